Context: an optimization exercise on an open-source flow, tuned for small area, a short achievable clock period and few clock cycles per item. The choices shown serve that exercise and are no tape-out recipe.
Function was checked by simulation only, so behaviour that the tests miss may differ from the original.
Order is by start time. A run may have started before the one above it ended, and the first run may already hold edits.
Some runs may be left out. An edit can pass the tests and still lose a function that they never use.
Power figures rest on the tool's default switching activity, not on a simulated workload.

## flow/run.sh

```bash
#!/bin/bash
# synth_recipe.tcl (not shown) runs the flow's synth.tcl, then flattens the netlist and writes it again
# the make line also repeats each setting of config.mk as NAME=value (left out here)
make -C /OpenROAD-flow-scripts/flow DESIGN_CONFIG=/design/flow/config.mk WORK_HOME=/design/flow/orfs CLKGATE_MAP_FILE= SYNTH_SCRIPT=/design/flow/synth_recipe.tcl finish
```

## flow/config.mk

```make
export PLATFORM = sky130hd
export DESIGN_NAME = iir_biquad_mc
export DESIGN_NICKNAME = iir_biquad_mc
export VERILOG_FILES = /design/flow/design.v
export SDC_FILE = /design/flow/constraint.sdc
export NUM_CORES = 4
export LEC_CHECK = 0
export CAP_MARGIN = 20
export CORE_MARGIN = 2
export CORE_UTILIZATION = 40
export SLEW_MARGIN = 20
```

## flow/constraint.sdc

```tcl
create_clock -name core_clock -period 14.0 [get_ports {clk_i}]
set_input_delay 2.8000 -clock core_clock [delete_from_list [all_inputs] [get_ports {clk_i}]]
set_output_delay 2.8000 -clock core_clock [all_outputs]
set_load 0.01 [all_outputs]
```

## flow/design.v

```verilog
package lib_switchblock_pkg;
  typedef enum logic [2:0] {
    TAP_B0 = 3'd0,
    TAP_B1 = 3'd1,
    TAP_B2 = 3'd2,
    TAP_A1 = 3'd3,
    TAP_A2 = 3'd4
  } biquad_tap_e;
  typedef enum logic [1:0] {
    IDLE = 2'd0,
    MAC  = 2'd1,
    OUT  = 2'd2
  } biquad_state_e;
  localparam logic [4:0] BIQUAD_UNITY = 5'b00001;
endpackage
module iir_round_sat #(
  parameter int ACC_W  = 37,
  parameter int FRAC_W = 16,
  parameter int DATA_W = 16
) (
  input  logic signed [ACC_W-1:0]  acc_i,
  output logic signed [DATA_W-1:0] data_o,
  output logic                     sat_o
);
  localparam int SUM_W = ACC_W + 1;
  localparam int SH_W  = SUM_W - FRAC_W;
  localparam logic signed [SH_W-1:0] MAX_V = {{(SH_W-DATA_W+1){1'b0}}, {(DATA_W-1){1'b1}}};
  localparam logic signed [SH_W-1:0] MIN_V = {{(SH_W-DATA_W+1){1'b1}}, {(DATA_W-1){1'b0}}};
  logic signed [SUM_W-1:0] sum;
  logic signed [SH_W-1:0]  shifted;
  always_comb begin
    sum     = {acc_i[ACC_W-1], acc_i} + (SUM_W'(1) << (FRAC_W - 1));
    shifted = SH_W'(sum >>> FRAC_W);
    sat_o   = 1'b0;
    data_o  = shifted[DATA_W-1:0];
    if (shifted > MAX_V) begin
      sat_o  = 1'b1;
      data_o = MAX_V[DATA_W-1:0];
    end else if (shifted < MIN_V) begin
      sat_o  = 1'b1;
      data_o = MIN_V[DATA_W-1:0];
    end
  end
endmodule
module iir_biquad_mc #(
  parameter int DATA_W = 16,
  parameter int COEF_W = 18,
  parameter int FRAC_W = 16,
  parameter int NUM_CH = 4,
  localparam int CH_W  = (NUM_CH > 1) ? $clog2(NUM_CH) : 1,
  localparam int ACC_W = DATA_W + COEF_W + 3
) (
  input  logic              clk_i,
  input  logic              reset_ni,
  input  logic              in_valid_i,
  output logic              in_ready_o,
  input  logic [CH_W-1:0]   in_ch_i,
  input  logic [DATA_W-1:0] in_data_i,
  input  logic              bypass_i,
  input  logic              state_clr_i,
  input  logic              coef_we_i,
  input  logic [2:0]        coef_sel_i,
  input  logic [COEF_W-1:0] coef_data_i,
  output logic              out_valid_o,
  output logic [CH_W-1:0]   out_ch_o,
  output logic [DATA_W-1:0] out_data_o,
  output logic              out_sat_o
);
  localparam int PROD_W = DATA_W + COEF_W;
  localparam logic signed [COEF_W-1:0] COEF_ONE = COEF_W'(1) << FRAC_W;
  localparam logic [CH_W:0] NUM_CH_L = (CH_W + 1)'(NUM_CH);
  lib_switchblock_pkg::biquad_state_e state_q, state_d;
  lib_switchblock_pkg::biquad_tap_e   tap_q, tap_d;
  logic                     ready_q;
  logic [CH_W-1:0]          ch_q;
  logic signed [DATA_W-1:0] x_q;
  logic                     byp_q;
  logic                     drop_q;
  logic signed [ACC_W-1:0]  acc_q, acc_d;
  logic signed [COEF_W-1:0] coef_q [5];
  logic signed [DATA_W-1:0] x1_q [NUM_CH];
  logic signed [DATA_W-1:0] x2_q [NUM_CH];
  logic signed [DATA_W-1:0] y1_q [NUM_CH];
  logic signed [DATA_W-1:0] y2_q [NUM_CH];
  logic                     out_valid_q;
  logic [CH_W-1:0]          out_ch_q;
  logic [DATA_W-1:0]        out_data_q;
  logic                     out_sat_q;
  logic                     accept;
  logic                     last_tap;
  logic [CH_W-1:0]          hidx;
  logic signed [DATA_W-1:0] opnd;
  logic signed [COEF_W-1:0] coef_m;
  logic signed [PROD_W-1:0] prod;
  logic signed [ACC_W-1:0]  term;
  logic signed [DATA_W-1:0] y_rs, y_fin;
  logic                     sat_rs, sat_fin;
  assign accept   = ready_q && in_valid_i && !state_clr_i;
  assign last_tap = (state_q == lib_switchblock_pkg::MAC) && (tap_q == lib_switchblock_pkg::TAP_A2);
  always_comb begin
    hidx   = drop_q ? '0 : ch_q;
    opnd   = x_q;
    coef_m = coef_q[0];
    case (tap_q)
      lib_switchblock_pkg::TAP_B0:  begin opnd = x_q;        coef_m = coef_q[0]; end
      lib_switchblock_pkg::TAP_B1:  begin opnd = x1_q[hidx]; coef_m = coef_q[1]; end
      lib_switchblock_pkg::TAP_B2:  begin opnd = x2_q[hidx]; coef_m = coef_q[2]; end
      lib_switchblock_pkg::TAP_A1:  begin opnd = y1_q[hidx]; coef_m = coef_q[3]; end
      lib_switchblock_pkg::TAP_A2:  begin opnd = y2_q[hidx]; coef_m = coef_q[4]; end
      default: begin opnd = x_q;        coef_m = coef_q[0]; end
    endcase
    prod  = opnd * coef_m;
    term  = {{(ACC_W-PROD_W){prod[PROD_W-1]}}, prod};
    acc_d = (tap_q == lib_switchblock_pkg::TAP_A1 || tap_q == lib_switchblock_pkg::TAP_A2) ? acc_q - term : acc_q + term;
  end
  iir_round_sat #(
    .ACC_W (ACC_W),
    .FRAC_W(FRAC_W),
    .DATA_W(DATA_W)
  ) u_round_sat (
    .acc_i (acc_d),
    .data_o(y_rs),
    .sat_o (sat_rs)
  );
  assign y_fin   = byp_q ? x_q : y_rs;
  assign sat_fin = byp_q ? 1'b0 : sat_rs;
  always_comb begin
    state_d = state_q;
    tap_d   = tap_q;
    case (state_q)
      lib_switchblock_pkg::IDLE: if (accept) begin
        state_d = lib_switchblock_pkg::MAC;
        tap_d   = lib_switchblock_pkg::TAP_B0;
      end
      lib_switchblock_pkg::MAC: begin
        if (tap_q == lib_switchblock_pkg::TAP_A2) state_d = lib_switchblock_pkg::OUT;
        else                 tap_d   = lib_switchblock_pkg::biquad_tap_e'(tap_q + 3'd1);
      end
      lib_switchblock_pkg::OUT:     state_d = lib_switchblock_pkg::IDLE;
      default: state_d = lib_switchblock_pkg::IDLE;
    endcase
    if (state_clr_i) state_d = lib_switchblock_pkg::IDLE;
  end
  always_ff @(posedge clk_i or negedge reset_ni) begin
    if (!reset_ni) begin
      state_q     <= lib_switchblock_pkg::IDLE;
      tap_q       <= lib_switchblock_pkg::TAP_B0;
      ready_q     <= 1'b0;
      ch_q        <= '0;
      x_q         <= '0;
      byp_q       <= 1'b0;
      drop_q      <= 1'b0;
      acc_q       <= '0;
      out_valid_q <= 1'b0;
      out_ch_q    <= '0;
      out_data_q  <= '0;
      out_sat_q   <= 1'b0;
      for (int i = 0; i < 5; i++) coef_q[i] <= lib_switchblock_pkg::BIQUAD_UNITY[i] ? COEF_ONE : '0;
      for (int i = 0; i < NUM_CH; i++) begin
        x1_q[i] <= '0;
        x2_q[i] <= '0;
        y1_q[i] <= '0;
        y2_q[i] <= '0;
      end
    end else begin
      state_q     <= state_d;
      tap_q       <= tap_d;
      ready_q     <= (state_d == lib_switchblock_pkg::IDLE);
      out_valid_q <= 1'b0;
      if (accept) begin
        ch_q   <= in_ch_i;
        x_q    <= in_data_i;
        byp_q  <= bypass_i;
        drop_q <= ({1'b0, in_ch_i} >= NUM_CH_L);
        acc_q  <= '0;
      end else if (state_q == lib_switchblock_pkg::MAC) begin
        acc_q  <= acc_d;
      end
      if (ready_q && coef_we_i && coef_sel_i <= 3'd4) coef_q[coef_sel_i] <= coef_data_i;
      if (state_clr_i) begin
        for (int i = 0; i < NUM_CH; i++) begin
          x1_q[i] <= '0;
          x2_q[i] <= '0;
          y1_q[i] <= '0;
          y2_q[i] <= '0;
        end
      end else if (last_tap && !drop_q) begin
        out_valid_q    <= 1'b1;
        out_ch_q       <= ch_q;
        out_data_q     <= y_fin;
        out_sat_q      <= sat_fin;
        x2_q[ch_q]     <= x1_q[ch_q];
        x1_q[ch_q]     <= x_q;
        y2_q[ch_q]     <= y1_q[ch_q];
        y1_q[ch_q]     <= y_fin;
      end
    end
  end
  assign in_ready_o  = ready_q;
  assign out_valid_o = out_valid_q;
  assign out_ch_o    = out_ch_q;
  assign out_data_o  = out_data_q;
  assign out_sat_o   = out_sat_q;
endmodule
```

==> run_summary.xml, run 1 <==
<?xml version="1.0" encoding="UTF-8"?>
<metrics>
  <group name="status">
    <metric name="outcome" unit="">timing/DRC/antenna clean</metric>
  </group>
  <group name="yosys">
    <metric name="synth.most_common_cell" unit="">sky130_fd_sc_hd__nand2_1</metric>
    <metric name="synth_flop_cell" unit="">sky130_fd_sc_hd__dfrtp_1</metric>
    <metric name="yosys-top-cells-count" unit="">sky130_fd_sc_hd__nand2_1 (468), sky130_fd_sc_hd__dfrtp_1 (427), sky130_fd_sc_hd__nor2_1 (419)</metric>
    <metric name="adder_and_majority_gate_portion_of_the_synthesized_area" unit="%">21.5</metric>
    <metric name="synth.avg_cell_area" unit="sq um">9.32</metric>
    <metric name="combinational_family_with_the_most_area_after_synthesis" unit="">adder cells</metric>
    <metric name="synth.area.top_cells" unit="">sky130_fd_sc_hd__dfrtp_1 (31%), sky130_fd_sc_hd__fa_1 (17%), sky130_fd_sc_hd__nand2_1 (5.1%)</metric>
    <metric name="synthesis.nets" unit="">4178</metric>
    <metric name="async_flop_share" unit="%">100</metric>
    <metric name="postSynthRegisterBits" unit="">428</metric>
    <metric name="netlist_instances" unit="">3713</metric>
    <metric name="ys_seq_area_share" unit="%">30.9</metric>
    <metric name="synth_compound_area_share" unit="%">13.5</metric>
    <metric name="post_synthesis_simple_gate_area_fraction" unit="%">14.5</metric>
    <metric name="netlist-cell-type-count" unit="">97</metric>
    <metric name="synthDominantCellAreaShare" unit="%">30.9</metric>
    <metric name="yosys-mux-area-fraction" unit="%">10.5</metric>
    <metric name="synth_edf_count" unit="">0</metric>
    <metric name="post_synth_instance_area" unit="sq um">34600</metric>
    <metric name="synth_area_leader_cell" unit="">sky130_fd_sc_hd__dfrtp_1</metric>
    <metric name="yosys_warnings" unit="">7</metric>
    <metric name="synthXorXnorAreaFrac" unit="%">2.65</metric>
  </group>
  <group name="timing">
    <metric name="final-max-slew-violation-count" unit="">0</metric>
    <metric name="timing.final.hold_violations" unit="">0</metric>
    <metric name="setup_viol_count_final" unit="">0</metric>
    <metric name="timing.slew.headroom" unit="%">25.7</metric>
    <metric name="final_period_minus_worst_setup_slack" unit="ns">13.32</metric>
    <metric name="max_slew.worst_pin.slew" unit="ns">1.11</metric>
    <metric name="fmax" unit="MHz">75.1</metric>
    <metric name="post-route-period-util" unit="%">95.1</metric>
    <metric name="rsz0062_at_grt" unit="">no</metric>
    <metric name="finalSetupTns" unit="ns">0</metric>
    <metric name="clock_skew" unit="ns">0.0274</metric>
  </group>
  <group name="floorplan">
    <metric name="boundaryPins" unit="">66</metric>
    <metric name="dieWidth" unit="um">298</metric>
    <metric name="initial_core_util" unit="%">40.5</metric>
    <metric name="std_cell_rows" unit="">107</metric>
    <metric name="fp.dieH" unit="um">298</metric>
    <metric name="die-area" unit="sq um">88900</metric>
    <metric name="core-area" unit="sq um">85400</metric>
  </group>
  <group name="routing">
    <metric name="drt_iter0_markers" unit="">2377</metric>
    <metric name="antenna_violating_nets_post_route" unit="">0</metric>
    <metric name="post_drt_via_cell_ratio" unit="">5.58</metric>
    <metric name="detail_route.drc_violations" unit="">0</metric>
    <metric name="drtPass1Iterations" unit="">5</metric>
    <metric name="via_count" unit="">27404</metric>
    <metric name="wl_per_cell" unit="um">20.8</metric>
    <metric name="route.final.wire_length" unit="um">102000</metric>
  </group>
  <group name="clock_network">
    <metric name="clock_sinks" unit="">428</metric>
    <metric name="tritoncts" unit="">done</metric>
    <metric name="clockRootBuffer" unit="">sky130_fd_sc_hd__clkbuf_16</metric>
    <metric name="number_of_h_tree_levels" unit="">2</metric>
    <metric name="cts_inserted_buffers" unit="">49</metric>
    <metric name="cts.path.max_buffers" unit="">3</metric>
    <metric name="clk_pin_slew_worst_paths" unit="ns">0.06</metric>
    <metric name="cts_hold_buf" unit="">0</metric>
    <metric name="clock_insertion_delay_worst_skew" unit="ns">0.62</metric>
  </group>
  <group name="placement">
    <metric name="placed_cells" unit="">4815</metric>
    <metric name="port-buffer-count" unit="">65</metric>
    <metric name="post_dp_cell_area" unit="sq um">36800</metric>
    <metric name="gp_routability_congestion" unit="">0.924</metric>
    <metric name="hpwlAfterDp" unit="um">72700</metric>
  </group>
  <group name="global_routing">
    <metric name="grt_antenna_before_repair" unit="">2</metric>
    <metric name="grt_pass1_vias" unit="">27551</metric>
    <metric name="grt_pass1_wl" unit="um">163000</metric>
    <metric name="grt_overflow" unit="">0</metric>
    <metric name="grt_max_degree" unit="">165</metric>
    <metric name="globalRouteTotalUtil" unit="%">23.1</metric>
  </group>
  <group name="final_layout">
    <metric name="final-instance-count-excl-fill" unit="">4915</metric>
    <metric name="stdcell_area" unit="sq um">38600</metric>
    <metric name="post_route_cells_drive_above_1_share" unit="%">11.7</metric>
    <metric name="nNetsFinal" unit="">4198</metric>
    <metric name="flow.area_growth_from_synthesis" unit="%">11.5</metric>
    <metric name="antenna-diode-count" unit="">0</metric>
  </group>
  <group name="critical_path">
    <metric name="cp-start-kind" unit="">flip-flop</metric>
    <metric name="timing.critical_path.mode_cell" unit="">sky130_fd_sc_hd__fa_1</metric>
    <metric name="critPathSlowestCell" unit="">sky130_fd_sc_hd__o2bb2ai_1</metric>
    <metric name="worst_path_largest_cell_delay" unit="ns">0.66</metric>
    <metric name="worst-endpoint-required" unit="ns">14.45</metric>
    <metric name="setup.worst_path.class" unit="">flip-flop to flip-flop</metric>
    <metric name="ff2ff_setup_slack" unit="ns">0.68</metric>
    <metric name="kind_of_end_point_of_the_critical_path" unit="">flip-flop</metric>
    <metric name="path_max_fanout" unit="">23</metric>
    <metric name="critPathArrivalTime" unit="ns">13.77</metric>
  </group>
  <group name="min_path">
    <metric name="min_path_type" unit="">flip-flop to flip-flop</metric>
  </group>
  <group name="job">
    <metric name="cap_violations" unit="">0</metric>
  </group>
</metrics>
## layout by cell type (no fill, tap or decap), types with 20 or more instances in the layout
cell type                         netlist  layout
sky130_fd_sc_hd__a22oi_1               51      51
sky130_fd_sc_hd__o21ai_1               39      39
sky130_fd_sc_hd__mux2i_1              164     164
sky130_fd_sc_hd__nand2_1              468     468
sky130_fd_sc_hd__and3_1                21      20
sky130_fd_sc_hd__buf_4                  3     107
sky130_fd_sc_hd__xnor2_1               63      63
sky130_fd_sc_hd__a21oi_1              198     197
sky130_fd_sc_hd__o21ai_0              137     135
sky130_fd_sc_hd__clkbuf_16              0      49
sky130_fd_sc_hd__mux4_2                32      32
sky130_fd_sc_hd__o21a_1                29      29
sky130_fd_sc_hd__xor2_1                38      38
sky130_fd_sc_hd__inv_1                365     365
sky130_fd_sc_hd__nor3_1                41      38
sky130_fd_sc_hd__mux2_2               113     113
sky130_fd_sc_hd__a31oi_1               35      34
sky130_fd_sc_hd__clkdlybuf4s50_1        0      63
sky130_fd_sc_hd__nand3_1               60      60
sky130_fd_sc_hd__a21o_1                31      31
sky130_fd_sc_hd__ha_1                 128     126
sky130_fd_sc_hd__nor2_1               419     412
sky130_fd_sc_hd__nand2b_1              34      34
sky130_fd_sc_hd__dfrtp_1              427     425
sky130_fd_sc_hd__fa_1                 292     292
## metrics by stage
step / utilization, % / setup slack (ns) / hold slack [ns]
after floorplan: - / 1.27 / 0.445
after global placement: 43.0 / 0.552 / 0.458
after detailed placement: 43.0 / 0.365 / 0.463
after CTS: 45.0 / 0.255 / 0.481
after global routing: 45.2 / 0.0291 / 0.510
final: 45.2 / 0.682 / 0.478
## logic make-up after synthesis
logic type / Yosys count
compound gates: 719
fa+ha+maj: 420
simple gates: 1157
buf+inv: 577
flops: 428
xor+xnor: 103
mux: 309
## worst max-delay path: cells and delay by family, from the launching register on
| kind | cells | cell delay, ns |
|---|---|---|
| simple gates | 12 | 3.30 |
| fa+ha+maj | 9 | 4.20 |
| buf+inv | 8 | 1.12 |
| mux | 1 | 0.19 |
| flops | 1 | 0.40 |
| xor+xnor | 2 | 0.69 |
| compound gates | 14 | 3.26 |
## path summary, 6_finish.rpt
kind / start / to / cells past startpoint
max: tap_q[0]$_DFFE_PN0P_ / y1_q[1][1]$_DFFE_PN0P_ / 46
min: out_data_q[1]$_DFFE_PN0P_ / out_data_q[1]$_DFFE_PN0P_ / 2
max reg2reg: tap_q[0]$_DFFE_PN0P_ / y1_q[1][1]$_DFFE_PN0P_ / 46
min reg2reg: out_data_q[1]$_DFFE_PN0P_ / out_data_q[1]$_DFFE_PN0P_ / 2
max in group asynchronous: reset_ni / acc_q[18]$_DFFE_PN0P_ / 2
min in group asynchronous: reset_ni / out_valid_q$_DFF_PN0_ / 1
## timing repair
action	4_1_cts	5_1_grt
gates resized for setup	0	16
setup buffers	0	10
endpoints found under the setup margin	0	76
## sequential cells by signal, indices dropped and copies added (netlist names)
register / flops
y1_q: 64
out_ch_q: 2
x2_q: 64
x1_q: 64
out_sat_q: 1
ch_q: 2
acc_q: 37
x_q: 16
tap_q: 3
out_data_q: 16
ready_q: 1
out_valid_q: 1
y2_q: 64
coef_q: 90
state_q: 2
byp_q: 1
## cell type report
cell class	instances	area, sq um
Tap cell	1144	1430
Multi-Input combinational cell	2709	21800
Clock buffer	70	1460
Clock inverter	19	213
Fill cell	8336	46800
Inverter	369	1390
Timing Repair Buffer	176	1530
Sequential cell	428	10700
## metal layers
layer,up-vias,share of wire [%],global-route usage (%)
met2,914,43,34.9
met3,186,7.0,3.99
met1,13765,47,34.3
met4,4,2.8,5.95
met5,-,0.023,0
li1,12535,-,-
Testbench counts, summed over its fixed seeds: cycles 14,336, items 2,048.
Power of run 1 is not shown: default switching activity piles up to over one toggle a cycle in this logic, so the estimate is an artifact.
==> run 2: too many edits to list; what changed since run 1 <==
flow/design.v: 204 -> 2667 lines; modules unchanged: 1
  iir_biquad_mc: edited, 160 -> 2623 lines, shown in part
==> module iir_biquad_mc as of run 2, first 52 of 2623 lines <==
module iir_biquad_mc #(
  parameter int DATA_W = 16,
  parameter int COEF_W = 18,
  parameter int FRAC_W = 16,
  parameter int NUM_CH = 4,
  localparam int CH_W  = (NUM_CH > 1) ? $clog2(NUM_CH) : 1,
  localparam int ACC_W = DATA_W + COEF_W + 3
) (
  input  logic              clk_i,
  input  logic              reset_ni,
  input  logic              in_valid_i,
  output logic              in_ready_o,
  input  logic [CH_W-1:0]   in_ch_i,
  input  logic [DATA_W-1:0] in_data_i,
  input  logic              bypass_i,
  input  logic              state_clr_i,
  input  logic              coef_we_i,
  input  logic [2:0]        coef_sel_i,
  input  logic [COEF_W-1:0] coef_data_i,
  output logic              out_valid_o,
  output logic [CH_W-1:0]   out_ch_o,
  output logic [DATA_W-1:0] out_data_o,
  output logic              out_sat_o
);
  logic        ready_q;
  logic        v0_q, st0_q, v1_q, v2_q;      
  logic [1:0]  ch0_q, ch1_q, ch2_q;
  logic [15:0] op_x_q, op_x1_q, op_x2_q, op_y1_q, op_y2_q;
  logic [17:0] cf0_q;                         
  logic        byp0_q;
  logic [186:0] cs1_q;
  logic [67:0] cs2_q;
  logic        out_valid_q;
  logic [1:0]  out_ch_q;
  logic [15:0] out_data_q;
  logic        out_sat_q;
  logic [17:0] coef_q [5];
  logic [15:0] hx1_q [4];
  logic [15:0] hx2_q [4];
  logic [15:0] hy1_q [4];
  logic [15:0] hy2_q [4];
  logic [3:0]  nzx1_q, nzx2_q, nzy1_q, nzy2_q;
  logic [15:0] y_res;
  logic        sat_res;
  logic       accept, adv0;
  logic [1:0] rsel;
  logic       conflict, v0_n, st0_n;
  assign accept = ready_q & in_valid_i & ~state_clr_i;
  assign adv0   = v0_q & ~st0_q;
  assign rsel   = st0_q ? ch0_q : in_ch_i;
  assign conflict = (adv0 & ~st0_q & (ch0_q == rsel)) | (v1_q & (ch1_q == rsel)) |
                    (v2_q & (ch2_q == rsel));
removed: flow/run.sh
==> flow/flow/run.sh (new file) <==
#!/bin/bash
# Layout flow: the standard layout (standard.sh, unchanged synthesis) with two changes:
#  - timing repair aims for setup slack of at least MARGIN ns at the design's clock period,
#    so the resizer sizes and buffers the pipeline for a short achieved period;
#  - port buffers use a plain buffer cell instead of the default delay-buffer choice.
# Each make step writes its own log under orfs/logs; make's output goes to flow_make.log.
set -euo pipefail
MARGIN=9.5
bash standard.sh "SETUP_SLACK_MARGIN=$MARGIN" \
  "BUFFER_PORTS_ARGS=-buffer_cell sky130_fd_sc_hd__buf_4" finish > flow_make.log 2>&1
==> flow/standard.sh (new file) <==
#!/bin/bash
# synth_recipe.tcl (not shown) runs the flow's synth.tcl, then flattens the netlist and writes it again
# the make line also repeats each setting of config.mk as NAME=value (left out here)
make -C /OpenROAD-flow-scripts/flow DESIGN_CONFIG=/design/flow/config.mk WORK_HOME=/design/flow/orfs CLKGATE_MAP_FILE= SYNTH_SCRIPT=/design/flow/synth_recipe.tcl "${@:-finish}"
--- a/flow/config.mk
+++ b/flow/config.mk
@@ -5,6 +5,7 @@
 export SDC_FILE = /design/flow/constraint.sdc
 export NUM_CORES = 4
 export LEC_CHECK = 0
+export ABC_AREA = 1
 export CAP_MARGIN = 20
 export CORE_MARGIN = 2
 export CORE_UTILIZATION = 40
==> run_summary.xml, run 2 <==
<?xml version="1.0" encoding="UTF-8"?>
<metrics>
  <group name="status">
    <metric name="outcome" unit="">timing/DRC/antenna clean</metric>
  </group>
  <group name="power">
    <metric name="internal_cell_power" unit="mW">6.15</metric>
    <metric name="pwr-share-clk" unit="%">19.0</metric>
    <metric name="sw_frac_of_total" unit="%">45.0</metric>
    <metric name="pwr-share-comb" unit="%">52.4</metric>
    <metric name="power_density" unit="nW/um^2">182</metric>
    <metric name="peakVddDrop" unit="V">0.000124</metric>
    <metric name="leakagePower" unit="nW">27.0</metric>
    <metric name="pwr-share-seq" unit="%">28.6</metric>
    <metric name="switchingPower" unit="mW">5.04</metric>
  </group>
  <group name="global_routing">
    <metric name="grt_pass1_wl" unit="um">298000</metric>
    <metric name="grt_overflow" unit="">0</metric>
    <metric name="grt_antenna_before_repair" unit="">14</metric>
    <metric name="globalRouteTotalUtil" unit="%">29.0</metric>
    <metric name="grt_max_degree" unit="">71</metric>
    <metric name="grt_pass1_vias" unit="">42896</metric>
  </group>
  <group name="min_path">
    <metric name="whs_endpoint" unit="">cs2_q[36]$_DFF_P_</metric>
    <metric name="min_path_type" unit="">flip-flop to flip-flop</metric>
    <metric name="whs_path_depth" unit="">0</metric>
    <metric name="hp-start" unit="">cs1_q[6]$_DFF_P_</metric>
  </group>
  <group name="critical_path">
    <metric name="critPathArrivalTime" unit="ns">5.11</metric>
    <metric name="setup.worst_path.class" unit="">flip-flop to flip-flop</metric>
    <metric name="path_max_fanout" unit="">23</metric>
    <metric name="critical_path.reg2reg.startpoint" unit="">op_y2_q[9]$_DFF_P_</metric>
    <metric name="worst_r2r_path_depth" unit="">13</metric>
    <metric name="kind_of_end_point_of_the_critical_path" unit="">flip-flop</metric>
    <metric name="cp-start-kind" unit="">flip-flop</metric>
    <metric name="crit-reg2reg-capture" unit="">cs1_q[51]$_DFF_P_</metric>
    <metric name="worst-endpoint-required" unit="ns">14.60</metric>
    <metric name="ff2ff_setup_slack" unit="ns">9.49</metric>
  </group>
  <group name="final_layout">
    <metric name="area.sequential" unit="sq um">18700</metric>
    <metric name="final-instance-count-excl-fill" unit="">7398</metric>
    <metric name="reg.largest.list" unit="">cs1_q x187, coef_q x90, cs2_q x68</metric>
    <metric name="commonest_cells_after_routing_fill_and_taps_aside" unit="">sky130_fd_sc_hd__inv_1 (963), sky130_fd_sc_hd__fa_1 (732), sky130_fd_sc_hd__xor2_1 (720)</metric>
    <metric name="area_of_the_multi_input_gates" unit="sq um">32300</metric>
    <metric name="max_flop_register" unit="">cs1_q</metric>
    <metric name="post_route_cells_drive_above_1_share" unit="%">7.84</metric>
    <metric name="nNetsFinal" unit="">6378</metric>
    <metric name="flow.area_growth_from_synthesis" unit="%">10.4</metric>
    <metric name="largest_register_ff_count" unit="">187</metric>
    <metric name="layout_commonest_cell" unit="">sky130_fd_sc_hd__inv_1</metric>
    <metric name="final.fill_count" unit="">13137</metric>
  </group>
  <group name="yosys">
    <metric name="postSynthRegisterBits" unit="">747</metric>
    <metric name="synth.avg_cell_area" unit="sq um">10.0</metric>
    <metric name="synth.most_common_cell" unit="">sky130_fd_sc_hd__inv_1</metric>
    <metric name="netlist_instances" unit="">5555</metric>
    <metric name="async_flop_share" unit="%">15.0</metric>
    <metric name="synthesis.nets" unit="">6396</metric>
    <metric name="synth_flop_cell" unit="">sky130_fd_sc_hd__edfxtp_1</metric>
    <metric name="ys_seq_area_share" unit="%">33.7</metric>
    <metric name="yosys_warnings" unit="">6</metric>
    <metric name="synth_edf_count" unit="">322</metric>
    <metric name="synth.area.top_cells" unit="">sky130_fd_sc_hd__fa_1 (26%), sky130_fd_sc_hd__edfxtp_1 (17%), sky130_fd_sc_hd__xor2_1 (11%)</metric>
    <metric name="yosys-top-cells-count" unit="">sky130_fd_sc_hd__inv_1 (968), sky130_fd_sc_hd__fa_1 (732), sky130_fd_sc_hd__xor2_1 (721)</metric>
    <metric name="post_synth_instance_area" unit="sq um">55700</metric>
    <metric name="synthDominantCellAreaShare" unit="%">26.3</metric>
    <metric name="netlist-cell-type-count" unit="">52</metric>
    <metric name="synth_area_leader_cell" unit="">sky130_fd_sc_hd__fa_1</metric>
  </group>
  <group name="timing">
    <metric name="rsz0062_at_grt" unit="">yes</metric>
    <metric name="finalSetupTns" unit="ns">0</metric>
    <metric name="post-route-period-util" unit="%">32.2</metric>
    <metric name="max_slew.worst_pin.slew" unit="ns">1.25</metric>
    <metric name="clock_skew" unit="ns">0.0318</metric>
    <metric name="final-max-slew-violation-count" unit="">0</metric>
    <metric name="timing.slew.headroom" unit="%">15.6</metric>
    <metric name="setup_viol_count_final" unit="">0</metric>
    <metric name="final_period_minus_worst_setup_slack" unit="ns">4.51</metric>
    <metric name="timing.final.hold_violations" unit="">0</metric>
    <metric name="fmax" unit="MHz">222</metric>
  </group>
  <group name="floorplan">
    <metric name="initial_core_util" unit="%">40.4</metric>
    <metric name="dieWidth" unit="um">377</metric>
    <metric name="core-area" unit="sq um">138000</metric>
    <metric name="boundaryPins" unit="">66</metric>
    <metric name="fp.dieH" unit="um">377</metric>
    <metric name="std_cell_rows" unit="">136</metric>
    <metric name="die-area" unit="sq um">142000</metric>
  </group>
  <group name="routing">
    <metric name="detail_route.drc_violations" unit="">0</metric>
    <metric name="drtPass1Iterations" unit="">7</metric>
    <metric name="via_count" unit="">42771</metric>
    <metric name="post_drt_via_cell_ratio" unit="">5.78</metric>
    <metric name="drt_iter0_markers" unit="">6154</metric>
    <metric name="wl_per_cell" unit="um">28.0</metric>
    <metric name="antenna_violating_nets_post_route" unit="">0</metric>
    <metric name="route.final.wire_length" unit="um">207000</metric>
  </group>
  <group name="placement">
    <metric name="hpwlAfterDp" unit="um">158000</metric>
    <metric name="placed_cells" unit="">7206</metric>
    <metric name="gp_routability_congestion" unit="">1.02</metric>
    <metric name="port-buffer-count" unit="">65</metric>
  </group>
  <group name="clock_network">
    <metric name="cts_inserted_buffers" unit="">81</metric>
    <metric name="clk_pin_slew_worst_paths" unit="ns">0.08</metric>
    <metric name="cts_hold_buf" unit="">0</metric>
    <metric name="cts.path.max_buffers" unit="">3</metric>
    <metric name="tritoncts" unit="">done</metric>
    <metric name="number_of_h_tree_levels" unit="">3</metric>
    <metric name="clock_sinks" unit="">747</metric>
    <metric name="clockRootBuffer" unit="">sky130_fd_sc_hd__clkbuf_16</metric>
    <metric name="clock_insertion_delay_worst_skew" unit="ns">0.70</metric>
  </group>
  <group name="job">
    <metric name="cap_violations" unit="">0</metric>
  </group>
</metrics>
[run 2: logic make-up (layout without fill, tap and decap cells)]
family	count (synthesis)	count (layout)	synth area share, %
buffers and inverters	1302	1349	8.93
AO/OA/AOI/OAI	1013	1013	11.3
other	0	1	0
adder cells (fa/ha/maj)	796	796	27.8
AND/OR/NAND/NOR	971	972	6.98
flip-flops	747	747	33.7
XOR/XNOR	726	726	11.4
[run 2: repair_timing]
action,in CTS,in global routing
setup buffers,11,22
endpoints found under the hold margin,0,0
cloned,4,1
gates resized for setup,28,45
setup endpoints to repair,287,137
pin swaps,3,6
[run 2: final cells by class]
cell class	count	area share [%]
tap	1794	3.65
sequential	747	30.5
clock inverter	30	0.627
clock buffer	119	3.73
antenna	1	0.00407
timing repair inverter	4	0.0326
timing repair buffer	207	2.86
multi-input combinational	3507	52.5
inverter	989	6.11
[run 2: power by group through the flow]
stage,logic (mW),clock network (mW),registers [mW]
2_1_floorplan,3.36,0,3.15
3_3_place_gp,5.66,0,3.24
3_5_place_dp,5.79,0,3.25
4_1_cts,5.80,2.17,3.21
5_1_grt,6.54,2.25,3.24
6_report,5.87,2.12,3.20
[run 2: metal layers]
metal | global-route usage, % | part of all wire, %
met5 | 0.823 | 0.097
met4 | 12.7 | 5.4
met3 | 11.3 | 14
met2 | 41.7 | 42
met1 | 38.5 | 39
[run 2: how the worst max path moves through the flow]
| stage | from | endpoint | cells after the start |
|---|---|---|---|
| after floorplan | in_ch_i[0] | nzx2_q[1]$_DFFE_PN0P_ | 8 |
| after global placement | in_ch_i[0] | op_y1_q[9]$_DFF_P_ | 10 |
| after detailed placement | in_ch_i[0] | op_y2_q[8]$_DFF_P_ | 10 |
| after CTS | state_clr_i | nzx2_q[2]$_DFFE_PN0P_ | 7 |
| after global routing | state_clr_i | nzx2_q[3]$_DFFE_PN0P_ | 7 |
| final | op_y2_q[9]$_DFF_P_ | cs1_q[51]$_DFF_P_ | 13 |
[run 2: critical path, stage by stage (launching register included)]
cell and delay [ns]:
sky130_fd_sc_hd__dfxtp_1 0.32, sky130_fd_sc_hd__buf_4 0.46, sky130_fd_sc_hd__inv_1 0.37, sky130_fd_sc_hd__o21ai_2 0.21, sky130_fd_sc_hd__buf_4 0.36, sky130_fd_sc_hd__o22ai_1 0.14, sky130_fd_sc_hd__xor2_1 0.25, sky130_fd_sc_hd__fa_1 0.49
sky130_fd_sc_hd__fa_1 0.56, sky130_fd_sc_hd__inv_1 0.08, sky130_fd_sc_hd__fa_1 0.53, sky130_fd_sc_hd__inv_1 0.06, sky130_fd_sc_hd__fa_1 0.53, sky130_fd_sc_hd__inv_1 0.04
[run 2: through the flow]
stage	power (mW)	setup slack (ns)	utilization [%]	hold WS [ns]	area, sq um
after detailed placement	9.04	8.35	42.1	0.312	58100
after floorplan	6.51	9.68	-	0.310	55700
after global routing	12.0	9.45	44.6	0.330	61500
after CTS	11.2	9.26	44.3	0.325	61000
after global placement	8.90	8.42	42.1	0.311	58100
final	11.2	9.49	44.6	0.325	61500
Testbench counts for the RTL of run 2, summed over its fixed seeds: cycles 2,080, items 2,048.
==> run 3: too many edits to list; what changed since run 2 <==
flow/design.v: 2667 -> 2561 lines; modules unchanged: 1
  iir_biquad_mc: edited, 2623 -> 2517 lines, shown in part
==> module iir_biquad_mc, changes in run 3, first 49 of 4945 lines <==
@@ -23,17 +23,23 @@
   output logic              out_sat_o
 );
   logic        ready_q;
-  logic        v0_q, st0_q, v1_q, v2_q;      
-  logic [1:0]  ch0_q, ch1_q, ch2_q;
-  logic [15:0] op_x_q, op_x1_q, op_x2_q, op_y1_q, op_y2_q;
-  logic [17:0] cf0_q;                         
+  logic        v0_q, v1_q, v2_q, v3_q;        
+  logic [1:0]  ch0_q, ch1_q, ch2_q, ch3_q;
+  logic [15:0] x0_q;
   logic        byp0_q;
-  logic [186:0] cs1_q;
-  logic [67:0] cs2_q;
+  logic [7:0]  dg1_q [5];                     
+  logic [7:0]  dg2_q [5];                     
+  logic [7:0]  dgn_q [5];                     
+  logic [17:0] cf0_q;                         
+  logic [136:0] cs1_q;
+  logic [66:0] cs2_q;
   logic        out_valid_q;
   logic [1:0]  out_ch_q;
   logic [15:0] out_data_q;
   logic        out_sat_q;
+  logic        cw_v_q;
+  logic [2:0]  cw_sel_q;
+  logic [17:0] cw_data_q;
   logic [17:0] coef_q [5];
   logic [15:0] hx1_q [4];
   logic [15:0] hx2_q [4];
@@ -42,69 +48,85 @@
   logic [3:0]  nzx1_q, nzx2_q, nzy1_q, nzy2_q;
   logic [15:0] y_res;
   logic        sat_res;
-  logic       accept, adv0;
-  logic [1:0] rsel;
-  logic       conflict, v0_n, st0_n;
-  assign accept = ready_q & in_valid_i & ~state_clr_i;
-  assign adv0   = v0_q & ~st0_q;
-  assign rsel   = st0_q ? ch0_q : in_ch_i;
-  assign conflict = (adv0 & ~st0_q & (ch0_q == rsel)) | (v1_q & (ch1_q == rsel)) |
-                    (v2_q & (ch2_q == rsel));
-  assign v0_n  = ~state_clr_i & (st0_q ? v0_q : accept);
-  assign st0_n = v0_n & conflict;
+  logic       accept, conflict, hold, adv0;
+  logic       v0_n, v1_n, v2_n, v3_n, conflict_n;
+  logic [1:0] ch0_n;
+  assign accept   = ready_q & in_valid_i & ~state_clr_i;
+  assign conflict = (v1_q & (ch1_q == ch0_q)) | (v2_q & (ch2_q == ch0_q)) |
==> flow/flow/run.sh (replaced) <==
#!/bin/bash
# Layout flow: the standard layout (standard.sh) with these changes:
#  - after the standard synthesis (unchanged), flow/polarity.py removes inverters between
#    full adders by choosing each full adder's polarity (registers and ports untouched);
#  - timing repair aims for setup slack of at least MARGIN ns at the design's clock period,
#    so the resizer sizes and buffers the pipeline for a short achieved period;
#  - port buffers use a plain buffer cell instead of the default delay-buffer choice.
# Logs: flow_synth.log, flow_polarity.log, flow_make.log here, and each step's under orfs/logs.
set -euo pipefail
MARGIN=9.5
R=orfs/results/sky130hd/iir_biquad_mc/base
bash standard.sh synth > flow_synth.log 2>&1
python3 flow/polarity.py "$R/1_2_yosys.v" > flow_polarity.log 2>&1
bash standard.sh "SETUP_SLACK_MARGIN=$MARGIN" \
  "BUFFER_PORTS_ARGS=-buffer_cell sky130_fd_sc_hd__buf_4" finish > flow_make.log 2>&1
==> flow/flow/polarity.py (new file) <==
#!/usr/bin/env python3
"""Remove inverters between full adders in a flat gate-level netlist (Yosys write_verilog).

A full adder is self-dual: complementing its three inputs complements both outputs. An
XOR2/XNOR2 gate absorbs an inverted input by swapping to the other of the two. The
synthesised carry-save trees leave many inverters between such cells because each full adder
was extracted in an arbitrary polarity. This script chooses a polarity for every full adder
and an output polarity for every XOR/XNOR gate (local search) so that as few signals as
possible are needed in complemented form, then rewires the netlist with one inverter per
signal that is still needed complemented. Registers, ports and all other cells are unchanged;
the logic function of every register input and output port is the same.

usage: polarity.py NETLIST.v   (rewritten in place; the original is kept as NETLIST.v.orig)
"""
import re
import sys
import shutil
import random

path = sys.argv[1]
text = open(path).read()

m = re.search(r"^module\s+(\S+)\s*\((.*?)\);\n", text, re.M | re.S)
body_start = m.end()
end = text.rindex("endmodule")
head = text[:body_start]
body = text[body_start:end]

# split body into statements: declarations and instances
inst_re = re.compile(r"^  (sky130_fd_sc_hd__\w+)\s+(\S+)\s*\((.*?)\);\n", re.M | re.S)
pin_re = re.compile(r"\.(\w+)\(((?:[^()]|\\\S+\s)*?)\)")
decls = []
insts = []        # [type, name, [(pin, net)]]
pos = 0
for im in inst_re.finditer(body):
    decls.append(body[pos:im.start()])
    pins = [(p, n.strip()) for p, n in pin_re.findall(im.group(3))]
    insts.append([im.group(1), im.group(2), pins])
    pos = im.end()
decls.append(body[pos:])
decl_text = "".join(decls)
if re.search(r"^\s*assign\b", decl_text, re.M):
    sys.exit("polarity.py: netlist has assign statements; left unchanged")

outputs = set()
for om in re.finditer(r"^\s*output\s+(\[(\d+):(\d+)\]\s+)?(\S+);", decl_text, re.M):
    if om.group(1):
        hi, lo = int(om.group(2)), int(om.group(3))
        for k in range(min(hi, lo), max(hi, lo) + 1):
            outputs.add(f"{om.group(4)}[{k}]")
    else:
        outputs.add(om.group(4))

OUT_PINS = {"X", "Y", "Q", "Q_N", "SUM", "COUT", "HI", "LO"}
def is_inv(t):
    return re.fullmatch(r"sky130_fd_sc_hd__(inv|clkinv)_\d+", t) is not None
def is_fa(t):
    return re.fullmatch(r"sky130_fd_sc_hd__fa_\d+", t) is not None
def xor_kind(t):
    mm = re.fullmatch(r"sky130_fd_sc_hd__(xor2|xnor2)_(\d+)", t)
    return (mm.group(1) == "xnor2", mm.group(2)) if mm else None

driver = {}
for idx, (t, name, pins) in enumerate(insts):
    for p, n in pins:
        if p in OUT_PINS:
            driver[n] = (idx, p)

# inverters that drive a port stay; all others are collapsed
collapsible = set()
for idx, (t, name, pins) in enumerate(insts):
    if is_inv(t):
        y = dict(pins)["Y"]
        if y not in outputs:
            collapsible.add(idx)

def root_of(n):
    par = 0
    seen = 0
    while n in driver and driver[n][0] in collapsible:
        idx = driver[n][0]
        n = dict(insts[idx][2])["A"]
        par ^= 1
        seen += 1
        if seen > 1000:
            raise SystemExit("inverter loop")
    return n, par

# variables: full adders (flip) and XOR gates (output phase)
var_of_root = {}        # root net -> variable index (its phase)
var_cell = []           # variable -> instance index
for idx, (t, name, pins) in enumerate(insts):
    if is_fa(t) or xor_kind(t):
        v = len(var_cell)
        var_cell.append(idx)
        for p, n in pins:
            if p in OUT_PINS:
                var_of_root[n] = v
fa_var = {var_cell[v]: v for v in range(len(var_cell)) if is_fa(insts[var_cell[v]][0])}

# sinks: (root, parity, kind, var) ; kind 0 fixed, 1 fa input (var = fa variable)
sinks = []
for idx, (t, name, pins) in enumerate(insts):
    if idx in collapsible:
        continue
    if xor_kind(t):
        continue                       # XOR inputs absorb any parity
    for p, n in pins:
        if p in OUT_PINS:
            continue
        r, par = root_of(n)
        if is_fa(t):
            sinks.append((r, par, 1, fa_var[idx]))
        else:
            sinks.append((r, par, 0, -1))
fixed_vars = set()
for n in outputs:
    if n in var_of_root:
        fixed_vars.add(var_of_root[n])

nv = len(var_cell)
phase = [0] * nv
root_sinks = {}
for s in sinks:
    root_sinks.setdefault(s[0], []).append(s)
var_roots = [[] for _ in range(nv)]
for r, v in var_of_root.items():
    if r in root_sinks:
        var_roots[v].append(r)
var_sink_roots = [set() for _ in range(nv)]
for s in sinks:
    if s[2] == 1:
        var_sink_roots[s[3]].add(s[0])

def root_cost(r):
    ph = phase[var_of_root[r]] if r in var_of_root else 0
    for (rr, par, kind, v) in root_sinks[r]:
        need = ph ^ par ^ (phase[v] if kind == 1 else 0)
        if need:
            return 1
    return 0

def total():
    return sum(root_cost(r) for r in root_sinks)

before = total()
import math
rng = random.Random(1)
order = [v for v in range(nv) if v not in fixed_vars]
aff_of = [set(var_roots[v]) | var_sink_roots[v] for v in range(nv)]
cur = before
best = cur
best_phase = list(phase)
SWEEPS = 300
for sweep in range(SWEEPS):
    temp = 0.6 * (1 - sweep / SWEEPS) + 0.01
    rng.shuffle(order)
    for v in order:
        aff = aff_of[v]
        c0 = sum(root_cost(r) for r in aff)
        phase[v] ^= 1
        c1 = sum(root_cost(r) for r in aff)
        dlt = c1 - c0
        if dlt <= 0 or rng.random() < math.exp(-dlt / temp):
            cur += dlt
            if cur < best:
                best = cur
                best_phase = list(phase)
        else:
            phase[v] ^= 1
phase = best_phase
after = total()

# ------------------------------------------------------------------ rewrite
inv_net = {}
new_decl = []
new_insts = []
def ref(r, need):
    if not need:
        return r
    if r not in inv_net:
        k = len(inv_net)
        inv_net[r] = f"_polinv{k}_"
        new_decl.append(f"  wire _polinv{k}_;\n")
        new_insts.append(["sky130_fd_sc_hd__inv_1", f"_polinv_cell{k}_", [("A", r), ("Y", f"_polinv{k}_")]])
    return inv_net[r]

def ph_of(r):
    return phase[var_of_root[r]] if r in var_of_root else 0

for idx, inst in enumerate(insts):
    t, name, pins = inst
    if idx in collapsible:
        continue
    xk = xor_kind(t)
    if xk:
        is_xnor, size = xk
        d = 0
        newpins = []
        for p, n in pins:
            if p in OUT_PINS:
                continue
            r, par = root_of(n)
            d ^= ph_of(r) ^ par
            newpins.append((p, r))
        v = var_of_root[dict(pins)["X" if not is_xnor else "Y"]]
        tn = int(is_xnor) ^ phase[v] ^ d
        outnet = dict(pins)["X" if not is_xnor else "Y"]
        inst[0] = f"sky130_fd_sc_hd__{'xnor2' if tn else 'xor2'}_{size}"
        newpins.append(("Y" if tn else "X", outnet))
        inst[2] = newpins
        continue
    f = phase[fa_var[idx]] if is_fa(t) else 0
    newpins = []
    for p, n in pins:
        if p in OUT_PINS:
            newpins.append((p, n))
            continue
        r, par = root_of(n)
        newpins.append((p, ref(r, ph_of(r) ^ par ^ f)))
    inst[2] = newpins

def fmt(inst):
    t, name, pins = inst
    ps = ",\n".join(f"    .{p}({n}{' ' if n.startswith(chr(92)) else ''})" for p, n in pins)
    return f"  {t} {name} (\n{ps}\n  );\n"

out = [head, decls[0]]
out.extend(new_decl)
for idx, inst in enumerate(insts):
    if idx not in collapsible:
        out.append(fmt(inst))
    out.append(decls[idx + 1])
for inst in new_insts:
    out.append(fmt(inst))
out.append(text[end:])
shutil.copyfile(path, path + ".orig")
open(path, "w").write("".join(out))
print(f"polarity.py: {len(collapsible)} inverters collapsed, signals needing a complement "
      f"{before} -> {after}, {len(inv_net)} inverters written")
==> run_summary.xml, run 3 <==
<?xml version="1.0" encoding="UTF-8"?>
<metrics>
  <group name="critical_path">
    <metric name="crit-reg2reg-capture" unit="">cs1_q[31]$_DFF_P_</metric>
    <metric name="critical_path.startpoint" unit="">cf0_q[9]$_SDFF_PP0_</metric>
    <metric name="cp-start-kind" unit="">flip-flop</metric>
    <metric name="critPathArrivalTime" unit="ns">5.22</metric>
    <metric name="critPathSlowestCell" unit="">sky130_fd_sc_hd__inv_1</metric>
    <metric name="number_of_buffer_and_inverter_instances_along_the_worst_setup_path" unit="">2</metric>
    <metric name="setup.worst_path.class" unit="">flip-flop to flip-flop</metric>
    <metric name="worst_path_largest_cell_delay" unit="ns">0.70</metric>
    <metric name="worst_r2r_path_depth" unit="">9</metric>
    <metric name="worst-endpoint-required" unit="ns">14.62</metric>
    <metric name="path_max_fanout" unit="">16</metric>
    <metric name="timing.critical_path.mode_cell" unit="">sky130_fd_sc_hd__fa_1</metric>
    <metric name="cp_cell_sequence" unit="">inv_1 &gt; o22ai_1 &gt; xnor2_1 &gt; fa_1 &gt; fa_1 &gt; fa_1 &gt; fa_1 &gt; fa_1 &gt; inv_1</metric>
    <metric name="ff2ff_setup_slack" unit="ns">9.40</metric>
    <metric name="kind_of_end_point_of_the_critical_path" unit="">flip-flop</metric>
    <metric name="critical_path.reg2reg.startpoint" unit="">cf0_q[9]$_SDFF_PP0_</metric>
    <metric name="worst_path_dominant_cell_family" unit="">adder cells</metric>
  </group>
  <group name="power">
    <metric name="peakVddDrop" unit="V">0.000204</metric>
    <metric name="leakagePower" unit="nW">23.3</metric>
    <metric name="power_density" unit="nW/um^2">185</metric>
    <metric name="fin_total_pwr" unit="mW">11.0</metric>
  </group>
  <group name="routing">
    <metric name="post_drt_via_cell_ratio" unit="">5.83</metric>
    <metric name="wl_per_cell" unit="um">31.9</metric>
    <metric name="route.final.wire_length" unit="um">218000</metric>
    <metric name="drtPass1Iterations" unit="">9</metric>
    <metric name="via_count" unit="">39780</metric>
    <metric name="detail_route.drc_violations" unit="">0</metric>
    <metric name="drt_iter0_markers" unit="">4586</metric>
    <metric name="antenna_violating_nets_post_route" unit="">0</metric>
  </group>
  <group name="timing">
    <metric name="clock_skew" unit="ns">0.0523</metric>
    <metric name="final-max-slew-violation-count" unit="">0</metric>
    <metric name="timing.slew.headroom" unit="%">20.9</metric>
    <metric name="post-route-period-util" unit="%">32.9</metric>
    <metric name="fin_ws" unit="ns">9.40</metric>
    <metric name="timing.final.hold_violations" unit="">0</metric>
    <metric name="finalSetupTns" unit="ns">0</metric>
    <metric name="hold-worst-slack" unit="ns">0.324</metric>
    <metric name="rsz0062_at_grt" unit="">yes</metric>
    <metric name="fmax" unit="MHz">217</metric>
    <metric name="setup_viol_count_final" unit="">0</metric>
    <metric name="final_period_minus_worst_setup_slack" unit="ns">4.60</metric>
    <metric name="max_slew.worst_pin.slew" unit="ns">1.19</metric>
  </group>
  <group name="final_layout">
    <metric name="area_of_the_multi_input_gates" unit="sq um">32100</metric>
    <metric name="post_route_cells_drive_above_1_share" unit="%">7.85</metric>
    <metric name="final_util" unit="%">44.6</metric>
    <metric name="final.fill_count" unit="">12586</metric>
    <metric name="layout_commonest_cell" unit="">sky130_fd_sc_hd__fa_1</metric>
    <metric name="nNetsFinal" unit="">5828</metric>
    <metric name="commonest_cells_after_routing_fill_and_taps_aside" unit="">sky130_fd_sc_hd__fa_1 (733), sky130_fd_sc_hd__o22ai_1 (689), sky130_fd_sc_hd__inv_1 (528)</metric>
    <metric name="largest_register_ff_count" unit="">137</metric>
    <metric name="area.sequential" unit="sq um">18900</metric>
    <metric name="max_flop_register" unit="">cs1_q</metric>
    <metric name="reg.largest.list" unit="">cs1_q x137, coef_q x90, cs2_q x67</metric>
    <metric name="stdcell_area" unit="sq um">59700</metric>
    <metric name="final-instance-count-excl-fill" unit="">6827</metric>
    <metric name="flow.area_growth_from_synthesis" unit="%">10.4</metric>
  </group>
  <group name="placement">
    <metric name="placed_cells" unit="">6613</metric>
    <metric name="worst_slack_at_placement" unit="ns">9.13</metric>
    <metric name="post_dp_cell_area" unit="sq um">56200</metric>
    <metric name="gp_routability_congestion" unit="">1.01</metric>
    <metric name="port-buffer-count" unit="">65</metric>
    <metric name="hpwlAfterDp" unit="um">174000</metric>
  </group>
  <group name="floorplan">
    <metric name="die-area" unit="sq um">138000</metric>
    <metric name="boundaryPins" unit="">66</metric>
    <metric name="initial_core_util" unit="%">40.4</metric>
    <metric name="core-area" unit="sq um">134000</metric>
    <metric name="fp.dieH" unit="um">372</metric>
    <metric name="dieWidth" unit="um">372</metric>
    <metric name="std_cell_rows" unit="">134</metric>
  </group>
  <group name="global_routing">
    <metric name="grt_antenna_before_repair" unit="">3</metric>
    <metric name="grt_pass1_wl" unit="um">305000</metric>
    <metric name="grt_overflow" unit="">0</metric>
    <metric name="grt_max_degree" unit="">58</metric>
    <metric name="globalRouteTotalUtil" unit="%">31.6</metric>
    <metric name="grt_pass1_vias" unit="">39483</metric>
  </group>
  <group name="job">
    <metric name="cap_violations" unit="">0</metric>
  </group>
  <group name="clock_network">
    <metric name="cts.path.max_buffers" unit="">3</metric>
    <metric name="cts_inserted_buffers" unit="">83</metric>
    <metric name="clk_pin_slew_worst_paths" unit="ns">0.06</metric>
    <metric name="cts_hold_buf" unit="">0</metric>
    <metric name="clock_insertion_delay_worst_skew" unit="ns">0.74</metric>
    <metric name="clock_sinks" unit="">776</metric>
    <metric name="clockRootBuffer" unit="">sky130_fd_sc_hd__clkbuf_16</metric>
    <metric name="number_of_h_tree_levels" unit="">3</metric>
    <metric name="tritoncts" unit="">done</metric>
  </group>
  <group name="yosys">
    <metric name="synth.avg_cell_area" unit="sq um">10.8</metric>
    <metric name="synthesis.nets" unit="">5829</metric>
    <metric name="post_synth_instance_area" unit="sq um">54100</metric>
    <metric name="yosys_warnings" unit="">10</metric>
    <metric name="netlist_instances" unit="">4989</metric>
  </group>
  <group name="min_path">
    <metric name="hp-start" unit="">cs1_q[1]$_DFF_P_</metric>
    <metric name="whs_endpoint" unit="">cs2_q[35]$_DFF_P_</metric>
    <metric name="min_path_type" unit="">flip-flop to flip-flop</metric>
    <metric name="whs_path_depth" unit="">0</metric>
  </group>
  <group name="status">
    <metric name="outcome" unit="">timing/DRC/antenna clean</metric>
  </group>
</metrics>
-- run 3: cell count changes in the layout (fill, tap and decap cells not counted), sizes merged, moves of 62 or more --
cell,before,now
nand3,119,43
a41oi,64,2
xor2,721,460
xnor2,5,347
nand2,657,492
inv,978,536
dfxtp,313,390
-- run 3: layout make-up --
cell class / instances / area share, %
Tap cell: 1768 / 3.71
Timing Repair Buffer: 182 / 2.43
Sequential cell: 776 / 31.6
Multi-Input combinational cell: 3389 / 53.8
Clock inverter: 37 / 0.889
Inverter: 556 / 3.65
Antenna cell: 1 / 0.00419
Clock buffer: 118 / 3.93
-- run 3: worst max path at each step --
stage	to	cells after the start
floorplan	cs1_q[58]$_DFF_P_	10
global placement	cs1_q[51]$_DFF_P_	8
detailed placement	cs1_q[51]$_DFF_P_	8
CTS	cs1_q[51]$_DFF_P_	8
global route	cs1_q[58]$_DFF_P_	8
finish	cs1_q[31]$_DFF_P_	9
-- run 3: what timing repair did --
item / 4_1_cts / 5_1_grt
gates resized for setup: 17 / 25
setup endpoints to repair: 63 / 36
setup buffers: 18 / 37
-- run 3: where the power goes --
group          switching (mW)  internal, mW
Clock                   0.994          1.30
Sequential              0.271          2.96
Combinational            3.57          1.93
-- run 3: metal layers --
layer | global-route usage [%] | share of wire (%) | vias to the layer above
li1 | - | - | 16635
met1 | 42.7 | 41 | 20428
met2 | 48.1 | 44 | 2255
met3 | 8.43 | 10 | 460
met4 | 13.2 | 4.9 | 2
met5 | 0 | 0.0060 | -
Testbench counts for the RTL of run 3, summed over its fixed seeds: cycles 2,088, items 2,048.
==> run 4, diff against run 3 <==
--- a/flow/design.v
+++ b/flow/design.v
@@ -66,7 +66,8 @@
   output logic [DATA_W-1:0] out_data_o,
   output logic              out_sat_o
 );
-  logic        ready_q;
+  logic        ready_q;                       
+  logic        busy_q;                        
   logic        v0_q, v1_q, v2_q, v3_q;        
   logic [1:0]  ch0_q, ch1_q, ch2_q, ch3_q;
   logic [15:0] x0_q;
@@ -75,8 +76,8 @@
   logic [7:0]  dg2_q [5];                     
   logic [7:0]  dgn_q [5];                     
   logic [17:0] cf0_q;                         
-  logic [136:0] cs1_q;
-  logic [66:0] cs2_q;
+  logic [186:0] cs1_q;
+  logic [67:0] cs2_q;
   logic        out_valid_q;
   logic [1:0]  out_ch_q;
   logic [15:0] out_data_q;
@@ -95,7 +96,7 @@
   logic       accept, conflict, hold, adv0;
   logic       v0_n, v1_n, v2_n, v3_n, conflict_n;
   logic [1:0] ch0_n;
-  assign accept   = ready_q & in_valid_i & ~state_clr_i;
+  assign accept   = ~busy_q & in_valid_i & ~state_clr_i;
   assign conflict = (v1_q & (ch1_q == ch0_q)) | (v2_q & (ch2_q == ch0_q)) |
                     (v3_q & (ch3_q == ch0_q));
   assign hold     = v0_q & conflict;
@@ -110,6 +111,7 @@
   always_ff @(posedge clk_i or negedge reset_ni) begin
     if (!reset_ni) begin
       ready_q     <= 1'b0;
+      busy_q      <= 1'b1;
       v0_q        <= 1'b0;
       v1_q        <= 1'b0;
       v2_q        <= 1'b0;
@@ -118,12 +120,13 @@
       cw_v_q      <= 1'b0;
     end else begin
       ready_q     <= ~(v0_n & conflict_n);
+      busy_q      <= v0_n & conflict_n;
       v0_q        <= v0_n;
       v1_q        <= v1_n;
       v2_q        <= v2_n;
       v3_q        <= v3_n;
       out_valid_q <= v3_q & ~state_clr_i;
-      cw_v_q      <= ready_q & coef_we_i & ~(coef_sel_i[2] & (coef_sel_i[1] | coef_sel_i[0]));
+      cw_v_q      <= ~busy_q & coef_we_i & ~(coef_sel_i[2] & (coef_sel_i[1] | coef_sel_i[0]));
     end
   end
   always_ff @(posedge clk_i) begin
@@ -2252,297 +2255,297 @@
   assign {c1244, s1243} = {1'b0, s861} + {1'b0, c1088} + {1'b0, c1090};
   wire s1245, c1246;
   assign {c1246, s1245} = {1'b0, s865} + {1'b0, c1092} + {1'b0, c1094};
-  wire s1247, c1248;
-  assign {c1248, s1247} = {1'b0, s873} + {1'b0, c1102} + {1'b0, s1103};
-  wire s1249, c1250;
-  assign {c1250, s1249} = {1'b0, s1105} + {1'b0, c874} + {1'b0, s877};
+  always_ff @(posedge clk_i) begin
+    cs1_q <= {c1100, s1099, c1098, s1097, c1096, c1246, s1095, s1245, c1244, s1093, s1091, s1243, c1242, s1089, s1087, s1241, c1240, s1085, s1083, s1239, c1238, c1236, s1079, s1237, s1235, c1234, c1232, s1075, s1073, s1233, s1231, c1230, c1228, s1069, s1067, s1229, s1227, c1226, c1224, s1061, s1059, s1225, s1223, c1222, c1220, c1218, s1053, s1221, s1219, s1217, c1216, c1214, c1212, s1045, s1043, s1215, s1213, s1211, c1210, c1208, c1206, s1037, s1035, s1209, s1207, s1205, c1204, c1202, c1200, c1198, s1203, s1201, s1199, s1197, c1196, c1194, c1192, c1190, s1195, s1193, s1191, s1189, c1188, c1186, c1184, c1182, s1005, s1187, s1185, s1183, s1181, c1180, c1178, c1176, c1174, s1179, s1177, s1175, s1173, c1172, c1170, c1168, c1166, s981, s1171, s1169, s1167, s1165, c1164, c1162, c1160, c1158, s1163, s1161, s1159, s1157, c1156, c1154, c1152, c1150, s1155, s1153, s1151, s1149, c1148, c1146, c1144, s945, s943, s1147, s1145, s1143, c1142, c1140, c1138, s1141, s1139, s1137, c1136, c1134, c1132, s923, s1135, s1133, s1131, c1130, c1128, c1126, s1129, s1127, s1125, c1124, c1122, s907, s1123, s1121, c1120, c1118, s899, s897, s1119, s1117, c1116, c1114, s893, s1115, s1113, c1112, s887, s885, s1111, c1110, c1108, s1109, s1107, c1106, s877, c874, s1105, c1104, s873, s1103, c1102, s1101, s869, s519, s5};
+  end
+  wire s1247 = cs1_q[39] ^ cs1_q[40];
+  wire c1248 = cs1_q[39] & cs1_q[40];
+  wire s1249 = cs1_q[46] ^ cs1_q[47];
+  wire c1250 = cs1_q[46] & cs1_q[47];
   wire s1251, c1252;
-  assign {c1252, s1251} = {1'b0, c1106} + {1'b0, s1107} + {1'b0, s1109};
-  wire s1253, c1254;
-  assign {c1254, s1253} = {1'b0, c1108} + {1'b0, s885} + {1'b0, s887};
+  assign {c1252, s1251} = {1'b0, cs1_q[52]} + {1'b0, cs1_q[53]} + {1'b0, cs1_q[54]};
+  wire s1253 = cs1_q[55] ^ cs1_q[56];
+  wire c1254 = cs1_q[55] & cs1_q[56];
   wire s1255, c1256;
-  assign {c1256, s1255} = {1'b0, s893} + {1'b0, c1112} + {1'b0, s1113};
-  wire s1257, c1258;
-  assign {c1258, s1257} = {1'b0, s897} + {1'b0, s899} + {1'b0, c1114};
+  assign {c1256, s1255} = {1'b0, cs1_q[60]} + {1'b0, cs1_q[61]} + {1'b0, cs1_q[62]};
+  wire s1257 = cs1_q[63] ^ cs1_q[64];
+  wire c1258 = cs1_q[63] & cs1_q[64];
   wire s1259, c1260;
-  assign {c1260, s1259} = {1'b0, c1116} + {1'b0, s1117} + {1'b0, s1119};
+  assign {c1260, s1259} = {1'b0, cs1_q[67]} + {1'b0, cs1_q[68]} + {1'b0, cs1_q[69]};
   wire s1261, c1262;
-  assign {c1262, s1261} = {1'b0, s907} + {1'b0, c1118} + {1'b0, c1120};
+  assign {c1262, s1261} = {1'b0, cs1_q[70]} + {1'b0, cs1_q[71]} + {1'b0, cs1_q[72]};
   wire s1263, c1264;
-  assign {c1264, s1263} = {1'b0, c1122} + {1'b0, c1124} + {1'b0, s1125};
+  assign {c1264, s1263} = {1'b0, cs1_q[75]} + {1'b0, cs1_q[76]} + {1'b0, cs1_q[77]};
   wire s1265, c1266;
-  assign {c1266, s1265} = {1'b0, s923} + {1'b0, c1126} + {1'b0, c1128};
-  wire s1267, c1268;
-  assign {c1268, s1267} = {1'b0, c1130} + {1'b0, s1131} + {1'b0, s1133};
+  assign {c1266, s1265} = {1'b0, cs1_q[78]} + {1'b0, cs1_q[79]} + {1'b0, cs1_q[80]};
+  wire s1267 = cs1_q[81] ^ cs1_q[82];
+  wire c1268 = cs1_q[81] & cs1_q[82];
   wire s1269, c1270;
-  assign {c1270, s1269} = {1'b0, c1132} + {1'b0, c1134} + {1'b0, c1136};
+  assign {c1270, s1269} = {1'b0, cs1_q[84]} + {1'b0, cs1_q[85]} + {1'b0, cs1_q[86]};
   wire s1271, c1272;
-  assign {c1272, s1271} = {1'b0, s1137} + {1'b0, s1139} + {1'b0, s1141};
-  wire s1273, c1274;
-  assign {c1274, s1273} = {1'b0, s943} + {1'b0, s945} + {1'b0, c1138};
+  assign {c1272, s1271} = {1'b0, cs1_q[87]} + {1'b0, cs1_q[88]} + {1'b0, cs1_q[89]};
+  wire s1273 = cs1_q[90] ^ cs1_q[91];
+  wire c1274 = cs1_q[90] & cs1_q[91];
   wire s1275, c1276;
-  assign {c1276, s1275} = {1'b0, c1140} + {1'b0, c1142} + {1'b0, s1143};
+  assign {c1276, s1275} = {1'b0, cs1_q[92]} + {1'b0, cs1_q[93]} + {1'b0, cs1_q[94]};
   wire s1277, c1278;
-  assign {c1278, s1277} = {1'b0, c1144} + {1'b0, c1146} + {1'b0, c1148};
+  assign {c1278, s1277} = {1'b0, cs1_q[95]} + {1'b0, cs1_q[96]} + {1'b0, cs1_q[97]};
   wire s1279, c1280;
-  assign {c1280, s1279} = {1'b0, s1149} + {1'b0, s1151} + {1'b0, s1153};
+  assign {c1280, s1279} = {1'b0, cs1_q[98]} + {1'b0, cs1_q[99]} + {1'b0, cs1_q[100]};
   wire s1281, c1282;
-  assign {c1282, s1281} = {1'b0, c1150} + {1'b0, c1152} + {1'b0, c1154};
+  assign {c1282, s1281} = {1'b0, cs1_q[101]} + {1'b0, cs1_q[102]} + {1'b0, cs1_q[103]};
   wire s1283, c1284;
-  assign {c1284, s1283} = {1'b0, c1156} + {1'b0, s1157} + {1'b0, s1159};
-  wire s1285, c1286;
-  assign {c1286, s1285} = {1'b0, s981} + {1'b0, c1158} + {1'b0, c1160};
+  assign {c1284, s1283} = {1'b0, cs1_q[104]} + {1'b0, cs1_q[105]} + {1'b0, cs1_q[106]};
+  wire s1285 = cs1_q[107] ^ cs1_q[108];
+  wire c1286 = cs1_q[107] & cs1_q[108];
   wire s1287, c1288;
-  assign {c1288, s1287} = {1'b0, c1162} + {1'b0, c1164} + {1'b0, s1165};
+  assign {c1288, s1287} = {1'b0, cs1_q[109]} + {1'b0, cs1_q[110]} + {1'b0, cs1_q[111]};
   wire s1289, c1290;
-  assign {c1290, s1289} = {1'b0, s1167} + {1'b0, s1169} + {1'b0, s1171};
-  wire s1291, c1292;
-  assign {c1292, s1291} = {1'b0, c1166} + {1'b0, c1168} + {1'b0, c1170};
+  assign {c1290, s1289} = {1'b0, cs1_q[112]} + {1'b0, cs1_q[113]} + {1'b0, cs1_q[114]};
+  wire s1291 = cs1_q[115] ^ cs1_q[116];
+  wire c1292 = cs1_q[115] & cs1_q[116];
   wire s1293, c1294;
-  assign {c1294, s1293} = {1'b0, c1172} + {1'b0, s1173} + {1'b0, s1175};
+  assign {c1294, s1293} = {1'b0, cs1_q[117]} + {1'b0, cs1_q[118]} + {1'b0, cs1_q[119]};
   wire s1295, c1296;
-  assign {c1296, s1295} = {1'b0, s1005} + {1'b0, c1174} + {1'b0, c1176};
+  assign {c1296, s1295} = {1'b0, cs1_q[120]} + {1'b0, cs1_q[121]} + {1'b0, cs1_q[122]};
   wire s1297, c1298;
-  assign {c1298, s1297} = {1'b0, c1178} + {1'b0, c1180} + {1'b0, s1181};
+  assign {c1298, s1297} = {1'b0, cs1_q[123]} + {1'b0, cs1_q[124]} + {1'b0, cs1_q[125]};
   wire s1299, c1300;
-  assign {c1300, s1299} = {1'b0, s1183} + {1'b0, s1185} + {1'b0, s1187};
+  assign {c1300, s1299} = {1'b0, cs1_q[126]} + {1'b0, cs1_q[127]} + {1'b0, cs1_q[128]};
   wire s1301, c1302;
-  assign {c1302, s1301} = {1'b0, c1182} + {1'b0, c1184} + {1'b0, c1186};
-  wire s1303, c1304;
-  assign {c1304, s1303} = {1'b0, c1188} + {1'b0, s1189} + {1'b0, s1191};
+  assign {c1302, s1301} = {1'b0, cs1_q[129]} + {1'b0, cs1_q[130]} + {1'b0, cs1_q[131]};
+  wire s1303 = cs1_q[132] ^ cs1_q[133];
+  wire c1304 = cs1_q[132] & cs1_q[133];
   wire s1305, c1306;
-  assign {c1306, s1305} = {1'b0, c1190} + {1'b0, c1192} + {1'b0, c1194};
+  assign {c1306, s1305} = {1'b0, cs1_q[134]} + {1'b0, cs1_q[135]} + {1'b0, cs1_q[136]};
   wire s1307, c1308;
-  assign {c1308, s1307} = {1'b0, c1196} + {1'b0, s1197} + {1'b0, s1199};
+  assign {c1308, s1307} = {1'b0, cs1_q[137]} + {1'b0, cs1_q[138]} + {1'b0, cs1_q[139]};
   wire s1309, c1310;
-  assign {c1310, s1309} = {1'b0, s1035} + {1'b0, s1037} + {1'b0, c1198};
-  wire s1311, c1312;
-  assign {c1312, s1311} = {1'b0, c1200} + {1'b0, c1202} + {1'b0, c1204};
+  assign {c1310, s1309} = {1'b0, cs1_q[141]} + {1'b0, cs1_q[142]} + {1'b0, cs1_q[143]};
+  wire s1311 = cs1_q[144] ^ cs1_q[145];
+  wire c1312 = cs1_q[144] & cs1_q[145];
   wire s1313, c1314;
-  assign {c1314, s1313} = {1'b0, s1205} + {1'b0, s1207} + {1'b0, s1209};
-  wire s1315, c1316;
-  assign {c1316, s1315} = {1'b0, s1043} + {1'b0, s1045} + {1'b0, c1206};
-  wire s1317, c1318;
-  assign {c1318, s1317} = {1'b0, c1208} + {1'b0, c1210} + {1'b0, s1211};
-  wire s1319, c1320;
-  assign {c1320, s1319} = {1'b0, s1053} + {1'b0, c1212} + {1'b0, c1214};
+  assign {c1314, s1313} = {1'b0, cs1_q[148]} + {1'b0, cs1_q[149]} + {1'b0, cs1_q[150]};
+  wire s1315 = cs1_q[154] ^ cs1_q[155];
+  wire c1316 = cs1_q[154] & cs1_q[155];
+  wire s1317 = cs1_q[14] ^ cs1_q[15];
+  wire c1318 = cs1_q[14] & cs1_q[15];
+  wire s1319 = cs1_q[19] ^ cs1_q[20];
+  wire c1320 = cs1_q[19] & cs1_q[20];
   wire s1321, c1322;
-  assign {c1322, s1321} = {1'b0, c1216} + {1'b0, s1217} + {1'b0, s1219};
-  wire s1323, c1324;
-  assign {c1324, s1323} = {1'b0, s1059} + {1'b0, s1061} + {1'b0, c1218};
+  assign {c1322, s1321} = {1'b0, cs1_q[23]} + {1'b0, cs1_q[24]} + {1'b0, cs1_q[25]};
+  wire s1323 = cs1_q[26] ^ cs1_q[27];
+  wire c1324 = cs1_q[26] & cs1_q[27];
   wire s1325, c1326;
-  assign {c1326, s1325} = {1'b0, c1220} + {1'b0, c1222} + {1'b0, s1223};
-  wire s1327, c1328;
-  assign {c1328, s1327} = {1'b0, s1067} + {1'b0, s1069} + {1'b0, c1224};
+  assign {c1326, s1325} = {1'b0, cs1_q[29]} + {1'b0, cs1_q[30]} + {1'b0, cs1_q[31]};
+  wire s1327 = cs1_q[32] ^ cs1_q[33];
+  wire c1328 = cs1_q[32] & cs1_q[33];
   wire s1329, c1330;
-  assign {c1330, s1329} = {1'b0, c1226} + {1'b0, s1227} + {1'b0, s1229};
-  wire s1331, c1332;
-  assign {c1332, s1331} = {1'b0, s1073} + {1'b0, s1075} + {1'b0, c1228};
+  assign {c1330, s1329} = {1'b0, cs1_q[34]} + {1'b0, cs1_q[35]} + {1'b0, cs1_q[36]};
+  wire s1331 = cs1_q[37] ^ cs1_q[38];
+  wire c1332 = cs1_q[37] & cs1_q[38];
   wire s1333, c1334;
-  assign {c1334, s1333} = {1'b0, c1230} + {1'b0, s1231} + {1'b0, s1233};
+  assign {c1334, s1333} = {1'b0, cs1_q[41]} + {1'b0, cs1_q[42]} + {1'b0, cs1_q[43]};
   wire s1335, c1336;
-  assign {c1336, s1335} = {1'b0, s1079} + {1'b0, c1232} + {1'b0, c1234};
+  assign {c1336, s1335} = {1'b0, cs1_q[44]} + {1'b0, cs1_q[45]} + {1'b0, s1247};
   wire s1337, c1338;
-  assign {c1338, s1337} = {1'b0, s1083} + {1'b0, s1085} + {1'b0, c1236};
+  assign {c1338, s1337} = {1'b0, cs1_q[48]} + {1'b0, cs1_q[49]} + {1'b0, cs1_q[50]};
   wire s1339, c1340;
-  assign {c1340, s1339} = {1'b0, s1087} + {1'b0, s1089} + {1'b0, c1240};
+  assign {c1340, s1339} = {1'b0, cs1_q[51]} + {1'b0, c1248} + {1'b0, s1249};
   wire s1341, c1342;
-  assign {c1342, s1341} = {1'b0, s1091} + {1'b0, s1093} + {1'b0, c1242};
+  assign {c1342, s1341} = {1'b0, cs1_q[57]} + {1'b0, cs1_q[58]} + {1'b0, cs1_q[59]};
   wire s1343, c1344;
-  assign {c1344, s1343} = {1'b0, s1095} + {1'b0, c1244} + {1'b0, s1245};
+  assign {c1344, s1343} = {1'b0, c1250} + {1'b0, s1253} + {1'b0, s1251};
   wire s1345, c1346;
-  assign {c1346, s1345} = {1'b0, c1096} + {1'b0, s1097} + {1'b0, c1246};
-  always_ff @(posedge clk_i) begin
-    cs1_q <= {c1100, s1099, c1098, c1346, s1345, c1344, s1343, c1342, s1243, s1341, c1340, s1241, s1339, c1338, s1239, c1238, s1337, c1336, s1237, s1235, s1335, c1334, c1332, s1333, s1331, c1330, c1328, s1329, s1327, c1326, c1324, s1225, s1325, s1323, c1322, c1320, s1221, s1321, s1319, c1318, c1316, s1215, s1213, s1317, s1315, c1314, c1312, c1310, s1313, s1311, s1309, c1308, c1306, s1203, s1201, s1307, s1305, c1304, c1302, s1195, s1193, s1303, s1301, c1300, c1298, c1296, s1299, s1297, s1295, c1294, c1292, s1179, s1177, s1293, s1291, c1290, c1288, c1286, s1289, s1287, s1285, c1284, c1282, s1163, s1161, s1283, s1281, c1280, c1278, s1155, s1279, s1277, c1276, c1274, s1147, s1145, s1275, s1273, c1272, c1270, s1271, s1269, c1268, c1266, s1135, s1267, s1265, c1264, s1129, s1127, s1263, c1262, s1123, s1121, s1261, c1260, c1258, s1259, s1257, c1256, s1115, s1255, c1254, s1111, c1110, s1253, c1252, s1251, c1250, c1104, s1249, c1248, s1247, s1101, s869, s519, s5};
-  end
-  wire s1347 = cs1_q[59] ^ cs1_q[60];
-  wire c1348 = cs1_q[59] & cs1_q[60];
-  wire s1349 = cs1_q[71] ^ cs1_q[72];
-  wire c1350 = cs1_q[71] & cs1_q[72];
-  wire s1351 = cs1_q[78] ^ cs1_q[79];
-  wire c1352 = cs1_q[78] & cs1_q[79];
-  wire s1353 = cs1_q[89] ^ cs1_q[90];
-  wire c1354 = cs1_q[89] & cs1_q[90];
-  wire s1355 = cs1_q[20] ^ cs1_q[21];
-  wire c1356 = cs1_q[20] & cs1_q[21];
-  wire s1357 = cs1_q[25] ^ cs1_q[26];
-  wire c1358 = cs1_q[25] & cs1_q[26];
-  wire s1359 = cs1_q[29] ^ cs1_q[30];
-  wire c1360 = cs1_q[29] & cs1_q[30];
-  wire s1361 = cs1_q[33] ^ cs1_q[34];
-  wire c1362 = cs1_q[33] & cs1_q[34];
+  assign {c1346, s1345} = {1'b0, cs1_q[65]} + {1'b0, cs1_q[66]} + {1'b0, c1254};
+  wire s1347, c1348;
+  assign {c1348, s1347} = {1'b0, s1257} + {1'b0, c1252} + {1'b0, s1255};
+  wire s1349, c1350;
+  assign {c1350, s1349} = {1'b0, cs1_q[73]} + {1'b0, cs1_q[74]} + {1'b0, c1258};
+  wire s1351, c1352;
+  assign {c1352, s1351} = {1'b0, c1256} + {1'b0, s1259} + {1'b0, s1261};
+  wire s1353, c1354;
+  assign {c1354, s1353} = {1'b0, cs1_q[83]} + {1'b0, s1267} + {1'b0, c1260};
+  wire s1355, c1356;
+  assign {c1356, s1355} = {1'b0, c1262} + {1'b0, s1263} + {1'b0, s1265};
+  wire s1357, c1358;
+  assign {c1358, s1357} = {1'b0, c1268} + {1'b0, s1273} + {1'b0, c1264};
+  wire s1359, c1360;
+  assign {c1360, s1359} = {1'b0, c1266} + {1'b0, s1269} + {1'b0, s1271};
+  wire s1361, c1362;
+  assign {c1362, s1361} = {1'b0, c1274} + {1'b0, c1270} + {1'b0, c1272};
   wire s1363, c1364;
-  assign {c1364, s1363} = {1'b0, cs1_q[37]} + {1'b0, cs1_q[38]} + {1'b0, cs1_q[39]};
-  wire s1365 = cs1_q[40] ^ cs1_q[41];
-  wire c1366 = cs1_q[40] & cs1_q[41];
+  assign {c1364, s1363} = {1'b0, s1275} + {1'b0, s1277} + {1'b0, s1279};
+  wire s1365, c1366;
+  assign {c1366, s1365} = {1'b0, s1285} + {1'b0, c1276} + {1'b0, c1278};
   wire s1367, c1368;
-  assign {c1368, s1367} = {1'b0, cs1_q[43]} + {1'b0, cs1_q[44]} + {1'b0, cs1_q[45]};
-  wire s1369 = cs1_q[46] ^ cs1_q[47];
-  wire c1370 = cs1_q[46] & cs1_q[47];
+  assign {c1368, s1367} = {1'b0, c1280} + {1'b0, s1281} + {1'b0, s1283};
+  wire s1369, c1370;
+  assign {c1370, s1369} = {1'b0, c1286} + {1'b0, s1291} + {1'b0, c1282};
   wire s1371, c1372;
-  assign {c1372, s1371} = {1'b0, cs1_q[48]} + {1'b0, cs1_q[49]} + {1'b0, cs1_q[50]};
+  assign {c1372, s1371} = {1'b0, c1284} + {1'b0, s1287} + {1'b0, s1289};
   wire s1373, c1374;
-  assign {c1374, s1373} = {1'b0, cs1_q[51]} + {1'b0, cs1_q[52]} + {1'b0, cs1_q[53]};
+  assign {c1374, s1373} = {1'b0, c1292} + {1'b0, c1288} + {1'b0, c1290};
   wire s1375, c1376;
-  assign {c1376, s1375} = {1'b0, cs1_q[54]} + {1'b0, cs1_q[55]} + {1'b0, cs1_q[56]};
-  wire s1377 = cs1_q[57] ^ cs1_q[58];
-  wire c1378 = cs1_q[57] & cs1_q[58];
+  assign {c1376, s1375} = {1'b0, s1293} + {1'b0, s1295} + {1'b0, s1297};
+  wire s1377, c1378;
+  assign {c1378, s1377} = {1'b0, s1303} + {1'b0, c1294} + {1'b0, c1296};
   wire s1379, c1380;
-  assign {c1380, s1379} = {1'b0, cs1_q[61]} + {1'b0, cs1_q[62]} + {1'b0, cs1_q[63]};
+  assign {c1380, s1379} = {1'b0, c1298} + {1'b0, s1299} + {1'b0, s1301};
   wire s1381, c1382;
-  assign {c1382, s1381} = {1'b0, cs1_q[64]} + {1'b0, cs1_q[65]} + {1'b0, s1347};
+  assign {c1382, s1381} = {1'b0, cs1_q[140]} + {1'b0, c1304} + {1'b0, c1300};
   wire s1383, c1384;
-  assign {c1384, s1383} = {1'b0, cs1_q[66]} + {1'b0, cs1_q[67]} + {1'b0, cs1_q[68]};
+  assign {c1384, s1383} = {1'b0, c1302} + {1'b0, s1305} + {1'b0, s1307};
   wire s1385, c1386;
-  assign {c1386, s1385} = {1'b0, cs1_q[69]} + {1'b0, cs1_q[70]} + {1'b0, c1348};
+  assign {c1386, s1385} = {1'b0, cs1_q[146]} + {1'b0, cs1_q[147]} + {1'b0, s1311};
   wire s1387, c1388;
-  assign {c1388, s1387} = {1'b0, cs1_q[73]} + {1'b0, cs1_q[74]} + {1'b0, cs1_q[75]};
+  assign {c1388, s1387} = {1'b0, c1306} + {1'b0, c1308} + {1'b0, s1309};
   wire s1389, c1390;
-  assign {c1390, s1389} = {1'b0, cs1_q[76]} + {1'b0, cs1_q[77]} + {1'b0, s1349};
+  assign {c1390, s1389} = {1'b0, cs1_q[151]} + {1'b0, cs1_q[152]} + {1'b0, cs1_q[153]};
   wire s1391, c1392;
-  assign {c1392, s1391} = {1'b0, cs1_q[80]} + {1'b0, cs1_q[81]} + {1'b0, cs1_q[82]};
+  assign {c1392, s1391} = {1'b0, c1312} + {1'b0, c1310} + {1'b0, s1313};
   wire s1393, c1394;
-  assign {c1394, s1393} = {1'b0, cs1_q[83]} + {1'b0, c1350} + {1'b0, s1351};
+  assign {c1394, s1393} = {1'b0, cs1_q[156]} + {1'b0, cs1_q[157]} + {1'b0, cs1_q[158]};
   wire s1395, c1396;
-  assign {c1396, s1395} = {1'b0, cs1_q[84]} + {1'b0, cs1_q[85]} + {1'b0, cs1_q[86]};
+  assign {c1396, s1395} = {1'b0, cs1_q[159]} + {1'b0, s1315} + {1'b0, c1314};
   wire s1397, c1398;
-  assign {c1398, s1397} = {1'b0, cs1_q[87]} + {1'b0, cs1_q[88]} + {1'b0, c1352};
+  assign {c1398, s1397} = {1'b0, cs1_q[160]} + {1'b0, cs1_q[161]} + {1'b0, cs1_q[162]};
   wire s1399, c1400;
-  assign {c1400, s1399} = {1'b0, cs1_q[91]} + {1'b0, cs1_q[92]} + {1'b0, cs1_q[93]};
+  assign {c1400, s1399} = {1'b0, cs1_q[163]} + {1'b0, cs1_q[164]} + {1'b0, c1316};
   wire s1401, c1402;
-  assign {c1402, s1401} = {1'b0, cs1_q[94]} + {1'b0, cs1_q[95]} + {1'b0, s1353};
-  wire s1403, c1404;
-  assign {c1404, s1403} = {1'b0, cs1_q[96]} + {1'b0, cs1_q[97]} + {1'b0, cs1_q[98]};
+  assign {c1402, s1401} = {1'b0, cs1_q[165]} + {1'b0, cs1_q[166]} + {1'b0, cs1_q[167]};
+  wire s1403 = cs1_q[168] ^ cs1_q[169];
+  wire c1404 = cs1_q[168] & cs1_q[169];
   wire s1405, c1406;
-  assign {c1406, s1405} = {1'b0, cs1_q[99]} + {1'b0, cs1_q[100]} + {1'b0, c1354};
-  wire s1407, c1408;
-  assign {c1408, s1407} = {1'b0, cs1_q[101]} + {1'b0, cs1_q[102]} + {1'b0, cs1_q[103]};
-  wire s1409 = cs1_q[104] ^ cs1_q[105];
-  wire c1410 = cs1_q[104] & cs1_q[105];
-  wire s1411, c1412;
-  assign {c1412, s1411} = {1'b0, cs1_q[106]} + {1'b0, cs1_q[107]} + {1'b0, cs1_q[108]};
-  wire s1413 = cs1_q[110] ^ cs1_q[111];
-  wire c1414 = cs1_q[110] & cs1_q[111];
+  assign {c1406, s1405} = {1'b0, cs1_q[170]} + {1'b0, cs1_q[171]} + {1'b0, cs1_q[172]};
+  wire s1407 = cs1_q[174] ^ cs1_q[175];
+  wire c1408 = cs1_q[174] & cs1_q[175];
+  wire s1409 = cs1_q[7] ^ cs1_q[8];
+  wire c1410 = cs1_q[7] & cs1_q[8];
+  wire s1411 = cs1_q[11] ^ cs1_q[12];
+  wire c1412 = cs1_q[11] & cs1_q[12];
+  wire s1413, c1414;
+  assign {c1414, s1413} = {1'b0, cs1_q[16]} + {1'b0, cs1_q[17]} + {1'b0, cs1_q[18]};
   wire s1415, c1416;
-  assign {c1416, s1415} = {1'b0, cs1_q[114]} + {1'b0, cs1_q[115]} + {1'b0, cs1_q[116]};
-  wire s1417 = cs1_q[119] ^ cs1_q[120];
-  wire c1418 = cs1_q[119] & cs1_q[120];
-  wire s1419 = cs1_q[10] ^ cs1_q[11];
-  wire c1420 = cs1_q[10] & cs1_q[11];
-  wire s1421 = cs1_q[14] ^ cs1_q[15];
-  wire c1422 = cs1_q[14] & cs1_q[15];
-  wire s1423 = cs1_q[17] ^ cs1_q[18];
-  wire c1424 = cs1_q[17] & cs1_q[18];
+  assign {c1416, s1415} = {1'b0, cs1_q[21]} + {1'b0, cs1_q[22]} + {1'b0, c1318};
+  wire s1417, c1418;
+  assign {c1418, s1417} = {1'b0, cs1_q[28]} + {1'b0, c1320} + {1'b0, s1323};
+  wire s1419, c1420;
+  assign {c1420, s1419} = {1'b0, c1324} + {1'b0, s1327} + {1'b0, c1322};
+  wire s1421, c1422;
+  assign {c1422, s1421} = {1'b0, c1328} + {1'b0, s1331} + {1'b0, c1326};
+  wire s1423, c1424;
+  assign {c1424, s1423} = {1'b0, c1332} + {1'b0, c1330} + {1'b0, s1333};
   wire s1425, c1426;
-  assign {c1426, s1425} = {1'b0, cs1_q[22]} + {1'b0, cs1_q[23]} + {1'b0, cs1_q[24]};
+  assign {c1426, s1425} = {1'b0, c1334} + {1'b0, s1337} + {1'b0, c1336};
   wire s1427, c1428;
-  assign {c1428, s1427} = {1'b0, cs1_q[27]} + {1'b0, cs1_q[28]} + {1'b0, c1356};
+  assign {c1428, s1427} = {1'b0, c1338} + {1'b0, s1341} + {1'b0, c1340};
   wire s1429, c1430;
-  assign {c1430, s1429} = {1'b0, cs1_q[31]} + {1'b0, cs1_q[32]} + {1'b0, c1358};
+  assign {c1430, s1429} = {1'b0, c1342} + {1'b0, s1345} + {1'b0, c1344};
   wire s1431, c1432;
-  assign {c1432, s1431} = {1'b0, cs1_q[35]} + {1'b0, cs1_q[36]} + {1'b0, c1360};
+  assign {c1432, s1431} = {1'b0, c1346} + {1'b0, s1349} + {1'b0, c1348};
   wire s1433, c1434;
-  assign {c1434, s1433} = {1'b0, cs1_q[42]} + {1'b0, c1362} + {1'b0, s1365};
+  assign {c1434, s1433} = {1'b0, c1350} + {1'b0, c1352} + {1'b0, s1353};
   wire s1435, c1436;
-  assign {c1436, s1435} = {1'b0, c1366} + {1'b0, s1369} + {1'b0, c1364};
+  assign {c1436, s1435} = {1'b0, c1354} + {1'b0, c1356} + {1'b0, s1357};
   wire s1437, c1438;
-  assign {c1438, s1437} = {1'b0, c1370} + {1'b0, c1368} + {1'b0, s1371};
+  assign {c1438, s1437} = {1'b0, c1358} + {1'b0, c1360} + {1'b0, s1361};
   wire s1439, c1440;
-  assign {c1440, s1439} = {1'b0, s1377} + {1'b0, c1372} + {1'b0, c1374};
+  assign {c1440, s1439} = {1'b0, c1362} + {1'b0, c1364} + {1'b0, s1365};
   wire s1441, c1442;
-  assign {c1442, s1441} = {1'b0, c1378} + {1'b0, c1376} + {1'b0, s1379};
+  assign {c1442, s1441} = {1'b0, c1366} + {1'b0, c1368} + {1'b0, s1369};
   wire s1443, c1444;
-  assign {c1444, s1443} = {1'b0, c1380} + {1'b0, s1383} + {1'b0, c1382};
+  assign {c1444, s1443} = {1'b0, c1370} + {1'b0, c1372} + {1'b0, s1373};
   wire s1445, c1446;
-  assign {c1446, s1445} = {1'b0, c1384} + {1'b0, s1387} + {1'b0, c1386};
+  assign {c1446, s1445} = {1'b0, c1374} + {1'b0, c1376} + {1'b0, s1377};
   wire s1447, c1448;
-  assign {c1448, s1447} = {1'b0, c1388} + {1'b0, s1391} + {1'b0, c1390};
+  assign {c1448, s1447} = {1'b0, c1378} + {1'b0, c1380} + {1'b0, s1381};
   wire s1449, c1450;
-  assign {c1450, s1449} = {1'b0, c1392} + {1'b0, s1395} + {1'b0, c1394};
+  assign {c1450, s1449} = {1'b0, s1385} + {1'b0, c1382} + {1'b0, c1384};
   wire s1451, c1452;
-  assign {c1452, s1451} = {1'b0, c1396} + {1'b0, s1399} + {1'b0, c1398};
+  assign {c1452, s1451} = {1'b0, s1389} + {1'b0, c1386} + {1'b0, c1388};
   wire s1453, c1454;
-  assign {c1454, s1453} = {1'b0, c1400} + {1'b0, s1403} + {1'b0, c1402};
+  assign {c1454, s1453} = {1'b0, c1390} + {1'b0, s1393} + {1'b0, c1392};
   wire s1455, c1456;
-  assign {c1456, s1455} = {1'b0, s1409} + {1'b0, c1404} + {1'b0, s1407};
+  assign {c1456, s1455} = {1'b0, c1394} + {1'b0, s1397} + {1'b0, s1399};
   wire s1457, c1458;
-  assign {c1458, s1457} = {1'b0, cs1_q[109]} + {1'b0, c1410} + {1'b0, c1408};
+  assign {c1458, s1457} = {1'b0, s1403} + {1'b0, c1398} + {1'b0, s1401};
   wire s1459, c1460;
-  assign {c1460, s1459} = {1'b0, cs1_q[112]} + {1'b0, cs1_q[113]} + {1'b0, s1413};
+  assign {c1460, s1459} = {1'b0, cs1_q[173]} + {1'b0, c1404} + {1'b0, c1402};
   wire s1461, c1462;
-  assign {c1462, s1461} = {1'b0, cs1_q[117]} + {1'b0, cs1_q[118]} + {1'b0, c1414};
+  assign {c1462, s1461} = {1'b0, cs1_q[176]} + {1'b0, cs1_q[177]} + {1'b0, s1407};
   wire s1463, c1464;
-  assign {c1464, s1463} = {1'b0, cs1_q[121]} + {1'b0, cs1_q[122]} + {1'b0, s1417};
-  wire s1465, c1466;
-  assign {c1466, s1465} = {1'b0, cs1_q[123]} + {1'b0, cs1_q[124]} + {1'b0, cs1_q[125]};
-  wire s1467 = cs1_q[126] ^ cs1_q[127];
-  wire c1468 = cs1_q[126] & cs1_q[127];
-  wire s1469 = cs1_q[5] ^ cs1_q[6];
-  wire c1470 = cs1_q[5] & cs1_q[6];
-  wire s1471 = cs1_q[8] ^ cs1_q[9];
-  wire c1472 = cs1_q[8] & cs1_q[9];
+  assign {c1464, s1463} = {1'b0, cs1_q[178]} + {1'b0, cs1_q[179]} + {1'b0, cs1_q[180]};
+  wire s1465 = cs1_q[181] ^ cs1_q[182];
+  wire c1466 = cs1_q[181] & cs1_q[182];
+  wire s1467 = cs1_q[4] ^ cs1_q[5];
+  wire c1468 = cs1_q[4] & cs1_q[5];
+  wire s1469, c1470;
+  assign {c1470, s1469} = {1'b0, cs1_q[9]} + {1'b0, cs1_q[10]} + {1'b0, s1409};
+  wire s1471, c1472;
+  assign {c1472, s1471} = {1'b0, cs1_q[13]} + {1'b0, c1410} + {1'b0, s1411};
   wire s1473, c1474;
-  assign {c1474, s1473} = {1'b0, cs1_q[12]} + {1'b0, cs1_q[13]} + {1'b0, s1419};
+  assign {c1474, s1473} = {1'b0, c1412} + {1'b0, s1317} + {1'b0, s1413};
   wire s1475, c1476;
-  assign {c1476, s1475} = {1'b0, cs1_q[16]} + {1'b0, c1420} + {1'b0, s1421};
+  assign {c1476, s1475} = {1'b0, s1319} + {1'b0, c1414} + {1'b0, s1415};
   wire s1477, c1478;
-  assign {c1478, s1477} = {1'b0, cs1_q[19]} + {1'b0, c1422} + {1'b0, s1423};
+  assign {c1478, s1477} = {1'b0, s1321} + {1'b0, c1416} + {1'b0, s1417};
   wire s1479, c1480;
-  assign {c1480, s1479} = {1'b0, c1424} + {1'b0, s1355} + {1'b0, s1425};
+  assign {c1480, s1479} = {1'b0, s1325} + {1'b0, c1418} + {1'b0, s1419};
   wire s1481, c1482;
-  assign {c1482, s1481} = {1'b0, s1357} + {1'b0, c1426} + {1'b0, s1427};
+  assign {c1482, s1481} = {1'b0, s1329} + {1'b0, c1420} + {1'b0, s1421};
   wire s1483, c1484;
-  assign {c1484, s1483} = {1'b0, s1359} + {1'b0, c1428} + {1'b0, s1429};
+  assign {c1484, s1483} = {1'b0, s1335} + {1'b0, c1422} + {1'b0, s1423};
   wire s1485, c1486;
-  assign {c1486, s1485} = {1'b0, s1361} + {1'b0, c1430} + {1'b0, s1431};
+  assign {c1486, s1485} = {1'b0, s1339} + {1'b0, c1424} + {1'b0, s1425};
   wire s1487, c1488;
-  assign {c1488, s1487} = {1'b0, s1363} + {1'b0, c1432} + {1'b0, s1433};
+  assign {c1488, s1487} = {1'b0, s1343} + {1'b0, c1426} + {1'b0, s1427};
   wire s1489, c1490;
-  assign {c1490, s1489} = {1'b0, s1367} + {1'b0, c1434} + {1'b0, s1435};
+  assign {c1490, s1489} = {1'b0, s1347} + {1'b0, c1428} + {1'b0, s1429};
   wire s1491, c1492;
-  assign {c1492, s1491} = {1'b0, s1373} + {1'b0, c1436} + {1'b0, s1437};
+  assign {c1492, s1491} = {1'b0, s1351} + {1'b0, c1430} + {1'b0, s1431};
   wire s1493, c1494;
-  assign {c1494, s1493} = {1'b0, s1375} + {1'b0, c1438} + {1'b0, s1439};
+  assign {c1494, s1493} = {1'b0, s1355} + {1'b0, c1432} + {1'b0, s1433};
   wire s1495, c1496;
-  assign {c1496, s1495} = {1'b0, s1381} + {1'b0, c1440} + {1'b0, s1441};
+  assign {c1496, s1495} = {1'b0, s1359} + {1'b0, c1434} + {1'b0, s1435};
   wire s1497, c1498;
-  assign {c1498, s1497} = {1'b0, s1385} + {1'b0, c1442} + {1'b0, s1443};
+  assign {c1498, s1497} = {1'b0, s1363} + {1'b0, c1436} + {1'b0, s1437};
   wire s1499, c1500;
-  assign {c1500, s1499} = {1'b0, s1389} + {1'b0, c1444} + {1'b0, s1445};
+  assign {c1500, s1499} = {1'b0, s1367} + {1'b0, c1438} + {1'b0, s1439};
   wire s1501, c1502;
-  assign {c1502, s1501} = {1'b0, s1393} + {1'b0, c1446} + {1'b0, s1447};
+  assign {c1502, s1501} = {1'b0, s1371} + {1'b0, c1440} + {1'b0, s1441};
   wire s1503, c1504;
-  assign {c1504, s1503} = {1'b0, s1397} + {1'b0, c1448} + {1'b0, s1449};
+  assign {c1504, s1503} = {1'b0, s1375} + {1'b0, c1442} + {1'b0, s1443};
   wire s1505, c1506;
-  assign {c1506, s1505} = {1'b0, s1401} + {1'b0, c1450} + {1'b0, s1451};
+  assign {c1506, s1505} = {1'b0, s1379} + {1'b0, c1444} + {1'b0, s1445};
   wire s1507, c1508;
-  assign {c1508, s1507} = {1'b0, s1405} + {1'b0, c1452} + {1'b0, s1453};
+  assign {c1508, s1507} = {1'b0, s1383} + {1'b0, c1446} + {1'b0, s1447};
   wire s1509, c1510;
-  assign {c1510, s1509} = {1'b0, c1406} + {1'b0, s1455} + {1'b0, c1454};
+  assign {c1510, s1509} = {1'b0, s1387} + {1'b0, c1448} + {1'b0, s1449};
   wire s1511, c1512;
-  assign {c1512, s1511} = {1'b0, s1411} + {1'b0, c1456} + {1'b0, s1457};
+  assign {c1512, s1511} = {1'b0, s1391} + {1'b0, c1450} + {1'b0, s1451};
   wire s1513, c1514;
-  assign {c1514, s1513} = {1'b0, c1412} + {1'b0, s1459} + {1'b0, c1458};
+  assign {c1514, s1513} = {1'b0, s1395} + {1'b0, c1452} + {1'b0, s1453};
   wire s1515, c1516;
-  assign {c1516, s1515} = {1'b0, s1415} + {1'b0, c1460} + {1'b0, s1461};
+  assign {c1516, s1515} = {1'b0, c1396} + {1'b0, s1455} + {1'b0, c1454};
   wire s1517, c1518;
-  assign {c1518, s1517} = {1'b0, c1416} + {1'b0, c1462} + {1'b0, s1463};
+  assign {c1518, s1517} = {1'b0, c1400} + {1'b0, s1457} + {1'b0, c1456};
   wire s1519, c1520;
-  assign {c1520, s1519} = {1'b0, c1418} + {1'b0, s1465} + {1'b0, c1464};
+  assign {c1520, s1519} = {1'b0, s1405} + {1'b0, c1458} + {1'b0, s1459};
   wire s1521, c1522;
-  assign {c1522, s1521} = {1'b0, cs1_q[128]} + {1'b0, s1467} + {1'b0, c1466};
+  assign {c1522, s1521} = {1'b0, c1406} + {1'b0, s1461} + {1'b0, c1460};
   wire s1523, c1524;
-  assign {c1524, s1523} = {1'b0, cs1_q[129]} + {1'b0, cs1_q[130]} + {1'b0, c1468};
-  wire s1525 = cs1_q[131] ^ cs1_q[132];
-  wire c1526 = cs1_q[131] & cs1_q[132];
+  assign {c1524, s1523} = {1'b0, c1408} + {1'b0, s1463} + {1'b0, c1462};
+  wire s1525, c1526;
+  assign {c1526, s1525} = {1'b0, cs1_q[183]} + {1'b0, s1465} + {1'b0, c1464};
   wire s1527, c1528;
-  assign {c1528, s1527} = {1'b0, cs1_q[133]} + {1'b0, cs1_q[134]} + {1'b0, cs1_q[135]};
+  assign {c1528, s1527} = {1'b0, cs1_q[184]} + {1'b0, cs1_q[185]} + {1'b0, c1466};
   always_ff @(posedge clk_i) begin
-    cs2_q <= {cs1_q[136], s1527, s1525, s1523, s1521, s1519, s1517, s1515, s1513, s1511, s1509, s1507, s1505, s1503, s1501, s1499, s1497, s1495, s1493, s1491, s1489, s1487, s1485, s1483, s1481, s1479, s1477, s1475, s1473, s1471, cs1_q[7], cs1_q[1], c1528, c1526, c1524, c1522, c1520, c1518, c1516, c1514, c1512, c1510, c1508, c1506, c1504, c1502, c1500, c1498, c1496, c1494, c1492, c1490, c1488, c1486, c1484, c1482, c1480, c1478, c1476, c1474, c1472, c1470, s1469, cs1_q[4], cs1_q[3], cs1_q[2], cs1_q[0]};
+    cs2_q <= {cs1_q[186], s1527, s1525, s1523, s1521, s1519, s1517, s1515, s1513, s1511, s1509, s1507, s1505, s1503, s1501, s1499, s1497, s1495, s1493, s1491, s1489, s1487, s1485, s1483, s1481, s1479, s1477, s1475, s1473, s1471, s1469, cs1_q[6], cs1_q[1], c1528, c1526, c1524, c1522, c1520, c1518, c1516, c1514, c1512, c1510, c1508, c1506, c1504, c1502, c1500, c1498, c1496, c1494, c1492, c1490, c1488, c1486, c1484, c1482, c1480, c1478, c1476, c1474, c1472, c1470, c1468, s1467, cs1_q[3], cs1_q[2], cs1_q[0]};
   end
   logic [35:0] row_a, row_b, acc;
   assign row_a = {1'b1, cs2_q[34], cs2_q[33], cs2_q[32], cs2_q[31], cs2_q[30], cs2_q[29], cs2_q[28], cs2_q[27], cs2_q[26], cs2_q[25], cs2_q[24], cs2_q[23], cs2_q[22], cs2_q[21], cs2_q[20], cs2_q[19], cs2_q[18], cs2_q[17], cs2_q[16], cs2_q[15], cs2_q[14], cs2_q[13], cs2_q[12], cs2_q[11], cs2_q[10], cs2_q[9], cs2_q[8], cs2_q[7], cs2_q[6], cs2_q[5], cs2_q[4], cs2_q[3], cs2_q[2], cs2_q[1], cs2_q[0]};
-  assign row_b = {1'b0, cs2_q[66], cs2_q[65], cs2_q[64], cs2_q[63], cs2_q[62], cs2_q[61], cs2_q[60], cs2_q[59], cs2_q[58], cs2_q[57], cs2_q[56], cs2_q[55], cs2_q[54], cs2_q[53], cs2_q[52], cs2_q[51], cs2_q[50], cs2_q[49], cs2_q[48], cs2_q[47], cs2_q[46], cs2_q[45], cs2_q[44], cs2_q[43], cs2_q[42], cs2_q[41], cs2_q[40], cs2_q[39], cs2_q[38], cs2_q[37], cs2_q[36], 1'b0, 1'b0, 1'b0, cs2_q[35]};
+  assign row_b = {1'b0, cs2_q[67], cs2_q[66], cs2_q[65], cs2_q[64], cs2_q[63], cs2_q[62], cs2_q[61], cs2_q[60], cs2_q[59], cs2_q[58], cs2_q[57], cs2_q[56], cs2_q[55], cs2_q[54], cs2_q[53], cs2_q[52], cs2_q[51], cs2_q[50], cs2_q[49], cs2_q[48], cs2_q[47], cs2_q[46], cs2_q[45], cs2_q[44], cs2_q[43], cs2_q[42], cs2_q[41], cs2_q[40], cs2_q[39], cs2_q[38], cs2_q[37], cs2_q[36], 1'b0, 1'b0, cs2_q[35]};
   assign acc = row_a + row_b;    
   logic in_range;
   assign in_range = (&acc[35:31]) | ~(|acc[35:31]);
--- a/flow/flow/run.sh
+++ b/flow/flow/run.sh
@@ -7,7 +7,7 @@
 #  - port buffers use a plain buffer cell instead of the default delay-buffer choice.
 # Logs: flow_synth.log, flow_polarity.log, flow_make.log here, and each step's under orfs/logs.
 set -euo pipefail
-MARGIN=9.5
+MARGIN=9.9
 R=orfs/results/sky130hd/iir_biquad_mc/base
 bash standard.sh synth > flow_synth.log 2>&1
 python3 flow/polarity.py "$R/1_2_yosys.v" > flow_polarity.log 2>&1
--- a/flow/config.mk
+++ b/flow/config.mk
@@ -8,5 +8,7 @@
 export ABC_AREA = 1
 export CAP_MARGIN = 20
 export CORE_MARGIN = 2
-export CORE_UTILIZATION = 40
+export CORE_UTILIZATION = 60
+export CTS_CLUSTER_DIAMETER = 80
+export CTS_CLUSTER_SIZE = 20
 export SLEW_MARGIN = 20
==> run_summary.xml, run 4 <==
<?xml version="1.0" encoding="UTF-8"?>
<metrics>
  <group name="final_layout">
    <metric name="final.fill_count" unit="">7398</metric>
    <metric name="final_util" unit="%">64.0</metric>
    <metric name="post_route_cells_drive_above_1_share" unit="%">5.24</metric>
    <metric name="largest_register_ff_count" unit="">187</metric>
    <metric name="flow.area_growth_from_synthesis" unit="%">6.06</metric>
    <metric name="commonest_cells_after_routing_fill_and_taps_aside" unit="">sky130_fd_sc_hd__fa_1 (732), sky130_fd_sc_hd__o22ai_1 (690), sky130_fd_sc_hd__inv_1 (568)</metric>
    <metric name="antenna-diode-count" unit="">0</metric>
    <metric name="reg.largest.list" unit="">cs1_q x187, coef_q x90, cs2_q x68</metric>
    <metric name="nNetsFinal" unit="">5818</metric>
    <metric name="max_flop_register" unit="">cs1_q</metric>
    <metric name="layout_commonest_cell" unit="">sky130_fd_sc_hd__fa_1</metric>
  </group>
  <group name="floorplan">
    <metric name="core-area" unit="sq um">91400</metric>
    <metric name="dieWidth" unit="um">307</metric>
    <metric name="fp.dieH" unit="um">307</metric>
    <metric name="initial_core_util" unit="%">60.3</metric>
    <metric name="std_cell_rows" unit="">111</metric>
    <metric name="boundaryPins" unit="">66</metric>
    <metric name="die-area" unit="sq um">94400</metric>
  </group>
  <group name="timing">
    <metric name="fmax" unit="MHz">241</metric>
    <metric name="timing.final.hold_violations" unit="">0</metric>
    <metric name="post-route-period-util" unit="%">29.7</metric>
    <metric name="timing.slew.headroom" unit="%">27.0</metric>
    <metric name="final-max-slew-violation-count" unit="">0</metric>
    <metric name="final_period_minus_worst_setup_slack" unit="ns">4.16</metric>
    <metric name="hold-worst-slack" unit="ns">0.330</metric>
    <metric name="clock_skew" unit="ns">0.0428</metric>
    <metric name="setup_viol_count_final" unit="">0</metric>
    <metric name="max_slew.worst_pin.slew" unit="ns">1.09</metric>
    <metric name="fin_ws" unit="ns">9.84</metric>
    <metric name="finalSetupTns" unit="ns">0</metric>
    <metric name="rsz0062_at_grt" unit="">no</metric>
  </group>
  <group name="routing">
    <metric name="drtPass1Iterations" unit="">9</metric>
    <metric name="via_count" unit="">40436</metric>
    <metric name="wl_per_cell" unit="um">32.4</metric>
    <metric name="drt_iter0_markers" unit="">5787</metric>
    <metric name="detail_route.drc_violations" unit="">0</metric>
    <metric name="antenna_violating_nets_post_route" unit="">0</metric>
    <metric name="route.final.wire_length" unit="um">201000</metric>
    <metric name="post_drt_via_cell_ratio" unit="">6.51</metric>
  </group>
  <group name="clock_network">
    <metric name="clockRootBuffer" unit="">sky130_fd_sc_hd__clkbuf_16</metric>
    <metric name="cts.path.max_buffers" unit="">3</metric>
    <metric name="cts_hold_buf" unit="">0</metric>
    <metric name="clock_insertion_delay_worst_skew" unit="ns">0.72</metric>
    <metric name="clock_sinks" unit="">828</metric>
    <metric name="tritoncts" unit="">done</metric>
    <metric name="clk_pin_slew_worst_paths" unit="ns">0.09</metric>
    <metric name="cts_inserted_buffers" unit="">55</metric>
    <metric name="number_of_h_tree_levels" unit="">2</metric>
  </group>
  <group name="global_routing">
    <metric name="grt_antenna_before_repair" unit="">6</metric>
    <metric name="grt_pass1_wl" unit="um">286000</metric>
    <metric name="grt_max_degree" unit="">72</metric>
    <metric name="grt_overflow" unit="">0</metric>
    <metric name="grt_pass1_vias" unit="">39607</metric>
    <metric name="globalRouteTotalUtil" unit="%">42.9</metric>
  </group>
  <group name="power">
    <metric name="leakagePower" unit="nW">22.6</metric>
    <metric name="power_density" unit="nW/um^2">183</metric>
    <metric name="peakVddDrop" unit="V">0.000155</metric>
  </group>
  <group name="critical_path">
    <metric name="critPathSlowestCell" unit="">sky130_fd_sc_hd__dfxtp_1</metric>
    <metric name="worst_path_largest_cell_delay" unit="ns">0.87</metric>
    <metric name="kind_of_end_point_of_the_critical_path" unit="">flip-flop</metric>
    <metric name="cp_cell_sequence" unit="">xor2_1 &gt; fa_1 &gt; fa_1 &gt; fa_1 &gt; fa_1 &gt; inv_1</metric>
    <metric name="crit_path_end" unit="">cs1_q[38]$_DFF_P_</metric>
    <metric name="path_max_fanout" unit="">10</metric>
    <metric name="setup.worst_path.class" unit="">flip-flop to flip-flop</metric>
    <metric name="critical_path.startpoint" unit="">dgn_q[0][5]$_DFF_P_</metric>
    <metric name="crit-reg2reg-capture" unit="">cs1_q[38]$_DFF_P_</metric>
    <metric name="worst-endpoint-required" unit="ns">14.60</metric>
    <metric name="critical_path.reg2reg.startpoint" unit="">dgn_q[0][5]$_DFF_P_</metric>
    <metric name="ff2ff_setup_slack" unit="ns">9.84</metric>
    <metric name="critPathArrivalTime" unit="ns">4.76</metric>
    <metric name="cp-start-kind" unit="">flip-flop</metric>
    <metric name="timing.critical_path.mode_cell" unit="">sky130_fd_sc_hd__fa_1</metric>
    <metric name="worst_r2r_path_depth" unit="">6</metric>
  </group>
  <group name="status">
    <metric name="outcome" unit="">timing/DRC/antenna clean</metric>
  </group>
  <group name="placement">
    <metric name="gp_routability_congestion" unit="">1.10</metric>
    <metric name="worst_slack_at_placement" unit="ns">9.80</metric>
    <metric name="hpwlAfterDp" unit="um">158000</metric>
    <metric name="port-buffer-count" unit="">65</metric>
  </group>
  <group name="yosys">
    <metric name="yosys_warnings" unit="">10</metric>
    <metric name="synth.avg_cell_area" unit="sq um">10.9</metric>
    <metric name="netlist_instances" unit="">5064</metric>
    <metric name="post_synth_instance_area" unit="sq um">55200</metric>
    <metric name="synthesis.nets" unit="">5905</metric>
  </group>
  <group name="job">
    <metric name="cap_violations" unit="">0</metric>
  </group>
  <group name="min_path">
    <metric name="min_path_type" unit="">flip-flop to flip-flop</metric>
  </group>
</metrics>
run 4: area by class of cell:
| cell class | count | area [sq um] | area share [%] |
|---|---|---|---|
| Multi-Input combinational cell | 3388 | 32100 | 54.9 |
| Sequential cell | 828 | 19900 | 34.0 |
| Inverter | 579 | 2200 | 3.76 |
| Clock buffer | 84 | 1520 | 2.59 |
| Tap cell | 1186 | 1480 | 2.54 |
| Timing Repair Buffer | 125 | 1030 | 1.76 |
| Clock inverter | 18 | 280 | 0.479 |
run 4: critical path, delay by kind of cell, from the launching register on:
kind	cells	cell delay, ns
buf+inv	1	0.05
xor+xnor	1	0.82
flops	1	0.87
fa+ha+maj	4	2.29
run 4: routing by layer:
metal	track usage, %	up-vias	wire (um)
met5	0	-	73
met4	18.5	10	12100
met3	17.7	685	29100
met2	63.3	2908	85300
met1	55.8	20173	74500
li1	-	16660	-
run 4: worst min-delay path by stage:
stage	start	endpoint	slack [ns]	cells after the start
floorplan	cs1_q[0]$_DFF_P_	cs2_q[0]$_DFF_P_	0.31	0
global placement	cs1_q[3]$_DFF_P_	cs2_q[2]$_DFF_P_	0.31	0
global route	cs1_q[3]$_DFF_P_	cs2_q[2]$_DFF_P_	0.34	0
detailed placement	cs1_q[3]$_DFF_P_	cs2_q[2]$_DFF_P_	0.31	0
CTS	cs1_q[3]$_DFF_P_	cs2_q[2]$_DFF_P_	0.33	0
finish	cs1_q[1]$_DFF_P_	cs2_q[35]$_DFF_P_	0.33	0
run 4: what timing repair did:
item	4_1_cts	5_1_grt
setup buffers	0	24
setup endpoints to repair	11	17
gates resized for setup	5	12
run 4: metrics by stage:
stage	area [sq um]	total power [mW]	std cells
CTS	58200	10.5	6180
global route	58500	11.2	6208
detailed placement	56300	8.78	6078
floorplan	55200	6.48	5064
finish	58500	10.7	6208
global placement	56300	8.67	6077
run 4: where the power goes:
part	internal [mW]	switching [mW]
Clock	0.801	0.924
Combinational	1.97	3.58
Sequential	3.14	0.265
Total	5.92	4.76
Testbench counts for the RTL of run 4, summed over its fixed seeds: cycles 2,088, items 2,048.
## Run 5: large edit since run 4, in outline
flow/design.v: 2564 -> 2582 lines; modules unchanged: 1
  iir_biquad_mc: edited, 2520 -> 2538 lines, shown in part
==> module iir_biquad_mc, changes in run 5, first 48 of 1678 lines <==
@@ -28,12 +28,12 @@
   logic [1:0]  ch0_q, ch1_q, ch2_q, ch3_q;
   logic [15:0] x0_q;
   logic        byp0_q;
-  logic [7:0]  dg1_q [5];                     
-  logic [7:0]  dg2_q [5];                     
+  logic [7:0]  dg1n_q [5];                    
+  logic [7:0]  dg2n_q [5];                    
   logic [7:0]  dgn_q [5];                     
-  logic [17:0] cf0_q;                         
+  logic [17:0] cf0n_q;                        
   logic [186:0] cs1_q;
-  logic [67:0] cs2_q;
+  logic [37:0] cs2_q;
   logic        out_valid_q;
   logic [1:0]  out_ch_q;
   logic [15:0] out_data_q;
@@ -41,7 +41,7 @@
   logic        cw_v_q;
   logic [2:0]  cw_sel_q;
   logic [17:0] cw_data_q;
-  logic [17:0] coef_q [5];
+  logic [17:0] coefn_q [5];                   
   logic [15:0] hx1_q [4];
   logic [15:0] hx2_q [4];
   logic [15:0] hy1_q [4];
@@ -99,10 +99,10 @@
   end
   always_ff @(posedge clk_i or negedge reset_ni) begin
     if (!reset_ni) begin
-      coef_q[0] <= 18'h10000;
-      for (int i = 1; i < 5; i++) coef_q[i] <= '0;
+      coefn_q[0] <= ~18'h10000;
+      for (int i = 1; i < 5; i++) coefn_q[i] <= '1;
     end else if (cw_v_q) begin
-      coef_q[cw_sel_q] <= cw_data_q;
+      coefn_q[cw_sel_q] <= ~cw_data_q;
     end
   end
   logic [15:0] opa [5];
@@ -114,14 +114,14 @@
   always_ff @(posedge clk_i) begin
     for (int p = 0; p < 5; p++) begin
       for (int i = 0; i < 8; i++) begin
-        dg1_q[p][i] <= opa[p][2*i] ^ ((i == 0) ? 1'b0 : opa[p][(i == 0) ? 0 : 2*i-1]);
-        dg2_q[p][i] <= (opa[p][2*i+1] ^ opa[p][2*i]) &
-                       ~(opa[p][2*i] ^ ((i == 0) ? 1'b0 : opa[p][(i == 0) ? 0 : 2*i-1]));
+        dg1n_q[p][i] <= ~opa[p][2*i] ^ ((i == 0) ? 1'b0 : opa[p][(i == 0) ? 0 : 2*i-1]);
==> flow/flow/run.sh (replaced) <==
#!/bin/bash
# Layout flow: the standard layout (standard.sh) with these changes:
#  - after the standard synthesis (unchanged), flow/polarity.py removes inverters between
#    full adders by choosing each full adder's polarity (registers and ports untouched);
#  - timing repair aims for setup slack of at least MARGIN ns at the design's clock period,
#    so the resizer sizes and buffers the pipeline for a short achieved period;
#  - port buffers use a plain buffer cell instead of the default delay-buffer choice;
#  - clock tree: sink clusters of at most 20 flip-flops within 80 um, no dummy loads.
# Logs: flow_synth.log, flow_polarity.log, flow_make.log here, and each step's under orfs/logs.
set -euo pipefail
MARGIN=9.9
R=orfs/results/sky130hd/iir_biquad_mc/base
bash standard.sh synth > flow_synth.log 2>&1
python3 flow/polarity.py "$R/1_2_yosys.v" > flow_polarity.log 2>&1
bash standard.sh "SETUP_SLACK_MARGIN=$MARGIN" \
  "BUFFER_PORTS_ARGS=-buffer_cell sky130_fd_sc_hd__buf_4" \
  "CTS_ARGS=-sink_clustering_enable -repair_clock_nets -sink_clustering_size 20 -sink_clustering_max_diameter 80 -dont_use_dummy_load" \
  finish > flow_make.log 2>&1
==> run_summary.xml, run 5 <==
<?xml version="1.0" encoding="UTF-8"?>
<metrics>
  <group name="power">
    <metric name="pwr-share-seq" unit="%">38.1</metric>
    <metric name="sw_frac_of_total" unit="%">42.7</metric>
    <metric name="power_density" unit="nW/um^2">178</metric>
    <metric name="pwr-share-clk" unit="%">14.3</metric>
    <metric name="pwr-share-comb" unit="%">47.6</metric>
    <metric name="leakagePower" unit="nW">21.8</metric>
    <metric name="internal_cell_power" unit="mW">5.72</metric>
    <metric name="switchingPower" unit="mW">4.27</metric>
    <metric name="peakVddDrop" unit="V">0.000145</metric>
    <metric name="fin_total_pwr" unit="mW">9.99</metric>
  </group>
  <group name="timing">
    <metric name="max_slew.worst_pin.slew" unit="ns">1.33</metric>
    <metric name="final-max-slew-violation-count" unit="">0</metric>
    <metric name="finalSetupTns" unit="ns">0</metric>
    <metric name="timing.final.hold_violations" unit="">0</metric>
    <metric name="post-route-period-util" unit="%">29.8</metric>
    <metric name="rsz0062_at_grt" unit="">yes</metric>
    <metric name="final_period_minus_worst_setup_slack" unit="ns">4.17</metric>
    <metric name="clock_skew" unit="ns">0.102</metric>
    <metric name="timing.slew.headroom" unit="%">11.5</metric>
    <metric name="hold-worst-slack" unit="ns">0.344</metric>
    <metric name="setup_viol_count_final" unit="">0</metric>
    <metric name="fin_ws" unit="ns">9.83</metric>
    <metric name="fmax" unit="MHz">240</metric>
  </group>
  <group name="min_path">
    <metric name="hp-start" unit="">cs1_q[186]$_DFF_P_</metric>
    <metric name="whs_endpoint" unit="">cs2_q[37]$_DFF_P_</metric>
    <metric name="whs_path_depth" unit="">0</metric>
    <metric name="min_path_type" unit="">flip-flop to flip-flop</metric>
  </group>
  <group name="critical_path">
    <metric name="timing.critical_path.mode_cell" unit="">sky130_fd_sc_hd__fa_1</metric>
    <metric name="critical_path.reg2reg.startpoint" unit="">dg1n_q[2][1]$_DFF_P_</metric>
    <metric name="kind_of_end_point_of_the_critical_path" unit="">flip-flop</metric>
    <metric name="critPathSlowestCell" unit="">sky130_fd_sc_hd__dfxtp_1</metric>
    <metric name="ff2ff_setup_slack" unit="ns">9.83</metric>
    <metric name="cp_cell_sequence" unit="">o22ai_1 &gt; xnor2_1 &gt; fa_1 &gt; fa_1 &gt; fa_1 &gt; fa_1 &gt; inv_1</metric>
    <metric name="worst_r2r_path_depth" unit="">7</metric>
    <metric name="worst_path_largest_cell_delay" unit="ns">1.21</metric>
    <metric name="critPathArrivalTime" unit="ns">4.69</metric>
    <metric name="path_max_fanout" unit="">19</metric>
    <metric name="cp-start-kind" unit="">flip-flop</metric>
    <metric name="crit-reg2reg-capture" unit="">cs1_q[66]$_DFF_P_</metric>
    <metric name="worst-endpoint-required" unit="ns">14.52</metric>
    <metric name="setup.worst_path.class" unit="">flip-flop to flip-flop</metric>
  </group>
  <group name="floorplan">
    <metric name="dieWidth" unit="um">304</metric>
    <metric name="boundaryPins" unit="">66</metric>
    <metric name="die-area" unit="sq um">92200</metric>
    <metric name="std_cell_rows" unit="">109</metric>
    <metric name="initial_core_util" unit="%">60.8</metric>
    <metric name="fp.dieH" unit="um">304</metric>
    <metric name="core-area" unit="sq um">88600</metric>
  </group>
  <group name="final_layout">
    <metric name="layout_commonest_cell" unit="">sky130_fd_sc_hd__fa_1</metric>
    <metric name="largest_register_ff_count" unit="">187</metric>
    <metric name="nNetsFinal" unit="">5412</metric>
    <metric name="reg.largest.list" unit="">cs1_q x187, coefn_q x90</metric>
    <metric name="max_flop_register" unit="">cs1_q</metric>
    <metric name="final.fill_count" unit="">7187</metric>
    <metric name="commonest_cells_after_routing_fill_and_taps_aside" unit="">sky130_fd_sc_hd__fa_1 (734), sky130_fd_sc_hd__o22ai_1 (692), sky130_fd_sc_hd__xor2_1 (455)</metric>
    <metric name="post_route_cells_drive_above_1_share" unit="%">7.25</metric>
    <metric name="flow.area_growth_from_synthesis" unit="%">3.89</metric>
    <metric name="final-instance-count-excl-fill" unit="">5733</metric>
    <metric name="antenna-diode-count" unit="">0</metric>
  </group>
  <group name="clock_network">
    <metric name="cts_inserted_buffers" unit="">53</metric>
    <metric name="clock_sinks" unit="">799</metric>
    <metric name="number_of_h_tree_levels" unit="">2</metric>
    <metric name="clockRootBuffer" unit="">sky130_fd_sc_hd__clkbuf_16</metric>
    <metric name="clock_insertion_delay_worst_skew" unit="ns">0.68</metric>
    <metric name="tritoncts" unit="">done</metric>
    <metric name="clk_pin_slew_worst_paths" unit="ns">0.09</metric>
    <metric name="cts_hold_buf" unit="">0</metric>
    <metric name="cts.path.max_buffers" unit="">3</metric>
  </group>
  <group name="global_routing">
    <metric name="globalRouteTotalUtil" unit="%">40.7</metric>
    <metric name="grt_overflow" unit="">0</metric>
    <metric name="grt_pass1_wl" unit="um">270000</metric>
    <metric name="grt_pass1_vias" unit="">37901</metric>
    <metric name="grt_antenna_before_repair" unit="">4</metric>
    <metric name="grt_max_degree" unit="">65</metric>
  </group>
  <group name="routing">
    <metric name="drt_iter0_markers" unit="">5324</metric>
    <metric name="detail_route.drc_violations" unit="">0</metric>
    <metric name="wl_per_cell" unit="um">32.9</metric>
    <metric name="antenna_violating_nets_post_route" unit="">0</metric>
    <metric name="drtPass1Iterations" unit="">9</metric>
    <metric name="post_drt_via_cell_ratio" unit="">6.72</metric>
    <metric name="via_count" unit="">38545</metric>
    <metric name="route.final.wire_length" unit="um">189000</metric>
  </group>
  <group name="yosys">
    <metric name="netlist_instances" unit="">4837</metric>
    <metric name="synthesis.nets" unit="">5679</metric>
    <metric name="synth.avg_cell_area" unit="sq um">11.1</metric>
    <metric name="post_synth_instance_area" unit="sq um">53900</metric>
    <metric name="yosys_warnings" unit="">10</metric>
  </group>
  <group name="placement">
    <metric name="gp_routability_congestion" unit="">1.04</metric>
    <metric name="worst_slack_at_placement" unit="ns">9.81</metric>
    <metric name="port-buffer-count" unit="">65</metric>
    <metric name="placed_cells" unit="">5672</metric>
    <metric name="hpwlAfterDp" unit="um">142000</metric>
  </group>
  <group name="job">
    <metric name="cap_violations" unit="">0</metric>
  </group>
  <group name="status">
    <metric name="outcome" unit="">timing/DRC/antenna clean</metric>
  </group>
</metrics>
run 5: what timing repair did:
item / 4_1_cts / 5_1_grt
setup buffers: 4 / 0
gates resized for setup: 6 / 11
setup endpoints to repair: 8 / 33
run 5: routing by layer:
| metal | up-vias | GRT usage [%] | routed length, um |
|---|---|---|---|
| li1 | 15619 | - | - |
| met1 | 19258 | 56.3 | 72800 |
| met2 | 3097 | 56.4 | 76100 |
| met3 | 563 | 19.5 | 31300 |
| met4 | 8 | 13.0 | 8040 |
| met5 | - | 1.91 | 422 |
run 5: worst max-delay path: cells and delay by family (launching register included):
kind                       cells  cell delay (ns)
adders and majority gates      4             2.26
DFF                            1             1.21
xor gates and xnor gates       1             0.33
AOI/OAI and AO/OA              1             0.21
buffers and inverters          1             0.04
run 5: cell type report:
| class | count | area (sq um) | share of cell area, % |
|---|---|---|---|
| multi-input cells | 3296 | 31700 | 56.6 |
| flip-flops and latches | 799 | 19400 | 34.7 |
| well taps | 1165 | 1460 | 2.60 |
| clock buffers | 53 | 1330 | 2.37 |
| inverters | 302 | 1140 | 2.03 |
| repair buffers | 118 | 951 | 1.70 |
run 5: power groups by stage:
stage	registers, mW	logic (mW)	clock network (mW)
after floorplan	3.26	3.28	0
after global placement	3.79	4.58	0
after detailed placement	3.79	4.70	0
after CTS	3.74	4.72	1.44
after global routing	3.81	5.32	1.52
final	3.81	4.76	1.43
run 5: how the worst max path moves through the flow:
stage	start	endpoint	cells after the start
floorplan	state_clr_i	nzy2_q[0]$_DFFE_PN0P_	3
global placement	reset_ni	cw_v_q$_DFF_PN0_	2
detailed placement	reset_ni	coefn_q[0][16]$_DFFE_PN0P_	2
CTS	dgn_q[0][2]$_DFF_P_	cs1_q[74]$_DFF_P_	7
global route	dgn_q[0][0]$_DFF_P_	cs1_q[82]$_DFF_P_	7
finish	dg1n_q[2][1]$_DFF_P_	cs1_q[66]$_DFF_P_	7
run 5: stage by stage:
stage,area (sq um),util (%)
4_1_cts,55900,63.0
6_report,56000,63.2
3_3_place_gp,54500,61.5
5_1_grt,56000,63.2
2_1_floorplan,53900,-
3_5_place_dp,54500,61.5
Testbench counts for the RTL of run 5, summed over its fixed seeds: cycles 2,088, items 2,048.
==> run 6, diff against run 5 <==
--- a/flow/flow/run.sh
+++ b/flow/flow/run.sh
@@ -8,7 +8,7 @@
 #  - clock tree: sink clusters of at most 20 flip-flops within 80 um, no dummy loads.
 # Logs: flow_synth.log, flow_polarity.log, flow_make.log here, and each step's under orfs/logs.
 set -euo pipefail
-MARGIN=9.9
+MARGIN=9.96
 R=orfs/results/sky130hd/iir_biquad_mc/base
 bash standard.sh synth > flow_synth.log 2>&1
 python3 flow/polarity.py "$R/1_2_yosys.v" > flow_polarity.log 2>&1
--- a/flow/config.mk
+++ b/flow/config.mk
@@ -8,7 +8,7 @@
 export ABC_AREA = 1
 export CAP_MARGIN = 20
 export CORE_MARGIN = 2
-export CORE_UTILIZATION = 60
+export CORE_UTILIZATION = 70
 export CTS_CLUSTER_DIAMETER = 80
 export CTS_CLUSTER_SIZE = 20
 export SLEW_MARGIN = 20
==> run_summary.xml, run 6 <==
<?xml version="1.0" encoding="UTF-8"?>
<metrics>
  <group name="status">
    <metric name="outcome" unit="">timing/DRC/antenna clean</metric>
  </group>
  <group name="clock_network">
    <metric name="clock_insertion_delay_worst_skew" unit="ns">0.65</metric>
    <metric name="number_of_h_tree_levels" unit="">2</metric>
    <metric name="clk_pin_slew_worst_paths" unit="ns">0.08</metric>
    <metric name="tritoncts" unit="">done</metric>
    <metric name="clockRootBuffer" unit="">sky130_fd_sc_hd__clkbuf_16</metric>
    <metric name="cts.path.max_buffers" unit="">3</metric>
    <metric name="clock_sinks" unit="">799</metric>
    <metric name="cts_inserted_buffers" unit="">52</metric>
    <metric name="cts_hold_buf" unit="">0</metric>
  </group>
  <group name="timing">
    <metric name="fmax" unit="MHz">247</metric>
    <metric name="final_period_minus_worst_setup_slack" unit="ns">4.05</metric>
    <metric name="timing.final.hold_violations" unit="">0</metric>
    <metric name="timing.slew.headroom" unit="%">14.5</metric>
    <metric name="max_slew.worst_pin.slew" unit="ns">1.28</metric>
    <metric name="post-route-period-util" unit="%">28.9</metric>
    <metric name="finalSetupTns" unit="ns">0</metric>
    <metric name="setup_viol_count_final" unit="">0</metric>
    <metric name="final-max-slew-violation-count" unit="">0</metric>
    <metric name="clock_skew" unit="ns">0.0604</metric>
    <metric name="rsz0062_at_grt" unit="">yes</metric>
  </group>
  <group name="power">
    <metric name="fin_total_pwr" unit="mW">10.1</metric>
    <metric name="internal_cell_power" unit="mW">5.75</metric>
    <metric name="peakVddDrop" unit="V">0.000165</metric>
    <metric name="pwr-share-comb" unit="%">48.4</metric>
    <metric name="power_density" unit="nW/um^2">181</metric>
    <metric name="sw_frac_of_total" unit="%">43.0</metric>
    <metric name="switchingPower" unit="mW">4.35</metric>
    <metric name="pwr-share-seq" unit="%">37.6</metric>
    <metric name="leakagePower" unit="nW">21.9</metric>
    <metric name="pwr-share-clk" unit="%">13.9</metric>
  </group>
  <group name="critical_path">
    <metric name="setup.worst_path.class" unit="">flip-flop to flip-flop</metric>
    <metric name="critPathSlowestCell" unit="">sky130_fd_sc_hd__dfxtp_1</metric>
    <metric name="kind_of_end_point_of_the_critical_path" unit="">flip-flop</metric>
    <metric name="number_of_buffer_and_inverter_instances_along_the_worst_setup_path" unit="">1</metric>
    <metric name="worst_path_dominant_cell_family" unit="">adder cells</metric>
    <metric name="timing.critical_path.mode_cell" unit="">sky130_fd_sc_hd__fa_1</metric>
    <metric name="cp_cell_sequence" unit="">o22ai_1 &gt; xnor2_1 &gt; fa_1 &gt; fa_1 &gt; fa_1 &gt; fa_1 &gt; inv_1</metric>
    <metric name="cp-start-kind" unit="">flip-flop</metric>
    <metric name="worst_path_largest_cell_delay" unit="ns">0.98</metric>
    <metric name="critPathArrivalTime" unit="ns">4.55</metric>
    <metric name="ff2ff_setup_slack" unit="ns">9.95</metric>
    <metric name="path_max_fanout" unit="">19</metric>
    <metric name="worst-endpoint-required" unit="ns">14.50</metric>
  </group>
  <group name="global_routing">
    <metric name="grt_overflow" unit="">0</metric>
    <metric name="grt_pass1_vias" unit="">39080</metric>
    <metric name="globalRouteTotalUtil" unit="%">46.5</metric>
    <metric name="grt_max_degree" unit="">91</metric>
    <metric name="grt_antenna_before_repair" unit="">1</metric>
    <metric name="grt_pass1_wl" unit="um">263000</metric>
  </group>
  <group name="final_layout">
    <metric name="flow.area_growth_from_synthesis" unit="%">3.65</metric>
    <metric name="layout_commonest_cell" unit="">sky130_fd_sc_hd__fa_1</metric>
    <metric name="final.fill_count" unit="">5325</metric>
    <metric name="max_flop_register" unit="">cs1_q</metric>
    <metric name="reg.largest.list" unit="">cs1_q x187, coefn_q x90</metric>
    <metric name="post_route_cells_drive_above_1_share" unit="%">7.56</metric>
    <metric name="commonest_cells_after_routing_fill_and_taps_aside" unit="">sky130_fd_sc_hd__fa_1 (734), sky130_fd_sc_hd__o22ai_1 (692), sky130_fd_sc_hd__xor2_1 (455)</metric>
    <metric name="nNetsFinal" unit="">5419</metric>
    <metric name="largest_register_ff_count" unit="">187</metric>
  </group>
  <group name="floorplan">
    <metric name="initial_core_util" unit="%">70.8</metric>
    <metric name="boundaryPins" unit="">66</metric>
    <metric name="die-area" unit="sq um">79200</metric>
    <metric name="std_cell_rows" unit="">101</metric>
    <metric name="fp.dieH" unit="um">281</metric>
    <metric name="dieWidth" unit="um">281</metric>
    <metric name="core-area" unit="sq um">76100</metric>
  </group>
  <group name="yosys">
    <metric name="post_synth_instance_area" unit="sq um">53900</metric>
    <metric name="yosys_warnings" unit="">10</metric>
    <metric name="netlist_instances" unit="">4837</metric>
    <metric name="synth.avg_cell_area" unit="sq um">11.1</metric>
    <metric name="synthesis.nets" unit="">5679</metric>
  </group>
  <group name="routing">
    <metric name="wl_per_cell" unit="um">32.4</metric>
    <metric name="via_count" unit="">39227</metric>
    <metric name="top_signal_layer_used" unit="">met5</metric>
    <metric name="post_drt_via_cell_ratio" unit="">7.00</metric>
    <metric name="route.final.wire_length" unit="um">182000</metric>
    <metric name="met3RoutedLength" unit="um">32200</metric>
    <metric name="drt_iter0_markers" unit="">6024</metric>
    <metric name="antenna_violating_nets_post_route" unit="">0</metric>
    <metric name="routed-wl-met2" unit="um">74600</metric>
    <metric name="drtPass1Iterations" unit="">10</metric>
    <metric name="detail_route.drc_violations" unit="">0</metric>
    <metric name="routedLengthMet1" unit="um">65000</metric>
  </group>
  <group name="min_path">
    <metric name="min_path_type" unit="">flip-flop to flip-flop</metric>
  </group>
  <group name="placement">
    <metric name="hpwlAfterDp" unit="um">138000</metric>
    <metric name="gp_routability_congestion" unit="">1.06</metric>
    <metric name="port-buffer-count" unit="">65</metric>
  </group>
  <group name="job">
    <metric name="cap_violations" unit="">0</metric>
  </group>
</metrics>
run 6: worst paths after layout:
kind                                            from                          to  cells after the start
worst min register to register    cs1_q[186]$_DFF_P_           cs2_q[37]$_DFF_P_                      0
worst max register to register  dg1n_q[1][1]$_DFF_P_           cs1_q[66]$_DFF_P_                      7
min in group asynchronous                   reset_ni       nzy2_q[1]$_DFFE_PN0P_                      1
worst max-delay path            dg1n_q[1][1]$_DFF_P_           cs1_q[66]$_DFF_P_                      7
max in group asynchronous                   reset_ni  coefn_q[0][16]$_DFFE_PN0P_                      2
worst min-delay path              cs1_q[186]$_DFF_P_           cs2_q[37]$_DFF_P_                      0
run 6: through the flow:
stage	utilization, %	cells	worst slack [ns]	instance area [sq um]	hold slack [ns]
floorplan	-	4837	10.32	53900	0.310
global placement	71.4	5534	9.82	54300	0.342
detailed placement	71.4	5534	9.83	54300	0.333
CTS	73.2	5596	9.91	55700	0.352
global route	73.4	5605	9.94	55900	0.356
finish	73.4	5606	9.95	55900	0.356
run 6: final cells by class:
class	count	area [sq um]	area share, %
well taps	1030	1290	2.31
diodes	1	2.50	0.00448
clock buffers	52	1300	2.33
inverters	302	1150	2.06
multi-input cells	3297	31700	56.7
flip-flops and latches	799	19400	34.8
repair buffers	125	991	1.77
run 6: metal layers:
layer	up-vias	GRT usage (%)
met5	-	7.69
met3	761	24.6
met1	19416	60.6
li1	15640	-
met4	24	17.6
met2	3386	65.1
run 6: power groups by stage:
stage | registers, mW | logic (mW) | clock network, mW
6_report | 3.80 | 4.89 | 1.41
5_1_grt | 3.80 | 5.36 | 1.48
4_1_cts | 3.73 | 4.80 | 1.42
3_5_place_dp | 3.77 | 4.73 | 0
3_3_place_gp | 3.76 | 4.49 | 0
2_1_floorplan | 3.26 | 3.28 | 0
run 6: timing repair:
item	4_1_cts	5_1_grt
setup endpoints to repair	16	49
gates cloned	0	1
setup buffers	10	5
resized for setup	11	17
pin swaps	0	1
## Run 7: large edit since run 6, in outline
flow/design.v: 2582 -> 2582 lines; modules unchanged: 1
  iir_biquad_mc: edited, 2538 -> 2538 lines, shown in part
==> module iir_biquad_mc, changes in run 7, first 36 of 2345 lines <==
@@ -32,7 +32,7 @@
   logic [7:0]  dg2n_q [5];                    
   logic [7:0]  dgn_q [5];                     
   logic [17:0] cf0n_q;                        
-  logic [186:0] cs1_q;
+  logic [184:0] cs1_q;
   logic [37:0] cs2_q;
   logic        out_valid_q;
   logic [1:0]  out_ch_q;
@@ -983,1530 +983,1530 @@
   wire s5, c6;
   assign {c6, s5} = {1'b0, pp_1_0_0} + {1'b0, pp_2_0_0} + {1'b0, pp_3_0_0};
   wire s7, c8;
-  assign {c8, s7} = {1'b0, pp_0_0_1} + {1'b0, pp_1_0_1} + {1'b0, pp_2_0_1};
+  assign {c8, s7} = {1'b0, pp_4_0_0} + {1'b0, s1} + {1'b0, s3};
   wire s9, c10;
-  assign {c10, s9} = {1'b0, dgn_q[0][1]} + {1'b0, dgn_q[1][1]} + {1'b0, dgn_q[2][1]};
+  assign {c10, s9} = {1'b0, pp_0_0_1} + {1'b0, pp_1_0_1} + {1'b0, pp_2_0_1};
   wire s11, c12;
-  assign {c12, s11} = {1'b0, dgn_q[3][1]} + {1'b0, dgn_q[4][1]} + {1'b0, pp_0_0_2};
+  assign {c12, s11} = {1'b0, pp_3_0_1} + {1'b0, pp_4_0_1} + {1'b0, c2};
   wire s13, c14;
-  assign {c14, s13} = {1'b0, pp_0_1_0} + {1'b0, pp_1_0_2} + {1'b0, pp_1_1_0};
+  assign {c14, s13} = {1'b0, c4} + {1'b0, c6} + {1'b0, s9};
   wire s15, c16;
-  assign {c16, s15} = {1'b0, pp_2_0_2} + {1'b0, pp_2_1_0} + {1'b0, pp_3_0_2};
+  assign {c16, s15} = {1'b0, s11} + {1'b0, c8} + {1'b0, s13};
   wire s17, c18;
-  assign {c18, s17} = {1'b0, pp_3_1_0} + {1'b0, pp_4_0_2} + {1'b0, pp_4_1_0};
+  assign {c18, s17} = {1'b0, dgn_q[0][1]} + {1'b0, dgn_q[1][1]} + {1'b0, dgn_q[2][1]};
   wire s19, c20;
-  assign {c20, s19} = {1'b0, pp_0_0_3} + {1'b0, pp_0_1_1} + {1'b0, pp_1_0_3};
+  assign {c20, s19} = {1'b0, dgn_q[3][1]} + {1'b0, dgn_q[4][1]} + {1'b0, pp_0_0_2};
   wire s21, c22;
-  assign {c22, s21} = {1'b0, pp_1_1_1} + {1'b0, pp_2_0_3} + {1'b0, pp_2_1_1};
+  assign {c22, s21} = {1'b0, pp_0_1_0} + {1'b0, pp_1_0_2} + {1'b0, pp_1_1_0};
==> flow/flow/run.sh (replaced) <==
#!/bin/bash
# Layout flow: the standard layout (standard.sh) with these changes:
#  - after the standard synthesis (unchanged), flow/polarity.py removes inverters between
#    full adders by choosing each full adder's polarity (registers and ports untouched);
#  - timing repair aims for setup slack of at least MARGIN ns at the design's clock period,
#    so the resizer sizes and buffers the pipeline for a short achieved period;
#  - port buffers use a plain buffer cell instead of the default delay-buffer choice;
#  - clock tree: sink clusters of at most 25 flip-flops within 90 um, no dummy loads.
# Logs: flow_synth.log, flow_polarity.log, flow_make.log here, and each step's under orfs/logs.
set -euo pipefail
MARGIN=10.15
R=orfs/results/sky130hd/iir_biquad_mc/base
bash standard.sh synth > flow_synth.log 2>&1
python3 flow/polarity.py "$R/1_2_yosys.v" > flow_polarity.log 2>&1
bash standard.sh "SETUP_SLACK_MARGIN=$MARGIN" \
  "BUFFER_PORTS_ARGS=-buffer_cell sky130_fd_sc_hd__buf_4" \
  "CTS_ARGS=-sink_clustering_enable -repair_clock_nets -sink_clustering_size 25 -sink_clustering_max_diameter 90 -dont_use_dummy_load" \
  finish > flow_make.log 2>&1
--- a/flow/config.mk
+++ b/flow/config.mk
@@ -8,7 +8,7 @@
 export ABC_AREA = 1
 export CAP_MARGIN = 20
 export CORE_MARGIN = 2
-export CORE_UTILIZATION = 70
-export CTS_CLUSTER_DIAMETER = 80
-export CTS_CLUSTER_SIZE = 20
+export CORE_UTILIZATION = 75
+export CTS_CLUSTER_DIAMETER = 90
+export CTS_CLUSTER_SIZE = 25
 export SLEW_MARGIN = 20
==> run_summary.xml, run 7 <==
<?xml version="1.0" encoding="UTF-8"?>
<metrics>
  <group name="status">
    <metric name="outcome" unit="">timing/DRC/antenna clean</metric>
  </group>
  <group name="clock_network">
    <metric name="clock_sinks" unit="">797</metric>
    <metric name="cts_hold_buf" unit="">0</metric>
    <metric name="clockRootBuffer" unit="">sky130_fd_sc_hd__clkbuf_16</metric>
    <metric name="cts.path.max_buffers" unit="">3</metric>
    <metric name="tritoncts" unit="">done</metric>
    <metric name="clk_pin_slew_worst_paths" unit="ns">0.10</metric>
    <metric name="clock_insertion_delay_worst_skew" unit="ns">0.66</metric>
    <metric name="cts_inserted_buffers" unit="">42</metric>
    <metric name="number_of_h_tree_levels" unit="">2</metric>
  </group>
  <group name="timing">
    <metric name="timing.final.hold_violations" unit="">0</metric>
    <metric name="clock_skew" unit="ns">0.101</metric>
    <metric name="fmax" unit="MHz">252</metric>
    <metric name="final-max-slew-violation-count" unit="">0</metric>
    <metric name="max_slew.worst_pin.slew" unit="ns">1.23</metric>
    <metric name="finalSetupTns" unit="ns">0</metric>
    <metric name="post-route-period-util" unit="%">28.4</metric>
    <metric name="timing.slew.headroom" unit="%">17.7</metric>
    <metric name="final_period_minus_worst_setup_slack" unit="ns">3.98</metric>
    <metric name="hold-worst-slack" unit="ns">0.342</metric>
    <metric name="setup_viol_count_final" unit="">0</metric>
    <metric name="rsz0062_at_grt" unit="">yes</metric>
  </group>
  <group name="final_layout">
    <metric name="final-instance-count-excl-fill" unit="">5659</metric>
    <metric name="largest_register_ff_count" unit="">185</metric>
    <metric name="reg.largest.list" unit="">cs1_q x185, coefn_q x90</metric>
    <metric name="post_route_cells_drive_above_1_share" unit="%">11.0</metric>
    <metric name="max_flop_register" unit="">cs1_q</metric>
    <metric name="layout_commonest_cell" unit="">sky130_fd_sc_hd__fa_1</metric>
    <metric name="nNetsFinal" unit="">5550</metric>
    <metric name="flow.area_growth_from_synthesis" unit="%">4.27</metric>
    <metric name="commonest_cells_after_routing_fill_and_taps_aside" unit="">sky130_fd_sc_hd__fa_1 (734), sky130_fd_sc_hd__o22ai_1 (686), sky130_fd_sc_hd__nand2_1 (483)</metric>
  </group>
  <group name="critical_path">
    <metric name="critical_path.reg2reg.startpoint" unit="">cf0n_q[5]$_SDFF_PP1_</metric>
    <metric name="critPathArrivalTime" unit="ns">1.18</metric>
    <metric name="path_max_fanout" unit="">1</metric>
    <metric name="number_of_buffer_and_inverter_instances_along_the_worst_setup_path" unit="">1</metric>
    <metric name="cp_cell_sequence" unit="">buf_6</metric>
    <metric name="worst_path_largest_cell_delay" unit="ns">0.39</metric>
    <metric name="kind_of_end_point_of_the_critical_path" unit="">primary output</metric>
    <metric name="critPathSlowestCell" unit="">sky130_fd_sc_hd__dfrtp_1</metric>
    <metric name="cp-start-kind" unit="">flip-flop</metric>
    <metric name="setup.worst_path.class" unit="">flip-flop to primary output</metric>
    <metric name="worst-endpoint-required" unit="ns">11.20</metric>
    <metric name="critical_path.startpoint" unit="">ready_q$_DFF_PN0_</metric>
    <metric name="worst_path_dominant_cell_family" unit="">flip-flops</metric>
  </group>
  <group name="global_routing">
    <metric name="grt_pass1_wl" unit="um">280000</metric>
    <metric name="globalRouteTotalUtil" unit="%">52.7</metric>
    <metric name="grt_max_degree" unit="">80</metric>
    <metric name="grt_antenna_before_repair" unit="">5</metric>
    <metric name="grt_overflow" unit="">0</metric>
    <metric name="grt_pass1_vias" unit="">41742</metric>
  </group>
  <group name="floorplan">
    <metric name="std_cell_rows" unit="">98</metric>
    <metric name="boundaryPins" unit="">66</metric>
    <metric name="initial_core_util" unit="%">75.9</metric>
    <metric name="fp.dieH" unit="um">273</metric>
    <metric name="die-area" unit="sq um">74600</metric>
    <metric name="dieWidth" unit="um">273</metric>
    <metric name="core-area" unit="sq um">71600</metric>
  </group>
  <group name="yosys">
    <metric name="yosys_warnings" unit="">10</metric>
    <metric name="netlist_instances" unit="">4921</metric>
    <metric name="post_synth_instance_area" unit="sq um">54300</metric>
    <metric name="synthesis.nets" unit="">5763</metric>
    <metric name="synth.avg_cell_area" unit="sq um">11.0</metric>
  </group>
  <group name="job">
    <metric name="cap_violations" unit="">0</metric>
  </group>
  <group name="routing">
    <metric name="drtPass1Iterations" unit="">17</metric>
    <metric name="drt_iter0_markers" unit="">7565</metric>
    <metric name="wl_per_cell" unit="um">34.6</metric>
    <metric name="route.final.wire_length" unit="um">196000</metric>
    <metric name="post_drt_via_cell_ratio" unit="">7.42</metric>
    <metric name="detail_route.drc_violations" unit="">0</metric>
    <metric name="antenna_violating_nets_post_route" unit="">0</metric>
    <metric name="via_count" unit="">41986</metric>
  </group>
  <group name="placement">
    <metric name="placed_cells" unit="">5534</metric>
    <metric name="hpwlAfterDp" unit="um">141000</metric>
    <metric name="gp_routability_congestion" unit="">1.09</metric>
    <metric name="port-buffer-count" unit="">65</metric>
  </group>
  <group name="power">
    <metric name="leakagePower" unit="nW">22.3</metric>
    <metric name="peakVddDrop" unit="V">0.000425</metric>
    <metric name="power_density" unit="nW/um^2">185</metric>
  </group>
  <group name="min_path">
    <metric name="min_path_type" unit="">flip-flop to flip-flop</metric>
    <metric name="hp-start" unit="">cs1_q[184]$_DFF_P_</metric>
  </group>
</metrics>
run 7: per-stage QoR:
| stage | power, mW | instance area [sq um] | utilization (%) | worst slack [ns] |
|---|---|---|---|---|
| after global routing | 10.9 | 56600 | 79.1 | 10.01 |
| after floorplan | 6.65 | 54300 | - | 10.32 |
| after detailed placement | 8.74 | 54500 | 76.1 | 9.94 |
| after global placement | 8.35 | 54500 | 76.1 | 9.95 |
| after CTS | 10.1 | 56200 | 78.4 | 10.03 |
| final | 10.5 | 56700 | 79.1 | 10.02 |
run 7: cell type report:
cell class,count,area [sq um]
diodes,3,7.51
fillers,4288,15000
flip-flops and latches,797,19500
repair buffers,183,1570
clock buffers,42,1050
inverters,334,1350
well taps,950,1190
multi-input cells,3350,32000
run 7: layer usage:
layer,track usage [%],part of all wire [%]
met5,7.51,0.43
met4,24.1,7.3
met3,32.7,20
met2,73.1,40
met1,64.7,32
run 7: final timing paths:
kind / to / slack (ns) / cells past startpoint
setup / recovery: in_ready_o / 10.02 / 1
hold / removal: cs2_q[37]$_DFF_P_ / 0.34 / 0
setup reg to reg: cs1_q[49]$_DFF_P_ / 10.09 / 7
hold reg to reg: cs2_q[37]$_DFF_P_ / 0.34 / 0
max in group asynchronous: coefn_q[3][2]$_DFFE_PN1P_ / 10.59 / 2
min in group asynchronous: nzx1_q[2]$_DFFE_PN0P_ / 2.10 / 1
run 7: timing repair:
item                       CTS  global route
setup buffers               48            29
hold endpoints to repair     0             0
resized for setup           77            81
setup endpoints to repair  112           117
run 7: power by group:
group	total (mW)	internal [mW]	switching, mW
sequential	3.82	3.08	0.736
clock	1.27	0.536	0.733
combinational	5.38	2.14	3.24
total	10.5	5.75	4.71
Testbench counts for the RTL of run 7, summed over its fixed seeds: cycles 2,088, items 2,048.
==> run 8, diff against run 7 <==
--- a/flow/config.mk
+++ b/flow/config.mk
@@ -8,7 +8,7 @@
 export ABC_AREA = 1
 export CAP_MARGIN = 20
 export CORE_MARGIN = 2
-export CORE_UTILIZATION = 75
+export CORE_UTILIZATION = 60
 export CTS_CLUSTER_DIAMETER = 90
 export CTS_CLUSTER_SIZE = 25
 export SLEW_MARGIN = 20
==> run_summary.xml, run 8 <==
<?xml version="1.0" encoding="UTF-8"?>
<metrics>
  <group name="power">
    <metric name="leakagePower" unit="nW">22.4</metric>
    <metric name="pwr-share-clk" unit="%">12.6</metric>
    <metric name="peakVddDrop" unit="V">0.000159</metric>
    <metric name="sw_frac_of_total" unit="%">44.0</metric>
    <metric name="power_density" unit="nW/um^2">179</metric>
    <metric name="switchingPower" unit="mW">4.50</metric>
    <metric name="pwr-share-seq" unit="%">37.1</metric>
    <metric name="pwr-share-comb" unit="%">50.2</metric>
    <metric name="internal_cell_power" unit="mW">5.72</metric>
    <metric name="fin_total_pwr" unit="mW">10.2</metric>
  </group>
  <group name="routing">
    <metric name="post_drt_via_cell_ratio" unit="">6.64</metric>
    <metric name="antenna_violating_nets_post_route" unit="">0</metric>
    <metric name="wl_per_cell" unit="um">32.8</metric>
    <metric name="via_count" unit="">39192</metric>
    <metric name="drtPass1Iterations" unit="">7</metric>
    <metric name="route.final.wire_length" unit="um">193000</metric>
    <metric name="detail_route.drc_violations" unit="">0</metric>
    <metric name="drt_iter0_markers" unit="">6065</metric>
  </group>
  <group name="critical_path">
    <metric name="worst-endpoint-required" unit="ns">11.20</metric>
    <metric name="kind_of_end_point_of_the_critical_path" unit="">primary output</metric>
    <metric name="setup.worst_path.class" unit="">flip-flop to primary output</metric>
    <metric name="critPathArrivalTime" unit="ns">1.20</metric>
    <metric name="cp-start-kind" unit="">flip-flop</metric>
    <metric name="cp_cell_sequence" unit="">buf_6</metric>
    <metric name="critical_path.reg2reg.startpoint" unit="">coefn_q[1][7]$_DFFE_PN1P_</metric>
    <metric name="critPathSlowestCell" unit="">sky130_fd_sc_hd__dfrtp_1</metric>
    <metric name="number_of_buffer_and_inverter_instances_along_the_worst_setup_path" unit="">1</metric>
    <metric name="critical_path.startpoint" unit="">ready_q$_DFF_PN0_</metric>
    <metric name="worst_path_largest_cell_delay" unit="ns">0.40</metric>
    <metric name="worst_path_dominant_cell_family" unit="">flip-flops</metric>
    <metric name="path_max_fanout" unit="">1</metric>
  </group>
  <group name="floorplan">
    <metric name="boundaryPins" unit="">66</metric>
    <metric name="core-area" unit="sq um">89900</metric>
    <metric name="std_cell_rows" unit="">110</metric>
    <metric name="dieWidth" unit="um">305</metric>
    <metric name="die-area" unit="sq um">93000</metric>
    <metric name="initial_core_util" unit="%">60.5</metric>
    <metric name="fp.dieH" unit="um">305</metric>
  </group>
  <group name="global_routing">
    <metric name="grt_pass1_wl" unit="um">275000</metric>
    <metric name="grt_max_degree" unit="">61</metric>
    <metric name="grt_pass1_vias" unit="">38254</metric>
    <metric name="grt_antenna_before_repair" unit="">4</metric>
    <metric name="globalRouteTotalUtil" unit="%">41.5</metric>
    <metric name="grt_overflow" unit="">0</metric>
  </group>
  <group name="clock_network">
    <metric name="clk_pin_slew_worst_paths" unit="ns">0.10</metric>
    <metric name="number_of_h_tree_levels" unit="">2</metric>
    <metric name="cts_hold_buf" unit="">0</metric>
    <metric name="tritoncts" unit="">done</metric>
    <metric name="clock_insertion_delay_worst_skew" unit="ns">0.68</metric>
    <metric name="cts_inserted_buffers" unit="">44</metric>
    <metric name="clockRootBuffer" unit="">sky130_fd_sc_hd__clkbuf_16</metric>
    <metric name="clock_sinks" unit="">797</metric>
    <metric name="cts.path.max_buffers" unit="">3</metric>
  </group>
  <group name="yosys">
    <metric name="post_synth_instance_area" unit="sq um">54300</metric>
    <metric name="netlist_instances" unit="">4921</metric>
    <metric name="synth.avg_cell_area" unit="sq um">11.0</metric>
    <metric name="synthesis.nets" unit="">5763</metric>
    <metric name="yosys_warnings" unit="">10</metric>
  </group>
  <group name="status">
    <metric name="outcome" unit="">timing/DRC/antenna clean</metric>
  </group>
  <group name="placement">
    <metric name="port-buffer-count" unit="">65</metric>
    <metric name="placed_cells" unit="">5773</metric>
    <metric name="worst_slack_at_placement" unit="ns">9.72</metric>
    <metric name="gp_routability_congestion" unit="">1.08</metric>
    <metric name="hpwlAfterDp" unit="um">146000</metric>
  </group>
  <group name="timing">
    <metric name="post-route-period-util" unit="%">28.6</metric>
    <metric name="finalSetupTns" unit="ns">0</metric>
    <metric name="fmax" unit="MHz">250</metric>
    <metric name="max_slew.worst_pin.slew" unit="ns">1.06</metric>
    <metric name="setup_viol_count_final" unit="">0</metric>
    <metric name="final-max-slew-violation-count" unit="">0</metric>
    <metric name="timing.slew.headroom" unit="%">29.6</metric>
    <metric name="timing.final.hold_violations" unit="">0</metric>
    <metric name="rsz0062_at_grt" unit="">yes</metric>
    <metric name="clock_skew" unit="ns">0.0945</metric>
    <metric name="fin_ws" unit="ns">10.00</metric>
    <metric name="final_period_minus_worst_setup_slack" unit="ns">4.00</metric>
  </group>
  <group name="final_layout">
    <metric name="nNetsFinal" unit="">5565</metric>
    <metric name="max_flop_register" unit="">cs1_q</metric>
    <metric name="reg.largest.list" unit="">cs1_q x185, coefn_q x90</metric>
    <metric name="largest_register_ff_count" unit="">185</metric>
    <metric name="layout_commonest_cell" unit="">sky130_fd_sc_hd__fa_1</metric>
    <metric name="commonest_cells_after_routing_fill_and_taps_aside" unit="">sky130_fd_sc_hd__fa_1 (734), sky130_fd_sc_hd__o22ai_1 (686), sky130_fd_sc_hd__nand2_1 (482)</metric>
    <metric name="post_route_cells_drive_above_1_share" unit="%">11.2</metric>
    <metric name="flow.area_growth_from_synthesis" unit="%">5.05</metric>
    <metric name="final-instance-count-excl-fill" unit="">5898</metric>
  </group>
  <group name="min_path">
    <metric name="hp-start" unit="">ch2_q[1]$_DFF_P_</metric>
    <metric name="min_path_type" unit="">flip-flop to flip-flop</metric>
  </group>
  <group name="job">
    <metric name="cap_violations" unit="">0</metric>
  </group>
</metrics>
## run 8: cell type report
cell class / instances / area, sq um
Antenna cell: 1 / 2.50
Clock buffer: 44 / 1100
Fill cell: 7286 / 32800
Inverter: 334 / 1350
Multi-Input combinational cell: 3350 / 32000
Sequential cell: 797 / 19500
Tap cell: 1176 / 1470
Timing Repair Buffer: 196 / 1670
## run 8: power groups by stage
stage / clock, mW / combinational [mW] / sequential [mW]
floorplan: 0 / 3.39 / 3.26
global placement: 0 / 4.95 / 3.77
detailed placement: 0 / 5.05 / 3.78
CTS: 1.31 / 5.10 / 3.73
global route: 1.38 / 5.73 / 3.80
finish: 1.29 / 5.13 / 3.80
## run 8: metal layers
layer | routed length, um | track usage [%]
met1 | 73300 | 56.8
met2 | 79600 | 58.5
met3 | 30100 | 17.3
met4 | 10100 | 16.6
met5 | 218 | 1.19
## run 8: worst register-to-register path, cell delays in order (launching register included)
cell	delay, ns
sky130_fd_sc_hd__dfstp_2	0.87
sky130_fd_sc_hd__o22ai_1	0.18
sky130_fd_sc_hd__xnor2_1	0.23
sky130_fd_sc_hd__fa_1	0.48
sky130_fd_sc_hd__fa_1	0.88
sky130_fd_sc_hd__fa_1	0.51
sky130_fd_sc_hd__fa_1	0.52
sky130_fd_sc_hd__inv_1	0.04
## run 8: path summary, 6_finish.rpt
path	depth (start not counted)	to	slack, ns
max in group asynchronous	2	v2_q$_DFF_PN0_	10.43
hold / removal	0	ch3_q[1]$_DFF_P_	0.35
hold reg to reg	0	ch3_q[1]$_DFF_P_	0.35
min in group asynchronous	1	cw_v_q$_DFF_PN0_	2.22
setup reg to reg	7	cs1_q[49]$_DFF_P_	10.13
setup / recovery	1	in_ready_o	10.00
## run 8: what timing repair did
item | CTS | global route
setup buffers | 40 | 36
endpoints found under the setup margin | 145 | 97
resized for setup | 82 | 71
## run 8: metrics by stage
stage / util (%) / area (sq um) / hold slack [ns]
floorplan: - / 54300 / 0.310
global placement: 61.1 / 54900 / 0.350
detailed placement: 61.1 / 54900 / 0.354
CTS: 62.9 / 56500 / 0.343
global route: 63.5 / 57100 / 0.358
finish: 63.5 / 57100 / 0.349
==> run 9, diff against run 8 <==
--- a/flow/design.v
+++ b/flow/design.v
@@ -75,7 +75,7 @@
   logic [7:0]  dg1n_q [5];                    
   logic [7:0]  dg2n_q [5];                    
   logic [7:0]  dgn_q [5];                     
-  logic [17:0] cf0n_q;                        
+  logic        byp1_q;                        
   logic [184:0] cs1_q;
   logic [37:0] cs2_q;
   logic        out_valid_q;
@@ -164,8 +164,7 @@
         dgn_q[p][i] <= opa[p][2*i+1] ^ (p >= 3);
       end
     end
-    cf0n_q <= byp0_q ? ~18'h10000 :
-              ((cw_v_q && cw_sel_q == 3'd0) ? ~cw_data_q : coefn_q[0]);
+    byp1_q <= byp0_q;
   end
   always_ff @(posedge clk_i) begin
     for (int c = 0; c < 4; c++) begin
@@ -204,7 +203,7 @@
     end
   end
   logic [17:0] cfb_0, cfb_1, cfb_2, cfb_3, cfb_4;
-  assign cfb_0 = ~cf0n_q;
+  assign cfb_0 = byp1_q ? 18'h10000 : ~coefn_q[0];
   assign cfb_1 = ~coefn_q[1];
   assign cfb_2 = ~coefn_q[2];
   assign cfb_3 = ~coefn_q[3];
==> run_summary.xml, run 9 <==
<?xml version="1.0" encoding="UTF-8"?>
<metrics>
  <group name="status">
    <metric name="outcome" unit="">timing/DRC/antenna clean</metric>
  </group>
  <group name="final_layout">
    <metric name="largest_register_ff_count" unit="">185</metric>
    <metric name="max_flop_register" unit="">cs1_q</metric>
    <metric name="antenna-diode-count" unit="">0</metric>
    <metric name="area.sequential" unit="sq um">19100</metric>
    <metric name="final.fill_count" unit="">7127</metric>
    <metric name="layout_commonest_cell" unit="">sky130_fd_sc_hd__fa_1</metric>
    <metric name="commonest_cells_after_routing_fill_and_taps_aside" unit="">sky130_fd_sc_hd__fa_1 (734), sky130_fd_sc_hd__o22ai_1 (693), sky130_fd_sc_hd__xor2_1 (440)</metric>
    <metric name="stdcell_area" unit="sq um">56000</metric>
    <metric name="flow.area_growth_from_synthesis" unit="%">5.00</metric>
    <metric name="reg.largest.list" unit="">cs1_q x185, coefn_q x90</metric>
    <metric name="final_util" unit="%">63.5</metric>
    <metric name="area_of_the_multi_input_gates" unit="sq um">31700</metric>
    <metric name="post_route_cells_drive_above_1_share" unit="%">10.4</metric>
    <metric name="nNetsFinal" unit="">5416</metric>
  </group>
  <group name="global_routing">
    <metric name="grt_overflow" unit="">0</metric>
    <metric name="globalRouteTotalUtil" unit="%">41.7</metric>
    <metric name="grt_max_degree" unit="">82</metric>
    <metric name="grt_pass1_wl" unit="um">270000</metric>
    <metric name="grt_pass1_vias" unit="">37363</metric>
    <metric name="grt_antenna_before_repair" unit="">5</metric>
  </group>
  <group name="floorplan">
    <metric name="initial_core_util" unit="%">60.5</metric>
    <metric name="die-area" unit="sq um">91300</metric>
    <metric name="boundaryPins" unit="">66</metric>
    <metric name="dieWidth" unit="um">302</metric>
    <metric name="core-area" unit="sq um">88200</metric>
    <metric name="fp.dieH" unit="um">302</metric>
    <metric name="std_cell_rows" unit="">109</metric>
  </group>
  <group name="timing">
    <metric name="hold-worst-slack" unit="ns">0.347</metric>
    <metric name="fmax" unit="MHz">252</metric>
    <metric name="final_period_minus_worst_setup_slack" unit="ns">3.96</metric>
    <metric name="max_slew.worst_pin.slew" unit="ns">1.16</metric>
    <metric name="clock_skew" unit="ns">0.0855</metric>
    <metric name="timing.slew.headroom" unit="%">22.4</metric>
    <metric name="finalSetupTns" unit="ns">0</metric>
    <metric name="post-route-period-util" unit="%">28.3</metric>
    <metric name="rsz0062_at_grt" unit="">yes</metric>
    <metric name="final-max-slew-violation-count" unit="">0</metric>
    <metric name="setup_viol_count_final" unit="">0</metric>
    <metric name="timing.final.hold_violations" unit="">0</metric>
  </group>
  <group name="routing">
    <metric name="drt_iter0_markers" unit="">5556</metric>
    <metric name="via_count" unit="">38449</metric>
    <metric name="detail_route.drc_violations" unit="">0</metric>
    <metric name="antenna_violating_nets_post_route" unit="">0</metric>
    <metric name="drtPass1Iterations" unit="">8</metric>
    <metric name="wl_per_cell" unit="um">33.0</metric>
    <metric name="post_drt_via_cell_ratio" unit="">6.70</metric>
    <metric name="route.final.wire_length" unit="um">189000</metric>
  </group>
  <group name="clock_network">
    <metric name="clockRootBuffer" unit="">sky130_fd_sc_hd__clkbuf_16</metric>
    <metric name="clk_pin_slew_worst_paths" unit="ns">0.10</metric>
    <metric name="cts.path.max_buffers" unit="">3</metric>
    <metric name="number_of_h_tree_levels" unit="">2</metric>
    <metric name="clock_insertion_delay_worst_skew" unit="ns">0.66</metric>
    <metric name="tritoncts" unit="">done</metric>
    <metric name="cts_inserted_buffers" unit="">43</metric>
    <metric name="clock_sinks" unit="">780</metric>
  </group>
  <group name="power">
    <metric name="pwr-share-comb" unit="%">49.8</metric>
    <metric name="sw_frac_of_total" unit="%">43.4</metric>
    <metric name="internal_cell_power" unit="mW">5.59</metric>
    <metric name="leakagePower" unit="nW">21.7</metric>
    <metric name="pwr-share-clk" unit="%">13.0</metric>
    <metric name="pwr-share-seq" unit="%">37.2</metric>
    <metric name="peakVddDrop" unit="V">0.000443</metric>
    <metric name="switchingPower" unit="mW">4.29</metric>
    <metric name="power_density" unit="nW/um^2">176</metric>
  </group>
  <group name="placement">
    <metric name="hpwlAfterDp" unit="um">142000</metric>
    <metric name="gp_routability_congestion" unit="">1.06</metric>
    <metric name="port-buffer-count" unit="">65</metric>
    <metric name="post_dp_cell_area" unit="sq um">54000</metric>
  </group>
  <group name="critical_path">
    <metric name="cp-start-kind" unit="">flip-flop</metric>
    <metric name="critical_path.startpoint" unit="">out_valid_q$_DFF_PN0_</metric>
    <metric name="worst-endpoint-required" unit="ns">11.20</metric>
    <metric name="cp_cell_sequence" unit="">buf_6</metric>
    <metric name="setup.worst_path.class" unit="">flip-flop to primary output</metric>
    <metric name="kind_of_end_point_of_the_critical_path" unit="">primary output</metric>
    <metric name="worst_path_dominant_cell_family" unit="">flip-flops</metric>
    <metric name="worst_path_largest_cell_delay" unit="ns">0.38</metric>
    <metric name="critical_path.reg2reg.startpoint" unit="">dg2n_q[0][0]$_DFF_P_</metric>
    <metric name="critPathArrivalTime" unit="ns">1.16</metric>
    <metric name="number_of_buffer_and_inverter_instances_along_the_worst_setup_path" unit="">1</metric>
    <metric name="critPathSlowestCell" unit="">sky130_fd_sc_hd__dfrtp_1</metric>
    <metric name="path_max_fanout" unit="">1</metric>
  </group>
  <group name="yosys">
    <metric name="synthesis.nets" unit="">5620</metric>
    <metric name="yosys_warnings" unit="">10</metric>
    <metric name="netlist_instances" unit="">4778</metric>
    <metric name="post_synth_instance_area" unit="sq um">53300</metric>
    <metric name="synth.avg_cell_area" unit="sq um">11.2</metric>
  </group>
  <group name="job">
    <metric name="cap_violations" unit="">0</metric>
  </group>
  <group name="min_path">
    <metric name="hp-start" unit="">cs1_q[184]$_DFF_P_</metric>
    <metric name="min_path_type" unit="">flip-flop to flip-flop</metric>
  </group>
</metrics>
[run 9: layout make-up]
cell class              count  share of cell area (%)
repair buffers            183                    2.75
inverters                 284                    2.05
well taps                1165                    2.60
clock buffers              43                    1.92
multi-input cells        3282                    56.5
flip-flops and latches    780                    34.1
[run 9: worst paths after layout]
kind / end / slack [ns] / cells past startpoint
worst max-delay path: out_valid_o / 10.04 / 1
worst min-delay path: cs2_q[37]$_DFF_P_ / 0.35 / 0
worst max register to register: cs1_q[15]$_DFF_P_ / 10.12 / 7
worst min register to register: cs2_q[37]$_DFF_P_ / 0.35 / 0
max in group asynchronous: coefn_q[0][16]$_DFFE_PN0P_ / 10.49 / 2
min in group asynchronous: out_valid_q$_DFF_PN0_ / 2.08 / 1
[run 9: what timing repair did]
item	in CTS	in global routing
pin swaps	0	1
gates resized for setup	73	60
setup buffers	40	26
hold buffers	0	0
endpoints found under the setup margin	189	109
[run 9: power by group through the flow]
stage / Sequential (mW) / Clock (mW) / Combinational, mW
2_1_floorplan: 3.21 / 0 / 3.32
5_1_grt: 3.69 / 1.36 / 5.49
3_5_place_dp: 3.67 / 0 / 4.81
3_3_place_gp: 3.66 / 0 / 4.71
4_1_cts: 3.63 / 1.30 / 4.87
6_report: 3.68 / 1.28 / 4.92
[run 9: routing by layer]
metal	GRT usage [%]	part of all wire [%]	up-vias
li1	-	-	15571
met1	57.5	39	19314
met2	58.0	41	2974
met3	19.7	16	572
met4	12.5	3.9	18
met5	3.78	0.27	-
[run 9: metrics by stage]
step           setup WS (ns)  total power, mW  std cells
3_5_place_dp            9.68             8.48       5625
2_1_floorplan          10.31             6.53       4778
5_1_grt                10.01             10.5       5737
6_report               10.04             9.89       5737
4_1_cts                10.01             9.79       5708
3_3_place_gp            9.68             8.37       5625
Testbench counts for the RTL of run 9, summed over its fixed seeds: cycles 2,088, items 2,048.

static timing again, ports no longer ideal:
Ports are ideal in the flow. The routed layouts listed here were re-timed in OpenROAD.
Step 1: set_driving_cell puts a clkbuf_16 on clk_i and a buf_2 on each other input, an assumption about the parent block.
Step 2 adds t to the input delays and takes it off the output delays; t is the mean of the earliest and latest rising clock arrival at the registers after step 1. Input paths then give back, and output paths get back, about the clock's delay inside the block.
Slacks: ideal ports / drivers / drivers and shift; pairs: ideal ports / drivers.
| run | t (ns) | slack for setup (ns) | clock arrival spread, ns |
|---|---|---|---|
| run 1 | 0.661 | 0.682 / 0.682 / 0.682 | 0.027 / 0.027 |
| run 2 | 0.768 | 9.494 / 9.494 / 8.786 | 0.032 / 0.032 |
| run 3 | 0.800 | 9.397 / 9.397 / 9.397 | 0.052 / 0.052 |
| run 4 | 0.778 | 9.842 / 9.842 / 9.842 | 0.050 / 0.049 |
| run 5 | 0.698 | 9.832 / 9.832 / 9.832 | 0.109 / 0.108 |
| run 6 | 0.693 | 9.948 / 9.936 / 9.948 | 0.061 / 0.061 |
| run 7 | 0.684 | 10.024 / 9.954 / 9.952 | 0.105 / 0.104 |
| run 8 | 0.702 | 10.002 / 9.929 / 9.750 | 0.096 / 0.096 |
| run 9 | 0.686 | 10.037 / 9.968 / 9.852 | 0.087 / 0.087 |
After both steps setup and hold are still met in every run listed. The setup slack of run 2, which loses most, moves by 0.000 ns with the drivers and by -0.708 ns with both steps. Setup slack includes reset recovery checks.
